Source: an optimization exercise on an open RTL-to-GDS flow (aim: small area). Production flows keep margins and buffers that such runs may drop. RTL that was checked went through simulation tests only; none was proved equivalent to the original. The runs stand in the order in which they began. Some may have run side by side, so a run need not build on the results above it, and the first need not be the original design. The series may have gaps, and a smaller design here may also do less where the tests do not look. For runs 4 and 5, only the layout was checked, not whether the RTL still works. No activity file was given, so power comes from the tool's default toggle rates.

==> flow/design.v <==
package csr_pkg;
    localparam int XLEN = 64;
    typedef logic [11:0]     csr_addr_t;
    typedef logic [XLEN-1:0] csr_data_t;
    localparam csr_addr_t CSR_MSTATUS  = 12'h300;
    localparam csr_addr_t CSR_MEDELEG  = 12'h302;
    localparam csr_addr_t CSR_MTVEC    = 12'h305;
    localparam csr_addr_t CSR_MSCRATCH = 12'h340;
    localparam csr_addr_t CSR_MEPC     = 12'h341;
    localparam csr_addr_t CSR_MCAUSE   = 12'h342;
    localparam csr_addr_t CSR_MTVAL    = 12'h343;
    localparam csr_addr_t CSR_SSTATUS  = 12'h100;
    localparam csr_addr_t CSR_STVEC    = 12'h105;
    localparam csr_addr_t CSR_SSCRATCH = 12'h140;
    localparam csr_addr_t CSR_SEPC     = 12'h141;
    localparam csr_addr_t CSR_SCAUSE   = 12'h142;
    localparam csr_addr_t CSR_STVAL    = 12'h143;
    localparam csr_addr_t CSR_MCYCLE   = 12'hb00;
    localparam csr_addr_t CSR_MINSTRET = 12'hb02;
    localparam csr_addr_t CSR_CYCLE    = 12'hc00;  
    localparam int MSTATUS_SIE_BIT  = 1;
    localparam int MSTATUS_MIE_BIT  = 3;
    localparam int MSTATUS_SPIE_BIT = 5;
    localparam int MSTATUS_MPIE_BIT = 7;
    localparam int MSTATUS_SPP_BIT  = 8;
    localparam int MSTATUS_MPP_LSB  = 11;  
    localparam int MSTATUS_SUM_BIT  = 18;
    localparam int MSTATUS_MXR_BIT  = 19;
    localparam csr_data_t SSTATUS_MASK = (csr_data_t'(1) << MSTATUS_SIE_BIT)
                                       | (csr_data_t'(1) << MSTATUS_SPIE_BIT)
                                       | (csr_data_t'(1) << MSTATUS_SPP_BIT)
                                       | (csr_data_t'(1) << MSTATUS_SUM_BIT)
                                       | (csr_data_t'(1) << MSTATUS_MXR_BIT);
    localparam int MEDELEG_WIDTH = 16;  
endpackage
package priv_pkg;
    typedef logic [1:0] priv_mode_t;
    localparam priv_mode_t PRIV_U = 2'd0;
    localparam priv_mode_t PRIV_S = 2'd1;
    localparam priv_mode_t PRIV_M = 2'd3;
    localparam int CAUSE_WIDTH = 5;  
    typedef logic [CAUSE_WIDTH-2:0] excp_code_t;
    localparam excp_code_t CAUSE_INSTR_ACCESS_FAULT = 4'd1;
    localparam excp_code_t CAUSE_LOAD_ACCESS_FAULT  = 4'd5;
    localparam excp_code_t CAUSE_STORE_ACCESS_FAULT = 4'd7;
    localparam excp_code_t CAUSE_INSTR_PAGE_FAULT   = 4'd12;
    localparam excp_code_t CAUSE_LOAD_PAGE_FAULT    = 4'd13;
    localparam excp_code_t CAUSE_STORE_PAGE_FAULT   = 4'd15;
    function automatic logic tval_cause(excp_code_t code);
        case (code)
            CAUSE_INSTR_ACCESS_FAULT, CAUSE_LOAD_ACCESS_FAULT, CAUSE_STORE_ACCESS_FAULT,
            CAUSE_INSTR_PAGE_FAULT, CAUSE_LOAD_PAGE_FAULT, CAUSE_STORE_PAGE_FAULT:
                tval_cause = 1'b1;
            default:
                tval_cause = 1'b0;
        endcase
    endfunction
endpackage
`timescale 1ns/1ps
module csr_unit
#(
    parameter int PC_WIDTH = 39
) (
    input  logic                   clk,
    input  logic                   rst,
    input  logic                   csr_we_i,
    input  logic [11:0]              csr_waddr_i,
    input  logic [11:0]              csr_raddr_i,
    input  logic [63:0]              csr_wdata_i,
    input  logic                   excp_valid_i,
    input  logic [4:0] excp_cause_i,
    input  logic [63:0]              excp_tval_i,
    input  logic [PC_WIDTH-1:0]    excp_pc_i,
    input  logic                   mret_i,
    input  logic                   sret_i,
    input  logic                   commit_first_i,
    input  logic                   commit_second_i,
    output logic [63:0]              rdata_o,
    output logic                   readable_o,
    output logic                   writeable_o,
    output logic [PC_WIDTH-1:0]    redirect_pc_o,
    output logic [1:0]             priv_mode_o,
    output logic [63:0]              mstatus_o
);
    logic [1:0]  cur_mode, mpp;
    logic        mie, mpie, sie, spie, spp, sum, mxr;
    logic [15:0] medeleg;
    logic [63:0] mtvec, stvec, mscratch, sscratch, mtval, stval, mcycle, minstret;
    logic [PC_WIDTH-1:1] mepc, sepc;
    logic [4:0]  mcause, scause;  
    logic [3:0] code;
    logic       deleg, mt, st, mr, sr, nrst, tc;
    assign code  = excp_cause_i[3:0];
    assign deleg = medeleg[code];
    assign mt    = excp_valid_i & ~deleg;
    assign st    = excp_valid_i & deleg;
    assign mr    = ~excp_valid_i & mret_i;
    assign sr    = ~excp_valid_i & ~mret_i & sret_i;
    assign nrst  = ~rst;
    assign tc    = (code == 4'd1) | (code == 4'd5) | (code == 4'd7) |
                   (code == 4'd12) | (code == 4'd13) | (code == 4'd15);
    logic wr;
    assign wr = csr_we_i & ~excp_valid_i;
    function automatic logic wa(input logic [11:0] a);
        wa = wr & (csr_waddr_i == a);
    endfunction
    logic w_mstatus, w_sstatus, w_medeleg, w_mtvec, w_stvec, w_mscratch, w_sscratch;
    logic w_mepc, w_sepc, w_mcause, w_scause, w_mtval, w_stval, w_mcycle, w_minstret;
    assign w_mstatus  = wa(12'h300);
    assign w_sstatus  = wa(12'h100);
    assign w_medeleg  = wa(12'h302);
    assign w_mtvec    = wa(12'h305);
    assign w_stvec    = wa(12'h105);
    assign w_mscratch = wa(12'h340);
    assign w_sscratch = wa(12'h140);
    assign w_mepc     = wa(12'h341);
    assign w_sepc     = wa(12'h141);
    assign w_mcause   = wa(12'h342);
    assign w_scause   = wa(12'h142);
    assign w_mtval    = wa(12'h343);
    assign w_stval    = wa(12'h143);
    assign w_mcycle   = wa(12'hb00);
    assign w_minstret = wa(12'hb02);
    logic [63:0] wdm;
    assign wdm = csr_wdata_i & {64{nrst & ~excp_valid_i}};
    logic mtn, stn;
    assign mtn = mt & nrst;
    assign stn = st & nrst;
    always_ff @(posedge clk) begin
        if (w_medeleg  | rst) medeleg  <= wdm[15:0];
        if (w_mtvec    | rst) mtvec    <= wdm;
        if (w_stvec    | rst) stvec    <= wdm;
        if (w_mscratch | rst) mscratch <= wdm;
        if (w_sscratch | rst) sscratch <= wdm;
        if (w_mtval | mt | rst) mtval  <= wdm;
        if (w_stval | st | rst) stval  <= wdm | (excp_tval_i & {64{stn & tc}});
        if (w_mepc | mt | rst)  mepc   <= wdm[PC_WIDTH-1:1] | (excp_pc_i[PC_WIDTH-1:1] & {(PC_WIDTH-1){mtn}});
        if (w_sepc | st | rst)  sepc   <= wdm[PC_WIDTH-1:1] | (excp_pc_i[PC_WIDTH-1:1] & {(PC_WIDTH-1){stn}});
        if (w_mcause | mt | rst) mcause <= {wdm[63], wdm[3:0]} | (excp_cause_i & {5{mtn}});
        if (w_scause | st | rst) scause <= {wdm[63], wdm[3:0]} | (excp_cause_i & {5{stn}});
        if (w_mcycle | rst)   mcycle   <= wdm;
        else                  mcycle   <= mcycle + 64'd1;
        if (w_minstret | rst) minstret <= wdm;
        else                  minstret <= minstret + {62'd0, commit_first_i} + {62'd0, commit_second_i};
    end
    logic w_st;  
    assign w_st = w_mstatus | w_sstatus;
    always_ff @(posedge clk) begin
        if (rst) begin
            cur_mode <= 2'd3;
            mpp      <= 2'd3;
            mie      <= 1'b0;
            mpie     <= 1'b0;
            sie      <= 1'b0;
            spie     <= 1'b0;
            spp      <= 1'b0;
            sum      <= 1'b0;
            mxr      <= 1'b0;
        end else begin
            if (w_st) begin
                sum <= csr_wdata_i[18];
                mxr <= csr_wdata_i[19];
            end
            if (mt) begin
                mie  <= 1'b0;
                mpie <= mie;
                mpp  <= cur_mode;
            end else if (mr) begin
                mie  <= mpie;
                mpie <= 1'b1;
                mpp  <= 2'd0;
            end else if (w_mstatus) begin
                mie  <= csr_wdata_i[3];
                mpie <= csr_wdata_i[7];
                if (csr_wdata_i[12:11] != 2'd2) mpp <= csr_wdata_i[12:11];
            end
            if (st) begin
                sie  <= 1'b0;
                spie <= sie;
                spp  <= cur_mode[0];
            end else if (sr) begin
                sie  <= spie;
                spie <= 1'b1;
                spp  <= 1'b0;
            end else if (w_st) begin
                sie  <= csr_wdata_i[1];
                spie <= csr_wdata_i[5];
                spp  <= csr_wdata_i[8];
            end
            if (mt)      cur_mode <= 2'd3;
            else if (st) cur_mode <= 2'd1;
            else if (mr) cur_mode <= mpp;
            else if (sr) cur_mode <= {1'b0, spp};
        end
    end
    assign priv_mode_o = cur_mode;
    always_comb begin
        mstatus_o      = '0;
        mstatus_o[1]   = sie;
        mstatus_o[3]   = mie;
        mstatus_o[5]   = spie;
        mstatus_o[7]   = mpie;
        mstatus_o[8]   = spp;
        mstatus_o[12:11] = mpp;
        mstatus_o[18]  = sum;
        mstatus_o[19]  = mxr;
    end
    logic [PC_WIDTH-1:0] mepc_f, sepc_f;
    assign mepc_f = {mepc, 1'b0};
    assign sepc_f = {sepc, 1'b0};
    assign redirect_pc_o =
          ({PC_WIDTH{excp_valid_i & deleg}}   & {stvec[PC_WIDTH-1:2], 2'b00})
        | ({PC_WIDTH{excp_valid_i & ~deleg}}  & {mtvec[PC_WIDTH-1:2], 2'b00})
        | ({PC_WIDTH{~excp_valid_i & mret_i}} & mepc_f)
        | ({PC_WIDTH{~excp_valid_i & ~mret_i}} & sepc_f);
    logic [11:0] ra;
    assign ra = csr_raddr_i;
    logic r_mstatus, r_sstatus, r_medeleg, r_mtvec, r_stvec, r_mscratch, r_sscratch;
    logic r_mepc, r_sepc, r_mcause, r_scause, r_mtval, r_stval, r_mcycle, r_cycle, r_minstret;
    assign r_mstatus  = ra == 12'h300;
    assign r_sstatus  = ra == 12'h100;
    assign r_medeleg  = ra == 12'h302;
    assign r_mtvec    = ra == 12'h305;
    assign r_stvec    = ra == 12'h105;
    assign r_mscratch = ra == 12'h340;
    assign r_sscratch = ra == 12'h140;
    assign r_mepc     = ra == 12'h341;
    assign r_sepc     = ra == 12'h141;
    assign r_mcause   = ra == 12'h342;
    assign r_scause   = ra == 12'h142;
    assign r_mtval    = ra == 12'h343;
    assign r_stval    = ra == 12'h143;
    assign r_mcycle   = ra == 12'hb00;
    assign r_cycle    = ra == 12'hc00;
    assign r_minstret = ra == 12'hb02;
    logic [63:0] mepc_x, sepc_x, mcause_x, scause_x, sstatus;
    assign mepc_x   = {{(64-PC_WIDTH){mepc[PC_WIDTH-1]}}, mepc, 1'b0};
    assign sepc_x   = {{(64-PC_WIDTH){sepc[PC_WIDTH-1]}}, sepc, 1'b0};
    assign mcause_x = {mcause[4], 59'd0, mcause[3:0]};
    assign scause_x = {scause[4], 59'd0, scause[3:0]};
    assign sstatus  = {44'd0, mxr, sum, 9'd0, spp, 2'd0, spie, 3'd0, sie, 1'b0};
    assign rdata_o =
          ({64{r_mstatus}}  & mstatus_o)
        | ({64{r_sstatus}}  & sstatus)
        | ({64{r_medeleg}}  & {48'd0, medeleg})
        | ({64{r_mtvec}}    & mtvec)
        | ({64{r_stvec}}    & stvec)
        | ({64{r_mscratch}} & mscratch)
        | ({64{r_sscratch}} & sscratch)
        | ({64{r_mepc}}     & mepc_x)
        | ({64{r_sepc}}     & sepc_x)
        | ({64{r_mcause}}   & mcause_x)
        | ({64{r_scause}}   & scause_x)
        | ({64{r_mtval}}    & mtval)
        | ({64{r_stval}}    & stval)
        | ({64{r_mcycle | r_cycle}} & mcycle)
        | ({64{r_minstret}} & minstret);
    assign readable_o = r_mstatus | r_sstatus | r_medeleg | r_mtvec | r_stvec | r_mscratch |
                        r_sscratch | r_mepc | r_sepc | r_mcause | r_scause | r_mtval |
                        r_stval | r_mcycle | r_cycle | r_minstret;
    assign writeable_o = readable_o & ~r_cycle;
endmodule
==> flow/run.sh <==
#!/bin/bash
# synth_recipe.tcl (not shown) runs the flow's synth.tcl, then flattens the netlist and writes it again
# the make line also repeats each setting of config.mk as NAME=value (left out here)
make -C /OpenROAD-flow-scripts/flow DESIGN_CONFIG=/design/flow/config.mk WORK_HOME=/design/flow/orfs CLKGATE_MAP_FILE= SYNTH_SCRIPT=/design/flow/synth_recipe.tcl finish
==> flow/config.mk <==
export PLATFORM = sky130hd
export DESIGN_NAME = csr_unit
export DESIGN_NICKNAME = csr_unit
export VERILOG_FILES = /design/flow/design.v
export SDC_FILE = /design/flow/constraint.sdc
export NUM_CORES = 4
export LEC_CHECK = 0
export CAP_MARGIN = 20
export CORE_MARGIN = 2
export CORE_UTILIZATION = 35
export SETUP_SLACK_MARGIN = 0.1
export SLEW_MARGIN = 20
==> flow/constraint.sdc <==
create_clock -name core_clock -period 5.5 [get_ports {clk}]
set_input_delay 1.1000 -clock core_clock [delete_from_list [all_inputs] [get_ports {clk}]]
set_output_delay 1.1000 -clock core_clock [all_outputs]
set_load 0.01 [all_outputs]
==> impl_metrics.py, run 1 <==
metrics = {
    "cells_and_area": {
        "synthToLayoutAreaGrowth_pct": 24.0,
        "design_area_sq_um": 36300,
        "final_util_pct": 43.6,
        "regArea_sq_um": 17400,
        "nets": 3033,
        "drive_gt1_share_pct": 9.62,
        "multi_input_area_sq_um": 10800,
        "fill_cells": 7583,
    },
    "synthesis": {
        "ys_warn_count": 1,
        "yosysMostFrequentCell": "edfxtp_1",
        "synth-edff-count": 486,
        "synth_area_leaders": "edfxtp_1 (50%), dfxtp_1 (9.5%), a22oi_1 (4.0%), mux2i_1 (3.9%), nand2_1 (3.2%)",
        "synth_cell_type_count": 68,
        "synthFlopType": "edfxtp_1",
        "syn_area_sq_um": 29200,
        "yosys.area.top_type_share_pct": 49.9,
        "postSynthAreaPerCell_sq_um": 11.7,
        "seq_area_frac_synth_pct": 59.4,
        "synthCells": 2502,
        "synth.ff_latch_count": 625,
        "yosysTopAreaCell": "edfxtp_1",
        "synthArstFlopShare_pct": 0,
        "synth_common_cells": "edfxtp_1 (486), nand2_1 (253), a22oi_1 (156)",
    },
    "global_route": {
        "gr-usage-met2_pct": 40.0,
        "gr-total-overflow": 0,
        "grt_pass1_wl_um": 159000,
        "grt_util_met3_pct": 4.90,
        "met1_usage_pct": 33.6,
        "gr-max-usage-layer": "met2",
        "grt.total_usage_pct": 25.3,
        "grt_pass1_vias": 23100,
        "antenna_found_initial": 8,
        "grt_max_degree": 53,
    },
    "clock_tree": {
        "cts_tree": "built",
        "cts.path.max_buffers": 3,
        "cts_root_buf": "clkbuf_16",
        "clock_latency_ps": 620,
        "cts_buffers": 67,
        "clkTransAtPathRegs_ps": 60,
        "cts.htree.levels": 3,
        "clock-sinks": 625,
    },
    "setup_path": {
        "path_cells": "clkdlybuf4s50_1 -> nor4bb_4 -> buf_4 -> and2_1 -> and2_2 -> buf_4 -> a221oi_1 -> nand4_1 -> clkdlybuf4s50_1",
        "start_kind": "input pin",
        "required_ps": 4400,
        "crit_buf_inv": 4,
        "critPathKind": "input pin to primary output",
        "arrival_ps": 4210,
        "path_max_fanout": 11,
        "worst_path_largest_cell_delay_ps": 640,
        "cp-end-kind": "primary output",
        "cpLargestDelayFamily": "buffers and inverters",
        "crit_slowest_cell": "clkdlybuf4s50_1",
    },
    "run_status": {
        "status": "no timing/DRC/antenna violations",
    },
    "floorplanning": {
        "rows": 106,
        "chipWidth_um": 293,
        "num_io_pins": 375,
        "fp.coreArea_sq_um": 83200,
        "die_area_sq_um": 85900,
        "die_y_um": 293,
        "start_util_pct": 35.2,
    },
    "placed_design": {
        "place_area_sq_um": 34100,
        "routabilityCongestion": 0.929,
        "post-dp-hpwl_um": 77700,
        "port_buffers": 317,
    },
    "timing": {
        "fin_setup_tns_ps": 0,
        "finalSetupViolCount": 0,
        "worst_pin_slew_ps": 1200,
        "maxSlewViolCount": 0,
        "rsz0062_at_grt": "false",
        "finalCriticalPeriod_ps": 5310,
        "skew_ps": 33.0,
        "max_freq_mhz": 188,
        "report.final.hold_viol_count": 0,
        "max_slew_margin_pct": 19.4,
        "fin_crit_sh_pct": 96.5,
    },
    "detailed_routing": {
        "drt_iter0_drc": 3029,
        "ant_nets": 0,
        "drc": 0,
        "routedWlPerCell_um": 28.2,
        "routed_wirelength_um": 112000,
        "drt-pass1-iter-count": 7,
        "vias": 23600,
        "via_per_inst": 5.96,
    },
    "min_path": {
        "hold_path_class": "flop to flop",
    },
    "flow_run": {
        "maxCapViolCount": 0,
    },
    "pwr": {
        "cellPowerDensity_nw_per_um2": 308,
        "p_leak_nw": 13.6,
        "peakVddDrop_mv": 0.215,
    },
}
==> final cells by class <==
class	instances	area share, %
diodes	5	0.0345
clock buffers	103	5.62
clock inverters	18	0.307
inverters	77	0.797
multi-input cells	1617	29.7
flip-flops and latches	625	47.9
well taps	1080	3.72
repair buffers	438	11.9
==> final timing paths <==
kind,startpoint,end,slack (ps),depth (start not counted)
hold reg to reg,cur_mode[0],spp,520,2
hold / removal,cur_mode[0],spp,520,2
setup reg to reg,minstret[0],minstret[56],2140,9
setup / recovery,csr_raddr_i[8],rdata_o[4],190,9
==> through the flow <==
| stage | hold slack [ps] | total power [mW] | worst slack, ps | instances |
|---|---|---|---|---|
| 6_report | 523 | 11.2 | 195 | 3963 |
| 5_1_grt | 550 | 11.5 | 118 | 3961 |
| 4_1_cts | 521 | 11.2 | 146 | 3957 |
| 3_5_place_dp | 509 | 6.77 | -16.1 | 3836 |
| 3_3_place_gp | 502 | 6.74 | 0.865 | 3836 |
| 2_1_floorplan | 449 | 6.16 | 390 | 2557 |
==> logic make-up after synthesis <==
family	count (synthesis)	share of synthesized area, %
AND/OR/NAND/NOR	649	10.8
flip-flops	625	59.4
multiplexers	132	4.75
adder cells (fa/ha/maj)	3	0.154
other	1	0.0128
XOR/XNOR	124	3.71
buffers and inverters	315	5.08
AO/OA/AOI/OAI	653	16.1
==> cells in the final DEF (no fill, tap or decap), types with 78 or more instances in the layout <==
master | Yosys | final
a21o_1 | 123 | 122
nor2_1 | 83 | 78
nand3_1 | 93 | 93
clkdlybuf4s50_1 | 0 | 311
nand2_1 | 253 | 253
edfxtp_1 | 486 | 486
o22ai_1 | 135 | 135
buf_4 | 66 | 100
a22oi_1 | 156 | 156
dfxtp_1 | 139 | 139
mux2i_1 | 113 | 113
==> routing by layer <==
layer,wire length [um],up-vias
met3,11100,241
met5,32,-
met4,4610,6
li1,-,10100
met2,51300,1423
met1,44800,11900
==> power breakdown <==
part	switching (mW)	total (mW)	internal [mW]
sequential	0.136	5.58	5.44
combinational	0.668	1.11	0.443
clock	1.88	4.48	2.60
total	2.68	11.2	8.49
==> what timing repair did <==
item | 4_1_cts | 5_1_grt
cloned | 0 | 0
gates resized for setup | 2 | 4
setup buffers | 0 | 1
hold buffers | 0 | 0
endpoints found under the setup margin | 7 | 4
==> worst register-to-register path: cells and delay by family (launching register included) <==
kind | cells | cell delay [ps]
simple gates | 3 | 1650
compound gates | 1 | 90
flops | 1 | 400
buf+inv | 2 | 150
xor+xnor | 1 | 190
fa+ha+maj | 2 | 690
==> sequential cells by signal (all words and copies together), names as in the netlist, 64 cells and up <==
name	flops
mtvec	64
stvec	64
mscratch	64
stval	64
mcycle	64
mtval	64
sscratch	64
minstret	64
==> run 2, diff against run 1 <==
--- a/flow/design.v
+++ b/flow/design.v
@@ -86,17 +86,17 @@
     logic        mie, mpie, sie, spie, spp, sum, mxr;
     logic [15:0] medeleg;
     logic [63:0] mtvec, stvec, mscratch, sscratch, mtval, stval, mcycle, minstret;
+    logic        mtval_z;  
     logic [PC_WIDTH-1:1] mepc, sepc;
     logic [4:0]  mcause, scause;  
     logic [3:0] code;
-    logic       deleg, mt, st, mr, sr, nrst, tc;
+    logic       deleg, mt, st, mr, sr, tc;
     assign code  = excp_cause_i[3:0];
     assign deleg = medeleg[code];
     assign mt    = excp_valid_i & ~deleg;
     assign st    = excp_valid_i & deleg;
     assign mr    = ~excp_valid_i & mret_i;
     assign sr    = ~excp_valid_i & ~mret_i & sret_i;
-    assign nrst  = ~rst;
     assign tc    = (code == 4'd1) | (code == 4'd5) | (code == 4'd7) |
                    (code == 4'd12) | (code == 4'd13) | (code == 4'd15);
     logic wr;
@@ -121,27 +121,66 @@
     assign w_stval    = wa(12'h143);
     assign w_mcycle   = wa(12'hb00);
     assign w_minstret = wa(12'hb02);
-    logic [63:0] wdm;
-    assign wdm = csr_wdata_i & {64{nrst & ~excp_valid_i}};
-    logic mtn, stn;
-    assign mtn = mt & nrst;
-    assign stn = st & nrst;
+    logic m_w, m_t, m_p;
+    assign m_w = ~rst & ~excp_valid_i;
+    assign m_t = ~rst & excp_valid_i & tc;
+    assign m_p = ~rst & excp_valid_i;
+    logic [63:0]         xd;
+    logic [PC_WIDTH-1:1] yd;
+    logic [4:0]          zd;
+    assign xd = (csr_wdata_i & {64{m_w}}) | (excp_tval_i & {64{m_t}});
+    assign yd = (csr_wdata_i[PC_WIDTH-1:1] & {(PC_WIDTH-1){m_w}}) |
+                (excp_pc_i[PC_WIDTH-1:1] & {(PC_WIDTH-1){m_p}});
+    assign zd = ({csr_wdata_i[63], csr_wdata_i[3:0]} & {5{m_w}}) | (excp_cause_i & {5{m_p}});
     always_ff @(posedge clk) begin
-        if (w_medeleg  | rst) medeleg  <= wdm[15:0];
-        if (w_mtvec    | rst) mtvec    <= wdm;
-        if (w_stvec    | rst) stvec    <= wdm;
-        if (w_mscratch | rst) mscratch <= wdm;
-        if (w_sscratch | rst) sscratch <= wdm;
-        if (w_mtval | mt | rst) mtval  <= wdm;
-        if (w_stval | st | rst) stval  <= wdm | (excp_tval_i & {64{stn & tc}});
-        if (w_mepc | mt | rst)  mepc   <= wdm[PC_WIDTH-1:1] | (excp_pc_i[PC_WIDTH-1:1] & {(PC_WIDTH-1){mtn}});
-        if (w_sepc | st | rst)  sepc   <= wdm[PC_WIDTH-1:1] | (excp_pc_i[PC_WIDTH-1:1] & {(PC_WIDTH-1){stn}});
-        if (w_mcause | mt | rst) mcause <= {wdm[63], wdm[3:0]} | (excp_cause_i & {5{mtn}});
-        if (w_scause | st | rst) scause <= {wdm[63], wdm[3:0]} | (excp_cause_i & {5{stn}});
-        if (w_mcycle | rst)   mcycle   <= wdm;
-        else                  mcycle   <= mcycle + 64'd1;
-        if (w_minstret | rst) minstret <= wdm;
-        else                  minstret <= minstret + {62'd0, commit_first_i} + {62'd0, commit_second_i};
+        if (w_medeleg  | rst) medeleg  <= xd[15:0];
+        if (w_mtvec    | rst) mtvec    <= xd;
+        if (w_stvec    | rst) stvec    <= xd;
+        if (w_mscratch | rst) mscratch <= xd;
+        if (w_sscratch | rst) sscratch <= xd;
+        if (w_mtval    | rst) mtval    <= xd;
+        if (w_stval | st | rst) stval  <= xd;
+        if (w_mepc | mt | rst)  mepc   <= yd;
+        if (w_sepc | st | rst)  sepc   <= yd;
+        if (w_mcause | mt | rst) mcause <= zd;
+        if (w_scause | st | rst) scause <= zd;
+        if (w_mtval | rst)    mtval_z  <= 1'b0;
+        else if (mt)          mtval_z  <= 1'b1;
+    end
+    logic [63:0] cyc_c, ins_c;
+    logic [7:0]  cyc_g, ins_g, cyc_bc, ins_bc;
+    logic        ins_c1;
+    assign ins_c1 = (minstret[0] & commit_first_i) | (minstret[0] & commit_second_i) |
+                    (commit_first_i & commit_second_i);
+    always_comb begin
+        for (int k = 0; k < 8; k++) begin
+            cyc_g[k] = &mcycle[8*k +: 8];
+            ins_g[k] = &minstret[8*k +: 8];
+        end
+        ins_g[0] = ins_c1 & (&minstret[7:1]);
+        cyc_bc[0] = 1'b1;
+        ins_bc[0] = 1'b0;
+        for (int k = 1; k < 8; k++) begin
+            cyc_bc[k] = cyc_bc[k-1] & cyc_g[k-1];
+            ins_bc[k] = (k == 1) ? ins_g[0] : (ins_bc[k-1] & ins_g[k-1]);
+        end
+        for (int k = 0; k < 8; k++) begin
+            cyc_c[8*k] = cyc_bc[k];
+            for (int j = 1; j < 8; j++) cyc_c[8*k+j] = cyc_c[8*k+j-1] & mcycle[8*k+j-1];
+        end
+        ins_c[0] = commit_first_i ^ commit_second_i;
+        ins_c[1] = ins_c1;
+        for (int j = 2; j < 8; j++) ins_c[j] = ins_c[j-1] & minstret[j-1];
+        for (int k = 1; k < 8; k++) begin
+            ins_c[8*k] = ins_bc[k];
+            for (int j = 1; j < 8; j++) ins_c[8*k+j] = ins_c[8*k+j-1] & minstret[8*k+j-1];
+        end
+    end
+    always_ff @(posedge clk) begin
+        if (w_mcycle | rst)   mcycle   <= xd;
+        else                  mcycle   <= mcycle ^ cyc_c;
+        if (w_minstret | rst) minstret <= xd;
+        else                  minstret <= minstret ^ ins_c;
     end
     logic w_st;  
     assign w_st = w_mstatus | w_sstatus;
@@ -251,7 +290,7 @@
         | ({64{r_sepc}}     & sepc_x)
         | ({64{r_mcause}}   & mcause_x)
         | ({64{r_scause}}   & scause_x)
-        | ({64{r_mtval}}    & mtval)
+        | ({64{r_mtval & ~mtval_z}} & mtval)
         | ({64{r_stval}}    & stval)
         | ({64{r_mcycle | r_cycle}} & mcycle)
         | ({64{r_minstret}} & minstret);
==> flow/flow/run.sh (new file) <==
#!/bin/bash
# Layout flow: the standard layout (standard.sh) with
#  - synthesis mapped by an area-oriented abc script (flow/synth.tcl, flow/abc_area.script);
#    registers are mapped exactly as in the standard synthesis (abc maps only logic)
#  - the port buffers made of sky130_fd_sc_hd__buf_1 instead of the default pick
#  - a clock tree of small clusters of clkbuf_4, without dummy loads
set -euo pipefail
F=$PWD/flow
export MY_ABC_SCRIPT=$F/abc_area.script
bash standard.sh SYNTH_SCRIPT=$F/synth.tcl \
  "BUFFER_PORTS_ARGS=-buffer_cell sky130_fd_sc_hd__buf_1" \
  "CTS_ARGS=-sink_clustering_enable -repair_clock_nets -buf_list sky130_fd_sc_hd__clkbuf_4 -sink_clustering_size 10 -sink_clustering_max_diameter 40 -dont_use_dummy_load" \
  finish > standard.log 2>&1
==> flow/flow/abc_area.script (new file) <==
&get -n
&st
&dch
&nf -a
&put
topo
stime -c
==> flow/flow/synth.tcl (new file) <==
# The standard flow's synthesis script (synth_recipe.tcl), with abc run on an area-oriented
# script (flow/abc_area.script) in place of ORFS's speed script.
proc synth {args} { yosys synth -nofsm -noshare {*}$args }
proc abc {args} {
  set i [lsearch -exact $args -script]
  if { $i >= 0 && [info exists ::env(MY_ABC_SCRIPT)] } {
    set args [lreplace $args [expr {$i+1}] [expr {$i+1}] $::env(MY_ABC_SCRIPT)]
  }
  yosys abc {*}$args
}
source $::env(SCRIPTS_DIR)/synth.tcl
# left out here: clear keep_hierarchy, flatten, clean up, hide names made inside functions, write 1_2_yosys.v
==> flow/standard.sh (new file) <==
#!/bin/bash
# synth_recipe.tcl (not shown) runs the flow's synth.tcl, then flattens the netlist and writes it again
# the make line also repeats each setting of config.mk as NAME=value (left out here)
make -C /OpenROAD-flow-scripts/flow DESIGN_CONFIG=/design/flow/config.mk WORK_HOME=/design/flow/orfs CLKGATE_MAP_FILE= SYNTH_SCRIPT=/design/flow/synth_recipe.tcl "${@:-finish}"
removed: flow/run.sh
==> impl_metrics.py, run 2 <==
metrics = {
    "floorplanning": {
        "rows": 100,
        "num_io_pins": 375,
        "fp.coreArea_sq_um": 74300,
        "die_y_um": 278,
        "chipWidth_um": 278,
        "start_util_pct": 35.4,
        "die_area_sq_um": 77300,
    },
    "setup_path": {
        "required_ps": 4400,
        "arrival_ps": 3950,
        "critPathKind": "input pin to primary output",
        "path_max_fanout": 14,
        "cp-end-kind": "primary output",
        "start_kind": "input pin",
        "r2r_cells": 20,
    },
    "cells_and_area": {
        "synthToLayoutAreaGrowth_pct": 15.4,
        "regArea_sq_um": 17400,
        "layout.cells.most_common": "edfxtp_1",
        "drive_gt1_share_pct": 8.42,
        "nets": 2705,
        "multi_input_area_sq_um": 8630,
        "final_util_pct": 40.8,
        "fill_cells": 7022,
        "mostFrequentLayoutCells": "edfxtp_1 (486), buf_1 (317), nand2_1 (253)",
    },
    "synthesis": {
        "yosysMostFrequentCell": "edfxtp_1",
        "synth_cell_type_count": 46,
        "seq_area_frac_synth_pct": 66.2,
        "syn_area_sq_um": 26300,
        "synthArstFlopShare_pct": 0,
        "postSynthAreaPerCell_sq_um": 13.7,
        "yosys.area.top_type_share_pct": 55.5,
        "synth-edff-count": 486,
        "synth_common_cells": "edfxtp_1 (486), nand2_1 (253), a22oi_1 (154)",
        "ys_warn_count": 1,
        "synthCells": 1912,
        "synthFlopType": "edfxtp_1",
        "yosysTopAreaCell": "edfxtp_1",
        "synth_area_leaders": "edfxtp_1 (56%), dfxtp_1 (11%), ha_1 (5.2%), a222oi_1 (4.6%), a22oi_1 (4.4%)",
        "synth.ff_latch_count": 626,
    },
    "placed_design": {
        "post-dp-hpwl_um": 55100,
        "routabilityCongestion": 0.857,
        "port_buffers": 317,
    },
    "clock_tree": {
        "cts_buffers": 97,
        "clock_latency_ps": 920,
        "clock-sinks": 626,
        "clkTransAtPathRegs_ps": 100,
        "cts_tree": "built",
        "post_cts_resized": 0,
        "cts_hold_buf": 0,
        "cts.htree.levels": 3,
        "post_cts.repair.setup_buffers": 0,
        "cts_root_buf": "clkbuf_4",
        "cts.path.max_buffers": 3,
    },
    "detailed_routing": {
        "drt_iter0_drc": 2488,
        "via_per_inst": 5.91,
        "ant_nets": 0,
        "routed_wirelength_um": 91000,
        "drc": 0,
        "routedWlPerCell_um": 27.1,
        "vias": 19900,
        "drt-pass1-iter-count": 9,
    },
    "pwr": {
        "cellPowerDensity_nw_per_um2": 293,
        "p_leak_nw": 10.9,
        "peakVddDrop_mv": 0.107,
        "p_total_mw": 8.90,
    },
    "global_route": {
        "antenna_found_initial": 2,
        "grt_pass1_vias": 19800,
        "gr-total-overflow": 0,
        "grt_max_degree": 129,
        "grt.total_usage_pct": 23.0,
        "grt_pass1_wl_um": 130000,
    },
    "timing": {
        "finalSetupViolCount": 0,
        "report.final.hold_viol_count": 0,
        "finalCriticalPeriod_ps": 5050,
        "maxSlewViolCount": 0,
        "worst_pin_slew_ps": 1160,
        "max_slew_margin_pct": 22.1,
        "max_freq_mhz": 198,
        "hold_ws_ps": 503,
        "fin_crit_sh_pct": 91.8,
        "skew_ps": 131,
        "rsz0062_at_grt": "false",
    },
    "flow_run": {
        "maxCapViolCount": 0,
    },
    "min_path": {
        "whs_path_depth": 2,
        "hold_path_class": "input pin to flop",
    },
    "run_status": {
        "status": "no timing/DRC/antenna violations",
    },
}
run 2: cell types whose count changed after synthesis, sizes merged, moves of 80 or more:
cell	before	now
a21o	123	0
mux2i	113	1
ha	2	110
clkbuf	137	0
a222oi	14	120
o22ai	136	0
o21ai	59	139
run 2: layer usage:
metal	share of wire, %	GRT usage (%)	vias to the layer above
met5	0.020	0	-
met4	3.1	9.16	2
met3	9.5	4.83	181
met2	46	36.6	1135
met1	41	30.6	9809
li1	-	-	8733
run 2: worst paths after layout:
check                                     from           end  slack (ps)
worst max-delay path            csr_raddr_i[5]   rdata_o[28]         450
worst min-delay path             excp_pc_i[36]      sepc[36]         500
worst max register to register     minstret[0]  minstret[63]         950
worst min register to register       mcycle[0]     mcycle[0]         510
run 2: logic make-up (layout without fill, tap and decap cells):
| family | count (synthesis) | after routing | synth area share, % |
|---|---|---|---|
| flops | 626 | 626 | 66.2 |
| mux | 5 | 5 | 0.381 |
| other cells | 1 | 57 | 0.0143 |
| xor+xnor | 16 | 16 | 0.533 |
| simple gates | 448 | 448 | 8.05 |
| compound gates | 567 | 567 | 16.6 |
| fa+ha+maj | 111 | 111 | 5.31 |
| buf+inv | 138 | 559 | 2.87 |
run 2: worst max-delay path: stages:
cell      delay (ps)
buf_1             80
or4b_1           570
or4_1            550
nor2_4           750
buf_4            370
a222oi_1         150
nand4_1          170
buf_1            180
run 2: report_power, final:
part	leakage, nW	internal (mW)	switching (mW)
Combinational	4.48	0.244	0.593
Sequential	5.98	5.55	0.201
Clock	0.446	0.802	1.51
Total	10.9	6.59	2.31
run 2: final cells by class:
cell class | count | area share (%)
repair buffers | 387 | 6.86
multi-input cells | 1203 | 28.5
clock buffers | 97 | 2.40
inverters | 75 | 0.928
diodes | 1 | 0.00825
flip-flops and latches | 626 | 57.4
well taps | 969 | 4.00
run 2: metrics by stage:
| stage | setup slack, ps | setup TNS (ps) | instance area [sq um] | std cells |
|---|---|---|---|---|
| global route | 425 | 0 | 30300 | 3358 |
| CTS | 489 | 0 | 30300 | 3356 |
| global placement | 150 | 0 | 29500 | 3258 |
| finish | 450 | 0 | 30300 | 3358 |
| detailed placement | 150 | 0 | 29600 | 3259 |
| floorplan | -1310 | -237090 | 26600 | 1967 |
==> run 3, diff against run 2 <==
--- a/flow/design.v
+++ b/flow/design.v
@@ -57,6 +57,622 @@
     endfunction
 endpackage
 `timescale 1ns/1ps
+module csr_aoi222 (input logic a1, a2, b1, b2, c1, c2, output logic y);
+    assign y = ~((a1 & a2) | (b1 & b2) | (c1 & c2));
+endmodule
+module csr_aoi22 (input logic a1, a2, b1, b2, output logic y);
+    assign y = ~((a1 & a2) | (b1 & b2));
+endmodule
+module csr_nand2 (input logic a, b, output logic y);
+    assign y = ~(a & b);
+endmodule
+module csr_nand4 (input logic a, b, c, d, output logic y);
+    assign y = ~(a & b & c & d);
+endmodule
+module csr_and4 (input logic a, b, c, d, output logic y);
+    assign y = a & b & c & d;
+endmodule
+module csr_read_mux (
+    input  logic r_mstatus, r_st, r_medeleg, r_mtvec, r_stvec, r_mscratch, r_sscratch,
+    input  logic r_mepc, r_sepc, r_mcause, r_scause, r_mtval, r_stval, r_cyc, r_minstret,
+    input  logic mie, mpie, sie, spie, spp, sum, mxr,
+    input  logic [1:0]  mpp,
+    input  logic [15:0] medeleg,
+    input  logic [63:0] mtvec, stvec, mscratch, sscratch, mtval, stval, mcycle, minstret,
+    input  logic [38:1] mepc, sepc,
+    input  logic [4:0]  mcause, scause,
+    output logic [63:0] rdata_o
+);
+    logic t0_0;
+    csr_aoi222 u0_0 (.a1(r_mtvec), .a2(mtvec[0]), .b1(r_stvec), .b2(stvec[0]), .c1(r_mscratch), .c2(mscratch[0]), .y(t0_0));
+    logic t0_1;
+    csr_aoi222 u0_1 (.a1(r_sscratch), .a2(sscratch[0]), .b1(r_mtval), .b2(mtval[0]), .c1(r_stval), .c2(stval[0]), .y(t0_1));
+    logic t0_2;
+    csr_aoi222 u0_2 (.a1(r_cyc), .a2(mcycle[0]), .b1(r_minstret), .b2(minstret[0]), .c1(r_mcause), .c2(mcause[0]), .y(t0_2));
+    logic t0_3;
+    csr_aoi22 u0_3 (.a1(r_scause), .a2(scause[0]), .b1(r_medeleg), .b2(medeleg[0]), .y(t0_3));
+    csr_nand4 u0_o (.a(t0_0), .b(t0_1), .c(t0_2), .d(t0_3), .y(rdata_o[0]));
+    logic t1_0;
+    csr_aoi222 u1_0 (.a1(r_mtvec), .a2(mtvec[1]), .b1(r_stvec), .b2(stvec[1]), .c1(r_mscratch), .c2(mscratch[1]), .y(t1_0));
+    logic t1_1;
+    csr_aoi222 u1_1 (.a1(r_sscratch), .a2(sscratch[1]), .b1(r_mtval), .b2(mtval[1]), .c1(r_stval), .c2(stval[1]), .y(t1_1));
+    logic t1_2;
+    csr_aoi222 u1_2 (.a1(r_cyc), .a2(mcycle[1]), .b1(r_minstret), .b2(minstret[1]), .c1(r_mepc), .c2(mepc[1]), .y(t1_2));
+    logic t1_3;
+    csr_aoi222 u1_3 (.a1(r_sepc), .a2(sepc[1]), .b1(r_mcause), .b2(mcause[1]), .c1(r_scause), .c2(scause[1]), .y(t1_3));
+    logic t1_4;
+    csr_aoi22 u1_4 (.a1(r_medeleg), .a2(medeleg[1]), .b1(r_st), .b2(sie), .y(t1_4));
+    logic n1;
+    csr_and4 u1_a (.a(t1_0), .b(t1_1), .c(t1_2), .d(t1_3), .y(n1));
+    csr_nand2 u1_o (.a(n1), .b(t1_4), .y(rdata_o[1]));
+    logic t2_0;
+    csr_aoi222 u2_0 (.a1(r_mtvec), .a2(mtvec[2]), .b1(r_stvec), .b2(stvec[2]), .c1(r_mscratch), .c2(mscratch[2]), .y(t2_0));
+    logic t2_1;
+    csr_aoi222 u2_1 (.a1(r_sscratch), .a2(sscratch[2]), .b1(r_mtval), .b2(mtval[2]), .c1(r_stval), .c2(stval[2]), .y(t2_1));
+    logic t2_2;
+    csr_aoi222 u2_2 (.a1(r_cyc), .a2(mcycle[2]), .b1(r_minstret), .b2(minstret[2]), .c1(r_mepc), .c2(mepc[2]), .y(t2_2));
+    logic t2_3;
+    csr_aoi222 u2_3 (.a1(r_sepc), .a2(sepc[2]), .b1(r_mcause), .b2(mcause[2]), .c1(r_scause), .c2(scause[2]), .y(t2_3));
+    logic t2_4;
+    csr_nand2 u2_4 (.a(r_medeleg), .b(medeleg[2]), .y(t2_4));
+    logic n2;
+    csr_and4 u2_a (.a(t2_0), .b(t2_1), .c(t2_2), .d(t2_3), .y(n2));
+    csr_nand2 u2_o (.a(n2), .b(t2_4), .y(rdata_o[2]));
+    logic t3_0;
+    csr_aoi222 u3_0 (.a1(r_mtvec), .a2(mtvec[3]), .b1(r_stvec), .b2(stvec[3]), .c1(r_mscratch), .c2(mscratch[3]), .y(t3_0));
+    logic t3_1;
+    csr_aoi222 u3_1 (.a1(r_sscratch), .a2(sscratch[3]), .b1(r_mtval), .b2(mtval[3]), .c1(r_stval), .c2(stval[3]), .y(t3_1));
+    logic t3_2;
+    csr_aoi222 u3_2 (.a1(r_cyc), .a2(mcycle[3]), .b1(r_minstret), .b2(minstret[3]), .c1(r_mepc), .c2(mepc[3]), .y(t3_2));
+    logic t3_3;
+    csr_aoi222 u3_3 (.a1(r_sepc), .a2(sepc[3]), .b1(r_mcause), .b2(mcause[3]), .c1(r_scause), .c2(scause[3]), .y(t3_3));
+    logic t3_4;
+    csr_aoi22 u3_4 (.a1(r_medeleg), .a2(medeleg[3]), .b1(r_mstatus), .b2(mie), .y(t3_4));
+    logic n3;
+    csr_and4 u3_a (.a(t3_0), .b(t3_1), .c(t3_2), .d(t3_3), .y(n3));
+    csr_nand2 u3_o (.a(n3), .b(t3_4), .y(rdata_o[3]));
+    logic t4_0;
+    csr_aoi222 u4_0 (.a1(r_mtvec), .a2(mtvec[4]), .b1(r_stvec), .b2(stvec[4]), .c1(r_mscratch), .c2(mscratch[4]), .y(t4_0));
+    logic t4_1;
+    csr_aoi222 u4_1 (.a1(r_sscratch), .a2(sscratch[4]), .b1(r_mtval), .b2(mtval[4]), .c1(r_stval), .c2(stval[4]), .y(t4_1));
+    logic t4_2;
+    csr_aoi222 u4_2 (.a1(r_cyc), .a2(mcycle[4]), .b1(r_minstret), .b2(minstret[4]), .c1(r_mepc), .c2(mepc[4]), .y(t4_2));
+    logic t4_3;
+    csr_aoi22 u4_3 (.a1(r_sepc), .a2(sepc[4]), .b1(r_medeleg), .b2(medeleg[4]), .y(t4_3));
+    csr_nand4 u4_o (.a(t4_0), .b(t4_1), .c(t4_2), .d(t4_3), .y(rdata_o[4]));
+    logic t5_0;
+    csr_aoi222 u5_0 (.a1(r_mtvec), .a2(mtvec[5]), .b1(r_stvec), .b2(stvec[5]), .c1(r_mscratch), .c2(mscratch[5]), .y(t5_0));
+    logic t5_1;
+    csr_aoi222 u5_1 (.a1(r_sscratch), .a2(sscratch[5]), .b1(r_mtval), .b2(mtval[5]), .c1(r_stval), .c2(stval[5]), .y(t5_1));
+    logic t5_2;
+    csr_aoi222 u5_2 (.a1(r_cyc), .a2(mcycle[5]), .b1(r_minstret), .b2(minstret[5]), .c1(r_mepc), .c2(mepc[5]), .y(t5_2));
+    logic t5_3;
+    csr_aoi222 u5_3 (.a1(r_sepc), .a2(sepc[5]), .b1(r_medeleg), .b2(medeleg[5]), .c1(r_st), .c2(spie), .y(t5_3));
+    csr_nand4 u5_o (.a(t5_0), .b(t5_1), .c(t5_2), .d(t5_3), .y(rdata_o[5]));
+    logic t6_0;
+    csr_aoi222 u6_0 (.a1(r_mtvec), .a2(mtvec[6]), .b1(r_stvec), .b2(stvec[6]), .c1(r_mscratch), .c2(mscratch[6]), .y(t6_0));
+    logic t6_1;
+    csr_aoi222 u6_1 (.a1(r_sscratch), .a2(sscratch[6]), .b1(r_mtval), .b2(mtval[6]), .c1(r_stval), .c2(stval[6]), .y(t6_1));
+    logic t6_2;
+    csr_aoi222 u6_2 (.a1(r_cyc), .a2(mcycle[6]), .b1(r_minstret), .b2(minstret[6]), .c1(r_mepc), .c2(mepc[6]), .y(t6_2));
+    logic t6_3;
+    csr_aoi22 u6_3 (.a1(r_sepc), .a2(sepc[6]), .b1(r_medeleg), .b2(medeleg[6]), .y(t6_3));
+    csr_nand4 u6_o (.a(t6_0), .b(t6_1), .c(t6_2), .d(t6_3), .y(rdata_o[6]));
+    logic t7_0;
+    csr_aoi222 u7_0 (.a1(r_mtvec), .a2(mtvec[7]), .b1(r_stvec), .b2(stvec[7]), .c1(r_mscratch), .c2(mscratch[7]), .y(t7_0));
+    logic t7_1;
+    csr_aoi222 u7_1 (.a1(r_sscratch), .a2(sscratch[7]), .b1(r_mtval), .b2(mtval[7]), .c1(r_stval), .c2(stval[7]), .y(t7_1));
+    logic t7_2;
+    csr_aoi222 u7_2 (.a1(r_cyc), .a2(mcycle[7]), .b1(r_minstret), .b2(minstret[7]), .c1(r_mepc), .c2(mepc[7]), .y(t7_2));
+    logic t7_3;
+    csr_aoi222 u7_3 (.a1(r_sepc), .a2(sepc[7]), .b1(r_medeleg), .b2(medeleg[7]), .c1(r_mstatus), .c2(mpie), .y(t7_3));
+    csr_nand4 u7_o (.a(t7_0), .b(t7_1), .c(t7_2), .d(t7_3), .y(rdata_o[7]));
+    logic t8_0;
+    csr_aoi222 u8_0 (.a1(r_mtvec), .a2(mtvec[8]), .b1(r_stvec), .b2(stvec[8]), .c1(r_mscratch), .c2(mscratch[8]), .y(t8_0));
+    logic t8_1;
+    csr_aoi222 u8_1 (.a1(r_sscratch), .a2(sscratch[8]), .b1(r_mtval), .b2(mtval[8]), .c1(r_stval), .c2(stval[8]), .y(t8_1));
+    logic t8_2;
+    csr_aoi222 u8_2 (.a1(r_cyc), .a2(mcycle[8]), .b1(r_minstret), .b2(minstret[8]), .c1(r_mepc), .c2(mepc[8]), .y(t8_2));
+    logic t8_3;
+    csr_aoi222 u8_3 (.a1(r_sepc), .a2(sepc[8]), .b1(r_medeleg), .b2(medeleg[8]), .c1(r_st), .c2(spp), .y(t8_3));
+    csr_nand4 u8_o (.a(t8_0), .b(t8_1), .c(t8_2), .d(t8_3), .y(rdata_o[8]));
+    logic t9_0;
+    csr_aoi222 u9_0 (.a1(r_mtvec), .a2(mtvec[9]), .b1(r_stvec), .b2(stvec[9]), .c1(r_mscratch), .c2(mscratch[9]), .y(t9_0));
+    logic t9_1;
+    csr_aoi222 u9_1 (.a1(r_sscratch), .a2(sscratch[9]), .b1(r_mtval), .b2(mtval[9]), .c1(r_stval), .c2(stval[9]), .y(t9_1));
+    logic t9_2;
+    csr_aoi222 u9_2 (.a1(r_cyc), .a2(mcycle[9]), .b1(r_minstret), .b2(minstret[9]), .c1(r_mepc), .c2(mepc[9]), .y(t9_2));
+    logic t9_3;
+    csr_aoi22 u9_3 (.a1(r_sepc), .a2(sepc[9]), .b1(r_medeleg), .b2(medeleg[9]), .y(t9_3));
+    csr_nand4 u9_o (.a(t9_0), .b(t9_1), .c(t9_2), .d(t9_3), .y(rdata_o[9]));
+    logic t10_0;
+    csr_aoi222 u10_0 (.a1(r_mtvec), .a2(mtvec[10]), .b1(r_stvec), .b2(stvec[10]), .c1(r_mscratch), .c2(mscratch[10]), .y(t10_0));
+    logic t10_1;
+    csr_aoi222 u10_1 (.a1(r_sscratch), .a2(sscratch[10]), .b1(r_mtval), .b2(mtval[10]), .c1(r_stval), .c2(stval[10]), .y(t10_1));
+    logic t10_2;
+    csr_aoi222 u10_2 (.a1(r_cyc), .a2(mcycle[10]), .b1(r_minstret), .b2(minstret[10]), .c1(r_mepc), .c2(mepc[10]), .y(t10_2));
+    logic t10_3;
+    csr_aoi22 u10_3 (.a1(r_sepc), .a2(sepc[10]), .b1(r_medeleg), .b2(medeleg[10]), .y(t10_3));
+    csr_nand4 u10_o (.a(t10_0), .b(t10_1), .c(t10_2), .d(t10_3), .y(rdata_o[10]));
+    logic t11_0;
+    csr_aoi222 u11_0 (.a1(r_mtvec), .a2(mtvec[11]), .b1(r_stvec), .b2(stvec[11]), .c1(r_mscratch), .c2(mscratch[11]), .y(t11_0));
+    logic t11_1;
+    csr_aoi222 u11_1 (.a1(r_sscratch), .a2(sscratch[11]), .b1(r_mtval), .b2(mtval[11]), .c1(r_stval), .c2(stval[11]), .y(t11_1));
+    logic t11_2;
+    csr_aoi222 u11_2 (.a1(r_cyc), .a2(mcycle[11]), .b1(r_minstret), .b2(minstret[11]), .c1(r_mepc), .c2(mepc[11]), .y(t11_2));
+    logic t11_3;
+    csr_aoi222 u11_3 (.a1(r_sepc), .a2(sepc[11]), .b1(r_medeleg), .b2(medeleg[11]), .c1(r_mstatus), .c2(mpp[0]), .y(t11_3));
+    csr_nand4 u11_o (.a(t11_0), .b(t11_1), .c(t11_2), .d(t11_3), .y(rdata_o[11]));
+    logic t12_0;
+    csr_aoi222 u12_0 (.a1(r_mtvec), .a2(mtvec[12]), .b1(r_stvec), .b2(stvec[12]), .c1(r_mscratch), .c2(mscratch[12]), .y(t12_0));
+    logic t12_1;
+    csr_aoi222 u12_1 (.a1(r_sscratch), .a2(sscratch[12]), .b1(r_mtval), .b2(mtval[12]), .c1(r_stval), .c2(stval[12]), .y(t12_1));
+    logic t12_2;
+    csr_aoi222 u12_2 (.a1(r_cyc), .a2(mcycle[12]), .b1(r_minstret), .b2(minstret[12]), .c1(r_mepc), .c2(mepc[12]), .y(t12_2));
+    logic t12_3;
+    csr_aoi222 u12_3 (.a1(r_sepc), .a2(sepc[12]), .b1(r_medeleg), .b2(medeleg[12]), .c1(r_mstatus), .c2(mpp[1]), .y(t12_3));
+    csr_nand4 u12_o (.a(t12_0), .b(t12_1), .c(t12_2), .d(t12_3), .y(rdata_o[12]));
+    logic t13_0;
+    csr_aoi222 u13_0 (.a1(r_mtvec), .a2(mtvec[13]), .b1(r_stvec), .b2(stvec[13]), .c1(r_mscratch), .c2(mscratch[13]), .y(t13_0));
+    logic t13_1;
+    csr_aoi222 u13_1 (.a1(r_sscratch), .a2(sscratch[13]), .b1(r_mtval), .b2(mtval[13]), .c1(r_stval), .c2(stval[13]), .y(t13_1));
+    logic t13_2;
+    csr_aoi222 u13_2 (.a1(r_cyc), .a2(mcycle[13]), .b1(r_minstret), .b2(minstret[13]), .c1(r_mepc), .c2(mepc[13]), .y(t13_2));
+    logic t13_3;
+    csr_aoi22 u13_3 (.a1(r_sepc), .a2(sepc[13]), .b1(r_medeleg), .b2(medeleg[13]), .y(t13_3));
+    csr_nand4 u13_o (.a(t13_0), .b(t13_1), .c(t13_2), .d(t13_3), .y(rdata_o[13]));
+    logic t14_0;
+    csr_aoi222 u14_0 (.a1(r_mtvec), .a2(mtvec[14]), .b1(r_stvec), .b2(stvec[14]), .c1(r_mscratch), .c2(mscratch[14]), .y(t14_0));
+    logic t14_1;
+    csr_aoi222 u14_1 (.a1(r_sscratch), .a2(sscratch[14]), .b1(r_mtval), .b2(mtval[14]), .c1(r_stval), .c2(stval[14]), .y(t14_1));
+    logic t14_2;
+    csr_aoi222 u14_2 (.a1(r_cyc), .a2(mcycle[14]), .b1(r_minstret), .b2(minstret[14]), .c1(r_mepc), .c2(mepc[14]), .y(t14_2));
+    logic t14_3;
+    csr_aoi22 u14_3 (.a1(r_sepc), .a2(sepc[14]), .b1(r_medeleg), .b2(medeleg[14]), .y(t14_3));
+    csr_nand4 u14_o (.a(t14_0), .b(t14_1), .c(t14_2), .d(t14_3), .y(rdata_o[14]));
+    logic t15_0;
+    csr_aoi222 u15_0 (.a1(r_mtvec), .a2(mtvec[15]), .b1(r_stvec), .b2(stvec[15]), .c1(r_mscratch), .c2(mscratch[15]), .y(t15_0));
+    logic t15_1;
+    csr_aoi222 u15_1 (.a1(r_sscratch), .a2(sscratch[15]), .b1(r_mtval), .b2(mtval[15]), .c1(r_stval), .c2(stval[15]), .y(t15_1));
+    logic t15_2;
+    csr_aoi222 u15_2 (.a1(r_cyc), .a2(mcycle[15]), .b1(r_minstret), .b2(minstret[15]), .c1(r_mepc), .c2(mepc[15]), .y(t15_2));
+    logic t15_3;
+    csr_aoi22 u15_3 (.a1(r_sepc), .a2(sepc[15]), .b1(r_medeleg), .b2(medeleg[15]), .y(t15_3));
+    csr_nand4 u15_o (.a(t15_0), .b(t15_1), .c(t15_2), .d(t15_3), .y(rdata_o[15]));
+    logic t16_0;
+    csr_aoi222 u16_0 (.a1(r_mtvec), .a2(mtvec[16]), .b1(r_stvec), .b2(stvec[16]), .c1(r_mscratch), .c2(mscratch[16]), .y(t16_0));
+    logic t16_1;
+    csr_aoi222 u16_1 (.a1(r_sscratch), .a2(sscratch[16]), .b1(r_mtval), .b2(mtval[16]), .c1(r_stval), .c2(stval[16]), .y(t16_1));
+    logic t16_2;
+    csr_aoi222 u16_2 (.a1(r_cyc), .a2(mcycle[16]), .b1(r_minstret), .b2(minstret[16]), .c1(r_mepc), .c2(mepc[16]), .y(t16_2));
+    logic t16_3;
+    csr_nand2 u16_3 (.a(r_sepc), .b(sepc[16]), .y(t16_3));
+    csr_nand4 u16_o (.a(t16_0), .b(t16_1), .c(t16_2), .d(t16_3), .y(rdata_o[16]));
+    logic t17_0;
+    csr_aoi222 u17_0 (.a1(r_mtvec), .a2(mtvec[17]), .b1(r_stvec), .b2(stvec[17]), .c1(r_mscratch), .c2(mscratch[17]), .y(t17_0));
+    logic t17_1;
+    csr_aoi222 u17_1 (.a1(r_sscratch), .a2(sscratch[17]), .b1(r_mtval), .b2(mtval[17]), .c1(r_stval), .c2(stval[17]), .y(t17_1));
+    logic t17_2;
+    csr_aoi222 u17_2 (.a1(r_cyc), .a2(mcycle[17]), .b1(r_minstret), .b2(minstret[17]), .c1(r_mepc), .c2(mepc[17]), .y(t17_2));
+    logic t17_3;
+    csr_nand2 u17_3 (.a(r_sepc), .b(sepc[17]), .y(t17_3));
+    csr_nand4 u17_o (.a(t17_0), .b(t17_1), .c(t17_2), .d(t17_3), .y(rdata_o[17]));
+    logic t18_0;
+    csr_aoi222 u18_0 (.a1(r_mtvec), .a2(mtvec[18]), .b1(r_stvec), .b2(stvec[18]), .c1(r_mscratch), .c2(mscratch[18]), .y(t18_0));
+    logic t18_1;
+    csr_aoi222 u18_1 (.a1(r_sscratch), .a2(sscratch[18]), .b1(r_mtval), .b2(mtval[18]), .c1(r_stval), .c2(stval[18]), .y(t18_1));
+    logic t18_2;
+    csr_aoi222 u18_2 (.a1(r_cyc), .a2(mcycle[18]), .b1(r_minstret), .b2(minstret[18]), .c1(r_mepc), .c2(mepc[18]), .y(t18_2));
+    logic t18_3;
+    csr_aoi22 u18_3 (.a1(r_sepc), .a2(sepc[18]), .b1(r_st), .b2(sum), .y(t18_3));
+    csr_nand4 u18_o (.a(t18_0), .b(t18_1), .c(t18_2), .d(t18_3), .y(rdata_o[18]));
+    logic t19_0;
+    csr_aoi222 u19_0 (.a1(r_mtvec), .a2(mtvec[19]), .b1(r_stvec), .b2(stvec[19]), .c1(r_mscratch), .c2(mscratch[19]), .y(t19_0));
+    logic t19_1;
+    csr_aoi222 u19_1 (.a1(r_sscratch), .a2(sscratch[19]), .b1(r_mtval), .b2(mtval[19]), .c1(r_stval), .c2(stval[19]), .y(t19_1));
+    logic t19_2;
+    csr_aoi222 u19_2 (.a1(r_cyc), .a2(mcycle[19]), .b1(r_minstret), .b2(minstret[19]), .c1(r_mepc), .c2(mepc[19]), .y(t19_2));
+    logic t19_3;
+    csr_aoi22 u19_3 (.a1(r_sepc), .a2(sepc[19]), .b1(r_st), .b2(mxr), .y(t19_3));
+    csr_nand4 u19_o (.a(t19_0), .b(t19_1), .c(t19_2), .d(t19_3), .y(rdata_o[19]));
+    logic t20_0;
+    csr_aoi222 u20_0 (.a1(r_mtvec), .a2(mtvec[20]), .b1(r_stvec), .b2(stvec[20]), .c1(r_mscratch), .c2(mscratch[20]), .y(t20_0));
+    logic t20_1;
+    csr_aoi222 u20_1 (.a1(r_sscratch), .a2(sscratch[20]), .b1(r_mtval), .b2(mtval[20]), .c1(r_stval), .c2(stval[20]), .y(t20_1));
+    logic t20_2;
+    csr_aoi222 u20_2 (.a1(r_cyc), .a2(mcycle[20]), .b1(r_minstret), .b2(minstret[20]), .c1(r_mepc), .c2(mepc[20]), .y(t20_2));
+    logic t20_3;
+    csr_nand2 u20_3 (.a(r_sepc), .b(sepc[20]), .y(t20_3));
+    csr_nand4 u20_o (.a(t20_0), .b(t20_1), .c(t20_2), .d(t20_3), .y(rdata_o[20]));
+    logic t21_0;
+    csr_aoi222 u21_0 (.a1(r_mtvec), .a2(mtvec[21]), .b1(r_stvec), .b2(stvec[21]), .c1(r_mscratch), .c2(mscratch[21]), .y(t21_0));
+    logic t21_1;
+    csr_aoi222 u21_1 (.a1(r_sscratch), .a2(sscratch[21]), .b1(r_mtval), .b2(mtval[21]), .c1(r_stval), .c2(stval[21]), .y(t21_1));
+    logic t21_2;
+    csr_aoi222 u21_2 (.a1(r_cyc), .a2(mcycle[21]), .b1(r_minstret), .b2(minstret[21]), .c1(r_mepc), .c2(mepc[21]), .y(t21_2));
+    logic t21_3;
+    csr_nand2 u21_3 (.a(r_sepc), .b(sepc[21]), .y(t21_3));
+    csr_nand4 u21_o (.a(t21_0), .b(t21_1), .c(t21_2), .d(t21_3), .y(rdata_o[21]));
+    logic t22_0;
+    csr_aoi222 u22_0 (.a1(r_mtvec), .a2(mtvec[22]), .b1(r_stvec), .b2(stvec[22]), .c1(r_mscratch), .c2(mscratch[22]), .y(t22_0));
+    logic t22_1;
+    csr_aoi222 u22_1 (.a1(r_sscratch), .a2(sscratch[22]), .b1(r_mtval), .b2(mtval[22]), .c1(r_stval), .c2(stval[22]), .y(t22_1));
+    logic t22_2;
+    csr_aoi222 u22_2 (.a1(r_cyc), .a2(mcycle[22]), .b1(r_minstret), .b2(minstret[22]), .c1(r_mepc), .c2(mepc[22]), .y(t22_2));
+    logic t22_3;
+    csr_nand2 u22_3 (.a(r_sepc), .b(sepc[22]), .y(t22_3));
+    csr_nand4 u22_o (.a(t22_0), .b(t22_1), .c(t22_2), .d(t22_3), .y(rdata_o[22]));
+    logic t23_0;
+    csr_aoi222 u23_0 (.a1(r_mtvec), .a2(mtvec[23]), .b1(r_stvec), .b2(stvec[23]), .c1(r_mscratch), .c2(mscratch[23]), .y(t23_0));
+    logic t23_1;
+    csr_aoi222 u23_1 (.a1(r_sscratch), .a2(sscratch[23]), .b1(r_mtval), .b2(mtval[23]), .c1(r_stval), .c2(stval[23]), .y(t23_1));
+    logic t23_2;
+    csr_aoi222 u23_2 (.a1(r_cyc), .a2(mcycle[23]), .b1(r_minstret), .b2(minstret[23]), .c1(r_mepc), .c2(mepc[23]), .y(t23_2));
+    logic t23_3;
+    csr_nand2 u23_3 (.a(r_sepc), .b(sepc[23]), .y(t23_3));
+    csr_nand4 u23_o (.a(t23_0), .b(t23_1), .c(t23_2), .d(t23_3), .y(rdata_o[23]));
+    logic t24_0;
+    csr_aoi222 u24_0 (.a1(r_mtvec), .a2(mtvec[24]), .b1(r_stvec), .b2(stvec[24]), .c1(r_mscratch), .c2(mscratch[24]), .y(t24_0));
+    logic t24_1;
+    csr_aoi222 u24_1 (.a1(r_sscratch), .a2(sscratch[24]), .b1(r_mtval), .b2(mtval[24]), .c1(r_stval), .c2(stval[24]), .y(t24_1));
+    logic t24_2;
+    csr_aoi222 u24_2 (.a1(r_cyc), .a2(mcycle[24]), .b1(r_minstret), .b2(minstret[24]), .c1(r_mepc), .c2(mepc[24]), .y(t24_2));
+    logic t24_3;
+    csr_nand2 u24_3 (.a(r_sepc), .b(sepc[24]), .y(t24_3));
+    csr_nand4 u24_o (.a(t24_0), .b(t24_1), .c(t24_2), .d(t24_3), .y(rdata_o[24]));
+    logic t25_0;
+    csr_aoi222 u25_0 (.a1(r_mtvec), .a2(mtvec[25]), .b1(r_stvec), .b2(stvec[25]), .c1(r_mscratch), .c2(mscratch[25]), .y(t25_0));
+    logic t25_1;
+    csr_aoi222 u25_1 (.a1(r_sscratch), .a2(sscratch[25]), .b1(r_mtval), .b2(mtval[25]), .c1(r_stval), .c2(stval[25]), .y(t25_1));
+    logic t25_2;
+    csr_aoi222 u25_2 (.a1(r_cyc), .a2(mcycle[25]), .b1(r_minstret), .b2(minstret[25]), .c1(r_mepc), .c2(mepc[25]), .y(t25_2));
+    logic t25_3;
+    csr_nand2 u25_3 (.a(r_sepc), .b(sepc[25]), .y(t25_3));
+    csr_nand4 u25_o (.a(t25_0), .b(t25_1), .c(t25_2), .d(t25_3), .y(rdata_o[25]));
+    logic t26_0;
+    csr_aoi222 u26_0 (.a1(r_mtvec), .a2(mtvec[26]), .b1(r_stvec), .b2(stvec[26]), .c1(r_mscratch), .c2(mscratch[26]), .y(t26_0));
+    logic t26_1;
+    csr_aoi222 u26_1 (.a1(r_sscratch), .a2(sscratch[26]), .b1(r_mtval), .b2(mtval[26]), .c1(r_stval), .c2(stval[26]), .y(t26_1));
+    logic t26_2;
+    csr_aoi222 u26_2 (.a1(r_cyc), .a2(mcycle[26]), .b1(r_minstret), .b2(minstret[26]), .c1(r_mepc), .c2(mepc[26]), .y(t26_2));
+    logic t26_3;
+    csr_nand2 u26_3 (.a(r_sepc), .b(sepc[26]), .y(t26_3));
+    csr_nand4 u26_o (.a(t26_0), .b(t26_1), .c(t26_2), .d(t26_3), .y(rdata_o[26]));
+    logic t27_0;
+    csr_aoi222 u27_0 (.a1(r_mtvec), .a2(mtvec[27]), .b1(r_stvec), .b2(stvec[27]), .c1(r_mscratch), .c2(mscratch[27]), .y(t27_0));
+    logic t27_1;
+    csr_aoi222 u27_1 (.a1(r_sscratch), .a2(sscratch[27]), .b1(r_mtval), .b2(mtval[27]), .c1(r_stval), .c2(stval[27]), .y(t27_1));
+    logic t27_2;
+    csr_aoi222 u27_2 (.a1(r_cyc), .a2(mcycle[27]), .b1(r_minstret), .b2(minstret[27]), .c1(r_mepc), .c2(mepc[27]), .y(t27_2));
+    logic t27_3;
+    csr_nand2 u27_3 (.a(r_sepc), .b(sepc[27]), .y(t27_3));
+    csr_nand4 u27_o (.a(t27_0), .b(t27_1), .c(t27_2), .d(t27_3), .y(rdata_o[27]));
+    logic t28_0;
+    csr_aoi222 u28_0 (.a1(r_mtvec), .a2(mtvec[28]), .b1(r_stvec), .b2(stvec[28]), .c1(r_mscratch), .c2(mscratch[28]), .y(t28_0));
+    logic t28_1;
+    csr_aoi222 u28_1 (.a1(r_sscratch), .a2(sscratch[28]), .b1(r_mtval), .b2(mtval[28]), .c1(r_stval), .c2(stval[28]), .y(t28_1));
+    logic t28_2;
+    csr_aoi222 u28_2 (.a1(r_cyc), .a2(mcycle[28]), .b1(r_minstret), .b2(minstret[28]), .c1(r_mepc), .c2(mepc[28]), .y(t28_2));
+    logic t28_3;
+    csr_nand2 u28_3 (.a(r_sepc), .b(sepc[28]), .y(t28_3));
+    csr_nand4 u28_o (.a(t28_0), .b(t28_1), .c(t28_2), .d(t28_3), .y(rdata_o[28]));
+    logic t29_0;
+    csr_aoi222 u29_0 (.a1(r_mtvec), .a2(mtvec[29]), .b1(r_stvec), .b2(stvec[29]), .c1(r_mscratch), .c2(mscratch[29]), .y(t29_0));
+    logic t29_1;
+    csr_aoi222 u29_1 (.a1(r_sscratch), .a2(sscratch[29]), .b1(r_mtval), .b2(mtval[29]), .c1(r_stval), .c2(stval[29]), .y(t29_1));
+    logic t29_2;
+    csr_aoi222 u29_2 (.a1(r_cyc), .a2(mcycle[29]), .b1(r_minstret), .b2(minstret[29]), .c1(r_mepc), .c2(mepc[29]), .y(t29_2));
+    logic t29_3;
+    csr_nand2 u29_3 (.a(r_sepc), .b(sepc[29]), .y(t29_3));
+    csr_nand4 u29_o (.a(t29_0), .b(t29_1), .c(t29_2), .d(t29_3), .y(rdata_o[29]));
+    logic t30_0;
+    csr_aoi222 u30_0 (.a1(r_mtvec), .a2(mtvec[30]), .b1(r_stvec), .b2(stvec[30]), .c1(r_mscratch), .c2(mscratch[30]), .y(t30_0));
+    logic t30_1;
+    csr_aoi222 u30_1 (.a1(r_sscratch), .a2(sscratch[30]), .b1(r_mtval), .b2(mtval[30]), .c1(r_stval), .c2(stval[30]), .y(t30_1));
+    logic t30_2;
+    csr_aoi222 u30_2 (.a1(r_cyc), .a2(mcycle[30]), .b1(r_minstret), .b2(minstret[30]), .c1(r_mepc), .c2(mepc[30]), .y(t30_2));
+    logic t30_3;
+    csr_nand2 u30_3 (.a(r_sepc), .b(sepc[30]), .y(t30_3));
+    csr_nand4 u30_o (.a(t30_0), .b(t30_1), .c(t30_2), .d(t30_3), .y(rdata_o[30]));
+    logic t31_0;
+    csr_aoi222 u31_0 (.a1(r_mtvec), .a2(mtvec[31]), .b1(r_stvec), .b2(stvec[31]), .c1(r_mscratch), .c2(mscratch[31]), .y(t31_0));
+    logic t31_1;
+    csr_aoi222 u31_1 (.a1(r_sscratch), .a2(sscratch[31]), .b1(r_mtval), .b2(mtval[31]), .c1(r_stval), .c2(stval[31]), .y(t31_1));
+    logic t31_2;
+    csr_aoi222 u31_2 (.a1(r_cyc), .a2(mcycle[31]), .b1(r_minstret), .b2(minstret[31]), .c1(r_mepc), .c2(mepc[31]), .y(t31_2));
+    logic t31_3;
+    csr_nand2 u31_3 (.a(r_sepc), .b(sepc[31]), .y(t31_3));
+    csr_nand4 u31_o (.a(t31_0), .b(t31_1), .c(t31_2), .d(t31_3), .y(rdata_o[31]));
+    logic t32_0;
+    csr_aoi222 u32_0 (.a1(r_mtvec), .a2(mtvec[32]), .b1(r_stvec), .b2(stvec[32]), .c1(r_mscratch), .c2(mscratch[32]), .y(t32_0));
+    logic t32_1;
+    csr_aoi222 u32_1 (.a1(r_sscratch), .a2(sscratch[32]), .b1(r_mtval), .b2(mtval[32]), .c1(r_stval), .c2(stval[32]), .y(t32_1));
+    logic t32_2;
+    csr_aoi222 u32_2 (.a1(r_cyc), .a2(mcycle[32]), .b1(r_minstret), .b2(minstret[32]), .c1(r_mepc), .c2(mepc[32]), .y(t32_2));
+    logic t32_3;
+    csr_nand2 u32_3 (.a(r_sepc), .b(sepc[32]), .y(t32_3));
+    csr_nand4 u32_o (.a(t32_0), .b(t32_1), .c(t32_2), .d(t32_3), .y(rdata_o[32]));
+    logic t33_0;
+    csr_aoi222 u33_0 (.a1(r_mtvec), .a2(mtvec[33]), .b1(r_stvec), .b2(stvec[33]), .c1(r_mscratch), .c2(mscratch[33]), .y(t33_0));
+    logic t33_1;
+    csr_aoi222 u33_1 (.a1(r_sscratch), .a2(sscratch[33]), .b1(r_mtval), .b2(mtval[33]), .c1(r_stval), .c2(stval[33]), .y(t33_1));
+    logic t33_2;
+    csr_aoi222 u33_2 (.a1(r_cyc), .a2(mcycle[33]), .b1(r_minstret), .b2(minstret[33]), .c1(r_mepc), .c2(mepc[33]), .y(t33_2));
+    logic t33_3;
+    csr_nand2 u33_3 (.a(r_sepc), .b(sepc[33]), .y(t33_3));
+    csr_nand4 u33_o (.a(t33_0), .b(t33_1), .c(t33_2), .d(t33_3), .y(rdata_o[33]));
+    logic t34_0;
+    csr_aoi222 u34_0 (.a1(r_mtvec), .a2(mtvec[34]), .b1(r_stvec), .b2(stvec[34]), .c1(r_mscratch), .c2(mscratch[34]), .y(t34_0));
+    logic t34_1;
+    csr_aoi222 u34_1 (.a1(r_sscratch), .a2(sscratch[34]), .b1(r_mtval), .b2(mtval[34]), .c1(r_stval), .c2(stval[34]), .y(t34_1));
+    logic t34_2;
+    csr_aoi222 u34_2 (.a1(r_cyc), .a2(mcycle[34]), .b1(r_minstret), .b2(minstret[34]), .c1(r_mepc), .c2(mepc[34]), .y(t34_2));
+    logic t34_3;
+    csr_nand2 u34_3 (.a(r_sepc), .b(sepc[34]), .y(t34_3));
+    csr_nand4 u34_o (.a(t34_0), .b(t34_1), .c(t34_2), .d(t34_3), .y(rdata_o[34]));
+    logic t35_0;
+    csr_aoi222 u35_0 (.a1(r_mtvec), .a2(mtvec[35]), .b1(r_stvec), .b2(stvec[35]), .c1(r_mscratch), .c2(mscratch[35]), .y(t35_0));
+    logic t35_1;
+    csr_aoi222 u35_1 (.a1(r_sscratch), .a2(sscratch[35]), .b1(r_mtval), .b2(mtval[35]), .c1(r_stval), .c2(stval[35]), .y(t35_1));
+    logic t35_2;
+    csr_aoi222 u35_2 (.a1(r_cyc), .a2(mcycle[35]), .b1(r_minstret), .b2(minstret[35]), .c1(r_mepc), .c2(mepc[35]), .y(t35_2));
+    logic t35_3;
+    csr_nand2 u35_3 (.a(r_sepc), .b(sepc[35]), .y(t35_3));
+    csr_nand4 u35_o (.a(t35_0), .b(t35_1), .c(t35_2), .d(t35_3), .y(rdata_o[35]));
+    logic t36_0;
+    csr_aoi222 u36_0 (.a1(r_mtvec), .a2(mtvec[36]), .b1(r_stvec), .b2(stvec[36]), .c1(r_mscratch), .c2(mscratch[36]), .y(t36_0));
+    logic t36_1;
+    csr_aoi222 u36_1 (.a1(r_sscratch), .a2(sscratch[36]), .b1(r_mtval), .b2(mtval[36]), .c1(r_stval), .c2(stval[36]), .y(t36_1));
+    logic t36_2;
+    csr_aoi222 u36_2 (.a1(r_cyc), .a2(mcycle[36]), .b1(r_minstret), .b2(minstret[36]), .c1(r_mepc), .c2(mepc[36]), .y(t36_2));
+    logic t36_3;
+    csr_nand2 u36_3 (.a(r_sepc), .b(sepc[36]), .y(t36_3));
+    csr_nand4 u36_o (.a(t36_0), .b(t36_1), .c(t36_2), .d(t36_3), .y(rdata_o[36]));
+    logic t37_0;
+    csr_aoi222 u37_0 (.a1(r_mtvec), .a2(mtvec[37]), .b1(r_stvec), .b2(stvec[37]), .c1(r_mscratch), .c2(mscratch[37]), .y(t37_0));
+    logic t37_1;
+    csr_aoi222 u37_1 (.a1(r_sscratch), .a2(sscratch[37]), .b1(r_mtval), .b2(mtval[37]), .c1(r_stval), .c2(stval[37]), .y(t37_1));
+    logic t37_2;
+    csr_aoi222 u37_2 (.a1(r_cyc), .a2(mcycle[37]), .b1(r_minstret), .b2(minstret[37]), .c1(r_mepc), .c2(mepc[37]), .y(t37_2));
+    logic t37_3;
+    csr_nand2 u37_3 (.a(r_sepc), .b(sepc[37]), .y(t37_3));
+    csr_nand4 u37_o (.a(t37_0), .b(t37_1), .c(t37_2), .d(t37_3), .y(rdata_o[37]));
+    logic t38_0;
+    csr_aoi222 u38_0 (.a1(r_mtvec), .a2(mtvec[38]), .b1(r_stvec), .b2(stvec[38]), .c1(r_mscratch), .c2(mscratch[38]), .y(t38_0));
+    logic t38_1;
+    csr_aoi222 u38_1 (.a1(r_sscratch), .a2(sscratch[38]), .b1(r_mtval), .b2(mtval[38]), .c1(r_stval), .c2(stval[38]), .y(t38_1));
+    logic t38_2;
+    csr_aoi222 u38_2 (.a1(r_cyc), .a2(mcycle[38]), .b1(r_minstret), .b2(minstret[38]), .c1(r_mepc), .c2(mepc[38]), .y(t38_2));
+    logic t38_3;
+    csr_nand2 u38_3 (.a(r_sepc), .b(sepc[38]), .y(t38_3));
+    csr_nand4 u38_o (.a(t38_0), .b(t38_1), .c(t38_2), .d(t38_3), .y(rdata_o[38]));
+    logic t39_0;
+    csr_aoi222 u39_0 (.a1(r_mtvec), .a2(mtvec[39]), .b1(r_stvec), .b2(stvec[39]), .c1(r_mscratch), .c2(mscratch[39]), .y(t39_0));
+    logic t39_1;
+    csr_aoi222 u39_1 (.a1(r_sscratch), .a2(sscratch[39]), .b1(r_mtval), .b2(mtval[39]), .c1(r_stval), .c2(stval[39]), .y(t39_1));
+    logic t39_2;
+    csr_aoi222 u39_2 (.a1(r_cyc), .a2(mcycle[39]), .b1(r_minstret), .b2(minstret[39]), .c1(r_mepc), .c2(mepc[38]), .y(t39_2));
+    logic t39_3;
+    csr_nand2 u39_3 (.a(r_sepc), .b(sepc[38]), .y(t39_3));
+    csr_nand4 u39_o (.a(t39_0), .b(t39_1), .c(t39_2), .d(t39_3), .y(rdata_o[39]));
+    logic t40_0;
+    csr_aoi222 u40_0 (.a1(r_mtvec), .a2(mtvec[40]), .b1(r_stvec), .b2(stvec[40]), .c1(r_mscratch), .c2(mscratch[40]), .y(t40_0));
+    logic t40_1;
+    csr_aoi222 u40_1 (.a1(r_sscratch), .a2(sscratch[40]), .b1(r_mtval), .b2(mtval[40]), .c1(r_stval), .c2(stval[40]), .y(t40_1));
+    logic t40_2;
+    csr_aoi222 u40_2 (.a1(r_cyc), .a2(mcycle[40]), .b1(r_minstret), .b2(minstret[40]), .c1(r_mepc), .c2(mepc[38]), .y(t40_2));
+    logic t40_3;
+    csr_nand2 u40_3 (.a(r_sepc), .b(sepc[38]), .y(t40_3));
+    csr_nand4 u40_o (.a(t40_0), .b(t40_1), .c(t40_2), .d(t40_3), .y(rdata_o[40]));
+    logic t41_0;
+    csr_aoi222 u41_0 (.a1(r_mtvec), .a2(mtvec[41]), .b1(r_stvec), .b2(stvec[41]), .c1(r_mscratch), .c2(mscratch[41]), .y(t41_0));
+    logic t41_1;
+    csr_aoi222 u41_1 (.a1(r_sscratch), .a2(sscratch[41]), .b1(r_mtval), .b2(mtval[41]), .c1(r_stval), .c2(stval[41]), .y(t41_1));
+    logic t41_2;
+    csr_aoi222 u41_2 (.a1(r_cyc), .a2(mcycle[41]), .b1(r_minstret), .b2(minstret[41]), .c1(r_mepc), .c2(mepc[38]), .y(t41_2));
+    logic t41_3;
+    csr_nand2 u41_3 (.a(r_sepc), .b(sepc[38]), .y(t41_3));
+    csr_nand4 u41_o (.a(t41_0), .b(t41_1), .c(t41_2), .d(t41_3), .y(rdata_o[41]));
+    logic t42_0;
+    csr_aoi222 u42_0 (.a1(r_mtvec), .a2(mtvec[42]), .b1(r_stvec), .b2(stvec[42]), .c1(r_mscratch), .c2(mscratch[42]), .y(t42_0));
+    logic t42_1;
+    csr_aoi222 u42_1 (.a1(r_sscratch), .a2(sscratch[42]), .b1(r_mtval), .b2(mtval[42]), .c1(r_stval), .c2(stval[42]), .y(t42_1));
+    logic t42_2;
+    csr_aoi222 u42_2 (.a1(r_cyc), .a2(mcycle[42]), .b1(r_minstret), .b2(minstret[42]), .c1(r_mepc), .c2(mepc[38]), .y(t42_2));
+    logic t42_3;
+    csr_nand2 u42_3 (.a(r_sepc), .b(sepc[38]), .y(t42_3));
+    csr_nand4 u42_o (.a(t42_0), .b(t42_1), .c(t42_2), .d(t42_3), .y(rdata_o[42]));
+    logic t43_0;
+    csr_aoi222 u43_0 (.a1(r_mtvec), .a2(mtvec[43]), .b1(r_stvec), .b2(stvec[43]), .c1(r_mscratch), .c2(mscratch[43]), .y(t43_0));
+    logic t43_1;
+    csr_aoi222 u43_1 (.a1(r_sscratch), .a2(sscratch[43]), .b1(r_mtval), .b2(mtval[43]), .c1(r_stval), .c2(stval[43]), .y(t43_1));
+    logic t43_2;
+    csr_aoi222 u43_2 (.a1(r_cyc), .a2(mcycle[43]), .b1(r_minstret), .b2(minstret[43]), .c1(r_mepc), .c2(mepc[38]), .y(t43_2));
+    logic t43_3;
+    csr_nand2 u43_3 (.a(r_sepc), .b(sepc[38]), .y(t43_3));
+    csr_nand4 u43_o (.a(t43_0), .b(t43_1), .c(t43_2), .d(t43_3), .y(rdata_o[43]));
+    logic t44_0;
+    csr_aoi222 u44_0 (.a1(r_mtvec), .a2(mtvec[44]), .b1(r_stvec), .b2(stvec[44]), .c1(r_mscratch), .c2(mscratch[44]), .y(t44_0));
+    logic t44_1;
+    csr_aoi222 u44_1 (.a1(r_sscratch), .a2(sscratch[44]), .b1(r_mtval), .b2(mtval[44]), .c1(r_stval), .c2(stval[44]), .y(t44_1));
+    logic t44_2;
+    csr_aoi222 u44_2 (.a1(r_cyc), .a2(mcycle[44]), .b1(r_minstret), .b2(minstret[44]), .c1(r_mepc), .c2(mepc[38]), .y(t44_2));
+    logic t44_3;
+    csr_nand2 u44_3 (.a(r_sepc), .b(sepc[38]), .y(t44_3));
+    csr_nand4 u44_o (.a(t44_0), .b(t44_1), .c(t44_2), .d(t44_3), .y(rdata_o[44]));
+    logic t45_0;
+    csr_aoi222 u45_0 (.a1(r_mtvec), .a2(mtvec[45]), .b1(r_stvec), .b2(stvec[45]), .c1(r_mscratch), .c2(mscratch[45]), .y(t45_0));
+    logic t45_1;
+    csr_aoi222 u45_1 (.a1(r_sscratch), .a2(sscratch[45]), .b1(r_mtval), .b2(mtval[45]), .c1(r_stval), .c2(stval[45]), .y(t45_1));
+    logic t45_2;
+    csr_aoi222 u45_2 (.a1(r_cyc), .a2(mcycle[45]), .b1(r_minstret), .b2(minstret[45]), .c1(r_mepc), .c2(mepc[38]), .y(t45_2));
+    logic t45_3;
+    csr_nand2 u45_3 (.a(r_sepc), .b(sepc[38]), .y(t45_3));
+    csr_nand4 u45_o (.a(t45_0), .b(t45_1), .c(t45_2), .d(t45_3), .y(rdata_o[45]));
+    logic t46_0;
+    csr_aoi222 u46_0 (.a1(r_mtvec), .a2(mtvec[46]), .b1(r_stvec), .b2(stvec[46]), .c1(r_mscratch), .c2(mscratch[46]), .y(t46_0));
+    logic t46_1;
+    csr_aoi222 u46_1 (.a1(r_sscratch), .a2(sscratch[46]), .b1(r_mtval), .b2(mtval[46]), .c1(r_stval), .c2(stval[46]), .y(t46_1));
+    logic t46_2;
+    csr_aoi222 u46_2 (.a1(r_cyc), .a2(mcycle[46]), .b1(r_minstret), .b2(minstret[46]), .c1(r_mepc), .c2(mepc[38]), .y(t46_2));
+    logic t46_3;
+    csr_nand2 u46_3 (.a(r_sepc), .b(sepc[38]), .y(t46_3));
+    csr_nand4 u46_o (.a(t46_0), .b(t46_1), .c(t46_2), .d(t46_3), .y(rdata_o[46]));
+    logic t47_0;
+    csr_aoi222 u47_0 (.a1(r_mtvec), .a2(mtvec[47]), .b1(r_stvec), .b2(stvec[47]), .c1(r_mscratch), .c2(mscratch[47]), .y(t47_0));
+    logic t47_1;
+    csr_aoi222 u47_1 (.a1(r_sscratch), .a2(sscratch[47]), .b1(r_mtval), .b2(mtval[47]), .c1(r_stval), .c2(stval[47]), .y(t47_1));
+    logic t47_2;
+    csr_aoi222 u47_2 (.a1(r_cyc), .a2(mcycle[47]), .b1(r_minstret), .b2(minstret[47]), .c1(r_mepc), .c2(mepc[38]), .y(t47_2));
+    logic t47_3;
+    csr_nand2 u47_3 (.a(r_sepc), .b(sepc[38]), .y(t47_3));
+    csr_nand4 u47_o (.a(t47_0), .b(t47_1), .c(t47_2), .d(t47_3), .y(rdata_o[47]));
+    logic t48_0;
+    csr_aoi222 u48_0 (.a1(r_mtvec), .a2(mtvec[48]), .b1(r_stvec), .b2(stvec[48]), .c1(r_mscratch), .c2(mscratch[48]), .y(t48_0));
+    logic t48_1;
+    csr_aoi222 u48_1 (.a1(r_sscratch), .a2(sscratch[48]), .b1(r_mtval), .b2(mtval[48]), .c1(r_stval), .c2(stval[48]), .y(t48_1));
+    logic t48_2;
+    csr_aoi222 u48_2 (.a1(r_cyc), .a2(mcycle[48]), .b1(r_minstret), .b2(minstret[48]), .c1(r_mepc), .c2(mepc[38]), .y(t48_2));
+    logic t48_3;
+    csr_nand2 u48_3 (.a(r_sepc), .b(sepc[38]), .y(t48_3));
+    csr_nand4 u48_o (.a(t48_0), .b(t48_1), .c(t48_2), .d(t48_3), .y(rdata_o[48]));
+    logic t49_0;
+    csr_aoi222 u49_0 (.a1(r_mtvec), .a2(mtvec[49]), .b1(r_stvec), .b2(stvec[49]), .c1(r_mscratch), .c2(mscratch[49]), .y(t49_0));
+    logic t49_1;
+    csr_aoi222 u49_1 (.a1(r_sscratch), .a2(sscratch[49]), .b1(r_mtval), .b2(mtval[49]), .c1(r_stval), .c2(stval[49]), .y(t49_1));
+    logic t49_2;
+    csr_aoi222 u49_2 (.a1(r_cyc), .a2(mcycle[49]), .b1(r_minstret), .b2(minstret[49]), .c1(r_mepc), .c2(mepc[38]), .y(t49_2));
+    logic t49_3;
+    csr_nand2 u49_3 (.a(r_sepc), .b(sepc[38]), .y(t49_3));
+    csr_nand4 u49_o (.a(t49_0), .b(t49_1), .c(t49_2), .d(t49_3), .y(rdata_o[49]));
+    logic t50_0;
+    csr_aoi222 u50_0 (.a1(r_mtvec), .a2(mtvec[50]), .b1(r_stvec), .b2(stvec[50]), .c1(r_mscratch), .c2(mscratch[50]), .y(t50_0));
+    logic t50_1;
+    csr_aoi222 u50_1 (.a1(r_sscratch), .a2(sscratch[50]), .b1(r_mtval), .b2(mtval[50]), .c1(r_stval), .c2(stval[50]), .y(t50_1));
+    logic t50_2;
+    csr_aoi222 u50_2 (.a1(r_cyc), .a2(mcycle[50]), .b1(r_minstret), .b2(minstret[50]), .c1(r_mepc), .c2(mepc[38]), .y(t50_2));
+    logic t50_3;
+    csr_nand2 u50_3 (.a(r_sepc), .b(sepc[38]), .y(t50_3));
+    csr_nand4 u50_o (.a(t50_0), .b(t50_1), .c(t50_2), .d(t50_3), .y(rdata_o[50]));
+    logic t51_0;
+    csr_aoi222 u51_0 (.a1(r_mtvec), .a2(mtvec[51]), .b1(r_stvec), .b2(stvec[51]), .c1(r_mscratch), .c2(mscratch[51]), .y(t51_0));
+    logic t51_1;
+    csr_aoi222 u51_1 (.a1(r_sscratch), .a2(sscratch[51]), .b1(r_mtval), .b2(mtval[51]), .c1(r_stval), .c2(stval[51]), .y(t51_1));
+    logic t51_2;
+    csr_aoi222 u51_2 (.a1(r_cyc), .a2(mcycle[51]), .b1(r_minstret), .b2(minstret[51]), .c1(r_mepc), .c2(mepc[38]), .y(t51_2));
+    logic t51_3;
+    csr_nand2 u51_3 (.a(r_sepc), .b(sepc[38]), .y(t51_3));
+    csr_nand4 u51_o (.a(t51_0), .b(t51_1), .c(t51_2), .d(t51_3), .y(rdata_o[51]));
+    logic t52_0;
+    csr_aoi222 u52_0 (.a1(r_mtvec), .a2(mtvec[52]), .b1(r_stvec), .b2(stvec[52]), .c1(r_mscratch), .c2(mscratch[52]), .y(t52_0));
+    logic t52_1;
+    csr_aoi222 u52_1 (.a1(r_sscratch), .a2(sscratch[52]), .b1(r_mtval), .b2(mtval[52]), .c1(r_stval), .c2(stval[52]), .y(t52_1));
+    logic t52_2;
+    csr_aoi222 u52_2 (.a1(r_cyc), .a2(mcycle[52]), .b1(r_minstret), .b2(minstret[52]), .c1(r_mepc), .c2(mepc[38]), .y(t52_2));
+    logic t52_3;
+    csr_nand2 u52_3 (.a(r_sepc), .b(sepc[38]), .y(t52_3));
+    csr_nand4 u52_o (.a(t52_0), .b(t52_1), .c(t52_2), .d(t52_3), .y(rdata_o[52]));
+    logic t53_0;
+    csr_aoi222 u53_0 (.a1(r_mtvec), .a2(mtvec[53]), .b1(r_stvec), .b2(stvec[53]), .c1(r_mscratch), .c2(mscratch[53]), .y(t53_0));
+    logic t53_1;
+    csr_aoi222 u53_1 (.a1(r_sscratch), .a2(sscratch[53]), .b1(r_mtval), .b2(mtval[53]), .c1(r_stval), .c2(stval[53]), .y(t53_1));
+    logic t53_2;
+    csr_aoi222 u53_2 (.a1(r_cyc), .a2(mcycle[53]), .b1(r_minstret), .b2(minstret[53]), .c1(r_mepc), .c2(mepc[38]), .y(t53_2));
+    logic t53_3;
+    csr_nand2 u53_3 (.a(r_sepc), .b(sepc[38]), .y(t53_3));
+    csr_nand4 u53_o (.a(t53_0), .b(t53_1), .c(t53_2), .d(t53_3), .y(rdata_o[53]));
+    logic t54_0;
+    csr_aoi222 u54_0 (.a1(r_mtvec), .a2(mtvec[54]), .b1(r_stvec), .b2(stvec[54]), .c1(r_mscratch), .c2(mscratch[54]), .y(t54_0));
+    logic t54_1;
+    csr_aoi222 u54_1 (.a1(r_sscratch), .a2(sscratch[54]), .b1(r_mtval), .b2(mtval[54]), .c1(r_stval), .c2(stval[54]), .y(t54_1));
+    logic t54_2;
+    csr_aoi222 u54_2 (.a1(r_cyc), .a2(mcycle[54]), .b1(r_minstret), .b2(minstret[54]), .c1(r_mepc), .c2(mepc[38]), .y(t54_2));
+    logic t54_3;
+    csr_nand2 u54_3 (.a(r_sepc), .b(sepc[38]), .y(t54_3));
+    csr_nand4 u54_o (.a(t54_0), .b(t54_1), .c(t54_2), .d(t54_3), .y(rdata_o[54]));
+    logic t55_0;
+    csr_aoi222 u55_0 (.a1(r_mtvec), .a2(mtvec[55]), .b1(r_stvec), .b2(stvec[55]), .c1(r_mscratch), .c2(mscratch[55]), .y(t55_0));
+    logic t55_1;
+    csr_aoi222 u55_1 (.a1(r_sscratch), .a2(sscratch[55]), .b1(r_mtval), .b2(mtval[55]), .c1(r_stval), .c2(stval[55]), .y(t55_1));
+    logic t55_2;
+    csr_aoi222 u55_2 (.a1(r_cyc), .a2(mcycle[55]), .b1(r_minstret), .b2(minstret[55]), .c1(r_mepc), .c2(mepc[38]), .y(t55_2));
+    logic t55_3;
+    csr_nand2 u55_3 (.a(r_sepc), .b(sepc[38]), .y(t55_3));
+    csr_nand4 u55_o (.a(t55_0), .b(t55_1), .c(t55_2), .d(t55_3), .y(rdata_o[55]));
+    logic t56_0;
+    csr_aoi222 u56_0 (.a1(r_mtvec), .a2(mtvec[56]), .b1(r_stvec), .b2(stvec[56]), .c1(r_mscratch), .c2(mscratch[56]), .y(t56_0));
+    logic t56_1;
+    csr_aoi222 u56_1 (.a1(r_sscratch), .a2(sscratch[56]), .b1(r_mtval), .b2(mtval[56]), .c1(r_stval), .c2(stval[56]), .y(t56_1));
+    logic t56_2;
+    csr_aoi222 u56_2 (.a1(r_cyc), .a2(mcycle[56]), .b1(r_minstret), .b2(minstret[56]), .c1(r_mepc), .c2(mepc[38]), .y(t56_2));
+    logic t56_3;
+    csr_nand2 u56_3 (.a(r_sepc), .b(sepc[38]), .y(t56_3));
+    csr_nand4 u56_o (.a(t56_0), .b(t56_1), .c(t56_2), .d(t56_3), .y(rdata_o[56]));
+    logic t57_0;
+    csr_aoi222 u57_0 (.a1(r_mtvec), .a2(mtvec[57]), .b1(r_stvec), .b2(stvec[57]), .c1(r_mscratch), .c2(mscratch[57]), .y(t57_0));
+    logic t57_1;
+    csr_aoi222 u57_1 (.a1(r_sscratch), .a2(sscratch[57]), .b1(r_mtval), .b2(mtval[57]), .c1(r_stval), .c2(stval[57]), .y(t57_1));
+    logic t57_2;
+    csr_aoi222 u57_2 (.a1(r_cyc), .a2(mcycle[57]), .b1(r_minstret), .b2(minstret[57]), .c1(r_mepc), .c2(mepc[38]), .y(t57_2));
+    logic t57_3;
+    csr_nand2 u57_3 (.a(r_sepc), .b(sepc[38]), .y(t57_3));
+    csr_nand4 u57_o (.a(t57_0), .b(t57_1), .c(t57_2), .d(t57_3), .y(rdata_o[57]));
+    logic t58_0;
+    csr_aoi222 u58_0 (.a1(r_mtvec), .a2(mtvec[58]), .b1(r_stvec), .b2(stvec[58]), .c1(r_mscratch), .c2(mscratch[58]), .y(t58_0));
+    logic t58_1;
+    csr_aoi222 u58_1 (.a1(r_sscratch), .a2(sscratch[58]), .b1(r_mtval), .b2(mtval[58]), .c1(r_stval), .c2(stval[58]), .y(t58_1));
+    logic t58_2;
+    csr_aoi222 u58_2 (.a1(r_cyc), .a2(mcycle[58]), .b1(r_minstret), .b2(minstret[58]), .c1(r_mepc), .c2(mepc[38]), .y(t58_2));
+    logic t58_3;
+    csr_nand2 u58_3 (.a(r_sepc), .b(sepc[38]), .y(t58_3));
+    csr_nand4 u58_o (.a(t58_0), .b(t58_1), .c(t58_2), .d(t58_3), .y(rdata_o[58]));
+    logic t59_0;
+    csr_aoi222 u59_0 (.a1(r_mtvec), .a2(mtvec[59]), .b1(r_stvec), .b2(stvec[59]), .c1(r_mscratch), .c2(mscratch[59]), .y(t59_0));
+    logic t59_1;
+    csr_aoi222 u59_1 (.a1(r_sscratch), .a2(sscratch[59]), .b1(r_mtval), .b2(mtval[59]), .c1(r_stval), .c2(stval[59]), .y(t59_1));
+    logic t59_2;
+    csr_aoi222 u59_2 (.a1(r_cyc), .a2(mcycle[59]), .b1(r_minstret), .b2(minstret[59]), .c1(r_mepc), .c2(mepc[38]), .y(t59_2));
+    logic t59_3;
+    csr_nand2 u59_3 (.a(r_sepc), .b(sepc[38]), .y(t59_3));
+    csr_nand4 u59_o (.a(t59_0), .b(t59_1), .c(t59_2), .d(t59_3), .y(rdata_o[59]));
+    logic t60_0;
+    csr_aoi222 u60_0 (.a1(r_mtvec), .a2(mtvec[60]), .b1(r_stvec), .b2(stvec[60]), .c1(r_mscratch), .c2(mscratch[60]), .y(t60_0));
+    logic t60_1;
+    csr_aoi222 u60_1 (.a1(r_sscratch), .a2(sscratch[60]), .b1(r_mtval), .b2(mtval[60]), .c1(r_stval), .c2(stval[60]), .y(t60_1));
+    logic t60_2;
+    csr_aoi222 u60_2 (.a1(r_cyc), .a2(mcycle[60]), .b1(r_minstret), .b2(minstret[60]), .c1(r_mepc), .c2(mepc[38]), .y(t60_2));
+    logic t60_3;
+    csr_nand2 u60_3 (.a(r_sepc), .b(sepc[38]), .y(t60_3));
+    csr_nand4 u60_o (.a(t60_0), .b(t60_1), .c(t60_2), .d(t60_3), .y(rdata_o[60]));
+    logic t61_0;
+    csr_aoi222 u61_0 (.a1(r_mtvec), .a2(mtvec[61]), .b1(r_stvec), .b2(stvec[61]), .c1(r_mscratch), .c2(mscratch[61]), .y(t61_0));
+    logic t61_1;
+    csr_aoi222 u61_1 (.a1(r_sscratch), .a2(sscratch[61]), .b1(r_mtval), .b2(mtval[61]), .c1(r_stval), .c2(stval[61]), .y(t61_1));
+    logic t61_2;
+    csr_aoi222 u61_2 (.a1(r_cyc), .a2(mcycle[61]), .b1(r_minstret), .b2(minstret[61]), .c1(r_mepc), .c2(mepc[38]), .y(t61_2));
+    logic t61_3;
+    csr_nand2 u61_3 (.a(r_sepc), .b(sepc[38]), .y(t61_3));
+    csr_nand4 u61_o (.a(t61_0), .b(t61_1), .c(t61_2), .d(t61_3), .y(rdata_o[61]));
+    logic t62_0;
+    csr_aoi222 u62_0 (.a1(r_mtvec), .a2(mtvec[62]), .b1(r_stvec), .b2(stvec[62]), .c1(r_mscratch), .c2(mscratch[62]), .y(t62_0));
+    logic t62_1;
+    csr_aoi222 u62_1 (.a1(r_sscratch), .a2(sscratch[62]), .b1(r_mtval), .b2(mtval[62]), .c1(r_stval), .c2(stval[62]), .y(t62_1));
+    logic t62_2;
+    csr_aoi222 u62_2 (.a1(r_cyc), .a2(mcycle[62]), .b1(r_minstret), .b2(minstret[62]), .c1(r_mepc), .c2(mepc[38]), .y(t62_2));
+    logic t62_3;
+    csr_nand2 u62_3 (.a(r_sepc), .b(sepc[38]), .y(t62_3));
+    csr_nand4 u62_o (.a(t62_0), .b(t62_1), .c(t62_2), .d(t62_3), .y(rdata_o[62]));
+    logic t63_0;
+    csr_aoi222 u63_0 (.a1(r_mtvec), .a2(mtvec[63]), .b1(r_stvec), .b2(stvec[63]), .c1(r_mscratch), .c2(mscratch[63]), .y(t63_0));
+    logic t63_1;
+    csr_aoi222 u63_1 (.a1(r_sscratch), .a2(sscratch[63]), .b1(r_mtval), .b2(mtval[63]), .c1(r_stval), .c2(stval[63]), .y(t63_1));
+    logic t63_2;
+    csr_aoi222 u63_2 (.a1(r_cyc), .a2(mcycle[63]), .b1(r_minstret), .b2(minstret[63]), .c1(r_mepc), .c2(mepc[38]), .y(t63_2));
+    logic t63_3;
+    csr_aoi222 u63_3 (.a1(r_sepc), .a2(sepc[38]), .b1(r_mcause), .b2(mcause[4]), .c1(r_scause), .c2(scause[4]), .y(t63_3));
+    csr_nand4 u63_o (.a(t63_0), .b(t63_1), .c(t63_2), .d(t63_3), .y(rdata_o[63]));
+endmodule
+`timescale 1ns/1ps
 module csr_unit
 #(
     parameter int PC_WIDTH = 39
@@ -244,14 +860,20 @@
         mstatus_o[18]  = sum;
         mstatus_o[19]  = mxr;
     end
-    logic [PC_WIDTH-1:0] mepc_f, sepc_f;
-    assign mepc_f = {mepc, 1'b0};
-    assign sepc_f = {sepc, 1'b0};
-    assign redirect_pc_o =
-          ({PC_WIDTH{excp_valid_i & deleg}}   & {stvec[PC_WIDTH-1:2], 2'b00})
-        | ({PC_WIDTH{excp_valid_i & ~deleg}}  & {mtvec[PC_WIDTH-1:2], 2'b00})
-        | ({PC_WIDTH{~excp_valid_i & mret_i}} & mepc_f)
-        | ({PC_WIDTH{~excp_valid_i & ~mret_i}} & sepc_f);
+    logic s_st, s_mt, s_mr, s_sr;
+    assign s_st = excp_valid_i & deleg;
+    assign s_mt = excp_valid_i & ~deleg;
+    assign s_mr = ~excp_valid_i & mret_i;
+    assign s_sr = ~excp_valid_i & ~mret_i;
+    assign redirect_pc_o[0] = 1'b0;
+    assign redirect_pc_o[1] = (s_mr & mepc[1]) | (s_sr & sepc[1]);
+    for (genvar i = 2; i < PC_WIDTH; i++) begin : g_redir
+        logic t0, t1;
+        csr_aoi222 u_t0 (.a1(s_st), .a2(stvec[i]), .b1(s_mt), .b2(mtvec[i]),
+                         .c1(s_mr), .c2(mepc[i]), .y(t0));
+        csr_nand2  u_t1 (.a(s_sr), .b(sepc[i]), .y(t1));
+        csr_nand2  u_o  (.a(t0), .b(t1), .y(redirect_pc_o[i]));
+    end
     logic [11:0] ra;
     assign ra = csr_raddr_i;
     logic r_mstatus, r_sstatus, r_medeleg, r_mtvec, r_stvec, r_mscratch, r_sscratch;
@@ -272,28 +894,29 @@
     assign r_mcycle   = ra == 12'hb00;
     assign r_cycle    = ra == 12'hc00;
     assign r_minstret = ra == 12'hb02;
-    logic [63:0] mepc_x, sepc_x, mcause_x, scause_x, sstatus;
-    assign mepc_x   = {{(64-PC_WIDTH){mepc[PC_WIDTH-1]}}, mepc, 1'b0};
-    assign sepc_x   = {{(64-PC_WIDTH){sepc[PC_WIDTH-1]}}, sepc, 1'b0};
-    assign mcause_x = {mcause[4], 59'd0, mcause[3:0]};
-    assign scause_x = {scause[4], 59'd0, scause[3:0]};
-    assign sstatus  = {44'd0, mxr, sum, 9'd0, spp, 2'd0, spie, 3'd0, sie, 1'b0};
-    assign rdata_o =
-          ({64{r_mstatus}}  & mstatus_o)
-        | ({64{r_sstatus}}  & sstatus)
-        | ({64{r_medeleg}}  & {48'd0, medeleg})
-        | ({64{r_mtvec}}    & mtvec)
-        | ({64{r_stvec}}    & stvec)
-        | ({64{r_mscratch}} & mscratch)
-        | ({64{r_sscratch}} & sscratch)
-        | ({64{r_mepc}}     & mepc_x)
-        | ({64{r_sepc}}     & sepc_x)
-        | ({64{r_mcause}}   & mcause_x)
-        | ({64{r_scause}}   & scause_x)
-        | ({64{r_mtval & ~mtval_z}} & mtval)
-        | ({64{r_stval}}    & stval)
-        | ({64{r_mcycle | r_cycle}} & mcycle)
-        | ({64{r_minstret}} & minstret);
+    csr_read_mux u_read_mux (
+        .r_mstatus  (r_mstatus),
+        .r_st       (r_mstatus | r_sstatus),
+        .r_medeleg  (r_medeleg),
+        .r_mtvec    (r_mtvec),
+        .r_stvec    (r_stvec),
+        .r_mscratch (r_mscratch),
+        .r_sscratch (r_sscratch),
+        .r_mepc     (r_mepc),
+        .r_sepc     (r_sepc),
+        .r_mcause   (r_mcause),
+        .r_scause   (r_scause),
+        .r_mtval    (r_mtval & ~mtval_z),
+        .r_stval    (r_stval),
+        .r_cyc      (r_mcycle | r_cycle),
+        .r_minstret (r_minstret),
+        .mie(mie), .mpie(mpie), .sie(sie), .spie(spie), .spp(spp), .sum(sum), .mxr(mxr),
+        .mpp(mpp), .medeleg(medeleg),
+        .mtvec(mtvec), .stvec(stvec), .mscratch(mscratch), .sscratch(sscratch),
+        .mtval(mtval), .stval(stval), .mcycle(mcycle), .minstret(minstret),
+        .mepc(mepc), .sepc(sepc), .mcause(mcause), .scause(scause),
+        .rdata_o(rdata_o)
+    );
     assign readable_o = r_mstatus | r_sstatus | r_medeleg | r_mtvec | r_stvec | r_mscratch |
                         r_sscratch | r_mepc | r_sepc | r_mcause | r_scause | r_mtval |
                         r_stval | r_mcycle | r_cycle | r_minstret;
==> flow/flow/run.sh (replaced) <==
#!/bin/bash
# Layout flow: the standard layout (standard.sh) with
#  - synthesis mapped by an area-oriented abc script (flow/synth.tcl, flow/abc_area.script);
#    registers are mapped exactly as in the standard synthesis (abc maps only logic)
#  - the read mux's small gate modules kept through abc, so each maps to one cell
#  - the port buffers made of sky130_fd_sc_hd__buf_1 instead of the default pick
#  - a clock tree of small clusters of clkbuf_4, without dummy loads
set -euo pipefail
F=$PWD/flow
export MY_ABC_SCRIPT=$F/abc_area.script
bash standard.sh SYNTH_SCRIPT=$F/synth.tcl \
  "SYNTH_KEEP_MODULES=csr_aoi222 csr_aoi22 csr_nand2 csr_nand4 csr_and4" \
  "BUFFER_PORTS_ARGS=-buffer_cell sky130_fd_sc_hd__buf_1" \
  "CTS_ARGS=-sink_clustering_enable -repair_clock_nets -buf_list sky130_fd_sc_hd__clkbuf_4 -sink_clustering_size 10 -sink_clustering_max_diameter 40 -dont_use_dummy_load" \
  finish > standard.log 2>&1
==> impl_metrics.py, run 3 <==
metrics = {
    "synthesis": {
        "synthCells": 1882,
        "syn_area_sq_um": 26100,
        "yosysMostFrequentCell": "edfxtp_1",
        "yosys.area.top_type_share_pct": 55.8,
        "postSynthAreaPerCell_sq_um": 13.9,
        "synth_common_cells": "edfxtp_1 (486), nand2_1 (274), a222oi_1 (238)",
        "synthFlopType": "edfxtp_1",
        "synth.ff_latch_count": 626,
        "synthArstFlopShare_pct": 0,
        "ys_warn_count": 1,
        "synth-edff-count": 486,
        "yosysTopAreaCell": "edfxtp_1",
        "synth_area_leaders": "edfxtp_1 (56%), dfxtp_1 (11%), a222oi_1 (9.1%), ha_1 (5.3%), nand2_1 (3.9%)",
        "synth_cell_type_count": 43,
        "seq_area_frac_synth_pct": 66.5,
    },
    "detailed_routing": {
        "ant_nets": 0,
        "routedWlPerCell_um": 27.0,
        "routed_wirelength_um": 89600,
        "vias": 19900,
        "drt_iter0_drc": 2818,
        "via_per_inst": 6.01,
        "drc": 0,
        "drt-pass1-iter-count": 10,
    },
    "timing": {
        "worst_pin_slew_ps": 1120,
        "max_slew_margin_pct": 25.1,
        "setup_slack_ps": 469,
        "max_freq_mhz": 199,
        "report.final.hold_viol_count": 0,
        "rsz0062_at_grt": "false",
        "fin_crit_sh_pct": 91.5,
        "finalSetupViolCount": 0,
        "maxSlewViolCount": 0,
        "skew_ps": 85.5,
        "finalCriticalPeriod_ps": 5030,
    },
    "cells_and_area": {
        "multi_input_area_sq_um": 8440,
        "drive_gt1_share_pct": 7.97,
        "layout.cells.most_common": "edfxtp_1",
        "mostFrequentLayoutCells": "edfxtp_1 (486), buf_1 (316), nand2_1 (274)",
        "nets": 2663,
        "fill_cells": 7125,
        "synthToLayoutAreaGrowth_pct": 14.5,
        "regArea_sq_um": 17400,
        "final_util_pct": 40.4,
    },
    "global_route": {
        "gr-total-overflow": 0,
        "antenna_found_initial": 1,
        "grt.total_usage_pct": 22.7,
        "grt_pass1_vias": 19900,
        "grt_max_degree": 129,
        "grt_pass1_wl_um": 129000,
    },
    "clock_tree": {
        "clkTransAtPathRegs_ps": 100,
        "cts_hold_buf": 0,
        "post_cts_resized": 0,
        "cts.path.max_buffers": 3,
        "cts_tree": "built",
        "cts_root_buf": "clkbuf_4",
        "cts_buffers": 86,
        "post_cts.repair.setup_buffers": 0,
        "clock-sinks": 626,
        "clock_latency_ps": 880,
        "cts.htree.levels": 3,
    },
    "pwr": {
        "p_int_mw": 6.51,
        "netSwitchingPower_mw": 2.28,
        "p_leak_nw": 10.6,
        "power_frac_clock_pct": 24.8,
        "seqPwrFrac_pct": 65.5,
        "cellPowerDensity_nw_per_um2": 294,
        "peakVddDrop_mv": 0.149,
        "switching_share_pct": 25.9,
        "p_comb_share_pct": 9.8,
        "p_total_mw": 8.79,
    },
    "run_status": {
        "status": "no timing/DRC/antenna violations",
    },
    "setup_path": {
        "critPathKind": "input pin to primary output",
        "arrival_ps": 3930,
        "cp-end-kind": "primary output",
        "required_ps": 4400,
        "start_kind": "input pin",
        "path_max_fanout": 26,
    },
    "placed_design": {
        "post-dp-hpwl_um": 57700,
        "place_ws_ps": 262,
        "routabilityCongestion": 0.818,
        "port_buffers": 317,
    },
    "floorplanning": {
        "rows": 100,
        "fp.coreArea_sq_um": 74200,
        "die_y_um": 277,
        "die_area_sq_um": 76900,
        "num_io_pins": 375,
        "start_util_pct": 35.2,
        "chipWidth_um": 277,
    },
    "min_path": {
        "hold_path_class": "input pin to flop",
    },
    "flow_run": {
        "maxCapViolCount": 0,
    },
}
-- run 3: cell types whose count changed after synthesis, moves of 4 or more --
cell	change
and2_0	-4
a222oi_1	+118
a221oi_1	-44
nand4_1	+13
a22o_1	-43
nor3_1	-7
a22oi_1	-77
and3_1	-13
clkinv_1	+4
nand2_1	+21
nor2_1	+5
-- run 3: metal layers --
layer	vias up	share of wire, %	global-route usage (%)
li1	8709	-	-
met1	9910	39	28.7
met2	1145	49	38.4
met3	178	8.9	4.39
met4	0	3.4	8.85
met5	-	0	0
-- run 3: cell families after synthesis --
family / synth area share [%]
xor gates and xnor gates: 0.536
DFF: 66.5
other: 0.0143
adders and majority gates: 5.34
muxes: 0.431
and+or+nand+nor: 7.93
AOI/OAI and AO/OA: 16.3
buffers and inverters: 2.94
-- run 3: layout make-up --
cell class	count	area share, %
diodes	1	0.00836
clock buffers	86	2.16
inverters	79	0.990
multi-input cells	1169	28.2
flip-flops and latches	626	58.1
well taps	969	4.05
repair buffers	386	6.49
-- run 3: path summary, 6_finish.rpt --
path                      endpoint  slack [ps]  cells after the start       startpoint
setup / recovery  redirect_pc_o[4]         470                      9  excp_cause_i[0]
setup reg to reg        mcycle[63]        1340                     16        mcycle[0]
hold / removal                 mxr         510                      3  csr_wdata_i[19]
hold reg to reg          mcycle[0]         520                      1        mcycle[0]
-- run 3: power by group through the flow --
stage	Clock [mW]	Combinational, mW	Sequential, mW
after floorplan	0	0.463	5.81
after global placement	0	0.839	5.84
after detailed placement	0	0.860	5.86
after CTS	2.25	0.862	5.75
after global routing	2.42	0.939	5.80
final	2.18	0.859	5.76
-- run 3: metrics by stage --
step / area, sq um / TNS [ps] / std cells / hold slack (ps)
final: 29900 / 0 / 3316 / 513
after global routing: 29900 / 0 / 3316 / 461
after global placement: 29300 / 0 / 3228 / 479
after floorplan: 26400 / -230690 / 1937 / 431
after CTS: 29900 / 0 / 3314 / 431
after detailed placement: 29300 / 0 / 3228 / 485
-- run 3: per-module statistics from Yosys (local to each module, per instance) --
module | flip-flops and latches | cells inside | cell area [sq um]
csr_unit | 626 | 1445 | 22800
csr_and4 | 0 | 1 | 8.76
csr_aoi222 | 0 | 1 | 10.0
csr_nand2 | 0 | 1 | 3.75
csr_aoi22 | 0 | 1 | 7.51
csr_nand4 | 0 | 1 | 6.26
-- run 3: critical path, cell delays in order --
cell      delay, ps
clkbuf_2        260
mux4_2          570
mux4_2          540
nand2_1         190
clkinv_1        110
buf_4           300
a222oi_1        400
nand2_1         240
buf_1           190
==> run 4, diff against run 3 <==
--- a/flow/design.v
+++ b/flow/design.v
@@ -72,6 +72,9 @@
 module csr_and4 (input logic a, b, c, d, output logic y);
     assign y = a & b & c & d;
 endmodule
+module csr_hold (input logic a, s, q, t, output logic y);
+    assign y = (a & s) | (q & t);
+endmodule
 module csr_read_mux (
     input  logic r_mstatus, r_st, r_medeleg, r_mtvec, r_stvec, r_mscratch, r_sscratch,
     input  logic r_mepc, r_sepc, r_mcause, r_scause, r_mtval, r_stval, r_cyc, r_minstret,
@@ -748,18 +751,63 @@
     assign yd = (csr_wdata_i[PC_WIDTH-1:1] & {(PC_WIDTH-1){m_w}}) |
                 (excp_pc_i[PC_WIDTH-1:1] & {(PC_WIDTH-1){m_p}});
     assign zd = ({csr_wdata_i[63], csr_wdata_i[3:0]} & {5{m_w}}) | (excp_cause_i & {5{m_p}});
+    logic nrst;
+    assign nrst = ~rst;
+    logic s_medeleg, s_mtvec, s_stvec, s_mscratch, s_sscratch, s_mtval;
+    logic t_medeleg, t_mtvec, t_stvec, t_mscratch, t_sscratch, t_mtval;
+    assign s_medeleg  = w_medeleg  & nrst;
+    assign s_mtvec    = w_mtvec    & nrst;
+    assign s_stvec    = w_stvec    & nrst;
+    assign s_mscratch = w_mscratch & nrst;
+    assign s_sscratch = w_sscratch & nrst;
+    assign s_mtval    = w_mtval    & nrst;
+    assign t_medeleg  = ~(w_medeleg  | rst);
+    assign t_mtvec    = ~(w_mtvec    | rst);
+    assign t_stvec    = ~(w_stvec    | rst);
+    assign t_mscratch = ~(w_mscratch | rst);
+    assign t_sscratch = ~(w_sscratch | rst);
+    assign t_mtval    = ~(w_mtval    | rst);
+    logic e_stval, e_mepc, e_sepc, e_mcause, e_scause;
+    assign e_stval  = w_stval  | st | rst;
+    assign e_mepc   = w_mepc   | mt | rst;
+    assign e_sepc   = w_sepc   | st | rst;
+    assign e_mcause = w_mcause | mt | rst;
+    assign e_scause = w_scause | st | rst;
+    logic [15:0] medeleg_d;
+    logic [63:0] mtvec_d, stvec_d, mscratch_d, sscratch_d, mtval_d, stval_d;
+    logic [PC_WIDTH-1:1] mepc_d, sepc_d;
+    logic [4:0]  mcause_d, scause_d;
+    for (genvar i = 0; i < 64; i++) begin : g_hold64
+        csr_hold u_mtvec    (.a(csr_wdata_i[i]), .s(s_mtvec),    .q(mtvec[i]),    .t(t_mtvec),    .y(mtvec_d[i]));
+        csr_hold u_stvec    (.a(csr_wdata_i[i]), .s(s_stvec),    .q(stvec[i]),    .t(t_stvec),    .y(stvec_d[i]));
+        csr_hold u_mscratch (.a(csr_wdata_i[i]), .s(s_mscratch), .q(mscratch[i]), .t(t_mscratch), .y(mscratch_d[i]));
+        csr_hold u_sscratch (.a(csr_wdata_i[i]), .s(s_sscratch), .q(sscratch[i]), .t(t_sscratch), .y(sscratch_d[i]));
+        csr_hold u_mtval    (.a(csr_wdata_i[i]), .s(s_mtval),    .q(mtval[i]),    .t(t_mtval),    .y(mtval_d[i]));
+        csr_hold u_stval    (.a(xd[i]),          .s(e_stval),    .q(stval[i]),    .t(~e_stval),   .y(stval_d[i]));
+    end
+    for (genvar i = 0; i < 16; i++) begin : g_hold16
+        csr_hold u_medeleg (.a(csr_wdata_i[i]), .s(s_medeleg), .q(medeleg[i]), .t(t_medeleg), .y(medeleg_d[i]));
+    end
+    for (genvar i = 1; i < PC_WIDTH; i++) begin : g_holdpc
+        csr_hold u_mepc (.a(yd[i]), .s(e_mepc), .q(mepc[i]), .t(~e_mepc), .y(mepc_d[i]));
+        csr_hold u_sepc (.a(yd[i]), .s(e_sepc), .q(sepc[i]), .t(~e_sepc), .y(sepc_d[i]));
+    end
+    for (genvar i = 0; i < 5; i++) begin : g_holdc
+        csr_hold u_mcause (.a(zd[i]), .s(e_mcause), .q(mcause[i]), .t(~e_mcause), .y(mcause_d[i]));
+        csr_hold u_scause (.a(zd[i]), .s(e_scause), .q(scause[i]), .t(~e_scause), .y(scause_d[i]));
+    end
     always_ff @(posedge clk) begin
-        if (w_medeleg  | rst) medeleg  <= xd[15:0];
-        if (w_mtvec    | rst) mtvec    <= xd;
-        if (w_stvec    | rst) stvec    <= xd;
-        if (w_mscratch | rst) mscratch <= xd;
-        if (w_sscratch | rst) sscratch <= xd;
-        if (w_mtval    | rst) mtval    <= xd;
-        if (w_stval | st | rst) stval  <= xd;
-        if (w_mepc | mt | rst)  mepc   <= yd;
-        if (w_sepc | st | rst)  sepc   <= yd;
-        if (w_mcause | mt | rst) mcause <= zd;
-        if (w_scause | st | rst) scause <= zd;
+        medeleg  <= medeleg_d;
+        mtvec    <= mtvec_d;
+        stvec    <= stvec_d;
+        mscratch <= mscratch_d;
+        sscratch <= sscratch_d;
+        mtval    <= mtval_d;
+        stval    <= stval_d;
+        mepc     <= mepc_d;
+        sepc     <= sepc_d;
+        mcause   <= mcause_d;
+        scause   <= scause_d;
         if (w_mtval | rst)    mtval_z  <= 1'b0;
         else if (mt)          mtval_z  <= 1'b1;
     end
==> flow/flow/run.sh (replaced) <==
#!/bin/bash
# Layout flow: the standard layout (standard.sh) with
#  - synthesis mapped by an area-oriented abc script (flow/synth.tcl, flow/abc_area.script);
#    registers are mapped exactly as in the standard synthesis (abc maps only logic)
#  - the port buffers made of sky130_fd_sc_hd__buf_1 instead of the default pick
#  - a clock tree of small clusters of clkbuf_4, without dummy loads
set -euo pipefail
F=$PWD/flow
export MY_ABC_SCRIPT=$F/abc_area.script
bash standard.sh SYNTH_SCRIPT=$F/synth.tcl \
  "BUFFER_PORTS_ARGS=-buffer_cell sky130_fd_sc_hd__buf_1" \
  "CTS_ARGS=-sink_clustering_enable -repair_clock_nets -buf_list sky130_fd_sc_hd__clkbuf_4 -sink_clustering_size 10 -sink_clustering_max_diameter 40 -dont_use_dummy_load" \
  finish > standard.log 2>&1
--- a/flow/config.mk
+++ b/flow/config.mk
@@ -10,3 +10,5 @@
 export CORE_UTILIZATION = 35
 export SETUP_SLACK_MARGIN = 0.1
 export SLEW_MARGIN = 20
+export SYNTH_HIERARCHICAL = 1
+export SYNTH_MINIMUM_KEEP_SIZE = 0
==> impl_metrics.py, run 4 <==
metrics = {
    "floorplanning": {
        "num_io_pins": 375,
        "fp.coreArea_sq_um": 72700,
        "chipWidth_um": 275,
        "start_util_pct": 35.3,
        "rows": 99,
        "die_y_um": 275,
        "die_area_sq_um": 75400,
    },
    "cells_and_area": {
        "multi_input_area_sq_um": 12800,
        "drive_gt1_share_pct": 7.01,
        "nets": 3183,
        "design_area_sq_um": 29600,
        "fill_cells": 7091,
        "fin_cells": 3831,
        "synthToLayoutAreaGrowth_pct": 15.5,
        "regArea_sq_um": 12500,
        "layout.cells.most_common": "dfxtp_1",
        "mostFrequentLayoutCells": "dfxtp_1 (625), a22o_1 (532), buf_1 (316)",
    },
    "clock_tree": {
        "cts_hold_buf": 0,
        "cts.htree.levels": 3,
        "clkTransAtPathRegs_ps": 40,
        "post_cts_resized": 0,
        "cts.path.max_buffers": 3,
        "cts_buffers": 94,
        "clock-sinks": 626,
        "cts_tree": "built",
        "post_cts.repair.setup_buffers": 0,
        "clock_latency_ps": 920,
        "cts_root_buf": "clkbuf_4",
    },
    "pwr": {
        "peakVddDrop_mv": 0.113,
        "cellPowerDensity_nw_per_um2": 271,
        "p_leak_nw": 11.4,
    },
    "synthesis": {
        "synth-edff-count": 0,
        "seq_area_frac_synth_pct": 48.9,
        "synthCells": 2396,
        "ys_warn_count": 7,
        "syn_area_sq_um": 25600,
        "synth.ff_latch_count": 626,
        "synthArstFlopShare_pct": 0,
        "yosysMostFrequentCell": "dfxtp_1",
        "postSynthAreaPerCell_sq_um": 10.7,
        "yosys.area.top_type_share_pct": 48.9,
        "synth_area_leaders": "dfxtp_1 (49%), a22o_1 (18%), a222oi_1 (9.3%), ha_1 (5.4%), nand2_1 (4.0%)",
        "synthFlopType": "dfxtp_1",
        "yosysTopAreaCell": "dfxtp_1",
        "synth_cell_type_count": 43,
        "synth_common_cells": "dfxtp_1 (626), a22o_1 (532), nand2_1 (272)",
    },
    "detailed_routing": {
        "top_layer_used": "met5",
        "drt_iter0_drc": 3890,
        "via_per_inst": 6.58,
        "wl_met2_um": 50200,
        "drt-pass1-iter-count": 9,
        "wirelength_met1_um": 44400,
        "route.met3.wl_um": 12100,
        "routedWlPerCell_um": 29.0,
        "vias": 25200,
        "ant_nets": 0,
        "drc": 0,
        "routed_wirelength_um": 111000,
    },
    "placed_design": {
        "post-dp-hpwl_um": 66400,
        "routabilityCongestion": 0.880,
        "port_buffers": 317,
        "place_area_sq_um": 28800,
        "place_inst": 3729,
        "place_ws_ps": 467,
    },
    "global_route": {
        "grt_max_degree": 113,
        "grt.total_usage_pct": 28.2,
        "antenna_found_initial": 11,
        "grt_pass1_vias": 24700,
        "gr-total-overflow": 0,
        "grt_pass1_wl_um": 161000,
    },
    "setup_path": {
        "r2r-start": "mcycle[0]",
        "crit_end": "rdata_o[11]",
        "arrival_ps": 3880,
        "r2r_cells": 18,
        "critPathKind": "input pin to primary output",
        "r2r_slack_ps": 1030,
        "path_max_fanout": 16,
        "r2r-end": "mcycle[63]",
        "crit_start": "csr_raddr_i[5]",
        "start_kind": "input pin",
        "required_ps": 4400,
        "cp-end-kind": "primary output",
    },
    "timing": {
        "maxSlewViolCount": 0,
        "rsz0062_at_grt": "false",
        "fin_setup_tns_ps": 0,
        "max_slew_margin_pct": 22.4,
        "worst_pin_slew_ps": 1160,
        "setup_slack_ps": 523,
        "max_freq_mhz": 201,
        "report.final.hold_viol_count": 0,
        "finalCriticalPeriod_ps": 4980,
        "fin_crit_sh_pct": 90.5,
        "skew_ps": 132,
        "finalSetupViolCount": 0,
    },
    "run_status": {
        "status": "no timing/DRC/antenna violations",
    },
    "min_path": {
        "hold_path_class": "flop to flop",
    },
    "flow_run": {
        "maxCapViolCount": 0,
    },
}
[run 4: cell types whose count changed after synthesis, moves of 6 or more]
cell      before  now
edfxtp_1     486    0
dfxtp_1      140  626
nor3_1         5   22
a21oi_1        9   18
clkinv_1      79   85
nor2_1        37   45
a22o_1        46  532
[run 4: logic make-up (layout without fill, tap and decap cells)]
logic type / after synthesis / after routing / synth area share (%)
adder cells (fa/ha/maj): 111 / 111 / 5.45
flip-flops: 626 / 626 / 48.9
multiplexers: 5 / 5 / 0.390
other: 1 / 62 / 0.0146
AND/OR/NAND/NOR: 473 / 473 / 8.42
XOR/XNOR: 16 / 16 / 0.547
AO/OA/AOI/OAI: 1016 / 1016 / 33.2
buffers and inverters: 148 / 563 / 3.09
[run 4: Yosys stat by module (local to each module, per instance), excerpt]
module	cell area, sq um	flops+latches	cells inside
csr_aoi222	10.0	0	1
csr_hold	8.76	0	1
csr_nand4	6.26	0	1
csr_nand2	3.75	0	1
csr_aoi22	7.51	0	1
csr_and4	8.76	0	1
csr_unit	18000	626	1473
[run 4: area by class of cell]
class                   count  share of cell area, %
flip-flops and latches    626                   42.3
clock buffers              94                   2.38
multi-input cells        1677                   43.4
well taps                 959                   4.05
diodes                      6                 0.0507
inverters                  85                   1.08
repair buffers            384                   6.73
[run 4: worst max-delay path, stage by stage]
cell	delay [ps]
buf_1	80
nor4b_1	560
and2_0	240
nand3_1	200
nor3_4	880
buf_12	270
a222oi_1	100
nand4_1	230
buf_1	200
[run 4: power by group]
group	switching (mW)	internal, mW
Combinational	0.563	0.259
Sequential	0.164	4.72
Clock	1.55	0.779
Total	2.27	5.76
[run 4: worst min path at each step]
stage                   end  cells after the start  slack (ps)    startpoint
3_5_place_dp      stvec[39]                      1         450     stvec[39]
6_report          stvec[51]                      1         470     stvec[51]
4_1_cts           stvec[51]                      1         480     stvec[51]
2_1_floorplan     mcycle[0]                      1         430     mcycle[0]
3_3_place_gp   sscratch[28]                      1         450  sscratch[28]
5_1_grt           stvec[51]                      1         480     stvec[51]
[run 4: layer usage]
layer  track usage (%)  up-vias
met5                 0        -
li1                  -    10800
met3              7.22      323
met1              36.3    12400
met2              44.1     1687
met4              13.4       10
[run 4: stage by stage]
step / total power, mW / hold slack (ps) / util, %
2_1_floorplan: 5.37 / 431 / -
5_1_grt: 8.34 / 482 / 40.7
4_1_cts: 8.05 / 476 / 40.6
3_3_place_gp: 5.75 / 454 / 39.7
3_5_place_dp: 5.78 / 455 / 39.7
6_report: 8.03 / 471 / 40.7
==> run 5, diff against run 4 <==
--- a/flow/design.v
+++ b/flow/design.v
@@ -75,6 +75,9 @@
 module csr_hold (input logic a, s, q, t, output logic y);
     assign y = (a & s) | (q & t);
 endmodule
+module csr_hold3 (input logic a, s, b, u, q, t, output logic y);
+    assign y = (a & s) | (b & u) | (q & t);
+endmodule
 module csr_read_mux (
     input  logic r_mstatus, r_st, r_medeleg, r_mtvec, r_stvec, r_mscratch, r_sscratch,
     input  logic r_mepc, r_sepc, r_mcause, r_scause, r_mtval, r_stval, r_cyc, r_minstret,
@@ -740,14 +743,11 @@
     assign w_stval    = wa(12'h143);
     assign w_mcycle   = wa(12'hb00);
     assign w_minstret = wa(12'hb02);
-    logic m_w, m_t, m_p;
+    logic m_w, m_p;
     assign m_w = ~rst & ~excp_valid_i;
-    assign m_t = ~rst & excp_valid_i & tc;
     assign m_p = ~rst & excp_valid_i;
-    logic [63:0]         xd;
     logic [PC_WIDTH-1:1] yd;
     logic [4:0]          zd;
-    assign xd = (csr_wdata_i & {64{m_w}}) | (excp_tval_i & {64{m_t}});
     assign yd = (csr_wdata_i[PC_WIDTH-1:1] & {(PC_WIDTH-1){m_w}}) |
                 (excp_pc_i[PC_WIDTH-1:1] & {(PC_WIDTH-1){m_p}});
     assign zd = ({csr_wdata_i[63], csr_wdata_i[3:0]} & {5{m_w}}) | (excp_cause_i & {5{m_p}});
@@ -767,8 +767,11 @@
     assign t_mscratch = ~(w_mscratch | rst);
     assign t_sscratch = ~(w_sscratch | rst);
     assign t_mtval    = ~(w_mtval    | rst);
-    logic e_stval, e_mepc, e_sepc, e_mcause, e_scause;
-    assign e_stval  = w_stval  | st | rst;
+    logic s_stval, l_stval, t_stval;
+    assign s_stval = w_stval & nrst;
+    assign l_stval = st & tc & nrst;
+    assign t_stval = ~(w_stval | st | rst);
+    logic e_mepc, e_sepc, e_mcause, e_scause;
     assign e_mepc   = w_mepc   | mt | rst;
     assign e_sepc   = w_sepc   | st | rst;
     assign e_mcause = w_mcause | mt | rst;
@@ -783,7 +786,8 @@
         csr_hold u_mscratch (.a(csr_wdata_i[i]), .s(s_mscratch), .q(mscratch[i]), .t(t_mscratch), .y(mscratch_d[i]));
         csr_hold u_sscratch (.a(csr_wdata_i[i]), .s(s_sscratch), .q(sscratch[i]), .t(t_sscratch), .y(sscratch_d[i]));
         csr_hold u_mtval    (.a(csr_wdata_i[i]), .s(s_mtval),    .q(mtval[i]),    .t(t_mtval),    .y(mtval_d[i]));
-        csr_hold u_stval    (.a(xd[i]),          .s(e_stval),    .q(stval[i]),    .t(~e_stval),   .y(stval_d[i]));
+        csr_hold3 u_stval   (.a(csr_wdata_i[i]), .s(s_stval), .b(excp_tval_i[i]), .u(l_stval),
+                             .q(stval[i]), .t(t_stval), .y(stval_d[i]));
     end
     for (genvar i = 0; i < 16; i++) begin : g_hold16
         csr_hold u_medeleg (.a(csr_wdata_i[i]), .s(s_medeleg), .q(medeleg[i]), .t(t_medeleg), .y(medeleg_d[i]));
@@ -840,11 +844,21 @@
             for (int j = 1; j < 8; j++) ins_c[8*k+j] = ins_c[8*k+j-1] & minstret[8*k+j-1];
         end
     end
+    logic s_cyc, t_cyc, s_ins, t_ins;
+    assign s_cyc = w_mcycle & nrst;
+    assign t_cyc = ~(w_mcycle | rst);
+    assign s_ins = w_minstret & nrst;
+    assign t_ins = ~(w_minstret | rst);
+    logic [63:0] cyc_inc, ins_inc, mcycle_d, minstret_d;
+    assign cyc_inc = mcycle ^ cyc_c;
+    assign ins_inc = minstret ^ ins_c;
+    for (genvar i = 0; i < 64; i++) begin : g_cnt
+        csr_hold u_cyc (.a(csr_wdata_i[i]), .s(s_cyc), .q(cyc_inc[i]), .t(t_cyc), .y(mcycle_d[i]));
+        csr_hold u_ins (.a(csr_wdata_i[i]), .s(s_ins), .q(ins_inc[i]), .t(t_ins), .y(minstret_d[i]));
+    end
     always_ff @(posedge clk) begin
-        if (w_mcycle | rst)   mcycle   <= xd;
-        else                  mcycle   <= mcycle ^ cyc_c;
-        if (w_minstret | rst) minstret <= xd;
-        else                  minstret <= minstret ^ ins_c;
+        mcycle   <= mcycle_d;
+        minstret <= minstret_d;
     end
     logic w_st;  
     assign w_st = w_mstatus | w_sstatus;
--- a/flow/flow/run.sh
+++ b/flow/flow/run.sh
@@ -4,10 +4,12 @@
 #    registers are mapped exactly as in the standard synthesis (abc maps only logic)
 #  - the port buffers made of sky130_fd_sc_hd__buf_1 instead of the default pick
 #  - a clock tree of small clusters of clkbuf_4, without dummy loads
+#  - the constant outputs left on the one tie cell synthesis gives them
 set -euo pipefail
 F=$PWD/flow
 export MY_ABC_SCRIPT=$F/abc_area.script
 bash standard.sh SYNTH_SCRIPT=$F/synth.tcl \
   "BUFFER_PORTS_ARGS=-buffer_cell sky130_fd_sc_hd__buf_1" \
   "CTS_ARGS=-sink_clustering_enable -repair_clock_nets -buf_list sky130_fd_sc_hd__clkbuf_4 -sink_clustering_size 10 -sink_clustering_max_diameter 40 -dont_use_dummy_load" \
+  SKIP_REPAIR_TIE_FANOUT=1 \
   finish > standard.log 2>&1
==> impl_metrics.py, run 5 <==
metrics = {
    "timing": {
        "max_slew_margin_pct": 19.2,
        "max_freq_mhz": 200,
        "hold_ws_ps": 386,
        "setup_slack_ps": 504,
        "report.final.hold_viol_count": 0,
        "finalSetupViolCount": 0,
        "skew_ps": 150,
        "rsz0062_at_grt": "false",
        "maxSlewViolCount": 0,
        "finalCriticalPeriod_ps": 5000,
        "fin_setup_tns_ps": 0,
        "worst_pin_slew_ps": 1210,
        "fin_crit_sh_pct": 90.8,
    },
    "detailed_routing": {
        "vias": 24300,
        "drt-pass1-iter-count": 15,
        "routedWlPerCell_um": 29.7,
        "ant_nets": 0,
        "routed_wirelength_um": 106000,
        "drt_iter0_drc": 4004,
        "via_per_inst": 6.80,
        "drc": 0,
    },
    "cells_and_area": {
        "design_area_sq_um": 28900,
        "mostFrequentLayoutCells": "dfxtp_1 (626), a22o_1 (595), buf_1 (316)",
        "layout.cells.most_common": "dfxtp_1",
        "nets": 2947,
        "fill_cells": 6904,
        "synthToLayoutAreaGrowth_pct": 14.2,
        "drive_gt1_share_pct": 7.83,
        "fin_cells": 3581,
    },
    "placed_design": {
        "place_inst": 3483,
        "port_buffers": 317,
        "post-dp-hpwl_um": 65500,
        "place_area_sq_um": 28100,
        "routabilityCongestion": 0.874,
        "place_ws_ps": 400,
    },
    "pwr": {
        "peakVddDrop_mv": 0.108,
        "netSwitchingPower_mw": 2.11,
        "power_frac_clock_pct": 31.0,
        "seqPwrFrac_pct": 61.0,
        "p_comb_share_pct": 8.1,
        "switching_share_pct": 27.4,
        "cellPowerDensity_nw_per_um2": 267,
        "p_leak_nw": 11.1,
        "p_int_mw": 5.59,
    },
    "setup_path": {
        "cp-end-kind": "primary output",
        "start_kind": "input pin",
        "crit_top_cell": "buf_1",
        "path_cells": "buf_1 -> mux4_2 -> mux2_1 -> o221ai_1 -> clkinv_1 -> buf_12 -> a222oi_1 -> nand2_1 -> buf_1",
        "r2r_cells": 18,
        "critPathKind": "input pin to primary output",
        "required_ps": 4400,
        "worst_path_largest_cell_delay_ps": 570,
        "crit_slowest_cell": "mux4_2",
        "path_max_fanout": 40,
        "arrival_ps": 3900,
    },
    "clock_tree": {
        "clock-sinks": 626,
        "cts_buffers": 97,
        "post_cts.repair.setup_buffers": 0,
        "cts.htree.levels": 3,
        "cts_hold_buf": 0,
        "cts.path.max_buffers": 3,
        "cts_root_buf": "clkbuf_4",
        "clkTransAtPathRegs_ps": 100,
        "post_cts_resized": 0,
        "clock_latency_ps": 920,
        "cts_tree": "built",
    },
    "min_path": {
        "hold_path_class": "input pin to flop",
        "whs_path_depth": 3,
    },
    "synthesis": {
        "synth.area.mux_share_pct": 0.401,
        "syn_area_sq_um": 25300,
        "yosysTopAreaCell": "dfxtp_1",
        "synth_xor_area_share_pct": 0.555,
        "yosysMostFrequentCell": "dfxtp_1",
        "ys_warn_count": 7,
        "synth_compound_area_share_pct": 33.8,
        "synth_cell_type_count": 42,
        "synth.ff_latch_count": 626,
        "synth_fa_ha_area_share_pct": 5.53,
        "seq_area_frac_synth_pct": 49.6,
        "synthArstFlopShare_pct": 0,
        "synthCells": 2210,
        "yosys.area.top_type_share_pct": 49.6,
        "synthFlopType": "dfxtp_1",
        "synth-edff-count": 0,
        "synthSimpleGateAreaFrac_pct": 6.94,
        "synth_comb_area_leader": "compound AO/OA/AOI/OAI gates",
        "postSynthAreaPerCell_sq_um": 11.4,
        "synth_common_cells": "dfxtp_1 (626), a22o_1 (595), a222oi_1 (302)",
        "synth_area_leaders": "dfxtp_1 (50%), a22o_1 (21%), a222oi_1 (12%), ha_1 (5.4%), nand4_1 (2.2%)",
    },
    "flow_run": {
        "maxCapViolCount": 0,
    },
    "global_route": {
        "grt_max_degree": 66,
        "grt.total_usage_pct": 27.4,
        "grt_pass1_vias": 24200,
        "gr-total-overflow": 0,
        "grt_pass1_wl_um": 156000,
        "antenna_found_initial": 2,
    },
    "floorplanning": {
        "rows": 98,
        "die_area_sq_um": 74300,
        "die_y_um": 273,
        "chipWidth_um": 273,
        "fp.coreArea_sq_um": 71500,
        "start_util_pct": 35.3,
        "num_io_pins": 375,
    },
    "run_status": {
        "status": "no timing/DRC/antenna violations",
    },
}
run 5: per-stage QoR:
step	total power [mW]	utilization, %
global placement	5.38	39.3
global route	7.97	40.4
detailed placement	5.40	39.3
CTS	7.72	40.4
floorplan	5.05	-
finish	7.70	40.4
run 5: per-layer routing:
| layer | part of all wire (%) | track usage, % |
|---|---|---|
| met1 | 39 | 35.0 |
| met2 | 45 | 43.9 |
| met3 | 12 | 6.88 |
| met4 | 3.7 | 12.0 |
| met5 | 0.0066 | 0 |
run 5: area by class of cell:
cell class | instances | area (sq um) | area share (%)
clock buffer | 97 | 728 | 2.52
inverter | 85 | 319 | 1.11
timing repair buffer | 386 | 1830 | 6.36
sequential | 626 | 12500 | 43.4
multi-input combinational | 1436 | 12300 | 42.5
antenna | 1 | 2.50 | 0.00867
tap | 950 | 1190 | 4.12
run 5: kinds of logic (layout without fill, tap and decap cells):
family / after synthesis / count (layout)
other cells: 1 / 2
mux: 5 / 5
fa+ha+maj: 111 / 111
compound gates: 941 / 941
flops: 626 / 626
xor+xnor: 16 / 16
buf+inv: 148 / 568
simple gates: 362 / 362
run 5: worst paths after layout:
path | startpoint | to | slack [ps]
setup / recovery | excp_cause_i[0] | redirect_pc_o[28] | 500
hold / removal | excp_tval_i[53] | stval[53] | 390
setup reg to reg | minstret[0] | minstret[62] | 1350
hold reg to reg | mtval[60] | mtval[60] | 470
run 5: power groups by stage:
stage | Combinational (mW) | Clock (mW) | Sequential (mW)
3_5_place_dp | 0.603 | 0 | 4.79
4_1_cts | 0.606 | 2.43 | 4.69
6_report | 0.623 | 2.38 | 4.69
2_1_floorplan | 0.290 | 0 | 4.76
3_3_place_gp | 0.591 | 0 | 4.79
5_1_grt | 0.652 | 2.61 | 4.70
run 5: worst max-delay path: cells and delay by family:
family	cells	cell delay (ps)
simple gates	1	230
compound gates	2	630
mux	2	900
buf+inv	4	1020
run 5: Yosys stat by module (local to each module, per instance), a selection:
module      copies in the design  flip-flops and latches  cells inside  cell area [sq um]
csr_hold                     550                       0             1               8.76
csr_aoi22                     12                       0             1               7.51
csr_nand4                     61                       0             1               6.26
csr_aoi222                   238                       0             1               10.0
csr_nand2                    123                       0             1               3.75
csr_unit                       1                     626          1095              16200
csr_and4                       3                       0             1               8.76
==> run 6, diff against run 5 <==
--- a/flow/design.v
+++ b/flow/design.v
@@ -72,6 +72,9 @@
 module csr_and4 (input logic a, b, c, d, output logic y);
     assign y = a & b & c & d;
 endmodule
+module csr_and2 (input logic a, b, output logic y);
+    assign y = a & b;
+endmodule
 module csr_hold (input logic a, s, q, t, output logic y);
     assign y = (a & s) | (q & t);
 endmodule
@@ -744,8 +747,8 @@
     assign w_mcycle   = wa(12'hb00);
     assign w_minstret = wa(12'hb02);
     logic m_w, m_p;
-    assign m_w = ~rst & ~excp_valid_i;
-    assign m_p = ~rst & excp_valid_i;
+    csr_and2 u_m_w (.a(~excp_valid_i), .b(~rst), .y(m_w));
+    csr_and2 u_m_p (.a(excp_valid_i),  .b(~rst), .y(m_p));
     logic [PC_WIDTH-1:1] yd;
     logic [4:0]          zd;
     assign yd = (csr_wdata_i[PC_WIDTH-1:1] & {(PC_WIDTH-1){m_w}}) |
@@ -756,24 +759,27 @@
     logic s_medeleg, s_mtvec, s_stvec, s_mscratch, s_sscratch, s_mtval;
     logic t_medeleg, t_mtvec, t_stvec, t_mscratch, t_sscratch, t_mtval;
     assign s_medeleg  = w_medeleg  & nrst;
-    assign s_mtvec    = w_mtvec    & nrst;
-    assign s_stvec    = w_stvec    & nrst;
-    assign s_mscratch = w_mscratch & nrst;
-    assign s_sscratch = w_sscratch & nrst;
-    assign s_mtval    = w_mtval    & nrst;
+    csr_and2 u_s_mtvec (.a(w_mtvec), .b(nrst), .y(s_mtvec));
+    csr_and2 u_s_stvec (.a(w_stvec), .b(nrst), .y(s_stvec));
+    csr_and2 u_s_mscratch (.a(w_mscratch), .b(nrst), .y(s_mscratch));
+    csr_and2 u_s_sscratch (.a(w_sscratch), .b(nrst), .y(s_sscratch));
+    csr_and2 u_s_mtval (.a(w_mtval), .b(nrst), .y(s_mtval));
     assign t_medeleg  = ~(w_medeleg  | rst);
-    assign t_mtvec    = ~(w_mtvec    | rst);
-    assign t_stvec    = ~(w_stvec    | rst);
-    assign t_mscratch = ~(w_mscratch | rst);
-    assign t_sscratch = ~(w_sscratch | rst);
-    assign t_mtval    = ~(w_mtval    | rst);
+    csr_and2 u_t_mtvec (.a(~w_mtvec), .b(nrst), .y(t_mtvec));
+    csr_and2 u_t_stvec (.a(~w_stvec), .b(nrst), .y(t_stvec));
+    csr_and2 u_t_mscratch (.a(~w_mscratch), .b(nrst), .y(t_mscratch));
+    csr_and2 u_t_sscratch (.a(~w_sscratch), .b(nrst), .y(t_sscratch));
+    csr_and2 u_t_mtval (.a(~w_mtval), .b(nrst), .y(t_mtval));
     logic s_stval, l_stval, t_stval;
-    assign s_stval = w_stval & nrst;
-    assign l_stval = st & tc & nrst;
-    assign t_stval = ~(w_stval | st | rst);
-    logic e_mepc, e_sepc, e_mcause, e_scause;
-    assign e_mepc   = w_mepc   | mt | rst;
-    assign e_sepc   = w_sepc   | st | rst;
+    csr_and2 u_s_stval (.a(w_stval),         .b(nrst), .y(s_stval));
+    csr_and2 u_l_stval (.a(st & tc),         .b(nrst), .y(l_stval));
+    csr_and2 u_t_stval (.a(~(w_stval | st)), .b(nrst), .y(t_stval));
+    logic s_mepc, t_mepc, s_sepc, t_sepc;
+    csr_and2 u_s_mepc (.a(w_mepc | mt),    .b(nrst), .y(s_mepc));
+    csr_and2 u_t_mepc (.a(~(w_mepc | mt)), .b(nrst), .y(t_mepc));
+    csr_and2 u_s_sepc (.a(w_sepc | st),    .b(nrst), .y(s_sepc));
+    csr_and2 u_t_sepc (.a(~(w_sepc | st)), .b(nrst), .y(t_sepc));
+    logic e_mcause, e_scause;
     assign e_mcause = w_mcause | mt | rst;
     assign e_scause = w_scause | st | rst;
     logic [15:0] medeleg_d;
@@ -793,8 +799,8 @@
         csr_hold u_medeleg (.a(csr_wdata_i[i]), .s(s_medeleg), .q(medeleg[i]), .t(t_medeleg), .y(medeleg_d[i]));
     end
     for (genvar i = 1; i < PC_WIDTH; i++) begin : g_holdpc
-        csr_hold u_mepc (.a(yd[i]), .s(e_mepc), .q(mepc[i]), .t(~e_mepc), .y(mepc_d[i]));
-        csr_hold u_sepc (.a(yd[i]), .s(e_sepc), .q(sepc[i]), .t(~e_sepc), .y(sepc_d[i]));
+        csr_hold u_mepc (.a(yd[i]), .s(s_mepc), .q(mepc[i]), .t(t_mepc), .y(mepc_d[i]));
+        csr_hold u_sepc (.a(yd[i]), .s(s_sepc), .q(sepc[i]), .t(t_sepc), .y(sepc_d[i]));
     end
     for (genvar i = 0; i < 5; i++) begin : g_holdc
         csr_hold u_mcause (.a(zd[i]), .s(e_mcause), .q(mcause[i]), .t(~e_mcause), .y(mcause_d[i]));
@@ -845,10 +851,10 @@
         end
     end
     logic s_cyc, t_cyc, s_ins, t_ins;
-    assign s_cyc = w_mcycle & nrst;
-    assign t_cyc = ~(w_mcycle | rst);
-    assign s_ins = w_minstret & nrst;
-    assign t_ins = ~(w_minstret | rst);
+    csr_and2 u_s_cyc (.a(w_mcycle),    .b(nrst), .y(s_cyc));
+    csr_and2 u_t_cyc (.a(~w_mcycle),   .b(nrst), .y(t_cyc));
+    csr_and2 u_s_ins (.a(w_minstret),  .b(nrst), .y(s_ins));
+    csr_and2 u_t_ins (.a(~w_minstret), .b(nrst), .y(t_ins));
     logic [63:0] cyc_inc, ins_inc, mcycle_d, minstret_d;
     assign cyc_inc = mcycle ^ cyc_c;
     assign ins_inc = minstret ^ ins_c;
@@ -923,10 +929,10 @@
         mstatus_o[19]  = mxr;
     end
     logic s_st, s_mt, s_mr, s_sr;
-    assign s_st = excp_valid_i & deleg;
-    assign s_mt = excp_valid_i & ~deleg;
-    assign s_mr = ~excp_valid_i & mret_i;
-    assign s_sr = ~excp_valid_i & ~mret_i;
+    csr_and2 u_s_st (.a(excp_valid_i),  .b(deleg),   .y(s_st));
+    csr_and2 u_s_mt (.a(excp_valid_i),  .b(~deleg),  .y(s_mt));
+    csr_and2 u_s_mr (.a(~excp_valid_i), .b(mret_i),  .y(s_mr));
+    csr_and2 u_s_sr (.a(~excp_valid_i), .b(~mret_i), .y(s_sr));
     assign redirect_pc_o[0] = 1'b0;
     assign redirect_pc_o[1] = (s_mr & mepc[1]) | (s_sr & sepc[1]);
     for (genvar i = 2; i < PC_WIDTH; i++) begin : g_redir
@@ -938,24 +944,37 @@
     end
     logic [11:0] ra;
     assign ra = csr_raddr_i;
-    logic r_mstatus, r_sstatus, r_medeleg, r_mtvec, r_stvec, r_mscratch, r_sscratch;
-    logic r_mepc, r_sepc, r_mcause, r_scause, r_mtval, r_stval, r_mcycle, r_cycle, r_minstret;
-    assign r_mstatus  = ra == 12'h300;
-    assign r_sstatus  = ra == 12'h100;
-    assign r_medeleg  = ra == 12'h302;
-    assign r_mtvec    = ra == 12'h305;
-    assign r_stvec    = ra == 12'h105;
-    assign r_mscratch = ra == 12'h340;
-    assign r_sscratch = ra == 12'h140;
-    assign r_mepc     = ra == 12'h341;
-    assign r_sepc     = ra == 12'h141;
-    assign r_mcause   = ra == 12'h342;
-    assign r_scause   = ra == 12'h142;
-    assign r_mtval    = ra == 12'h343;
-    assign r_stval    = ra == 12'h143;
-    assign r_mcycle   = ra == 12'hb00;
-    assign r_cycle    = ra == 12'hc00;
-    assign r_minstret = ra == 12'hb02;
+    logic h3, h1, hb, hc, l00, l02, l05, l40, l41, l42, l43;
+    assign h3  = ra[11:8] == 4'h3;
+    assign h1  = ra[11:8] == 4'h1;
+    assign hb  = ra[11:8] == 4'hb;
+    assign hc  = ra[11:8] == 4'hc;
+    assign l00 = ra[7:0] == 8'h00;
+    assign l02 = ra[7:0] == 8'h02;
+    assign l05 = ra[7:0] == 8'h05;
+    assign l40 = ra[7:0] == 8'h40;
+    assign l41 = ra[7:0] == 8'h41;
+    assign l42 = ra[7:0] == 8'h42;
+    assign l43 = ra[7:0] == 8'h43;
+    logic r_mstatus, r_sstatus, r_medeleg, r_mcause, r_scause, r_cycle;
+    assign r_mstatus = h3 & l00;
+    assign r_sstatus = h1 & l00;
+    assign r_medeleg = h3 & l02;
+    assign r_mcause  = h3 & l42;
+    assign r_scause  = h1 & l42;
+    assign r_cycle   = hc & l00;
+    logic r_mtvec, r_stvec, r_mscratch, r_sscratch, r_mepc, r_sepc;
+    logic r_mtval_v, r_stval, r_cyc, r_minstret;
+    csr_and2 u_r_mtvec    (.a(h3),       .b(l05),             .y(r_mtvec));
+    csr_and2 u_r_stvec    (.a(h1),       .b(l05),             .y(r_stvec));
+    csr_and2 u_r_mscratch (.a(h3),       .b(l40),             .y(r_mscratch));
+    csr_and2 u_r_sscratch (.a(h1),       .b(l40),             .y(r_sscratch));
+    csr_and2 u_r_mepc     (.a(h3),       .b(l41),             .y(r_mepc));
+    csr_and2 u_r_sepc     (.a(h1),       .b(l41),             .y(r_sepc));
+    csr_and2 u_r_mtval    (.a(h3),       .b(l43 & ~mtval_z),  .y(r_mtval_v));
+    csr_and2 u_r_stval    (.a(h1),       .b(l43),             .y(r_stval));
+    csr_and2 u_r_cyc      (.a(hb | hc),  .b(l00),             .y(r_cyc));
+    csr_and2 u_r_minstret (.a(hb),       .b(l02),             .y(r_minstret));
     csr_read_mux u_read_mux (
         .r_mstatus  (r_mstatus),
         .r_st       (r_mstatus | r_sstatus),
@@ -968,9 +987,9 @@
         .r_sepc     (r_sepc),
         .r_mcause   (r_mcause),
         .r_scause   (r_scause),
-        .r_mtval    (r_mtval & ~mtval_z),
+        .r_mtval    (r_mtval_v),
         .r_stval    (r_stval),
-        .r_cyc      (r_mcycle | r_cycle),
+        .r_cyc      (r_cyc),
         .r_minstret (r_minstret),
         .mie(mie), .mpie(mpie), .sie(sie), .spie(spie), .spp(spp), .sum(sum), .mxr(mxr),
         .mpp(mpp), .medeleg(medeleg),
@@ -979,8 +998,7 @@
         .mepc(mepc), .sepc(sepc), .mcause(mcause), .scause(scause),
         .rdata_o(rdata_o)
     );
-    assign readable_o = r_mstatus | r_sstatus | r_medeleg | r_mtvec | r_stvec | r_mscratch |
-                        r_sscratch | r_mepc | r_sepc | r_mcause | r_scause | r_mtval |
-                        r_stval | r_mcycle | r_cycle | r_minstret;
+    assign readable_o  = ((h3 | h1) & (l00 | l05 | l40 | l41 | l42 | l43)) |
+                         (h3 & l02) | ((hb | hc) & l00) | (hb & l02);
     assign writeable_o = readable_o & ~r_cycle;
 endmodule
==> flow/flow/synth.tcl (replaced) <==
# The standard flow's synthesis script (synth_recipe.tcl), with abc run on an area-oriented
# script (flow/abc_area.script) in place of ORFS's speed script, and the
# high-fanout control drivers sized up.
proc synth {args} { yosys synth -nofsm -noshare {*}$args }
proc abc {args} {
  set i [lsearch -exact $args -script]
  if { $i >= 0 && [info exists ::env(MY_ABC_SCRIPT)] } {
    set args [lreplace $args [expr {$i+1}] [expr {$i+1}] $::env(MY_ABC_SCRIPT)]
  }
  yosys abc {*}$args
}
source $::env(SCRIPTS_DIR)/synth.tcl
# abc maps csr_and2, the driver of each high-fanout control, to the weakest and2;
# give it and2_4, which drives a whole 64-bit register's load/hold gates.
yosys select -assert-count 1 csr_and2/t:*
yosys select -assert-count 1 csr_and2/t:sky130_fd_sc_hd__and2_*
yosys chtype -set sky130_fd_sc_hd__and2_4 csr_and2/t:sky130_fd_sc_hd__and2_*
# left out here: clear keep_hierarchy, flatten, clean up, hide names made inside functions, write 1_2_yosys.v
==> impl_metrics.py, run 6 <==
metrics = {
    "placed_design": {
        "port_buffers": 317,
        "routabilityCongestion": 0.846,
        "post-dp-hpwl_um": 62200,
        "place_ws_ps": 468,
    },
    "detailed_routing": {
        "drt_iter0_drc": 4012,
        "vias": 24200,
        "routedWlPerCell_um": 29.6,
        "ant_nets": 0,
        "via_per_inst": 6.80,
        "drc": 0,
        "drt-pass1-iter-count": 10,
        "routed_wirelength_um": 106000,
    },
    "cells_and_area": {
        "layout.cells.most_common": "dfxtp_1",
        "drive_gt1_share_pct": 6.22,
        "synthToLayoutAreaGrowth_pct": 11.3,
        "nets": 2922,
        "mostFrequentLayoutCells": "dfxtp_1 (625), a22o_1 (594), buf_1 (317)",
    },
    "pwr": {
        "p_total_mw": 7.43,
        "switching_share_pct": 26.7,
        "power_frac_clock_pct": 31.4,
        "seqPwrFrac_pct": 62.0,
        "peakVddDrop_mv": 0.106,
        "p_leak_nw": 10.9,
        "netSwitchingPower_mw": 1.98,
        "p_comb_share_pct": 6.6,
        "p_int_mw": 5.45,
        "cellPowerDensity_nw_per_um2": 261,
    },
    "clock_tree": {
        "post_cts.repair.setup_buffers": 0,
        "clock_latency_ps": 950,
        "cts_root_buf": "clkbuf_4",
        "cts_buffers": 92,
        "clkTransAtPathRegs_ps": 80,
        "cts_hold_buf": 0,
        "cts.path.max_buffers": 3,
        "post_cts_resized": 0,
        "cts.htree.levels": 3,
        "clock-sinks": 626,
        "cts_tree": "built",
    },
    "floorplanning": {
        "rows": 99,
        "fp.coreArea_sq_um": 72700,
        "die_y_um": 274,
        "num_io_pins": 375,
        "start_util_pct": 35.2,
        "chipWidth_um": 274,
        "die_area_sq_um": 75300,
    },
    "synthesis": {
        "synth_compound_area_share_pct": 33.6,
        "synth.ff_latch_count": 626,
        "synthArstFlopShare_pct": 0,
        "postSynthAreaPerCell_sq_um": 11.5,
        "synthSimpleGateAreaFrac_pct": 7.37,
        "seq_area_frac_synth_pct": 49.1,
        "synth_xor_area_share_pct": 0.549,
        "ys_area_sq_um": 25500,
        "synthCells": 2232,
        "syn_area_sq_um": 25600,
        "yosysTopAreaCell": "dfxtp_1",
        "synth_common_cells": "dfxtp_1 (626), a22o_1 (594), a222oi_1 (302)",
        "synth_fa_ha_area_share_pct": 5.48,
        "yosysMostFrequentCell": "dfxtp_1",
        "synth_cell_type_count": 50,
        "synthFlopType": "dfxtp_1",
        "synth-edff-count": 0,
        "synth_area_leaders": "dfxtp_1 (49%), a22o_1 (20%), a222oi_1 (12%), ha_1 (5.4%), nand4_1 (2.2%)",
        "synth.area.mux_share_pct": 0.594,
        "ys_warn_count": 7,
        "synth_comb_area_leader": "compound AO/OA/AOI/OAI gates",
        "yosys.area.top_type_share_pct": 49.1,
    },
    "timing": {
        "maxSlewViolCount": 0,
        "finalSetupViolCount": 0,
        "max_freq_mhz": 200,
        "skew_ps": 138,
        "hold_ws_ps": 387,
        "max_slew_margin_pct": 21.0,
        "worst_pin_slew_ps": 1190,
        "rsz0062_at_grt": "false",
        "setup_slack_ps": 501,
        "fin_setup_tns_ps": 0,
        "report.final.hold_viol_count": 0,
        "fin_crit_sh_pct": 90.9,
        "finalCriticalPeriod_ps": 5000,
    },
    "setup_path": {
        "worst_path_largest_cell_delay_ps": 590,
        "path_cells": "buf_1 -> mux4_2 -> o21ai_0 -> o22a_1 -> clkinv_1 -> and2_4 -> a222oi_1 -> nand2_1 -> buf_1",
        "required_ps": 4400,
        "r2r_cells": 16,
        "start_kind": "input pin",
        "arrival_ps": 3900,
        "crit_top_cell": "buf_1",
        "path_max_fanout": 37,
        "cp-end-kind": "primary output",
        "critPathKind": "input pin to primary output",
        "crit_slowest_cell": "mux4_2",
    },
    "min_path": {
        "whs_path_depth": 3,
        "hold_path_class": "input pin to flop",
    },
    "global_route": {
        "grt_max_degree": 65,
        "grt.total_usage_pct": 27.0,
        "grt_pass1_wl_um": 155000,
        "antenna_found_initial": 5,
        "gr-total-overflow": 0,
        "grt_pass1_vias": 23900,
    },
    "flow_run": {
        "maxCapViolCount": 0,
    },
    "run_status": {
        "status": "no timing/DRC/antenna violations",
    },
}
run 6: worst paths after layout:
check | endpoint | from | slack, ps
setup reg to reg | minstret[63] | minstret[0] | 1350
hold reg to reg | mtval_z | mtval_z | 470
hold / removal | stval[63] | excp_tval_i[63] | 390
setup / recovery | redirect_pc_o[24] | excp_cause_i[0] | 500
run 6: metrics by stage:
step	std cells	area, sq um	utilization, %
floorplan	2232	25600	-
global placement	3472	27800	38.2
detailed placement	3472	27800	38.2
CTS	3564	28500	39.2
global route	3567	28500	39.2
finish	3568	28500	39.2
run 6: layout make-up:
type,count,area (sq um)
well taps,959,1200
multi-input cells,1449,12200
fillers,7139,44200
repair buffers,344,1460
flip-flops and latches,626,12500
clock buffers,92,691
diodes,4,10.0
inverters,94,353
run 6: per-layer routing:
metal,track usage (%),vias up,share of wire [%]
met5,0,-,0.010
met2,42.7,1674,45
met3,5.67,308,11
met4,13.3,2,4.5
li1,-,10300,-
met1,34.9,12000,40
run 6: cells by family after synthesis:
family,count (synthesis)
other cells,1
xor+xnor,16
buf+inv,157
flops,626
simple gates,367
compound gates,944
mux,10
fa+ha+maj,111
run 6: worst max-delay path, delay by kind of cell:
family          cells  cell delay (ps)
compound gates      3              960
buf+inv             3              700
mux                 1              590
simple gates        2              530
run 6: per-module statistics from Yosys, one instance, submodules excluded, a selection:
module | times used | flops+latches | area, sq um
csr_hold | 550 | 0 | 8.76
csr_nand2 | 123 | 0 | 3.75
csr_nand4 | 61 | 0 | 6.26
csr_unit | 1 | 626 | 16200
csr_and2 | 37 | 0 | 6.26
csr_aoi22 | 12 | 0 | 7.51
csr_hold3 | 64 | 0 | 13.8
csr_aoi222 | 238 | 0 | 10.0
csr_and4 | 3 | 0 | 8.76
run 6: power by group through the flow:
stage,Combinational (mW),Clock (mW),Sequential [mW]
after floorplan,0.234,0,4.69
after global placement,0.468,0,4.71
after detailed placement,0.479,0,4.71
after CTS,0.481,2.38,4.60
after global routing,0.520,2.55,4.61
final,0.494,2.33,4.61
==> run 7, diff against run 6 <==
--- a/flow/design.v
+++ b/flow/design.v
@@ -92,6 +92,8 @@
     input  logic [4:0]  mcause, scause,
     output logic [63:0] rdata_o
 );
+    logic sxn;
+    csr_aoi22 u_sx (.a1(r_mepc), .a2(mepc[38]), .b1(r_sepc), .b2(sepc[38]), .y(sxn));
     logic t0_0;
     csr_aoi222 u0_0 (.a1(r_mtvec), .a2(mtvec[0]), .b1(r_stvec), .b2(stvec[0]), .c1(r_mscratch), .c2(mscratch[0]), .y(t0_0));
     logic t0_1;
@@ -460,226 +462,180 @@
     logic t39_1;
     csr_aoi222 u39_1 (.a1(r_sscratch), .a2(sscratch[39]), .b1(r_mtval), .b2(mtval[39]), .c1(r_stval), .c2(stval[39]), .y(t39_1));
     logic t39_2;
-    csr_aoi222 u39_2 (.a1(r_cyc), .a2(mcycle[39]), .b1(r_minstret), .b2(minstret[39]), .c1(r_mepc), .c2(mepc[38]), .y(t39_2));
-    logic t39_3;
-    csr_nand2 u39_3 (.a(r_sepc), .b(sepc[38]), .y(t39_3));
-    csr_nand4 u39_o (.a(t39_0), .b(t39_1), .c(t39_2), .d(t39_3), .y(rdata_o[39]));
+    csr_aoi22 u39_2 (.a1(r_cyc), .a2(mcycle[39]), .b1(r_minstret), .b2(minstret[39]), .y(t39_2));
+    csr_nand4 u39_o (.a(sxn), .b(t39_0), .c(t39_1), .d(t39_2), .y(rdata_o[39]));
     logic t40_0;
     csr_aoi222 u40_0 (.a1(r_mtvec), .a2(mtvec[40]), .b1(r_stvec), .b2(stvec[40]), .c1(r_mscratch), .c2(mscratch[40]), .y(t40_0));
     logic t40_1;
     csr_aoi222 u40_1 (.a1(r_sscratch), .a2(sscratch[40]), .b1(r_mtval), .b2(mtval[40]), .c1(r_stval), .c2(stval[40]), .y(t40_1));
     logic t40_2;
-    csr_aoi222 u40_2 (.a1(r_cyc), .a2(mcycle[40]), .b1(r_minstret), .b2(minstret[40]), .c1(r_mepc), .c2(mepc[38]), .y(t40_2));
-    logic t40_3;
-    csr_nand2 u40_3 (.a(r_sepc), .b(sepc[38]), .y(t40_3));
-    csr_nand4 u40_o (.a(t40_0), .b(t40_1), .c(t40_2), .d(t40_3), .y(rdata_o[40]));
+    csr_aoi22 u40_2 (.a1(r_cyc), .a2(mcycle[40]), .b1(r_minstret), .b2(minstret[40]), .y(t40_2));
+    csr_nand4 u40_o (.a(sxn), .b(t40_0), .c(t40_1), .d(t40_2), .y(rdata_o[40]));
     logic t41_0;
     csr_aoi222 u41_0 (.a1(r_mtvec), .a2(mtvec[41]), .b1(r_stvec), .b2(stvec[41]), .c1(r_mscratch), .c2(mscratch[41]), .y(t41_0));
     logic t41_1;
     csr_aoi222 u41_1 (.a1(r_sscratch), .a2(sscratch[41]), .b1(r_mtval), .b2(mtval[41]), .c1(r_stval), .c2(stval[41]), .y(t41_1));
     logic t41_2;
-    csr_aoi222 u41_2 (.a1(r_cyc), .a2(mcycle[41]), .b1(r_minstret), .b2(minstret[41]), .c1(r_mepc), .c2(mepc[38]), .y(t41_2));
-    logic t41_3;
-    csr_nand2 u41_3 (.a(r_sepc), .b(sepc[38]), .y(t41_3));
-    csr_nand4 u41_o (.a(t41_0), .b(t41_1), .c(t41_2), .d(t41_3), .y(rdata_o[41]));
+    csr_aoi22 u41_2 (.a1(r_cyc), .a2(mcycle[41]), .b1(r_minstret), .b2(minstret[41]), .y(t41_2));
+    csr_nand4 u41_o (.a(sxn), .b(t41_0), .c(t41_1), .d(t41_2), .y(rdata_o[41]));
     logic t42_0;
     csr_aoi222 u42_0 (.a1(r_mtvec), .a2(mtvec[42]), .b1(r_stvec), .b2(stvec[42]), .c1(r_mscratch), .c2(mscratch[42]), .y(t42_0));
     logic t42_1;
     csr_aoi222 u42_1 (.a1(r_sscratch), .a2(sscratch[42]), .b1(r_mtval), .b2(mtval[42]), .c1(r_stval), .c2(stval[42]), .y(t42_1));
     logic t42_2;
-    csr_aoi222 u42_2 (.a1(r_cyc), .a2(mcycle[42]), .b1(r_minstret), .b2(minstret[42]), .c1(r_mepc), .c2(mepc[38]), .y(t42_2));
-    logic t42_3;
-    csr_nand2 u42_3 (.a(r_sepc), .b(sepc[38]), .y(t42_3));
-    csr_nand4 u42_o (.a(t42_0), .b(t42_1), .c(t42_2), .d(t42_3), .y(rdata_o[42]));
+    csr_aoi22 u42_2 (.a1(r_cyc), .a2(mcycle[42]), .b1(r_minstret), .b2(minstret[42]), .y(t42_2));
+    csr_nand4 u42_o (.a(sxn), .b(t42_0), .c(t42_1), .d(t42_2), .y(rdata_o[42]));
     logic t43_0;
     csr_aoi222 u43_0 (.a1(r_mtvec), .a2(mtvec[43]), .b1(r_stvec), .b2(stvec[43]), .c1(r_mscratch), .c2(mscratch[43]), .y(t43_0));
     logic t43_1;
     csr_aoi222 u43_1 (.a1(r_sscratch), .a2(sscratch[43]), .b1(r_mtval), .b2(mtval[43]), .c1(r_stval), .c2(stval[43]), .y(t43_1));
     logic t43_2;
-    csr_aoi222 u43_2 (.a1(r_cyc), .a2(mcycle[43]), .b1(r_minstret), .b2(minstret[43]), .c1(r_mepc), .c2(mepc[38]), .y(t43_2));
-    logic t43_3;
-    csr_nand2 u43_3 (.a(r_sepc), .b(sepc[38]), .y(t43_3));
-    csr_nand4 u43_o (.a(t43_0), .b(t43_1), .c(t43_2), .d(t43_3), .y(rdata_o[43]));
+    csr_aoi22 u43_2 (.a1(r_cyc), .a2(mcycle[43]), .b1(r_minstret), .b2(minstret[43]), .y(t43_2));
+    csr_nand4 u43_o (.a(sxn), .b(t43_0), .c(t43_1), .d(t43_2), .y(rdata_o[43]));
     logic t44_0;
     csr_aoi222 u44_0 (.a1(r_mtvec), .a2(mtvec[44]), .b1(r_stvec), .b2(stvec[44]), .c1(r_mscratch), .c2(mscratch[44]), .y(t44_0));
     logic t44_1;
     csr_aoi222 u44_1 (.a1(r_sscratch), .a2(sscratch[44]), .b1(r_mtval), .b2(mtval[44]), .c1(r_stval), .c2(stval[44]), .y(t44_1));
     logic t44_2;
-    csr_aoi222 u44_2 (.a1(r_cyc), .a2(mcycle[44]), .b1(r_minstret), .b2(minstret[44]), .c1(r_mepc), .c2(mepc[38]), .y(t44_2));
-    logic t44_3;
-    csr_nand2 u44_3 (.a(r_sepc), .b(sepc[38]), .y(t44_3));
-    csr_nand4 u44_o (.a(t44_0), .b(t44_1), .c(t44_2), .d(t44_3), .y(rdata_o[44]));
+    csr_aoi22 u44_2 (.a1(r_cyc), .a2(mcycle[44]), .b1(r_minstret), .b2(minstret[44]), .y(t44_2));
+    csr_nand4 u44_o (.a(sxn), .b(t44_0), .c(t44_1), .d(t44_2), .y(rdata_o[44]));
     logic t45_0;
     csr_aoi222 u45_0 (.a1(r_mtvec), .a2(mtvec[45]), .b1(r_stvec), .b2(stvec[45]), .c1(r_mscratch), .c2(mscratch[45]), .y(t45_0));
     logic t45_1;
     csr_aoi222 u45_1 (.a1(r_sscratch), .a2(sscratch[45]), .b1(r_mtval), .b2(mtval[45]), .c1(r_stval), .c2(stval[45]), .y(t45_1));
     logic t45_2;
-    csr_aoi222 u45_2 (.a1(r_cyc), .a2(mcycle[45]), .b1(r_minstret), .b2(minstret[45]), .c1(r_mepc), .c2(mepc[38]), .y(t45_2));
-    logic t45_3;
-    csr_nand2 u45_3 (.a(r_sepc), .b(sepc[38]), .y(t45_3));
-    csr_nand4 u45_o (.a(t45_0), .b(t45_1), .c(t45_2), .d(t45_3), .y(rdata_o[45]));
+    csr_aoi22 u45_2 (.a1(r_cyc), .a2(mcycle[45]), .b1(r_minstret), .b2(minstret[45]), .y(t45_2));
+    csr_nand4 u45_o (.a(sxn), .b(t45_0), .c(t45_1), .d(t45_2), .y(rdata_o[45]));
     logic t46_0;
     csr_aoi222 u46_0 (.a1(r_mtvec), .a2(mtvec[46]), .b1(r_stvec), .b2(stvec[46]), .c1(r_mscratch), .c2(mscratch[46]), .y(t46_0));
     logic t46_1;
     csr_aoi222 u46_1 (.a1(r_sscratch), .a2(sscratch[46]), .b1(r_mtval), .b2(mtval[46]), .c1(r_stval), .c2(stval[46]), .y(t46_1));
     logic t46_2;
-    csr_aoi222 u46_2 (.a1(r_cyc), .a2(mcycle[46]), .b1(r_minstret), .b2(minstret[46]), .c1(r_mepc), .c2(mepc[38]), .y(t46_2));
-    logic t46_3;
-    csr_nand2 u46_3 (.a(r_sepc), .b(sepc[38]), .y(t46_3));
-    csr_nand4 u46_o (.a(t46_0), .b(t46_1), .c(t46_2), .d(t46_3), .y(rdata_o[46]));
+    csr_aoi22 u46_2 (.a1(r_cyc), .a2(mcycle[46]), .b1(r_minstret), .b2(minstret[46]), .y(t46_2));
+    csr_nand4 u46_o (.a(sxn), .b(t46_0), .c(t46_1), .d(t46_2), .y(rdata_o[46]));
     logic t47_0;
     csr_aoi222 u47_0 (.a1(r_mtvec), .a2(mtvec[47]), .b1(r_stvec), .b2(stvec[47]), .c1(r_mscratch), .c2(mscratch[47]), .y(t47_0));
     logic t47_1;
     csr_aoi222 u47_1 (.a1(r_sscratch), .a2(sscratch[47]), .b1(r_mtval), .b2(mtval[47]), .c1(r_stval), .c2(stval[47]), .y(t47_1));
     logic t47_2;
-    csr_aoi222 u47_2 (.a1(r_cyc), .a2(mcycle[47]), .b1(r_minstret), .b2(minstret[47]), .c1(r_mepc), .c2(mepc[38]), .y(t47_2));
-    logic t47_3;
-    csr_nand2 u47_3 (.a(r_sepc), .b(sepc[38]), .y(t47_3));
-    csr_nand4 u47_o (.a(t47_0), .b(t47_1), .c(t47_2), .d(t47_3), .y(rdata_o[47]));
+    csr_aoi22 u47_2 (.a1(r_cyc), .a2(mcycle[47]), .b1(r_minstret), .b2(minstret[47]), .y(t47_2));
+    csr_nand4 u47_o (.a(sxn), .b(t47_0), .c(t47_1), .d(t47_2), .y(rdata_o[47]));
     logic t48_0;
     csr_aoi222 u48_0 (.a1(r_mtvec), .a2(mtvec[48]), .b1(r_stvec), .b2(stvec[48]), .c1(r_mscratch), .c2(mscratch[48]), .y(t48_0));
     logic t48_1;
     csr_aoi222 u48_1 (.a1(r_sscratch), .a2(sscratch[48]), .b1(r_mtval), .b2(mtval[48]), .c1(r_stval), .c2(stval[48]), .y(t48_1));
     logic t48_2;
-    csr_aoi222 u48_2 (.a1(r_cyc), .a2(mcycle[48]), .b1(r_minstret), .b2(minstret[48]), .c1(r_mepc), .c2(mepc[38]), .y(t48_2));
-    logic t48_3;
-    csr_nand2 u48_3 (.a(r_sepc), .b(sepc[38]), .y(t48_3));
-    csr_nand4 u48_o (.a(t48_0), .b(t48_1), .c(t48_2), .d(t48_3), .y(rdata_o[48]));
+    csr_aoi22 u48_2 (.a1(r_cyc), .a2(mcycle[48]), .b1(r_minstret), .b2(minstret[48]), .y(t48_2));
+    csr_nand4 u48_o (.a(sxn), .b(t48_0), .c(t48_1), .d(t48_2), .y(rdata_o[48]));
     logic t49_0;
     csr_aoi222 u49_0 (.a1(r_mtvec), .a2(mtvec[49]), .b1(r_stvec), .b2(stvec[49]), .c1(r_mscratch), .c2(mscratch[49]), .y(t49_0));
     logic t49_1;
     csr_aoi222 u49_1 (.a1(r_sscratch), .a2(sscratch[49]), .b1(r_mtval), .b2(mtval[49]), .c1(r_stval), .c2(stval[49]), .y(t49_1));
     logic t49_2;
-    csr_aoi222 u49_2 (.a1(r_cyc), .a2(mcycle[49]), .b1(r_minstret), .b2(minstret[49]), .c1(r_mepc), .c2(mepc[38]), .y(t49_2));
-    logic t49_3;
-    csr_nand2 u49_3 (.a(r_sepc), .b(sepc[38]), .y(t49_3));
-    csr_nand4 u49_o (.a(t49_0), .b(t49_1), .c(t49_2), .d(t49_3), .y(rdata_o[49]));
+    csr_aoi22 u49_2 (.a1(r_cyc), .a2(mcycle[49]), .b1(r_minstret), .b2(minstret[49]), .y(t49_2));
+    csr_nand4 u49_o (.a(sxn), .b(t49_0), .c(t49_1), .d(t49_2), .y(rdata_o[49]));
     logic t50_0;
     csr_aoi222 u50_0 (.a1(r_mtvec), .a2(mtvec[50]), .b1(r_stvec), .b2(stvec[50]), .c1(r_mscratch), .c2(mscratch[50]), .y(t50_0));
     logic t50_1;
     csr_aoi222 u50_1 (.a1(r_sscratch), .a2(sscratch[50]), .b1(r_mtval), .b2(mtval[50]), .c1(r_stval), .c2(stval[50]), .y(t50_1));
     logic t50_2;
-    csr_aoi222 u50_2 (.a1(r_cyc), .a2(mcycle[50]), .b1(r_minstret), .b2(minstret[50]), .c1(r_mepc), .c2(mepc[38]), .y(t50_2));
-    logic t50_3;
-    csr_nand2 u50_3 (.a(r_sepc), .b(sepc[38]), .y(t50_3));
-    csr_nand4 u50_o (.a(t50_0), .b(t50_1), .c(t50_2), .d(t50_3), .y(rdata_o[50]));
+    csr_aoi22 u50_2 (.a1(r_cyc), .a2(mcycle[50]), .b1(r_minstret), .b2(minstret[50]), .y(t50_2));
+    csr_nand4 u50_o (.a(sxn), .b(t50_0), .c(t50_1), .d(t50_2), .y(rdata_o[50]));
     logic t51_0;
     csr_aoi222 u51_0 (.a1(r_mtvec), .a2(mtvec[51]), .b1(r_stvec), .b2(stvec[51]), .c1(r_mscratch), .c2(mscratch[51]), .y(t51_0));
     logic t51_1;
     csr_aoi222 u51_1 (.a1(r_sscratch), .a2(sscratch[51]), .b1(r_mtval), .b2(mtval[51]), .c1(r_stval), .c2(stval[51]), .y(t51_1));
     logic t51_2;
-    csr_aoi222 u51_2 (.a1(r_cyc), .a2(mcycle[51]), .b1(r_minstret), .b2(minstret[51]), .c1(r_mepc), .c2(mepc[38]), .y(t51_2));
-    logic t51_3;
-    csr_nand2 u51_3 (.a(r_sepc), .b(sepc[38]), .y(t51_3));
-    csr_nand4 u51_o (.a(t51_0), .b(t51_1), .c(t51_2), .d(t51_3), .y(rdata_o[51]));
+    csr_aoi22 u51_2 (.a1(r_cyc), .a2(mcycle[51]), .b1(r_minstret), .b2(minstret[51]), .y(t51_2));
+    csr_nand4 u51_o (.a(sxn), .b(t51_0), .c(t51_1), .d(t51_2), .y(rdata_o[51]));
     logic t52_0;
     csr_aoi222 u52_0 (.a1(r_mtvec), .a2(mtvec[52]), .b1(r_stvec), .b2(stvec[52]), .c1(r_mscratch), .c2(mscratch[52]), .y(t52_0));
     logic t52_1;
     csr_aoi222 u52_1 (.a1(r_sscratch), .a2(sscratch[52]), .b1(r_mtval), .b2(mtval[52]), .c1(r_stval), .c2(stval[52]), .y(t52_1));
     logic t52_2;
-    csr_aoi222 u52_2 (.a1(r_cyc), .a2(mcycle[52]), .b1(r_minstret), .b2(minstret[52]), .c1(r_mepc), .c2(mepc[38]), .y(t52_2));
-    logic t52_3;
-    csr_nand2 u52_3 (.a(r_sepc), .b(sepc[38]), .y(t52_3));
-    csr_nand4 u52_o (.a(t52_0), .b(t52_1), .c(t52_2), .d(t52_3), .y(rdata_o[52]));
+    csr_aoi22 u52_2 (.a1(r_cyc), .a2(mcycle[52]), .b1(r_minstret), .b2(minstret[52]), .y(t52_2));
+    csr_nand4 u52_o (.a(sxn), .b(t52_0), .c(t52_1), .d(t52_2), .y(rdata_o[52]));
     logic t53_0;
     csr_aoi222 u53_0 (.a1(r_mtvec), .a2(mtvec[53]), .b1(r_stvec), .b2(stvec[53]), .c1(r_mscratch), .c2(mscratch[53]), .y(t53_0));
     logic t53_1;
     csr_aoi222 u53_1 (.a1(r_sscratch), .a2(sscratch[53]), .b1(r_mtval), .b2(mtval[53]), .c1(r_stval), .c2(stval[53]), .y(t53_1));
     logic t53_2;
-    csr_aoi222 u53_2 (.a1(r_cyc), .a2(mcycle[53]), .b1(r_minstret), .b2(minstret[53]), .c1(r_mepc), .c2(mepc[38]), .y(t53_2));
-    logic t53_3;
-    csr_nand2 u53_3 (.a(r_sepc), .b(sepc[38]), .y(t53_3));
-    csr_nand4 u53_o (.a(t53_0), .b(t53_1), .c(t53_2), .d(t53_3), .y(rdata_o[53]));
+    csr_aoi22 u53_2 (.a1(r_cyc), .a2(mcycle[53]), .b1(r_minstret), .b2(minstret[53]), .y(t53_2));
+    csr_nand4 u53_o (.a(sxn), .b(t53_0), .c(t53_1), .d(t53_2), .y(rdata_o[53]));
     logic t54_0;
     csr_aoi222 u54_0 (.a1(r_mtvec), .a2(mtvec[54]), .b1(r_stvec), .b2(stvec[54]), .c1(r_mscratch), .c2(mscratch[54]), .y(t54_0));
     logic t54_1;
     csr_aoi222 u54_1 (.a1(r_sscratch), .a2(sscratch[54]), .b1(r_mtval), .b2(mtval[54]), .c1(r_stval), .c2(stval[54]), .y(t54_1));
     logic t54_2;
-    csr_aoi222 u54_2 (.a1(r_cyc), .a2(mcycle[54]), .b1(r_minstret), .b2(minstret[54]), .c1(r_mepc), .c2(mepc[38]), .y(t54_2));
-    logic t54_3;
-    csr_nand2 u54_3 (.a(r_sepc), .b(sepc[38]), .y(t54_3));
-    csr_nand4 u54_o (.a(t54_0), .b(t54_1), .c(t54_2), .d(t54_3), .y(rdata_o[54]));
+    csr_aoi22 u54_2 (.a1(r_cyc), .a2(mcycle[54]), .b1(r_minstret), .b2(minstret[54]), .y(t54_2));
+    csr_nand4 u54_o (.a(sxn), .b(t54_0), .c(t54_1), .d(t54_2), .y(rdata_o[54]));
     logic t55_0;
     csr_aoi222 u55_0 (.a1(r_mtvec), .a2(mtvec[55]), .b1(r_stvec), .b2(stvec[55]), .c1(r_mscratch), .c2(mscratch[55]), .y(t55_0));
     logic t55_1;
     csr_aoi222 u55_1 (.a1(r_sscratch), .a2(sscratch[55]), .b1(r_mtval), .b2(mtval[55]), .c1(r_stval), .c2(stval[55]), .y(t55_1));
     logic t55_2;
-    csr_aoi222 u55_2 (.a1(r_cyc), .a2(mcycle[55]), .b1(r_minstret), .b2(minstret[55]), .c1(r_mepc), .c2(mepc[38]), .y(t55_2));
-    logic t55_3;
-    csr_nand2 u55_3 (.a(r_sepc), .b(sepc[38]), .y(t55_3));
-    csr_nand4 u55_o (.a(t55_0), .b(t55_1), .c(t55_2), .d(t55_3), .y(rdata_o[55]));
+    csr_aoi22 u55_2 (.a1(r_cyc), .a2(mcycle[55]), .b1(r_minstret), .b2(minstret[55]), .y(t55_2));
+    csr_nand4 u55_o (.a(sxn), .b(t55_0), .c(t55_1), .d(t55_2), .y(rdata_o[55]));
     logic t56_0;
     csr_aoi222 u56_0 (.a1(r_mtvec), .a2(mtvec[56]), .b1(r_stvec), .b2(stvec[56]), .c1(r_mscratch), .c2(mscratch[56]), .y(t56_0));
     logic t56_1;
     csr_aoi222 u56_1 (.a1(r_sscratch), .a2(sscratch[56]), .b1(r_mtval), .b2(mtval[56]), .c1(r_stval), .c2(stval[56]), .y(t56_1));
     logic t56_2;
-    csr_aoi222 u56_2 (.a1(r_cyc), .a2(mcycle[56]), .b1(r_minstret), .b2(minstret[56]), .c1(r_mepc), .c2(mepc[38]), .y(t56_2));
-    logic t56_3;
-    csr_nand2 u56_3 (.a(r_sepc), .b(sepc[38]), .y(t56_3));
-    csr_nand4 u56_o (.a(t56_0), .b(t56_1), .c(t56_2), .d(t56_3), .y(rdata_o[56]));
+    csr_aoi22 u56_2 (.a1(r_cyc), .a2(mcycle[56]), .b1(r_minstret), .b2(minstret[56]), .y(t56_2));
+    csr_nand4 u56_o (.a(sxn), .b(t56_0), .c(t56_1), .d(t56_2), .y(rdata_o[56]));
     logic t57_0;
     csr_aoi222 u57_0 (.a1(r_mtvec), .a2(mtvec[57]), .b1(r_stvec), .b2(stvec[57]), .c1(r_mscratch), .c2(mscratch[57]), .y(t57_0));
     logic t57_1;
     csr_aoi222 u57_1 (.a1(r_sscratch), .a2(sscratch[57]), .b1(r_mtval), .b2(mtval[57]), .c1(r_stval), .c2(stval[57]), .y(t57_1));
     logic t57_2;
-    csr_aoi222 u57_2 (.a1(r_cyc), .a2(mcycle[57]), .b1(r_minstret), .b2(minstret[57]), .c1(r_mepc), .c2(mepc[38]), .y(t57_2));
-    logic t57_3;
-    csr_nand2 u57_3 (.a(r_sepc), .b(sepc[38]), .y(t57_3));
-    csr_nand4 u57_o (.a(t57_0), .b(t57_1), .c(t57_2), .d(t57_3), .y(rdata_o[57]));
+    csr_aoi22 u57_2 (.a1(r_cyc), .a2(mcycle[57]), .b1(r_minstret), .b2(minstret[57]), .y(t57_2));
+    csr_nand4 u57_o (.a(sxn), .b(t57_0), .c(t57_1), .d(t57_2), .y(rdata_o[57]));
     logic t58_0;
     csr_aoi222 u58_0 (.a1(r_mtvec), .a2(mtvec[58]), .b1(r_stvec), .b2(stvec[58]), .c1(r_mscratch), .c2(mscratch[58]), .y(t58_0));
     logic t58_1;
     csr_aoi222 u58_1 (.a1(r_sscratch), .a2(sscratch[58]), .b1(r_mtval), .b2(mtval[58]), .c1(r_stval), .c2(stval[58]), .y(t58_1));
     logic t58_2;
-    csr_aoi222 u58_2 (.a1(r_cyc), .a2(mcycle[58]), .b1(r_minstret), .b2(minstret[58]), .c1(r_mepc), .c2(mepc[38]), .y(t58_2));
-    logic t58_3;
-    csr_nand2 u58_3 (.a(r_sepc), .b(sepc[38]), .y(t58_3));
-    csr_nand4 u58_o (.a(t58_0), .b(t58_1), .c(t58_2), .d(t58_3), .y(rdata_o[58]));
+    csr_aoi22 u58_2 (.a1(r_cyc), .a2(mcycle[58]), .b1(r_minstret), .b2(minstret[58]), .y(t58_2));
+    csr_nand4 u58_o (.a(sxn), .b(t58_0), .c(t58_1), .d(t58_2), .y(rdata_o[58]));
     logic t59_0;
     csr_aoi222 u59_0 (.a1(r_mtvec), .a2(mtvec[59]), .b1(r_stvec), .b2(stvec[59]), .c1(r_mscratch), .c2(mscratch[59]), .y(t59_0));
     logic t59_1;
     csr_aoi222 u59_1 (.a1(r_sscratch), .a2(sscratch[59]), .b1(r_mtval), .b2(mtval[59]), .c1(r_stval), .c2(stval[59]), .y(t59_1));
     logic t59_2;
-    csr_aoi222 u59_2 (.a1(r_cyc), .a2(mcycle[59]), .b1(r_minstret), .b2(minstret[59]), .c1(r_mepc), .c2(mepc[38]), .y(t59_2));
-    logic t59_3;
-    csr_nand2 u59_3 (.a(r_sepc), .b(sepc[38]), .y(t59_3));
-    csr_nand4 u59_o (.a(t59_0), .b(t59_1), .c(t59_2), .d(t59_3), .y(rdata_o[59]));
+    csr_aoi22 u59_2 (.a1(r_cyc), .a2(mcycle[59]), .b1(r_minstret), .b2(minstret[59]), .y(t59_2));
+    csr_nand4 u59_o (.a(sxn), .b(t59_0), .c(t59_1), .d(t59_2), .y(rdata_o[59]));
     logic t60_0;
     csr_aoi222 u60_0 (.a1(r_mtvec), .a2(mtvec[60]), .b1(r_stvec), .b2(stvec[60]), .c1(r_mscratch), .c2(mscratch[60]), .y(t60_0));
     logic t60_1;
     csr_aoi222 u60_1 (.a1(r_sscratch), .a2(sscratch[60]), .b1(r_mtval), .b2(mtval[60]), .c1(r_stval), .c2(stval[60]), .y(t60_1));
     logic t60_2;
-    csr_aoi222 u60_2 (.a1(r_cyc), .a2(mcycle[60]), .b1(r_minstret), .b2(minstret[60]), .c1(r_mepc), .c2(mepc[38]), .y(t60_2));
-    logic t60_3;
-    csr_nand2 u60_3 (.a(r_sepc), .b(sepc[38]), .y(t60_3));
-    csr_nand4 u60_o (.a(t60_0), .b(t60_1), .c(t60_2), .d(t60_3), .y(rdata_o[60]));
+    csr_aoi22 u60_2 (.a1(r_cyc), .a2(mcycle[60]), .b1(r_minstret), .b2(minstret[60]), .y(t60_2));
+    csr_nand4 u60_o (.a(sxn), .b(t60_0), .c(t60_1), .d(t60_2), .y(rdata_o[60]));
     logic t61_0;
     csr_aoi222 u61_0 (.a1(r_mtvec), .a2(mtvec[61]), .b1(r_stvec), .b2(stvec[61]), .c1(r_mscratch), .c2(mscratch[61]), .y(t61_0));
     logic t61_1;
     csr_aoi222 u61_1 (.a1(r_sscratch), .a2(sscratch[61]), .b1(r_mtval), .b2(mtval[61]), .c1(r_stval), .c2(stval[61]), .y(t61_1));
     logic t61_2;
-    csr_aoi222 u61_2 (.a1(r_cyc), .a2(mcycle[61]), .b1(r_minstret), .b2(minstret[61]), .c1(r_mepc), .c2(mepc[38]), .y(t61_2));
-    logic t61_3;
-    csr_nand2 u61_3 (.a(r_sepc), .b(sepc[38]), .y(t61_3));
-    csr_nand4 u61_o (.a(t61_0), .b(t61_1), .c(t61_2), .d(t61_3), .y(rdata_o[61]));
+    csr_aoi22 u61_2 (.a1(r_cyc), .a2(mcycle[61]), .b1(r_minstret), .b2(minstret[61]), .y(t61_2));
+    csr_nand4 u61_o (.a(sxn), .b(t61_0), .c(t61_1), .d(t61_2), .y(rdata_o[61]));
     logic t62_0;
     csr_aoi222 u62_0 (.a1(r_mtvec), .a2(mtvec[62]), .b1(r_stvec), .b2(stvec[62]), .c1(r_mscratch), .c2(mscratch[62]), .y(t62_0));
     logic t62_1;
     csr_aoi222 u62_1 (.a1(r_sscratch), .a2(sscratch[62]), .b1(r_mtval), .b2(mtval[62]), .c1(r_stval), .c2(stval[62]), .y(t62_1));
     logic t62_2;
-    csr_aoi222 u62_2 (.a1(r_cyc), .a2(mcycle[62]), .b1(r_minstret), .b2(minstret[62]), .c1(r_mepc), .c2(mepc[38]), .y(t62_2));
-    logic t62_3;
-    csr_nand2 u62_3 (.a(r_sepc), .b(sepc[38]), .y(t62_3));
-    csr_nand4 u62_o (.a(t62_0), .b(t62_1), .c(t62_2), .d(t62_3), .y(rdata_o[62]));
+    csr_aoi22 u62_2 (.a1(r_cyc), .a2(mcycle[62]), .b1(r_minstret), .b2(minstret[62]), .y(t62_2));
+    csr_nand4 u62_o (.a(sxn), .b(t62_0), .c(t62_1), .d(t62_2), .y(rdata_o[62]));
     logic t63_0;
     csr_aoi222 u63_0 (.a1(r_mtvec), .a2(mtvec[63]), .b1(r_stvec), .b2(stvec[63]), .c1(r_mscratch), .c2(mscratch[63]), .y(t63_0));
     logic t63_1;
     csr_aoi222 u63_1 (.a1(r_sscratch), .a2(sscratch[63]), .b1(r_mtval), .b2(mtval[63]), .c1(r_stval), .c2(stval[63]), .y(t63_1));
     logic t63_2;
-    csr_aoi222 u63_2 (.a1(r_cyc), .a2(mcycle[63]), .b1(r_minstret), .b2(minstret[63]), .c1(r_mepc), .c2(mepc[38]), .y(t63_2));
+    csr_aoi222 u63_2 (.a1(r_cyc), .a2(mcycle[63]), .b1(r_minstret), .b2(minstret[63]), .c1(r_mcause), .c2(mcause[4]), .y(t63_2));
     logic t63_3;
-    csr_aoi222 u63_3 (.a1(r_sepc), .a2(sepc[38]), .b1(r_mcause), .b2(mcause[4]), .c1(r_scause), .c2(scause[4]), .y(t63_3));
-    csr_nand4 u63_o (.a(t63_0), .b(t63_1), .c(t63_2), .d(t63_3), .y(rdata_o[63]));
+    csr_nand2 u63_3 (.a(r_scause), .b(scause[4]), .y(t63_3));
+    logic n63;
+    csr_and4 u63_a (.a(sxn), .b(t63_0), .c(t63_1), .d(t63_2), .y(n63));
+    csr_nand2 u63_o (.a(n63), .b(t63_3), .y(rdata_o[63]));
 endmodule
 `timescale 1ns/1ps
 module csr_unit
==> impl_metrics.py, run 7 <==
metrics = {
    "pwr": {
        "switching_share_pct": 26.5,
        "p_leak_nw": 11.0,
        "p_comb_share_pct": 6.6,
        "seqPwrFrac_pct": 61.2,
        "p_int_mw": 5.53,
        "netSwitchingPower_mw": 2.00,
        "peakVddDrop_mv": 0.126,
        "cellPowerDensity_nw_per_um2": 265,
        "power_frac_clock_pct": 32.2,
    },
    "timing": {
        "worst_pin_slew_ps": 1180,
        "setup_slack_ps": 273,
        "fin_setup_tns_ps": 0,
        "max_slew_margin_pct": 21.1,
        "fin_crit_sh_pct": 95.0,
        "maxSlewViolCount": 0,
        "finalCriticalPeriod_ps": 5230,
        "report.final.hold_viol_count": 0,
        "skew_ps": 83.0,
        "finalSetupViolCount": 0,
        "rsz0062_at_grt": "false",
        "max_freq_mhz": 191,
    },
    "flow_run": {
        "maxCapViolCount": 0,
    },
    "global_route": {
        "grt_pass1_wl_um": 153000,
        "grt_pass1_vias": 23800,
        "gr-total-overflow": 0,
        "grt_max_degree": 65,
        "antenna_found_initial": 13,
        "grt.total_usage_pct": 26.8,
    },
    "clock_tree": {
        "post_cts_resized": 0,
        "clock_latency_ps": 900,
        "cts.path.max_buffers": 3,
        "cts.htree.levels": 3,
        "clkTransAtPathRegs_ps": 110,
        "cts_tree": "built",
        "cts_buffers": 102,
        "clock-sinks": 626,
        "cts_hold_buf": 0,
        "cts_root_buf": "clkbuf_4",
        "post_cts.repair.setup_buffers": 0,
    },
    "synthesis": {
        "yosysTopAreaCell": "dfxtp_1",
        "postSynthAreaPerCell_sq_um": 11.5,
        "ys_area_sq_um": 25400,
        "synth_common_cells": "dfxtp_1 (626), a22o_1 (594), a222oi_1 (277)",
        "synthFlopType": "dfxtp_1",
        "yosys.area.top_type_share_pct": 49.4,
        "ys_warn_count": 7,
        "synth.ff_latch_count": 626,
        "yosysMostFrequentCell": "dfxtp_1",
        "synth_cell_type_count": 44,
        "synth_area_leaders": "dfxtp_1 (49%), a22o_1 (21%), a222oi_1 (11%), ha_1 (5.4%), nand4_1 (2.2%)",
        "synthCells": 2215,
        "synthArstFlopShare_pct": 0,
        "seq_area_frac_synth_pct": 49.4,
        "synth-edff-count": 0,
        "syn_area_sq_um": 25500,
    },
    "setup_path": {
        "arrival_ps": 4130,
        "start_kind": "input pin",
        "r2r_cells": 16,
        "r2r-end": "mcycle[63]",
        "crit_end": "redirect_pc_o[4]",
        "r2r_slack_ps": 1380,
        "critPathKind": "input pin to primary output",
        "crit_start": "excp_cause_i[0]",
        "path_max_fanout": 37,
        "required_ps": 4400,
        "r2r-start": "mcycle[0]",
        "cp-end-kind": "primary output",
    },
    "cells_and_area": {
        "layout.cells.most_common": "dfxtp_1",
        "drive_gt1_share_pct": 6.84,
        "mostFrequentLayoutCells": "dfxtp_1 (626), a22o_1 (594), buf_1 (317)",
        "synthToLayoutAreaGrowth_pct": 11.6,
        "nets": 2919,
    },
    "detailed_routing": {
        "routed_wirelength_um": 105000,
        "drc": 0,
        "ant_nets": 0,
        "via_per_inst": 6.70,
        "routedWlPerCell_um": 29.6,
        "drt-pass1-iter-count": 9,
        "drt_iter0_drc": 3563,
        "vias": 23800,
    },
    "run_status": {
        "status": "no timing/DRC/antenna violations",
    },
    "floorplanning": {
        "die_area_sq_um": 74900,
        "rows": 98,
        "fp.coreArea_sq_um": 71700,
        "chipWidth_um": 274,
        "num_io_pins": 375,
        "die_y_um": 274,
        "start_util_pct": 35.5,
    },
    "placed_design": {
        "port_buffers": 317,
        "place_ws_ps": 462,
        "routabilityCongestion": 0.877,
        "post-dp-hpwl_um": 61600,
    },
    "min_path": {
        "hp-start": "excp_tval_i[39]",
        "hold_path_class": "input pin to flop",
    },
}
[run 7: worst min-delay path by stage]
stage / to / slack, ps / cells after the start
2_1_floorplan: mtval_z / 420 / 2
3_3_place_gp: sscratch[15] / 450 / 1
3_5_place_dp: mtval_z / 450 / 2
4_1_cts: stval[39] / 310 / 3
5_1_grt: stval[39] / 330 / 3
6_report: stval[39] / 400 / 3
[run 7: through the flow]
stage          power (mW)  util [%]  hold slack [ps]  std cells  instance area (sq um)
2_1_floorplan        4.93         -              420       2215                  25500
3_3_place_gp         5.17      38.5              454       3450                  27600
3_5_place_dp         5.19      38.5              452       3450                  27600
4_1_cts              7.56      39.6              312       3552                  28400
5_1_grt              7.78      39.6              326       3556                  28400
6_report             7.52      39.6              399       3558                  28400
[run 7: cell type report]
class | instances | area (sq um)
antenna | 6 | 15.0
clock buffer | 102 | 766
fill | 7019 | 43300
inverter | 92 | 345
multi-input combinational | 1434 | 12100
sequential | 626 | 12500
tap | 950 | 1190
timing repair buffer | 348 | 1440
[run 7: power by group through the flow]
stage	Combinational, mW	Sequential (mW)	Clock, mW
after detailed placement	0.480	4.71	0
after global placement	0.470	4.70	0
after CTS	0.483	4.60	2.48
after global routing	0.519	4.61	2.66
after floorplan	0.234	4.69	0
final	0.497	4.60	2.42
[run 7: modules after synthesis, one instance, submodules excluded, a selection]
| module | flip-flops and latches | times used | cell area, sq um | cells inside |
|---|---|---|---|---|
| csr_and2 | 0 | 37 | 6.26 | 1 |
| csr_unit | 626 | 1 | 16200 | 1085 |
| csr_aoi22 | 0 | 37 | 7.51 | 1 |
| csr_nand4 | 0 | 60 | 6.26 | 1 |
| csr_hold | 0 | 550 | 8.76 | 1 |
| csr_hold3 | 0 | 64 | 13.8 | 2 |
| csr_aoi222 | 0 | 213 | 10.0 | 1 |
| csr_and4 | 0 | 4 | 8.76 | 1 |
| csr_nand2 | 0 | 101 | 3.75 | 1 |
[run 7: per-layer routing]
metal,vias up,global-route usage [%],part of all wire [%]
met1,11900,33.2,39
li1,10200,-,-
met5,-,0,0.099
met3,291,6.79,10
met2,1476,44.2,47
met4,16,11.4,3.7
[run 7: critical path, cell delays in order]
cell	delay [ps]
buf_1	410
mux4_2	590
o21ai_0	320
o22a_1	280
clkinv_1	190
and2_4	400
a222oi_1	440
nand2_1	200
buf_1	180
[run 7: cell families after synthesis]
family                   count (synthesis)  synth area share (%)
flip-flops                             626                  49.4
AO/OA/AOI/OAI                          942                  33.4
XOR/XNOR                                16                 0.553
adder cells (fa/ha/maj)                111                  5.51
other                                    1                0.0148
AND/OR/NAND/NOR                        354                  7.23
multiplexers                            10                 0.597
buffers and inverters                  155                  3.23
==> run 8, diff against run 7 <==
--- a/flow/config.mk
+++ b/flow/config.mk
@@ -7,7 +7,7 @@
 export LEC_CHECK = 0
 export CAP_MARGIN = 20
 export CORE_MARGIN = 2
-export CORE_UTILIZATION = 35
+export CORE_UTILIZATION = 70
 export SETUP_SLACK_MARGIN = 0.1
 export SLEW_MARGIN = 20
 export SYNTH_HIERARCHICAL = 1
==> impl_metrics.py, run 8 <==
metrics = {
    "clock_tree": {
        "clkTransAtPathRegs_ps": 50,
        "cts_hold_buf": 0,
        "post_cts.repair.setup_buffers": 0,
        "cts_root_buf": "clkbuf_4",
        "cts.path.max_buffers": 3,
        "cts.htree.levels": 3,
        "clock-sinks": 626,
        "clock_latency_ps": 830,
        "cts_tree": "built",
        "cts_buffers": 81,
        "post_cts_resized": 0,
    },
    "setup_path": {
        "crit_start": "excp_cause_i[0]",
        "arrival_ps": 3900,
        "critPathKind": "input pin to primary output",
        "r2r-start": "minstret[0]",
        "start_kind": "input pin",
        "path_max_fanout": 37,
        "cp-end-kind": "primary output",
        "required_ps": 4400,
    },
    "synthesis": {
        "seq_area_frac_synth_pct": 49.4,
        "synth.area.mux_share_pct": 0.597,
        "synth_xor_area_share_pct": 0.553,
        "ys_warn_count": 7,
        "ys_area_sq_um": 25400,
        "yosys.area.top_type_share_pct": 49.4,
        "synth_compound_area_share_pct": 33.4,
        "synthCells": 2215,
        "yosysTopAreaCell": "dfxtp_1",
        "synth_comb_area_leader": "compound AO/OA/AOI/OAI gates",
        "postSynthAreaPerCell_sq_um": 11.5,
        "synth-edff-count": 0,
        "synth.ff_latch_count": 626,
        "yosysMostFrequentCell": "dfxtp_1",
        "synthArstFlopShare_pct": 0,
        "synthSimpleGateAreaFrac_pct": 7.23,
        "synth_common_cells": "dfxtp_1 (626), a22o_1 (594), a222oi_1 (277)",
        "synth_area_leaders": "dfxtp_1 (49%), a22o_1 (21%), a222oi_1 (11%), ha_1 (5.4%), nand4_1 (2.2%)",
        "synth_cell_type_count": 44,
        "syn_area_sq_um": 25500,
        "synthFlopType": "dfxtp_1",
        "synth_fa_ha_area_share_pct": 5.51,
    },
    "global_route": {
        "antenna_found_initial": 8,
        "grt_max_degree": 65,
        "grt.total_usage_pct": 47.2,
        "gr-total-overflow": 0,
        "grt_pass1_vias": 24700,
        "grt_pass1_wl_um": 140000,
    },
    "detailed_routing": {
        "drt-pass1-iter-count": 11,
        "routedWlPerCell_um": 30.5,
        "vias": 24700,
        "drc": 0,
        "via_per_inst": 8.11,
        "drt_iter0_drc": 4533,
        "ant_nets": 0,
        "routed_wirelength_um": 92700,
    },
    "floorplanning": {
        "die_area_sq_um": 37900,
        "rows": 69,
        "chipWidth_um": 195,
        "die_y_um": 195,
        "fp.coreArea_sq_um": 35700,
        "num_io_pins": 375,
        "start_util_pct": 71.4,
    },
    "timing": {
        "hold_ws_ps": 459,
        "fin_crit_sh_pct": 90.8,
        "skew_ps": 84.8,
        "worst_pin_slew_ps": 1190,
        "max_freq_mhz": 200,
        "maxSlewViolCount": 0,
        "report.final.hold_viol_count": 0,
        "max_slew_margin_pct": 20.6,
        "rsz0062_at_grt": "false",
        "fin_setup_tns_ps": 0,
        "finalCriticalPeriod_ps": 5000,
        "finalSetupViolCount": 0,
    },
    "cells_and_area": {
        "drive_gt1_share_pct": 5.83,
        "fill_cells": 2525,
        "nets": 2892,
        "synthToLayoutAreaGrowth_pct": 8.35,
        "layout.cells.most_common": "dfxtp_1",
        "mostFrequentLayoutCells": "dfxtp_1 (626), a22o_1 (594), buf_1 (317)",
    },
    "placed_design": {
        "port_buffers": 317,
        "routabilityCongestion": 0.926,
        "post-dp-hpwl_um": 51800,
    },
    "pwr": {
        "peakVddDrop_mv": 0.227,
        "cellPowerDensity_nw_per_um2": 263,
        "p_leak_nw": 10.9,
    },
    "min_path": {
        "hold_path_class": "flop to flop",
        "hp-start": "mtval_z",
    },
    "flow_run": {
        "maxCapViolCount": 0,
    },
    "run_status": {
        "status": "no timing/DRC/antenna violations",
    },
}
[run 8: kinds of logic after synthesis]
family,count (synthesis)
simple gates,354
xor+xnor,16
fa+ha+maj,111
other cells,1
buf+inv,155
flops,626
compound gates,942
mux,10
[run 8: per-module statistics from Yosys (local to each module, per instance), excerpt]
module / cells / flip-flops and latches / times used
csr_nand2: 1 / 0 / 101
csr_hold3: 2 / 0 / 64
csr_aoi22: 1 / 0 / 37
csr_nand4: 1 / 0 / 60
csr_hold: 1 / 0 / 550
csr_aoi222: 1 / 0 / 213
csr_unit: 1085 / 626 / 1
csr_and2: 1 / 0 / 37
[run 8: final cells by class]
cell class	instances	area, sq um	share of cell area [%]
tap	461	577	2.09
timing repair buffer	342	1390	5.03
sequential	626	12500	45.4
inverter	92	345	1.25
multi-input combinational	1434	12100	43.9
antenna	5	12.5	0.0454
clock buffer	81	608	2.21
[run 8: path summary, 6_finish.rpt]
| kind | cells past startpoint | slack, ps | to |
|---|---|---|---|
| min | 2 | 460 | mtval_z |
| max | 9 | 500 | redirect_pc_o[7] |
| max reg2reg | 16 | 1460 | minstret[63] |
| min reg2reg | 2 | 460 | mtval_z |
[run 8: critical path, stage by stage]
cell,delay (ps)
buf_1,370
mux4_2,570
o21ai_0,220
o22a_1,250
clkinv_1,190
and2_4,400
a222oi_1,420
nand2_1,190
buf_1,170
[run 8: through the flow]
stage	power, mW	cells	worst slack (ps)	utilization, %	instance area (sq um)
global route	7.43	3037	315	77.3	27600
CTS	7.20	3035	585	77.3	27600
detailed placement	5.15	2954	570	75.6	27000
finish	7.24	3041	505	77.3	27600
floorplan	4.93	2215	1210	-	25500
global placement	5.14	2954	605	75.6	27000
[run 8: per-layer routing]
metal	vias up	global-route usage [%]	wire, um
met5	-	0.383	27
met3	561	13.7	14200
met4	4	30.9	6380
li1	10100	-	-
met1	11800	57.7	31600
met2	2203	73.0	40500
[run 8: report_power, final]
group	total [mW]	internal [mW]	leakage, nW	switching [mW]
registers	4.60	4.57	5.05	0.0326
logic	0.482	0.114	5.47	0.367
clock network	2.16	0.676	0.373	1.49
total	7.24	5.36	10.9	1.89
==> run 9, diff against run 8 <==
--- a/flow/design.v
+++ b/flow/design.v
@@ -667,7 +667,6 @@
     logic        mie, mpie, sie, spie, spp, sum, mxr;
     logic [15:0] medeleg;
     logic [63:0] mtvec, stvec, mscratch, sscratch, mtval, stval, mcycle, minstret;
-    logic        mtval_z;  
     logic [PC_WIDTH-1:1] mepc, sepc;
     logic [4:0]  mcause, scause;  
     logic [3:0] code;
@@ -725,7 +724,7 @@
     csr_and2 u_t_stvec (.a(~w_stvec), .b(nrst), .y(t_stvec));
     csr_and2 u_t_mscratch (.a(~w_mscratch), .b(nrst), .y(t_mscratch));
     csr_and2 u_t_sscratch (.a(~w_sscratch), .b(nrst), .y(t_sscratch));
-    csr_and2 u_t_mtval (.a(~w_mtval), .b(nrst), .y(t_mtval));
+    csr_and2 u_t_mtval (.a(~(w_mtval | mt)), .b(nrst), .y(t_mtval));  
     logic s_stval, l_stval, t_stval;
     csr_and2 u_s_stval (.a(w_stval),         .b(nrst), .y(s_stval));
     csr_and2 u_l_stval (.a(st & tc),         .b(nrst), .y(l_stval));
@@ -774,8 +773,6 @@
         sepc     <= sepc_d;
         mcause   <= mcause_d;
         scause   <= scause_d;
-        if (w_mtval | rst)    mtval_z  <= 1'b0;
-        else if (mt)          mtval_z  <= 1'b1;
     end
     logic [63:0] cyc_c, ins_c;
     logic [7:0]  cyc_g, ins_g, cyc_bc, ins_bc;
@@ -920,14 +917,14 @@
     assign r_scause  = h1 & l42;
     assign r_cycle   = hc & l00;
     logic r_mtvec, r_stvec, r_mscratch, r_sscratch, r_mepc, r_sepc;
-    logic r_mtval_v, r_stval, r_cyc, r_minstret;
+    logic r_mtval, r_stval, r_cyc, r_minstret;
     csr_and2 u_r_mtvec    (.a(h3),       .b(l05),             .y(r_mtvec));
     csr_and2 u_r_stvec    (.a(h1),       .b(l05),             .y(r_stvec));
     csr_and2 u_r_mscratch (.a(h3),       .b(l40),             .y(r_mscratch));
     csr_and2 u_r_sscratch (.a(h1),       .b(l40),             .y(r_sscratch));
     csr_and2 u_r_mepc     (.a(h3),       .b(l41),             .y(r_mepc));
     csr_and2 u_r_sepc     (.a(h1),       .b(l41),             .y(r_sepc));
-    csr_and2 u_r_mtval    (.a(h3),       .b(l43 & ~mtval_z),  .y(r_mtval_v));
+    csr_and2 u_r_mtval    (.a(h3),       .b(l43),             .y(r_mtval));
     csr_and2 u_r_stval    (.a(h1),       .b(l43),             .y(r_stval));
     csr_and2 u_r_cyc      (.a(hb | hc),  .b(l00),             .y(r_cyc));
     csr_and2 u_r_minstret (.a(hb),       .b(l02),             .y(r_minstret));
@@ -943,7 +940,7 @@
         .r_sepc     (r_sepc),
         .r_mcause   (r_mcause),
         .r_scause   (r_scause),
-        .r_mtval    (r_mtval_v),
+        .r_mtval    (r_mtval),
         .r_stval    (r_stval),
         .r_cyc      (r_cyc),
         .r_minstret (r_minstret),
==> impl_metrics.py, run 9 <==
metrics = {
    "timing": {
        "report.final.hold_viol_count": 0,
        "skew_ps": 98.0,
        "hold_ws_ps": 461,
        "fin_crit_sh_pct": 93.1,
        "finalSetupViolCount": 0,
        "worst_pin_slew_ps": 1170,
        "maxSlewViolCount": 0,
        "finalCriticalPeriod_ps": 5120,
        "max_freq_mhz": 195,
        "max_slew_margin_pct": 22.3,
        "rsz0062_at_grt": "false",
        "fin_setup_tns_ps": 0,
        "setup_slack_ps": 379,
    },
    "global_route": {
        "grt.total_usage_pct": 47.1,
        "grt_max_degree": 65,
        "grt_pass1_vias": 23800,
        "antenna_found_initial": 8,
        "gr-total-overflow": 0,
        "grt_pass1_wl_um": 139000,
    },
    "setup_path": {
        "path_max_fanout": 37,
        "path_cells": "buf_1 -> mux4_2 -> o21ai_0 -> o22a_1 -> clkinv_1 -> and2_4 -> a222oi_1 -> nand2_1 -> buf_1",
        "start_kind": "input pin",
        "crit_slowest_cell": "mux4_2",
        "required_ps": 4400,
        "cp-end-kind": "primary output",
        "crit_top_cell": "buf_1",
        "arrival_ps": 4020,
        "worst_path_largest_cell_delay_ps": 570,
        "critPathKind": "input pin to primary output",
    },
    "synthesis": {
        "synthCells": 2205,
        "ys_area_sq_um": 25300,
        "synthArstFlopShare_pct": 0,
        "yosysTopAreaCell": "dfxtp_1",
        "synth_cell_type_count": 48,
        "seq_area_frac_synth_pct": 49.4,
        "yosys.area.top_type_share_pct": 49.4,
        "synth.ff_latch_count": 625,
        "postSynthAreaPerCell_sq_um": 11.5,
        "synth_area_leaders": "dfxtp_1 (49%), a22o_1 (21%), a222oi_1 (11%), ha_1 (5.4%), nand4_1 (2.2%)",
        "ys_warn_count": 7,
        "syn_area_sq_um": 25400,
        "synthFlopType": "dfxtp_1",
        "synth_common_cells": "dfxtp_1 (625), a22o_1 (594), a222oi_1 (277)",
        "yosysMostFrequentCell": "dfxtp_1",
        "synth-edff-count": 0,
    },
    "detailed_routing": {
        "routedWlPerCell_um": 30.5,
        "drc": 0,
        "drt-pass1-iter-count": 14,
        "routed_wirelength_um": 92400,
        "ant_nets": 0,
        "vias": 24400,
        "drt_iter0_drc": 4741,
        "via_per_inst": 8.05,
    },
    "cells_and_area": {
        "nets": 2880,
        "synthToLayoutAreaGrowth_pct": 8.24,
        "layout.cells.most_common": "dfxtp_1",
        "drive_gt1_share_pct": 5.70,
        "mostFrequentLayoutCells": "dfxtp_1 (625), a22o_1 (594), buf_1 (317)",
        "regArea_sq_um": 12500,
        "fill_cells": 2555,
        "multi_input_area_sq_um": 12100,
        "design_area_sq_um": 27500,
    },
    "placed_design": {
        "place_ws_ps": 481,
        "post-dp-hpwl_um": 51300,
        "place_area_sq_um": 26900,
        "port_buffers": 317,
        "routabilityCongestion": 0.937,
    },
    "clock_tree": {
        "cts_buffers": 80,
        "clock-sinks": 625,
        "post_cts.repair.setup_buffers": 0,
        "cts_root_buf": "clkbuf_4",
        "cts.path.max_buffers": 3,
        "cts.htree.levels": 3,
        "post_cts_resized": 0,
        "cts_tree": "built",
        "clock_latency_ps": 840,
        "clkTransAtPathRegs_ps": 100,
        "cts_hold_buf": 0,
    },
    "pwr": {
        "cellPowerDensity_nw_per_um2": 262,
        "p_total_mw": 7.21,
        "p_leak_nw": 10.9,
        "peakVddDrop_mv": 0.233,
    },
    "floorplanning": {
        "fp.coreArea_sq_um": 35700,
        "start_util_pct": 71.3,
        "die_y_um": 195,
        "rows": 69,
        "chipWidth_um": 195,
        "die_area_sq_um": 37800,
        "num_io_pins": 375,
    },
    "run_status": {
        "status": "no timing/DRC/antenna violations",
    },
    "flow_run": {
        "maxCapViolCount": 0,
    },
    "min_path": {
        "hold_path_class": "input pin to flop",
    },
}
[run 9: cell types whose count changed in the layout (fill, tap and decap cells not counted), sizes merged, moves of 3 or more]
cell / before / now
nand2: 122 / 116
o21ai: 7 / 4
and3b: 3 / 0
and2: 39 / 42
nand3: 13 / 10
[run 9: modules after synthesis, one instance, submodules excluded, a selection]
| module | area [sq um] | cells |
|---|---|---|
| csr_hold3 | 13.8 | 2 |
| csr_nand4 | 6.26 | 1 |
| csr_unit | 16200 | 1075 |
| csr_hold | 8.76 | 1 |
| csr_and4 | 8.76 | 1 |
| csr_aoi222 | 10.0 | 1 |
| csr_nand2 | 3.75 | 1 |
| csr_aoi22 | 7.51 | 1 |
| csr_and2 | 6.26 | 1 |
[run 9: per-stage QoR]
stage,utilization (%),std cells
after floorplan,-,2205
after global placement,75.4,2944
after detailed placement,75.4,2944
after CTS,77.1,3024
after global routing,77.1,3027
final,77.1,3030
[run 9: cell type report]
class / count / area share (%)
diodes: 6 / 0.0546
clock buffers: 80 / 2.18
inverters: 91 / 1.24
multi-input cells: 1426 / 44.0
flip-flops and latches: 625 / 45.5
well taps: 461 / 2.10
repair buffers: 341 / 4.98
[run 9: worst max-delay path, delay by kind of cell]
kind / cells / cell delay [ps]
multiplexers: 1 / 570
buffers and inverters: 3 / 760
AND/OR/NAND/NOR: 2 / 600
AO/OA/AOI/OAI: 3 / 960
[run 9: cells by family (layout without fill, tap and decap cells)]
family / count (synthesis) / in the layout / share of synthesized area, %
fa+ha+maj: 111 / 111 / 5.51
xor+xnor: 16 / 16 / 0.553
simple gates: 347 / 347 / 7.16
flops: 625 / 625 / 49.4
buf+inv: 154 / 512 / 3.22
other cells: 1 / 7 / 0.0148
compound gates: 941 / 941 / 33.5
mux: 10 / 10 / 0.598
[run 9: path summary, 6_finish.rpt]
path | start | cells after the start | slack [ps] | end
worst max-delay path | excp_cause_i[0] | 9 | 380 | redirect_pc_o[27]
worst min-delay path | excp_tval_i[31] | 3 | 460 | stval[31]
worst max register to register | minstret[0] | 17 | 1420 | minstret[63]
worst min register to register | mtval[54] | 1 | 480 | mtval[54]
[run 9: per-layer routing]
metal | vias to the layer above | GRT usage [%] | routed length, um
met5 | - | 0 | 41
met4 | 6 | 26.4 | 5280
met3 | 432 | 15.9 | 15000
met2 | 2323 | 71.4 | 39900
met1 | 11600 | 59.0 | 32100
li1 | 10100 | - | -
[run 9: power by group]
| group | total, mW | leakage (nW) | switching (mW) | internal (mW) |
|---|---|---|---|---|
| Sequential | 4.59 | 5.04 | 0.0320 | 4.56 |
| Clock | 2.14 | 0.368 | 1.47 | 0.669 |
| Combinational | 0.484 | 5.46 | 0.369 | 0.114 |
| Total | 7.21 | 10.9 | 1.87 | 5.34 |
==> run 10, diff against run 9 <==
==> flow/flow/abc_area.script (replaced) <==
&get -n
&st
&dc2
&synch2
&nf -a -R 1000
&st
&dch -f
&nf -a -R 1000
&put
topo
stime -c
==> impl_metrics.py, run 10 <==
metrics = {
    "setup_path": {
        "crit_buf_inv": 3,
        "path_cells": "buf_1 -> mux4_2 -> o21ai_0 -> o22ai_1 -> clkinv_1 -> and2_4 -> a222oi_1 -> nand2_1 -> buf_1",
        "r2r-start": "mcycle[0]",
        "worst_path_largest_cell_delay_ps": 640,
        "required_ps": 4400,
        "path_max_fanout": 37,
        "r2r_cells": 17,
        "arrival_ps": 3800,
        "crit_top_cell": "buf_1",
        "start_kind": "input pin",
        "cp-end-kind": "primary output",
        "r2r_slack_ps": 920,
        "r2r-end": "mcycle[62]",
        "cpLargestDelayFamily": "buffers and inverters",
        "critPathKind": "input pin to primary output",
        "crit_slowest_cell": "and2_4",
    },
    "timing": {
        "report.final.hold_viol_count": 0,
        "maxSlewViolCount": 0,
        "worst_pin_slew_ps": 1230,
        "skew_ps": 126,
        "rsz0062_at_grt": "false",
        "fin_crit_sh_pct": 89.1,
        "finalCriticalPeriod_ps": 4900,
        "max_slew_margin_pct": 18.3,
        "finalSetupViolCount": 0,
        "hold_ws_ps": 403,
        "max_freq_mhz": 204,
        "fin_setup_tns_ps": 0,
    },
    "synthesis": {
        "synthFlopType": "dfxtp_1",
        "yosysMostFrequentCell": "dfxtp_1",
        "synth.ff_latch_count": 625,
        "yosysTopAreaCell": "dfxtp_1",
        "yosys.area.top_type_share_pct": 49.6,
        "synthArstFlopShare_pct": 0,
        "seq_area_frac_synth_pct": 49.6,
        "syn_area_sq_um": 25300,
        "postSynthAreaPerCell_sq_um": 11.5,
        "synth_area_leaders": "dfxtp_1 (50%), a22o_1 (21%), a222oi_1 (11%), ha_1 (5.5%), nand4_1 (2.1%)",
        "synth_cell_type_count": 41,
        "ys_warn_count": 7,
        "synth-edff-count": 0,
        "synth_common_cells": "dfxtp_1 (625), a22o_1 (594), a222oi_1 (277)",
        "synthCells": 2205,
        "ys_area_sq_um": 25200,
    },
    "global_route": {
        "grt.total_usage_pct": 46.1,
        "gr-total-overflow": 0,
        "grt_pass1_wl_um": 137000,
        "antenna_found_initial": 3,
        "grt_pass1_vias": 24000,
        "grt_max_degree": 65,
    },
    "floorplanning": {
        "start_util_pct": 71.2,
        "die_y_um": 194,
        "chipWidth_um": 194,
        "rows": 69,
        "fp.coreArea_sq_um": 35600,
        "die_area_sq_um": 37700,
        "num_io_pins": 375,
    },
    "min_path": {
        "hold_end": "stval[43]",
        "hp-start": "excp_tval_i[43]",
        "whs_path_depth": 3,
        "hold_path_class": "input pin to flop",
    },
    "placed_design": {
        "place_area_sq_um": 26800,
        "place_inst": 2949,
        "post-dp-hpwl_um": 51700,
        "routabilityCongestion": 0.932,
        "port_buffers": 317,
    },
    "clock_tree": {
        "cts.path.max_buffers": 3,
        "clock_latency_ps": 900,
        "cts_root_buf": "clkbuf_4",
        "cts.htree.levels": 3,
        "cts_tree": "built",
        "clkTransAtPathRegs_ps": 110,
        "cts_hold_buf": 0,
        "post_cts_resized": 0,
        "clock-sinks": 625,
        "post_cts.repair.setup_buffers": 0,
        "cts_buffers": 81,
    },
    "pwr": {
        "seqPwrFrac_pct": 63.7,
        "p_int_mw": 5.34,
        "peakVddDrop_mv": 0.252,
        "p_comb_share_pct": 6.5,
        "p_leak_nw": 10.8,
        "cellPowerDensity_nw_per_um2": 263,
        "switching_share_pct": 25.9,
        "netSwitchingPower_mw": 1.87,
        "power_frac_clock_pct": 29.8,
    },
    "cells_and_area": {
        "fin_cells": 3031,
        "fill_cells": 2496,
        "drive_gt1_share_pct": 5.96,
        "nets": 2886,
        "final_util_pct": 77.2,
        "layout.cells.most_common": "dfxtp_1",
        "synthToLayoutAreaGrowth_pct": 8.51,
        "mostFrequentLayoutCells": "dfxtp_1 (625), a22o_1 (594), buf_1 (317)",
        "design_area_sq_um": 27500,
    },
    "detailed_routing": {
        "via_per_inst": 8.08,
        "drt_iter0_drc": 4412,
        "drc": 0,
        "vias": 24500,
        "drt-pass1-iter-count": 10,
        "ant_nets": 0,
        "routedWlPerCell_um": 30.1,
        "routed_wirelength_um": 91300,
    },
    "flow_run": {
        "maxCapViolCount": 0,
    },
    "run_status": {
        "status": "no timing/DRC/antenna violations",
    },
}
run 10: changes by cell type after synthesis, moves of 4 or more:
| cell | previous run | this run |
|---|---|---|
| o21ai_0 | 4 | 13 |
| or3_1 | 1 | 5 |
| nor2b_1 | 9 | 2 |
| nand2_1 | 116 | 125 |
| and2_0 | 42 | 38 |
| nor2_1 | 32 | 36 |
| clkinv_1 | 91 | 99 |
run 10: tightest hold or removal path: cells and delay by family:
kind,cells,cell delay [ps]
buf+inv,2,120
compound gates,1,70
run 10: through the flow:
stage / total power, mW / setup slack (ps)
after detailed placement: 5.13 / 181
after floorplan: 4.91 / 832
after global routing: 7.39 / 542
after global placement: 5.12 / 230
final: 7.21 / 598
after CTS: 7.17 / 767
run 10: how the worst max path moves through the flow:
stage / depth (start not counted) / endpoint / from
finish: 9 / redirect_pc_o[2] / excp_cause_i[0]
global route: 9 / redirect_pc_o[2] / excp_cause_i[0]
CTS: 9 / redirect_pc_o[2] / excp_cause_i[0]
detailed placement: 21 / minstret[62] / commit_first_i
global placement: 21 / minstret[62] / commit_first_i
floorplan: 18 / minstret[62] / commit_first_i
run 10: routing by layer:
| layer | global-route usage (%) | vias to the layer above | routed length (um) |
|---|---|---|---|
| li1 | - | 10100 | - |
| met1 | 59.1 | 11700 | 32300 |
| met2 | 69.6 | 2289 | 39800 |
| met3 | 13.9 | 426 | 14200 |
| met4 | 25.8 | 2 | 5040 |
| met5 | 0 | - | 11 |
run 10: cells by family (layout without fill, tap and decap cells):
| logic type | count (synthesis) | count (layout) | synth area share (%) |
|---|---|---|---|
| compound gates | 943 | 943 | 33.6 |
| flops | 625 | 625 | 49.6 |
| simple gates | 339 | 339 | 6.81 |
| buf+inv | 162 | 526 | 3.35 |
| fa+ha+maj | 111 | 111 | 5.54 |
| xor+xnor | 16 | 16 | 0.556 |
| mux | 8 | 8 | 0.516 |
| other cells | 1 | 2 | 0.0149 |
run 10: modules after synthesis, one instance, submodules excluded, excerpt:
module,cell area [sq um],copies in the design,flops+latches,cells
csr_unit,16100,1,625,1075
csr_nand4,6.26,60,0,1
csr_aoi222,10.0,213,0,1
csr_and4,8.76,4,0,1
csr_and2,6.26,37,0,1
csr_hold,8.76,550,0,1
csr_nand2,3.75,101,0,1
csr_aoi22,7.51,37,0,1
csr_hold3,13.8,64,0,2
run 10: layout make-up:
class / count / area, sq um / area share [%]
antenna: 1 / 2.50 / 0.00911
clock buffer: 81 / 608 / 2.21
inverter: 99 / 372 / 1.35
multi-input combinational: 1418 / 12000 / 43.5
sequential: 625 / 12500 / 45.6
tap: 461 / 577 / 2.10
timing repair buffer: 346 / 1430 / 5.22
run 10: power by group through the flow:
stage               clock [mW]  sequential, mW  combinational [mW]
floorplan                    0            4.68               0.226
global placement             0            4.69               0.430
detailed placement           0            4.69               0.441
CTS                       2.13            4.59               0.443
global route              2.32            4.59               0.480
finish                    2.15            4.59               0.471

## separate check: timing with driven ports
The flow's constraints put no driver on any port. The routed layouts listed below were extracted and timed again, unchanged, in two steps.
Step 1 sets driving cells, clkbuf_16 on the clock port and buf_2 on the other inputs (assumed; they add their load-dependent delay and slew).
Step 2 adds t to the input delays and takes it off the output delays; t is the mean of the earliest and latest rising clock arrival at the registers after step 1. Input paths then give back, and output paths get back, about the clock's delay inside the block.
a / b / c = ideal ports / drivers / drivers and shift; a / b = the first two.
run	shift t [ns]	setup slack, ns	worst setup path at the end	worst data-port slew with drivers (ns)
run 1	0.661	0.195 / 0.169 / 0.169	input to output	0.13
run 2	0.913	0.450 / 0.426 / 0.056	input to register	0.07
run 3	0.879	0.469 / 0.436 / 0.436	input to output	0.05
run 4	0.912	0.523 / 0.495 / 0.412	input to register	0.15
run 5	0.908	0.504 / 0.475 / 0.421	input to register	0.06
run 6	0.938	0.501 / 0.449 / 0.449	input to output	0.14
run 7	0.913	0.273 / 0.214 / 0.214	input to output	0.12
run 8	0.844	0.505 / 0.438 / 0.438	input to output	0.13
run 9	0.850	0.379 / 0.320 / 0.320	input to output	0.11
run 10	0.885	0.598 / 0.568 / 0.076	input to register	0.09
After both steps setup and hold are still met in every run listed. For run 10, which loses most, drivers alone change the setup slack by -0.030 ns; drivers and shift together by -0.522 ns.
